Source: an optimization exercise on an open RTL-to-GDS flow (aim: small area and a short achievable clock period). Production flows keep margins and buffers that such runs may drop. RTL that was checked went through simulation tests only; none was proved equivalent to the original. Runs are listed by start time; runs that overlapped did not see each other's results, and the first one shown may already differ from the original design. Not every run is shown, and edits may drop behaviour that the tests do not exercise. The RTL of runs 2 to 9, 11, 15, 16, 18, 20 and 22 was laid out without a check of its function. Power and IR drop assume default switching activity.

===== config.mk =====
export PLATFORM = sky130hd
export DESIGN_NAME = sgbm_bt_cost_top
export DESIGN_NICKNAME = sgbm_bt_cost_top
export VERILOG_FILES = /design/flow/design.v
export SDC_FILE = /design/flow/constraint.sdc
export NUM_CORES = 4
export LEC_CHECK = 0
export CAP_MARGIN = 20
export CORE_MARGIN = 2
export CORE_UTILIZATION = 40
export SLEW_MARGIN = 20

===== constraint.sdc =====
create_clock -name core_clock -period 8.0 [get_ports {clk}]
set_input_delay 1.6000 -clock core_clock [delete_from_list [all_inputs] [get_ports {clk}]]
set_output_delay 1.6000 -clock core_clock [all_outputs]
set_load 0.01 [all_outputs]

===== design.v =====
package sgbm_cost_pkg;
    localparam int NUM_DISP   = 8;
    localparam int MAX_WIDTH  = 256;
    localparam int COL_BITS   = 8;
    localparam int BORDER_VAL = 63;
    localparam int GRAD_MAX   = 126;
    localparam int PIX_SHIFT  = 2;
    localparam int PIPE_LAT   = 6;
    localparam int COL_W    = 24;
    localparam int PIX_BT_W = 24;
    localparam int GRAD_BT_W = 21;
    localparam int SAMPLE_W = 45;
endpackage
`timescale 1ns/10ps
module row_sequencer (
    input  logic       clk,
    input  logic       rst,
    input  logic       i_row_start,
    input  logic [7:0] i_width,
    output logic       o_run,
    output logic       o_border,
    output logic       o_cost_en,
    output logic       o_row_done
);
    logic       run;
    logic [8:0] cnt;
    logic [7:0] width_q;
    logic [8:0] width_ext;
    assign width_ext = {1'b0, width_q};
    always_ff @(posedge clk) begin
        if (rst) begin
            run     <= 1'b0;
            cnt     <= '0;
            width_q <= '0;
        end else if (i_row_start && !run) begin
            run     <= 1'b1;
            cnt     <= '0;
            width_q <= i_width;
        end else if (run) begin
            cnt <= cnt + 1'b1;
            if (cnt == width_ext + 9'(sgbm_cost_pkg::PIPE_LAT - 1)) begin
                run <= 1'b0;
            end
        end
    end
    assign o_run      = run;
    assign o_row_done = !run;
    assign o_border = (cnt <= 9'd1) || (cnt >= width_ext);
    assign o_cost_en = run &&
                       (cnt >= 9'(sgbm_cost_pkg::NUM_DISP + sgbm_cost_pkg::PIPE_LAT - 2)) &&
                       (cnt <= width_ext + 9'(sgbm_cost_pkg::PIPE_LAT - 2));
endmodule
`timescale 1ns/10ps
module sobel_prefilter (
    input  logic        clk,
    input  logic        rst,
    input  logic        i_run,
    input  logic        i_border,
    input  logic [23:0] i_col,
    output logic [44:0] o_sample
);
    localparam logic [7:0] BORDER8 = 8'(sgbm_cost_pkg::BORDER_VAL);
    localparam logic [6:0] BORDER7 = 7'(sgbm_cost_pkg::BORDER_VAL);
    logic [23:0]        col_d1;
    logic [23:0]        col_d2;
    logic signed [11:0] sobel_sum;
    logic signed [11:0] sobel_off;
    logic [7:0]         pix_next;
    logic [6:0]         grad_next;
    logic [7:0]         pix_hist  [0:2];
    logic [6:0]         grad_hist [0:2];
    logic [23:0]        pix_bt;
    logic [23:0]        grad_wide;
    function automatic logic signed [11:0] col_diff(input logic [7:0] a, input logic [7:0] b);
        col_diff = $signed({4'b0, a}) - $signed({4'b0, b});
    endfunction
    function automatic logic [23:0] half_bounds(input logic [7:0] prev, input logic [7:0] cur,
                                                input logic [7:0] next);
        logic [8:0] sum_l;
        logic [8:0] sum_r;
        logic [7:0] lo;
        logic [7:0] hi;
        sum_l = prev + cur;
        sum_r = cur + next;
        lo    = cur;
        hi    = cur;
        if (sum_l[8:1] < lo) begin
            lo = sum_l[8:1];
        end
        if (sum_r[8:1] < lo) begin
            lo = sum_r[8:1];
        end
        if (sum_l[8:1] > hi) begin
            hi = sum_l[8:1];
        end
        if (sum_r[8:1] > hi) begin
            hi = sum_r[8:1];
        end
        half_bounds = {cur, lo, hi};
    endfunction
    always_comb begin
        sobel_sum = col_diff(i_col[23:16], col_d2[23:16]) +
                    (col_diff(i_col[15:8], col_d2[15:8]) <<< 1) +
                    col_diff(i_col[7:0], col_d2[7:0]);
        sobel_off = sobel_sum + 12'(sgbm_cost_pkg::GRAD_MAX / 2);
        if (sobel_off < 0) begin
            grad_next = '0;
        end else if (sobel_off > 12'(sgbm_cost_pkg::GRAD_MAX)) begin
            grad_next = 7'(sgbm_cost_pkg::GRAD_MAX);
        end else begin
            grad_next = sobel_off[6:0];
        end
        pix_next = col_d1[15:8];
        if (i_border) begin
            grad_next = BORDER7;
            pix_next  = BORDER8;
        end
    end
    always_comb begin
        pix_bt    = half_bounds(pix_hist[2], pix_hist[1], pix_hist[0]);
        grad_wide = half_bounds({1'b0, grad_hist[2]}, {1'b0, grad_hist[1]},
                                {1'b0, grad_hist[0]});
    end
    always_ff @(posedge clk) begin
        if (i_run) begin
            col_d1   <= i_col;
            col_d2   <= col_d1;
            o_sample <= {pix_bt, grad_wide[22:16], grad_wide[14:8], grad_wide[6:0]};
        end
    end
    always_ff @(posedge clk) begin
        if (rst) begin
            pix_hist[0]  <= BORDER8;
            pix_hist[1]  <= BORDER8;
            pix_hist[2]  <= BORDER8;
            grad_hist[0] <= BORDER7;
            grad_hist[1] <= BORDER7;
            grad_hist[2] <= BORDER7;
        end else if (i_run) begin
            pix_hist[0]  <= pix_next;
            pix_hist[1]  <= pix_hist[0];
            pix_hist[2]  <= pix_hist[1];
            grad_hist[0] <= grad_next;
            grad_hist[1] <= grad_hist[0];
            grad_hist[2] <= grad_hist[1];
        end
    end
endmodule
`timescale 1ns/10ps
module disparity_window (
    input  logic         clk,
    input  logic         rst,
    input  logic         i_run,
    input  logic [44:0]  i_sample,
    output logic [359:0] o_window
);
    localparam logic [44:0] BORDER_SAMPLE = {{3{8'(sgbm_cost_pkg::BORDER_VAL)}},
                                             {3{7'(sgbm_cost_pkg::BORDER_VAL)}}};
    logic [44:0] hist [1:7];
    always_ff @(posedge clk) begin
        if (rst) begin
            for (int d = 1; d < 8; d++) begin
                hist[d] <= BORDER_SAMPLE;
            end
        end else if (i_run) begin
            hist[1] <= i_sample;
            for (int d = 2; d < 8; d++) begin
                hist[d] <= hist[d-1];
            end
        end
    end
    assign o_window[44:0] = i_sample;
    for (genvar d = 1; d < 8; d++) begin : g_out
        assign o_window[45*d +: 45] = hist[d];
    end
endmodule
`timescale 1ns/10ps
module bt_channel_cost #(
    parameter int W          = 8,
    parameter int COST_SHIFT = 0
) (
    input  logic                 clk,
    input  logic                 rst,
    input  logic                 i_en,
    input  logic [3*W-1:0]       i_left,
    input  logic [8*3*W-1:0]     i_window,
    output logic [55:0]          o_cost
);
    logic [55:0] cost_next;
    function automatic logic signed [W:0] sub(input logic [W-1:0] a, input logic [W-1:0] b);
        sub = $signed({1'b0, a}) - $signed({1'b0, b});
    endfunction
    function automatic logic signed [W:0] pos_max(input logic signed [W:0] a,
                                                  input logic signed [W:0] b);
        logic signed [W:0] m;
        m       = (a > b) ? a : b;
        pos_max = (m < 0) ? '0 : m;
    endfunction
    always_comb begin
        logic signed [W:0] c0;
        logic signed [W:0] c1;
        logic signed [W:0] c_min;
        logic [W-1:0]      l_val;
        logic [W-1:0]      l_lo;
        logic [W-1:0]      l_hi;
        logic [W-1:0]      r_val;
        logic [W-1:0]      r_lo;
        logic [W-1:0]      r_hi;
        l_val = i_left[3*W-1:2*W];
        l_lo  = i_left[2*W-1:W];
        l_hi  = i_left[W-1:0];
        for (int d = 0; d < 8; d++) begin
            r_val = i_window[3*W*d + 2*W +: W];
            r_lo  = i_window[3*W*d + W +: W];
            r_hi  = i_window[3*W*d +: W];
            c0 = pos_max(sub(l_val, r_hi), sub(r_lo, l_val));
            c1 = pos_max(sub(r_val, l_hi), sub(l_lo, r_val));
            c_min = (c0 < c1) ? c0 : c1;
            cost_next[7*d +: 7] = 7'(c_min >> COST_SHIFT);
        end
    end
    always_ff @(posedge clk) begin
        if (rst) begin
            o_cost <= '0;
        end else if (i_en) begin
            o_cost <= cost_next;
        end
    end
endmodule
`timescale 1ns/10ps
module cost_combine (
    input  logic        clk,
    input  logic        rst,
    input  logic        i_en,
    input  logic [55:0] i_pix_cost,
    input  logic [55:0] i_grad_cost,
    output logic [63:0] o_cost,
    output logic        o_valid
);
    logic [63:0] sum_next;
    always_comb begin
        for (int d = 0; d < 8; d++) begin
            sum_next[8*d +: 8] = {1'b0, i_pix_cost[7*d +: 7]} + {1'b0, i_grad_cost[7*d +: 7]};
        end
    end
    always_ff @(posedge clk) begin
        if (i_en) begin
            o_cost <= sum_next;
        end
    end
    always_ff @(posedge clk) begin
        if (rst) begin
            o_valid <= 1'b0;
        end else begin
            o_valid <= i_en;
        end
    end
endmodule
`timescale 1ns/10ps
module sgbm_bt_cost_top (
    input  logic        clk,
    input  logic        rst,
    input  logic        i_row_start,
    input  logic [7:0]  i_width,
    input  logic [23:0] i_left,
    input  logic [23:0] i_right,
    output logic [63:0] o_cost,
    output logic        o_valid,
    output logic        o_row_done
);
    logic         run;
    logic         border;
    logic         cost_en;
    logic [44:0]  left_sample;
    logic [44:0]  right_sample;
    logic [359:0] window;
    logic [191:0] win_pix;
    logic [167:0] win_grad;
    logic [55:0]  pix_cost;
    logic [55:0]  grad_cost;
    row_sequencer u_seq (
        .clk        (clk),
        .rst        (rst),
        .i_row_start(i_row_start),
        .i_width    (i_width),
        .o_run      (run),
        .o_border   (border),
        .o_cost_en  (cost_en),
        .o_row_done (o_row_done)
    );
    sobel_prefilter u_left_filter (
        .clk     (clk),
        .rst     (rst),
        .i_run   (run),
        .i_border(border),
        .i_col   (i_left),
        .o_sample(left_sample)
    );
    sobel_prefilter u_right_filter (
        .clk     (clk),
        .rst     (rst),
        .i_run   (run),
        .i_border(border),
        .i_col   (i_right),
        .o_sample(right_sample)
    );
    disparity_window u_window (
        .clk     (clk),
        .rst     (rst),
        .i_run   (run),
        .i_sample(right_sample),
        .o_window(window)
    );
    for (genvar d = 0; d < 8; d++) begin : g_slice
        assign win_pix[24*d +: 24]  = window[45*d + 21 +: 24];
        assign win_grad[21*d +: 21] = window[45*d +: 21];
    end
    bt_channel_cost #(.W(8), .COST_SHIFT(sgbm_cost_pkg::PIX_SHIFT)) u_pix_cost (
        .clk     (clk),
        .rst     (rst),
        .i_en    (run),
        .i_left  (left_sample[44:21]),
        .i_window(win_pix),
        .o_cost  (pix_cost)
    );
    bt_channel_cost #(.W(7), .COST_SHIFT(0)) u_grad_cost (
        .clk     (clk),
        .rst     (rst),
        .i_en    (run),
        .i_left  (left_sample[20:0]),
        .i_window(win_grad),
        .o_cost  (grad_cost)
    );
    cost_combine u_combine (
        .clk        (clk),
        .rst        (rst),
        .i_en       (cost_en),
        .i_pix_cost (pix_cost),
        .i_grad_cost(grad_cost),
        .o_cost     (o_cost),
        .o_valid    (o_valid)
    );
endmodule

===== run.sh =====
#!/bin/bash
# synth_recipe.tcl (not shown) runs the flow's synth.tcl, then flattens the netlist and writes it again
# the make line also repeats each setting of config.mk as NAME=value (left out here)
make -C /OpenROAD-flow-scripts/flow DESIGN_CONFIG=/design/flow/config.mk WORK_HOME=/design/flow/orfs CLKGATE_MAP_FILE= SYNTH_SCRIPT=/design/flow/synth_recipe.tcl finish

==> run notes, run 1 <==
Slew HR=0.206; Max Freq=143 MHz; DP HPWL=156,000 um; Worst-Margin Slew=1180 ps; GRT overflow=0; slowest CP cell=a2111oi_1; hold slack final=410 ps; Worst-Skew Late Latency=760 ps; detailed router's first-iteration violation count=3,074; routability cong.=0.915; CTS resizes=0; fin crit period=7010 ps; Worst Skew=59.8 ps; # setup viols final=0; status=complete, no violations; CTS Hold Bufs=0; CP required=8600 ps; die height=420 um; CP max stage delay=710 ps; Fin. Hold Viols=0; RSZ-0062 raised after global routing=no; most common flop cell mapped by yosys=dfxtp_1; CP endpoint kind=flip-flop; pin count of the biggest net entering global routing=180; leakage=34.9 nW; Synth-to-Final Area Change=10.5%; register area share after synthesis=0.261; Post-Syn Area=69,200 um^2; die width=420 um; WL/cell=18.9 um; final net count=9,273; # clock sinks=778; Setup TNS=0 ps; synthesis-stage register bit count=778; TritonCTS buffer count=95; Top Family by Delay on Critical Path=compound AO/OA/AOI/OAI gates; type of origin of the critical path=flip-flop; post-synthesis async set-or-reset flop share=0; Reg clk slew, reported paths=60 ps; vias in the first global route=55,600; CTS tree=done; MaxCap Viol Count=0; Setup CP Type=flip-flop to flip-flop; Max Slew Vio Count=0; # DRC=0; row cnt=152; Hold Path Class=flip-flop to flip-flop; initial antenna violation count=4; Buffers & Inverters on Critical Path=1; vias post-DR=56,500; DRT antenna net count=0; number of synthesized flops with an enable pin=250; vias per cell=5.44; # H-tree levels=3; CTS Buffer Depth=3; Final Cycle Share=0.877; Ports=125; fraction of layout cells with a size suffix above 1=0.0473; Root Buffer=clkbuf_16; Arr. time, crit path=7610 ps; Pwr per Cell Area=282 nW/um^2; first-pass GRT wire length=308,000 um; routed wire length=197,000 um; Synth Warn #=9; post-synthesis instance total=7,904; DR pass1 iterations=6; initial core utilization=0.403; total die area=176,000 um^2; CP max FO=9; Peak VDD IR=0.000201 V; Overall Global Routing Usage=0.221; PortBufs=124; area of the core=172,000 um^2; count of unique library cells instantiated by Yosys=128; Setup Fix Bufs, Post-CTS=0; Pwr Total=21.5 mW; Post-Syn Area per Cell=8.75 um^2
-- sequential cells by signal, summed over array words and instances (netlist names), 45 cells and up --
name	count
u_pix_cost.o_cost	48
u_right_filter.o_sample	45
u_window.hist	315
u_grad_cost.o_cost	56
u_left_filter.o_sample	45
u_combine.o_cost	64
-- kinds of logic after synthesis --
group | Yosys count | synth area share
and+or+nand+nor | 1938 | 0.131
buffers and inverters | 1120 | 0.0619
DFF | 778 | 0.261
muxes | 395 | 0.0580
adders and majority gates | 1223 | 0.233
xor gates and xnor gates | 448 | 0.0569
AOI/OAI and AO/OA | 2002 | 0.198
-- per-stage QoR --
step                instance area (um^2)  cells  setup slack [ps]  utilization
finish                             76400  10400               986        0.445
global route                       76400  10400               374        0.445
CTS                                76400  10400              1010        0.445
detailed placement                 73100  10200              1090        0.426
global placement                   73100  10200              1120        0.425
floorplan                          69200   7904               178            -
-- report_power, final --
group          switching, mW  total (mW)  internal, mW
Combinational           7.10        12.0          4.94
Clock                   1.94        4.61          2.67
Sequential             0.382        4.90          4.52
Total                   9.41        21.5          12.1
-- per-layer routing --
layer  up-vias  track usage  wire, um
li1      28300            -         -
met1     26900        0.293     91600
met2      1010        0.371     90500
met3       272       0.0216      6760
met4         0       0.0825      7730
met5         -            0         0
-- final cells by class --
cell class	instances	area [um^2]
diodes	2	5.00
clock buffers	119	2640
clock inverters	61	707
fillers	16700	95300
inverters	925	3480
multi-input cells	6006	46900
flip-flops and latches	778	18100
well taps	2310	2890
repair buffers	190	1780
-- layout by cell type (no fill, tap or decap), types with 101 or more instances in the layout --
| cell | n |
|---|---|
| ha_1 | 1112 |
| inv_1 | 923 |
| nand2_1 | 651 |
| nor2_1 | 547 |
| dfxtp_1 | 527 |
| a21oi_1 | 421 |
| mux2i_1 | 358 |
| o21ai_0 | 316 |
| xnor2_1 | 278 |
| edfxtp_1 | 250 |
| o211ai_1 | 244 |
| a21o_1 | 239 |
| xor2_1 | 168 |
| o21a_1 | 132 |
| nor2b_1 | 124 |
| clkdlybuf4s50_1 | 123 |
| nand3_1 | 111 |
| fa_1 | 106 |
| o21bai_1 | 101 |
-- path summary, 6_finish.rpt --
check | endpoint | slack [ps] | depth (start not counted) | start
worst min register to register | u_left_filter.col_d2[1] | 410 | 0 | u_left_filter.col_d1[1]
worst max-delay path | u_pix_cost.o_cost[32] | 990 | 25 | u_left_filter.o_sample[30]
worst max register to register | u_pix_cost.o_cost[32] | 990 | 25 | u_left_filter.o_sample[30]
worst min-delay path | u_left_filter.col_d2[1] | 410 | 0 | u_left_filter.col_d1[1]
-- cell usage after synthesis, types with 106 or more instances --
| cell type | n | area, um^2 |
|---|---|---|
| o21ai_0 | 316 | 1580 |
| ha_1 | 1112 | 13900 |
| nand2_1 | 651 | 2440 |
| a21o_1 | 239 | 1790 |
| nand3_1 | 111 | 556 |
| edfxtp_1 | 250 | 7510 |
| inv_1 | 923 | 3460 |
| o21a_1 | 132 | 991 |
| nor2b_1 | 124 | 776 |
| o211ai_1 | 244 | 1830 |
| clkbuf_1 | 161 | 604 |
| xor2_1 | 168 | 1470 |
| nor2_1 | 549 | 2060 |
| mux2i_1 | 358 | 3580 |
| dfxtp_1 | 528 | 10600 |
| xnor2_1 | 278 | 2430 |
| fa_1 | 106 | 2120 |
| a21oi_1 | 421 | 2110 |
-- worst reg2reg max path, cell delays in order (launching register included) --
cell	delay [ps]
edfxtp_1	660
inv_1	510
fa_1	590
nand2b_1	180
a211oi_1	200
o21ai_0	140
nand2b_1	110
xnor2_1	170
ha_1	300
a21o_1	170
a2111oi_1	710
a22o_1	280
a21oi_1	90
nand2_1	280
mux2i_1	150
or2_2	290
ha_1	290
and3_1	190
nand3_1	150
nor4_1	190
nand3_1	100
o31ai_1	100
o21ai_0	120
a22o_1	320
and2_1	210
a2111oi_0	380
==> inputs of run 2 (changes only) <==
==> design.v (replaced) <==
package sgbm_cost_pkg;
    localparam int NUM_DISP   = 8;
    localparam int MAX_WIDTH  = 256;
    localparam int COL_BITS   = 8;
    localparam int BORDER_VAL = 63;
    localparam int GRAD_MAX   = 126;
    localparam int PIX_SHIFT  = 2;
    localparam int PIPE_LAT   = 6;
    localparam int COL_W    = 24;
    localparam int PIX_BT_W = 24;
    localparam int GRAD_BT_W = 21;
    localparam int SAMPLE_W = 45;
endpackage
`timescale 1ns/10ps
module sgbm_bt_cost_top (
    input  logic        clk,
    input  logic        rst,
    input  logic        i_row_start,
    input  logic [7:0]  i_width,
    input  logic [23:0] i_left,
    input  logic [23:0] i_right,
    output logic [63:0] o_cost,
    output logic        o_valid,
    output logic        o_row_done
);
    logic              run;
    logic signed [8:0] rem;
    logic [3:0]        u;
    logic              b_pix;    
    logic              b_grad;   
    always_ff @(posedge clk) begin
        if (rst) begin
            run     <= 1'b0;
            o_valid <= 1'b0;
        end else begin
            if (!run) begin
                run <= i_row_start;
            end else if (rem == -9'sd5) begin
                run <= 1'b0;
            end
            o_valid <= run && (u >= 4'd12) && (rem >= -9'sd4);
        end
    end
    always_ff @(posedge clk) begin
        if (!run) begin
            rem <= $signed({1'b0, i_width});
            u   <= '0;
        end else begin
            rem <= rem - 9'sd1;
            if (u != 4'd15) u <= u + 4'd1;
        end
    end
    assign o_row_done = !run;
    assign b_pix  = !run || (u == 4'd0) || (rem <= 9'sd1);
    assign b_grad = (u <= 4'd2) || (rem <= -9'sd1);
    logic [9:0] ls1, ls2, ls3, rs1, rs2, rs3;
    logic [7:0] lp [0:4];
    logic [7:0] rp [0:10];
    logic [6:0] lg [0:2];
    logic [6:0] rg [0:8];
    function automatic logic [9:0] col_sum(input logic [23:0] c);
        col_sum = {2'b0, c[23:16]} + {1'b0, c[15:8], 1'b0} + {2'b0, c[7:0]};
    endfunction
    function automatic logic [6:0] grad_of(input logic [9:0] s_next, input logic [9:0] s_prev);
        logic signed [11:0] g;
        g = $signed({2'b0, s_next}) - $signed({2'b0, s_prev}) + 12'sd63;
        if (g < 0)              grad_of = 7'd0;
        else if (g > 12'sd126)  grad_of = 7'd126;
        else                    grad_of = g[6:0];
    endfunction
    always_ff @(posedge clk) begin
        ls1 <= col_sum(i_left);
        rs1 <= col_sum(i_right);
        ls2 <= ls1; ls3 <= ls2;
        rs2 <= rs1; rs3 <= rs2;
        lp[0] <= b_pix ? 8'd63 : i_left[15:8];
        rp[0] <= b_pix ? 8'd63 : i_right[15:8];
        for (int k = 1; k < 5; k++)  lp[k] <= lp[k-1];
        for (int k = 1; k < 11; k++) rp[k] <= rp[k-1];
        lg[0] <= b_grad ? 7'd63 : grad_of(ls1, ls3);
        rg[0] <= b_grad ? 7'd63 : grad_of(rs1, rs3);
        for (int k = 1; k < 3; k++) lg[k] <= lg[k-1];
        for (int k = 1; k < 9; k++) rg[k] <= rg[k-1];
    end
    function automatic logic [26:0] up_dn(input logic [7:0] pl, input logic [7:0] pc,
                                          input logic [7:0] pr, input logic [6:0] gl,
                                          input logic [6:0] gc, input logic [6:0] gr);
        logic [7:0] pmax, pmin;
        logic [6:0] gmax, gmin;
        logic [7:0] pu, pd;
        logic [6:0] gu, gd;
        pmax = (pl > pr) ? pl : pr;
        pmin = (pl < pr) ? pl : pr;
        gmax = (gl > gr) ? gl : gr;
        gmin = (gl < gr) ? gl : gr;
        pu = (pmax > pc) ? pmax - pc : 8'd0;
        pd = (pmin < pc) ? pc - pmin : 8'd0;
        gu = (gmax > gc) ? gmax - gc : 7'd0;
        gd = (gmin < gc) ? gc - gmin : 7'd0;
        up_dn = {pu[7:1], 8'({1'b0, pd} + 9'd1 >> 1), gu[6:1], 6'({1'b0, gd} + 8'd1 >> 1)};
    endfunction
    logic [26:0] ud_l;
    logic [26:0] ud_r [0:7];
    logic [7:0]  dp_abs [0:7];
    logic        dp_neg [0:7];
    logic [6:0]  dg_abs [0:7];
    logic        dg_neg [0:7];
    always_ff @(posedge clk) begin
        ud_l    <= up_dn(lp[4], lp[3], lp[2], lg[2], lg[1], lg[0]);
        ud_r[0] <= up_dn(rp[4], rp[3], rp[2], rg[2], rg[1], rg[0]);
        for (int k = 1; k < 8; k++) ud_r[k] <= ud_r[k-1];
        for (int d = 0; d < 8; d++) begin
            dp_neg[d] <= lp[3] < rp[3+d];
            dp_abs[d] <= (lp[3] < rp[3+d]) ? rp[3+d] - lp[3] : lp[3] - rp[3+d];
            dg_neg[d] <= lg[1] < rg[1+d];
            dg_abs[d] <= (lg[1] < rg[1+d]) ? rg[1+d] - lg[1] : lg[1] - rg[1+d];
        end
    end
    function automatic logic [7:0] bt_cost(input logic neg_p, input logic [7:0] ad_p,
                                           input logic neg_g, input logic [6:0] ad_g,
                                           input logic [26:0] l, input logic [26:0] r);
        logic [7:0] mp, lsel_p, rsel_p;
        logic [5:0] mg, lsel_g, rsel_g;
        logic signed [9:0] cp;
        logic signed [8:0] cg;
        logic [5:0] cp_q;
        logic [6:0] cg_q;
        rsel_p = neg_p ? r[19:12] : {1'b0, r[26:20]};
        lsel_p = neg_p ? {1'b0, l[26:20]} : l[19:12];
        mp     = (rsel_p > lsel_p) ? rsel_p : lsel_p;
        cp     = $signed({2'b0, ad_p}) - $signed({2'b0, mp});
        cp_q   = (cp < 0) ? 6'd0 : cp[7:2];
        rsel_g = neg_g ? r[5:0] : r[11:6];
        lsel_g = neg_g ? l[11:6] : l[5:0];
        mg     = (rsel_g > lsel_g) ? rsel_g : lsel_g;
        cg     = $signed({2'b0, ad_g}) - $signed({3'b0, mg});
        cg_q   = (cg < 0) ? 7'd0 : cg[6:0];
        bt_cost = {2'b0, cp_q} + {1'b0, cg_q};
    endfunction
    always_ff @(posedge clk) begin
        for (int d = 0; d < 8; d++) begin
            o_cost[8*d +: 8] <= bt_cost(dp_neg[d], dp_abs[d], dg_neg[d], dg_abs[d], ud_l, ud_r[d]);
        end
    end
endmodule
==> run notes, run 2 <==
Ports=125 (unchanged); routability cong.=0.869 (was 0.915); DP HPWL=88,800 um (was 156,000 um); most frequent cells in the layout=730 x dfxtp_1, 623 x ha_1, 458 x inv_1 (was 1,112 x ha_1, 923 x inv_1, 651 x nand2_1); type of origin of the critical path=flip-flop (unchanged); Synth Warn #=10 (was 9); vias in the first global route=32,400 (was 55,600); most instantiated cells after synthesis=730 x dfxtp_1, 623 x ha_1, 458 x inv_1 (was 1,112 x ha_1, 923 x inv_1, 651 x nand2_1); first-pass GRT wire length=174,000 um (was 308,000 um); DRT antenna net count=0 (unchanged); top flop regs=ud_r (216), rp (88) (was u_window.hist (315), u_combine.o_cost (64), u_grad_cost.o_cost (56)); final net count=5,454 (was 9,273); Overall Global Routing Usage=0.195 (was 0.221); most common flop cell mapped by yosys=dfxtp_1 (unchanged); CP required=8540 ps (was 8600 ps); die width=335 um (was 420 um); synth top area cells=dfxtp_1 33%, ha_1 18%, mux2i_1 5.9% (was ha_1 20%, dfxtp_1 15%, edfxtp_1 11%); initial core utilization=0.403 (about the same); post-synthesis async set-or-reset flop share=0 (unchanged); TritonCTS buffer count=81 (was 95); CTS tree=done (unchanged); Arr. time, crit path=6770 ps (was 7610 ps); Post-Syn Area=43,800 um^2 (was 69,200 um^2); Reg clk slew, reported paths=70 ps (was 60 ps); synthesis-stage register bit count=730 (was 778); PortBufs=124 (unchanged); most common cell after layout, fill and taps aside=dfxtp_1 (was ha_1); DR pass1 iterations=6 (unchanged); HP Start=lp[0][4] (was u_left_filter.col_d1[1]); row cnt=121 (was 152); MaxCap Viol Count=0 (unchanged); fin crit period=6230 ps (was 7010 ps); number of synthesized flops with an enable pin=0 (was 250); CTS Hold Bufs=0 (unchanged); area of the core=109,000 um^2 (was 172,000 um^2); register area share after synthesis=0.334 (was 0.261); die height=335 um (was 420 um); Worst-Margin Slew=1070 ps (was 1180 ps); RSZ-0062 raised after global routing=no (unchanged); Worst-Skew Late Latency=650 ps (was 760 ps); routed wire length=110,000 um (was 197,000 um); r2r startpoint=dg_neg[3] (was u_left_filter.o_sample[30]); # DRC=0 (unchanged); CTS Buffer Depth=3 (unchanged); largest area contributor in the synthesized netlist=dfxtp_1 (was ha_1); CP endpoint kind=flip-flop (unchanged); count leader, synth=dfxtp_1 (was ha_1); count of unique library cells instantiated by Yosys=91 (was 128); # clock sinks=730 (was 778); R2R depth=27 (was 25); Biggest register=ud_r (was u_window.hist); Setup CP Type=flip-flop to flip-flop (unchanged); worst setup path startpoint=dg_neg[3] (was u_left_filter.o_sample[30]); GRT overflow=0 (unchanged); # H-tree levels=3 (unchanged); fillcell total=10,400 (was 16,700); total die area=112,000 um^2 (was 176,000 um^2); Max Slew Vio Count=0 (unchanged); detailed router's first-iteration violation count=1,805 (was 3,074); fraction of layout cells with a size suffix above 1=0.0833 (was 0.0473); Post-Syn Area per Cell=9.64 um^2 (was 8.75 um^2); initial antenna violation count=4 (unchanged); Hold Path Class=flip-flop to flip-flop (unchanged); fin worst setup slack=1770 ps (was 986 ps); Max Freq=160 MHz (was 143 MHz); n_diodes=0 (was 2); post-synthesis instance total=4,541 (was 7,904); vias post-DR=32,200 (was 56,500); vias per cell=5.21 (was 5.44); CTS resizes=0 (unchanged); Root Buffer=clkbuf_16 (unchanged); # setup viols final=0 (unchanged); Worst Skew=27.7 ps (was 59.8 ps); Setup Fix Bufs, Post-CTS=0 (unchanged); CP max FO=12 (was 9); Synth-to-Final Area Change=13.2% (was 10.5%); Fin. Hold Viols=0 (unchanged); WL/cell=17.8 um (was 18.9 um); pin count of the biggest net entering global routing=20 (was 180); status=complete, no violations (unchanged); dpl ws=1700 ps (was 1090 ps); Largest register FFs=216 (was 315); Hold Path Cell Cnt=0 (unchanged); Setup TNS=0 ps (unchanged); Yosys top cell area share=0.334 (was 0.201); Slew HR=0.281 (was 0.206); Final Cycle Share=0.779 (was 0.877)
## run 2: changes by cell type after synthesis, moves of 202 or more
| cell | delta |
|---|---|
| ha_1 | -489 |
| nor2_1 | -309 |
| nand2_1 | -497 |
| o211ai_1 | -236 |
| inv_1 | -465 |
| edfxtp_1 | -250 |
| dfxtp_1 | +202 |
| a21oi_1 | -202 |
## run 2: kinds of logic (layout without fill, tap and decap cells)
logic type      count (synthesis)  in the layout  share of synthesized area
compound gates                969            969                      0.143
mux                           429            429                      0.103
simple gates                  932            932                      0.112
flops                         730            730                      0.334
buf+inv                       540            765                     0.0471
xor+xnor                      244            244                     0.0488
fa+ha+maj                     697            697                      0.212
## run 2: final timing paths
check | to | slack [ps]
worst max-delay path | o_cost[30] | 1770
worst min-delay path | lp[1][4] | 320
worst max register to register | o_cost[30] | 1770
worst min register to register | lp[1][4] | 320
## run 2: critical path, cell delays in order, from the launching register on
cell and delay [ps]:
dfxtp_1 680, mux2i_1 340, inv_1 70, ha_1 280
nor2b_1 130, o21a_1 120, o21a_1 100, o21ai_0 70
nand2b_1 80, a21oi_1 60, a31oi_1 750, mux2_2 420
ha_1 260, nor2b_1 130, o21ai_0 160, nand2b_1 100
a21o_1 190, a21o_1 200, a21boi_0 440, nor2_1 130
ha_1 230, fa_1 400, a21o_1 170, a21oi_1 220
nor2b_1 70, o21ai_0 140, nand2_1 80, xnor2_1 110
## run 2: routing by layer
metal	vias to the layer above	global-route usage	part of all wire
li1	16300	-	-
met1	15100	0.263	0.48
met2	607	0.323	0.45
met3	181	0.0265	0.041
met4	0	0.0606	0.031
met5	-	0	0
## run 2: stage by stage
step           hold slack (ps)  utilization  cell area, um^2  instances
6_report                   324        0.456            49500       6180
3_5_place_dp               312        0.429            46700       6028
2_1_floorplan              310            -            43800       4541
3_3_place_gp               310        0.429            46700       6028
5_1_grt                    331        0.456            49500       6180
4_1_cts                    325        0.456            49500       6179
## run 2: layout make-up
type / instances / area [um^2] / share of cell area
clock inverter: 52 / 663 / 0.0134
sequential: 730 / 14600 / 0.295
tap: 1414 / 1770 / 0.0357
clock buffer: 99 / 2180 / 0.0441
inverter: 459 / 1720 / 0.0348
timing repair buffer: 155 / 1470 / 0.0297
multi-input combinational: 3271 / 27100 / 0.547
Power of run 2 is not shown: the default activity estimate is doubtful for this run.
==> inputs of run 3 (changes only) <==
--- a/design.v
+++ b/design.v
@@ -82,64 +82,102 @@
         for (int k = 1; k < 3; k++) lg[k] <= lg[k-1];
         for (int k = 1; k < 9; k++) rg[k] <= rg[k-1];
     end
-    function automatic logic [26:0] up_dn(input logic [7:0] pl, input logic [7:0] pc,
+    function automatic logic [10:0] rsub(input logic [9:0] a, input logic [9:0] b, input logic ci);
+        logic       c;
+        logic [9:0] s;
+        c = ci;
+        for (int i = 0; i < 10; i++) begin
+            s[i] = a[i] ^ ~b[i] ^ c;
+            c    = (a[i] & ~b[i]) | (c & (a[i] ^ ~b[i]));
+        end
+        rsub = {c, s};
+    endfunction
+    function automatic logic [9:0] radd(input logic [9:0] a, input logic [9:0] b);
+        logic       c;
+        logic [9:0] s;
+        c = 1'b0;
+        for (int i = 0; i < 10; i++) begin
+            s[i] = a[i] ^ b[i] ^ c;
+            c    = (a[i] & b[i]) | (c & (a[i] ^ b[i]));
+        end
+        radd = s;
+    endfunction
+    function automatic logic [31:0] up_dn(input logic [7:0] pl, input logic [7:0] pc,
                                           input logic [7:0] pr, input logic [6:0] gl,
-                                          input logic [6:0] gc, input logic [6:0] gr);
+                                          input logic [6:0] gc, input logic [6:0] gr,
+                                          input logic is_left);
         logic [7:0] pmax, pmin;
         logic [6:0] gmax, gmin;
-        logic [7:0] pu, pd;
-        logic [6:0] gu, gd;
+        logic signed [9:0] pt, pu, gt, gu;
+        logic signed [8:0] pa, pb;
+        logic signed [6:0] ga, gb;
         pmax = (pl > pr) ? pl : pr;
         pmin = (pl < pr) ? pl : pr;
         gmax = (gl > gr) ? gl : gr;
         gmin = (gl < gr) ? gl : gr;
-        pu = (pmax > pc) ? pmax - pc : 8'd0;
-        pd = (pmin < pc) ? pc - pmin : 8'd0;
-        gu = (gmax > gc) ? gmax - gc : 7'd0;
-        gd = (gmin < gc) ? gc - gmin : 7'd0;
-        up_dn = {pu[7:1], 8'({1'b0, pd} + 9'd1 >> 1), gu[6:1], 6'({1'b0, gd} + 8'd1 >> 1)};
+        pt = (pmin < pc) ? $signed({2'b0, pc}) - $signed({2'b0, pmin}) : 10'sd0;
+        pu = (pmax > pc) ? $signed({2'b0, pmax}) - $signed({2'b0, pc}) : 10'sd0;
+        gt = (gmin < gc) ? $signed({3'b0, gc}) - $signed({3'b0, gmin}) : 10'sd0;
+        gu = (gmax > gc) ? $signed({3'b0, gmax}) - $signed({3'b0, gc}) : 10'sd0;
+        if (is_left) begin
+            pa = 9'((pt + 10'sd1) >>> 1);
+            pb = 9'((pu - 10'sd2) >>> 1);
+            ga = 7'((gt + 10'sd1) >>> 1);
+            gb = 7'((gu - 10'sd2) >>> 1);
+        end else begin
+            pa = 9'(pu >>> 1);
+            pb = 9'((pt - 10'sd1) >>> 1);
+            ga = 7'(gu >>> 1);
+            gb = 7'((gt - 10'sd1) >>> 1);
+        end
+        up_dn = {pa, pb, ga, gb};
     endfunction
-    logic [26:0] ud_l;
-    logic [26:0] ud_r [0:7];
-    logic [7:0]  dp_abs [0:7];
+    logic [31:0] ud_l;
+    logic [31:0] ud_r [0:7];
+    logic [7:0]  dp [0:7];
     logic        dp_neg [0:7];
-    logic [6:0]  dg_abs [0:7];
+    logic [6:0]  dg [0:7];
     logic        dg_neg [0:7];
     always_ff @(posedge clk) begin
-        ud_l    <= up_dn(lp[4], lp[3], lp[2], lg[2], lg[1], lg[0]);
-        ud_r[0] <= up_dn(rp[4], rp[3], rp[2], rg[2], rg[1], rg[0]);
+        logic [10:0] t;
+        ud_l    <= up_dn(lp[4], lp[3], lp[2], lg[2], lg[1], lg[0], 1'b1);
+        ud_r[0] <= up_dn(rp[4], rp[3], rp[2], rg[2], rg[1], rg[0], 1'b0);
         for (int k = 1; k < 8; k++) ud_r[k] <= ud_r[k-1];
         for (int d = 0; d < 8; d++) begin
-            dp_neg[d] <= lp[3] < rp[3+d];
-            dp_abs[d] <= (lp[3] < rp[3+d]) ? rp[3+d] - lp[3] : lp[3] - rp[3+d];
-            dg_neg[d] <= lg[1] < rg[1+d];
-            dg_abs[d] <= (lg[1] < rg[1+d]) ? rg[1+d] - lg[1] : lg[1] - rg[1+d];
+            t = rsub({2'b0, lp[3]}, {2'b0, rp[3+d]}, 1'b1);
+            dp_neg[d] <= t[8];
+            dp[d]     <= t[7:0] ^ {8{t[8]}};
+            t = rsub({3'b0, lg[1]}, {3'b0, rg[1+d]}, 1'b1);
+            dg_neg[d] <= t[7];
+            dg[d]     <= t[6:0] ^ {7{t[7]}};
         end
     end
     function automatic logic [7:0] bt_cost(input logic neg_p, input logic [7:0] ad_p,
                                            input logic neg_g, input logic [6:0] ad_g,
-                                           input logic [26:0] l, input logic [26:0] r);
-        logic [7:0] mp, lsel_p, rsel_p;
-        logic [5:0] mg, lsel_g, rsel_g;
-        logic signed [9:0] cp;
-        logic signed [8:0] cg;
-        logic [5:0] cp_q;
-        logic [6:0] cg_q;
-        rsel_p = neg_p ? r[19:12] : {1'b0, r[26:20]};
-        lsel_p = neg_p ? {1'b0, l[26:20]} : l[19:12];
-        mp     = (rsel_p > lsel_p) ? rsel_p : lsel_p;
-        cp     = $signed({2'b0, ad_p}) - $signed({2'b0, mp});
-        cp_q   = (cp < 0) ? 6'd0 : cp[7:2];
-        rsel_g = neg_g ? r[5:0] : r[11:6];
-        lsel_g = neg_g ? l[11:6] : l[5:0];
-        mg     = (rsel_g > lsel_g) ? rsel_g : lsel_g;
-        cg     = $signed({2'b0, ad_g}) - $signed({3'b0, mg});
-        cg_q   = (cg < 0) ? 7'd0 : cg[6:0];
-        bt_cost = {2'b0, cp_q} + {1'b0, cg_q};
+                                           input logic [31:0] l, input logic [31:0] r);
+        logic [8:0]  ap, bp, mp;
+        logic [6:0]  ag, bg, mg;
+        logic [10:0] t;
+        logic [5:0]  cp_q;
+        logic [6:0]  cg_q;
+        ap = neg_p ? r[22:14] : r[31:23];
+        bp = neg_p ? l[22:14] : l[31:23];
+        t  = rsub({1'b0, ~bp[8], bp[7:0]}, {1'b0, ~ap[8], ap[7:0]}, 1'b1);
+        mp = t[9] ? ap : bp;
+        t  = rsub({2'b0, ad_p}, {mp[8], mp}, 1'b1);
+        cp_q = t[9] ? 6'd0 : t[7:2];
+        ag = neg_g ? r[6:0] : r[13:7];
+        bg = neg_g ? l[6:0] : l[13:7];
+        t  = rsub({3'b0, ~bg[6], bg[5:0]}, {3'b0, ~ag[6], ag[5:0]}, 1'b1);
+        mg = t[7] ? ag : bg;
+        t  = rsub({3'b0, ad_g}, {{3{mg[6]}}, mg}, 1'b1);
+        cg_q = t[9] ? 7'd0 : t[6:0];
+        t  = {1'b0, radd({4'b0, cp_q}, {3'b0, cg_q})};
+        bt_cost = t[7:0];
     endfunction
     always_ff @(posedge clk) begin
         for (int d = 0; d < 8; d++) begin
-            o_cost[8*d +: 8] <= bt_cost(dp_neg[d], dp_abs[d], dg_neg[d], dg_abs[d], ud_l, ud_r[d]);
+            o_cost[8*d +: 8] <= bt_cost(dp_neg[d], dp[d], dg_neg[d], dg[d], ud_l, ud_r[d]);
         end
     end
 endmodule
--- a/config.mk
+++ b/config.mk
@@ -5,7 +5,9 @@
 export SDC_FILE = /design/flow/constraint.sdc
 export NUM_CORES = 4
 export LEC_CHECK = 0
+export ABC_CLOCK_PERIOD_IN_PS = 4000
 export CAP_MARGIN = 20
 export CORE_MARGIN = 2
 export CORE_UTILIZATION = 40
+export SETUP_SLACK_MARGIN = 4
 export SLEW_MARGIN = 20
==> run notes, run 3 <==
status=complete, no violations (unchanged); fin worst setup slack=1250 ps (was 1770 ps); DR pass1 iterations=5 (was 6); dpl ws=729 ps (was 1700 ps); RSZ-0062 raised after global routing=yes (was no); total die area=97,400 um^2 (was 112,000 um^2); Setup TNS=0 ps (unchanged); Slew HR=0.374 (was 0.281); post-synthesis instance total=3,434 (was 4,541); routed wire length=90,500 um (was 110,000 um); Final Cycle Share=0.844 (was 0.779); pin count of the biggest net entering global routing=20 (unchanged); Worst-Margin Slew=938 ps (was 1070 ps); vias per cell=4.87 (was 5.21); Final Util=0.509 (was 0.456); GRT overflow=0 (unchanged); TritonCTS buffer count=85 (was 81); CTS Buffer Depth=3 (unchanged); initial antenna violation count=6 (was 4); synth top area cells=dfxtp_1 40%, fa_1 14%, ha_1 11% (was dfxtp_1 33%, ha_1 18%, mux2i_1 5.9%); most common cell after layout, fill and taps aside=dfxtp_1 (unchanged); Biggest register=ud_r (unchanged); DRT antenna net count=0 (unchanged); Hold Path Cell Cnt=0 (unchanged); fillcell total=8,338 (was 10,400); row cnt=112 (was 121); Synth-to-Final Area Change=25.5% (was 13.2%); fin crit period=6750 ps (was 6230 ps); first-pass GRT wire length=142,000 um (was 174,000 um); most used cell, CP=fa_2; Largest register FFs=248 (was 216); CP endpoint kind=flip-flop (unchanged); count leader, synth=dfxtp_1 (unchanged); area occupied by registers=15,500 um^2 (was 14,600 um^2); largest area contributor in the synthesized netlist=dfxtp_1 (unchanged); Buffers & Inverters on Critical Path=7 (was 1); multi-input gate area in the final layout=23,300 um^2 (was 27,100 um^2); Ports=125 (unchanged); CTS tree=done (unchanged); R2R depth=31 (was 27); top flop regs=ud_r (248), rp (88) (was ud_r (216), rp (88)); n_diodes=0 (unchanged); Max Freq=148 MHz (was 160 MHz); fraction of layout cells with a size suffix above 1=0.276 (was 0.0833); Worst Skew=28.0 ps (was 27.7 ps); Arr. time, crit path=7340 ps (was 6770 ps); # setup viols final=0 (unchanged); post-synthesis async set-or-reset flop share=0 (unchanged); Synth Warn #=10 (unchanged); MaxCap Viol Count=0 (unchanged); Reg clk slew, reported paths=70 ps (about the same); synthesis-stage register bit count=767 (was 730); Root Buffer=clkbuf_16 (unchanged); GR Util met1=0.248 (was 0.263); most used routing layer=met2 (unchanged); Worst path depth=31 (was 27); CTS Hold Bufs=0 (unchanged); most instantiated cells after synthesis=767 x dfxtp_1, 394 x inv_1, 321 x ha_1 (was 730 x dfxtp_1, 623 x ha_1, 458 x inv_1); hold slack final=321 ps (was 324 ps); die width=312 um (was 335 um); register area share after synthesis=0.405 (was 0.334); most common flop cell mapped by yosys=dfxtp_1 (unchanged); Setup CP Type=flip-flop to flip-flop (unchanged); grt met2 use=0.308 (was 0.323); WL/cell=17.8 um (about the same); slowest CP cell=fa_2 (was a31oi_1); Worst-Skew Late Latency=660 ps (was 650 ps); Post-Syn Area=38,000 um^2 (was 43,800 um^2); final net count=4,403 (was 5,454); Fin. Hold Viols=0 (unchanged); Top Family by Delay on Critical Path=adder cells (was compound AO/OA/AOI/OAI gates); die height=312 um (was 335 um); CP max FO=3 (was 12); # DRC=0 (unchanged); vias post-DR=24,700 (was 32,200); CP max stage delay=480 ps (was 750 ps); Post-Syn Area per Cell=11.1 um^2 (was 9.64 um^2); Hold Path Class=flip-flop to flip-flop (unchanged); number of synthesized flops with an enable pin=0 (unchanged); count of unique library cells instantiated by Yosys=84 (was 91); routability cong.=0.858 (was 0.869); Overall Global Routing Usage=0.187 (was 0.195); PortBufs=124 (unchanged); most frequent cells in the layout=709 x dfxtp_1, 329 x inv_1, 256 x ha_1 (was 730 x dfxtp_1, 623 x ha_1, 458 x inv_1); DP HPWL=69,900 um (was 88,800 um); Max Slew Vio Count=0 (unchanged); CP required=8590 ps (was 8540 ps); # H-tree levels=3 (unchanged); detailed router's first-iteration violation count=1,204 (was 1,805); # clock sinks=767 (was 730); initial core utilization=0.405 (was 0.403); area of the core=93,600 um^2 (was 109,000 um^2); Yosys top cell area share=0.405 (was 0.334); type of origin of the critical path=flip-flop (unchanged); vias in the first global route=25,700 (was 32,400); met3 Track Usage GR=0.0319 (was 0.0265)
-- run 3: final timing paths --
path,start,end,slack (ps)
min reg2reg,rp[1][0],rp[2][0],320
max reg2reg,dp_neg[2],o_cost[21],1250
max,dp_neg[2],o_cost[21],1250
min,rp[1][0],rp[2][0],320
-- run 3: kinds of logic after synthesis --
kind of cell,Yosys count,share of synthesized area
DFF,767,0.405
and+or+nand+nor,609,0.0773
adders and majority gates,587,0.246
AOI/OAI and AO/OA,480,0.0853
buffers and inverters,473,0.0468
muxes,310,0.0919
xor gates and xnor gates,208,0.0480
-- run 3: through the flow --
step                instances  cell area (um^2)
floorplan                3434             39600
global placement         4738             41700
detailed placement       4738             41700
CTS                      5025             46500
global route             5078             47600
finish                   5078             47600
-- run 3: metal layers --
layer | up-vias | part of all wire
li1 | 12100 | -
met1 | 12000 | 0.46
met2 | 494 | 0.46
met3 | 141 | 0.043
met4 | 0 | 0.029
met5 | - | 0
-- run 3: layout make-up --
| cell class | count | area share |
|---|---|---|
| flip-flops and latches | 767 | 0.325 |
| multi-input cells | 2194 | 0.489 |
| inverters | 396 | 0.0316 |
| clock inverters | 37 | 0.00885 |
| well taps | 1254 | 0.0329 |
| repair buffers | 313 | 0.0607 |
| clock buffers | 117 | 0.0516 |
-- run 3: timing repair --
item	in CTS	in global routing
endpoints found under the setup margin	187	142
pin swaps	72	95
setup buffers	133	53
gates resized for setup	270	197
Power of run 3 is left out: the tool's default activity adds up to more than one toggle a clock period on the data nets, which glitch-free logic cannot reach.
==> inputs of run 4 (changes only) <==
--- a/config.mk
+++ b/config.mk
@@ -5,9 +5,7 @@
 export SDC_FILE = /design/flow/constraint.sdc
 export NUM_CORES = 4
 export LEC_CHECK = 0
-export ABC_CLOCK_PERIOD_IN_PS = 4000
 export CAP_MARGIN = 20
 export CORE_MARGIN = 2
 export CORE_UTILIZATION = 40
-export SETUP_SLACK_MARGIN = 4
 export SLEW_MARGIN = 20
==> run notes, run 4 <==
status=complete, no violations (unchanged); synthesis-stage register bit count=767 (unchanged); post-synthesis instance total=3,434 (unchanged); # H-tree levels=3 (unchanged); Fin. Hold Viols=0 (unchanged); Reg clk slew, reported paths=60 ps (was 70 ps); vias per cell=4.80 (was 4.87); DR pass1 iterations=6 (was 5); most common cell after layout, fill and taps aside=dfxtp_1 (unchanged); Max Slew Vio Count=0 (unchanged); die height=312 um (unchanged); TritonCTS buffer count=85 (unchanged); # DRC=0 (unchanged); Final Cycle Share=0.934 (was 0.844); CP required=8520 ps (was 8590 ps); grt met2 use=0.289 (was 0.308); most used cell, CP=fa_1 (was fa_2); Synth-to-Final Area Change=14.9% (was 25.5%); first-pass GRT wire length=136,000 um (was 142,000 um); type of origin of the critical path=flip-flop (unchanged); Biggest register=ud_r (unchanged); Largest register FFs=248 (unchanged); GR Util met1=0.242 (was 0.248); Overall Global Routing Usage=0.178 (was 0.187); RSZ-0062 raised after global routing=no (was yes); Worst-Skew Late Latency=640 ps (was 660 ps); count leader, synth=dfxtp_1 (unchanged); MaxCap Viol Count=0 (unchanged); R2R Setup Slk=530 ps (was 1250 ps); Ports=125 (unchanged); fraction of layout cells with a size suffix above 1=0.105 (was 0.276); R2R depth=31 (unchanged); routability cong.=0.875 (was 0.858); Post-Syn Area=38,000 um^2 (unchanged); Arr. time, crit path=7990 ps (was 7340 ps); post-synthesis async set-or-reset flop share=0 (unchanged); Slew HR=0.313 (was 0.374); DRT antenna net count=0 (unchanged); vias post-DR=23,600 (was 24,700); fin crit period=7470 ps (was 6750 ps); Yosys top cell area share=0.405 (unchanged); most frequent cells in the layout=760 x dfxtp_1, 394 x inv_1, 321 x ha_1 (was 709 x dfxtp_1, 329 x inv_1, 256 x ha_1); final net count=4,246 (was 4,403); top flop regs=ud_r (248), rp (88) (unchanged); row cnt=112 (unchanged); Worst Skew=21.9 ps (was 28.0 ps); met3 Track Usage GR=0.0328 (was 0.0319); CTS Buffer Depth=3 (unchanged); CP max FO=12 (was 3); Post-Syn Area per Cell=11.1 um^2 (unchanged); die width=312 um (unchanged); DP HPWL=69,300 um (was 69,900 um); Setup CP Type=flip-flop to flip-flop (unchanged); area of the core=93,600 um^2 (unchanged); most common flop cell mapped by yosys=dfxtp_1 (unchanged); register area share after synthesis=0.405 (unchanged); Worst-Margin Slew=1000 ps (was 938 ps); most used routing layer=met2 (unchanged); vias in the first global route=24,500 (was 25,700); initial core utilization=0.405 (unchanged); Hold Path Class=flip-flop to flip-flop (unchanged); CTS tree=done (unchanged); synth top area cells=dfxtp_1 40%, fa_1 14%, ha_1 11% (unchanged); number of synthesized flops with an enable pin=0 (unchanged); pin count of the biggest net entering global routing=20 (unchanged); routed wire length=85,100 um (was 90,500 um); HP Start=ls2[2] (was rp[1][0]); Max Freq=134 MHz (was 148 MHz); count of unique library cells instantiated by Yosys=84 (unchanged); PortBufs=124 (unchanged); most instantiated cells after synthesis=767 x dfxtp_1, 394 x inv_1, 321 x ha_1 (unchanged); slowest CP cell=dfxtp_2 (was fa_2); # setup viols final=0 (unchanged); total die area=97,400 um^2 (unchanged); detailed router's first-iteration violation count=1,357 (was 1,204); Synth Warn #=10 (unchanged); Worst Hold Endpoint=ls3[2] (was rp[2][0]); CP endpoint kind=flip-flop (unchanged); Worst R2R End=o_cost[54] (was o_cost[21]); CP max stage delay=430 ps (was 480 ps); Setup TNS=0 ps (unchanged); Hold Path Cell Cnt=0 (unchanged); WL/cell=17.3 um (was 17.8 um); largest area contributor in the synthesized netlist=dfxtp_1 (unchanged); # clock sinks=767 (unchanged); initial antenna violation count=2 (was 6); Setup Fix Bufs, Post-CTS=0 (was 133); GRT overflow=0 (unchanged); r2r startpoint=dp_neg[6] (was dp_neg[2]); Root Buffer=clkbuf_16 (unchanged)
[run 4: cell types whose count changed in the layout (fill, tap and decap cells not counted), sizes merged]
cell and delta:
diode +1, clkbuf -4, clkinvlp -4, clkinv +2
buf -157, inv +2, bufinv +2
[run 4: layout make-up]
class                      count  area [um^2]
clock buffer                 113         2420
multi-input combinational   2194        20800
tap                         1254         1570
timing repair buffer         156         1490
antenna                        1         2.50
fill                        8747        50000
inverter                     396         1490
sequential                   767        15400
clock inverter                39          447
[run 4: logic make-up after synthesis]
group           synth area share
flops                      0.405
simple gates              0.0773
fa+ha+maj                  0.246
compound gates            0.0853
buf+inv                   0.0468
mux                       0.0919
xor+xnor                  0.0480
[run 4: timing repair]
item / CTS / global route
endpoints found under the setup margin: 0 / 17
hold buffers: 0 / 0
resized for setup: 0 / 12
[run 4: through the flow]
step                setup WS, ps  std cells  hold WS (ps)  area, um^2   util
floorplan                    134       3434           310       38000      -
global placement             471       4767           310       40700  0.435
detailed placement           328       4767           312       40700  0.435
CTS                          340       4919           324       43600  0.466
global route               0.528       4919           329       43600  0.466
finish                       527       4920           324       43600  0.466
[run 4: worst max-delay path by stage]
| stage | slack (ps) | from | to |
|---|---|---|---|
| final | 530 | dp_neg[6] | o_cost[54] |
| after global routing | 0.5 | dp_neg[0] | o_cost[6] |
| after CTS | 340 | dp_neg[3] | o_cost[30] |
| after detailed placement | 330 | dp_neg[0] | o_cost[6] |
| after global placement | 470 | dp_neg[3] | o_cost[30] |
| after floorplan | 130 | dp_neg[3] | o_cost[30] |
[run 4: worst max-delay path: cells and delay by family, from the launching register on]
kind            cells  cell delay (ps)
buf+inv             7              610
flops               1              430
mux                 1              260
simple gates        3              400
compound gates      5             1070
fa+ha+maj          15             4550
[run 4: per-layer routing]
layer | wire, um | part of all wire
met1 | 40800 | 0.48
met2 | 38600 | 0.45
met3 | 3640 | 0.043
met4 | 1990 | 0.023
met5 | 0 | 0
Power of run 4 is left out for the same reason.
==> inputs of run 5 (changes only) <==
==> design.v (replaced) <==
package sgbm_cost_pkg;
    localparam int NUM_DISP   = 8;
    localparam int MAX_WIDTH  = 256;
    localparam int COL_BITS   = 8;
    localparam int BORDER_VAL = 63;
    localparam int GRAD_MAX   = 126;
    localparam int PIX_SHIFT  = 2;
    localparam int PIPE_LAT   = 6;
    localparam int COL_W    = 24;
    localparam int PIX_BT_W = 24;
    localparam int GRAD_BT_W = 21;
    localparam int SAMPLE_W = 45;
endpackage
`timescale 1ns/10ps
module sgbm_bt_cost_top (
    input  logic        clk,
    input  logic        rst,
    input  logic        i_row_start,
    input  logic [7:0]  i_width,
    input  logic [23:0] i_left,
    input  logic [23:0] i_right,
    output logic [63:0] o_cost,
    output logic        o_valid,
    output logic        o_row_done
);
    logic              run;
    logic signed [8:0] rem;
    logic [3:0]        u;
    logic              b_pix;    
    logic              b_grad;   
    always_ff @(posedge clk) begin
        if (rst) begin
            run     <= 1'b0;
            o_valid <= 1'b0;
        end else begin
            if (!run) begin
                run <= i_row_start;
            end else if (rem == -9'sd5) begin
                run <= 1'b0;
            end
            o_valid <= run && (u >= 4'd12) && (rem >= -9'sd4);
        end
    end
    always_ff @(posedge clk) begin
        if (!run) begin
            rem <= $signed({1'b0, i_width});
            u   <= '0;
        end else begin
            rem <= rem - 9'sd1;
            if (u != 4'd15) u <= u + 4'd1;
        end
    end
    assign o_row_done = !run;
    assign b_pix  = !run || (u == 4'd0) || (rem <= 9'sd1);
    assign b_grad = (u <= 4'd2) || (rem <= -9'sd1);
    function automatic logic [12:0] pfx(input logic [11:0] g_in, input logic [11:0] p_in,
                                        input logic ci);
        logic [11:0] g, p;
        logic [11:0] ng, np;
        g = g_in;
        p = p_in;
        g[0] = g_in[0] | (p_in[0] & ci);
        p[0] = 1'b0;
        for (int lvl = 0; lvl < 4; lvl++) begin
            ng = g;
            np = p;
            for (int i = 0; i < 12; i++) begin
                if (((i >> lvl) & 1) == 1) begin
                    int j;
                    j = ((i >> lvl) << lvl) - 1;
                    ng[i] = g[i] | (p[i] & g[j]);
                    np[i] = p[i] & p[j];
                end
            end
            g = ng;
            p = np;
        end
        pfx = {g, ci};
    endfunction
    function automatic logic [11:0] fadd(input logic [11:0] a, input logic [11:0] b, input logic ci);
        logic [12:0] c;
        c = pfx(a & b, a ^ b, ci);
        fadd = (a ^ b) ^ c[11:0];
    endfunction
    function automatic logic [11:0] fsub(input logic [11:0] a, input logic [11:0] b);
        fsub = fadd(a, ~b, 1'b1);
    endfunction
    logic [9:0] ls1, ls2, ls3, rs1, rs2, rs3;
    logic [7:0] lp [0:4];
    logic [7:0] rp [0:10];
    logic [6:0] lg [0:2];
    logic [6:0] rg [0:8];
    function automatic logic [9:0] col_sum(input logic [23:0] c);
        col_sum = {2'b0, c[23:16]} + {1'b0, c[15:8], 1'b0} + {2'b0, c[7:0]};
    endfunction
    function automatic logic [6:0] grad_of(input logic [9:0] s_next, input logic [9:0] s_prev);
        logic [11:0] e;
        e = fadd({2'b0, s_next}, ~{2'b0, s_prev}, 1'b0);
        if (!e[11] && (e[10:6] != 5'd0 || e[5:0] == 6'h3f)) grad_of = 7'd126;
        else if (e[11] && e[10:6] != 5'h1f)                 grad_of = 7'd0;
        else                                                grad_of = {~e[6], e[5:0]};
    endfunction
    always_ff @(posedge clk) begin
        ls1 <= col_sum(i_left);
        rs1 <= col_sum(i_right);
        ls2 <= ls1; ls3 <= ls2;
        rs2 <= rs1; rs3 <= rs2;
        lp[0] <= b_pix ? 8'd63 : i_left[15:8];
        rp[0] <= b_pix ? 8'd63 : i_right[15:8];
        for (int k = 1; k < 5; k++)  lp[k] <= lp[k-1];
        for (int k = 1; k < 11; k++) rp[k] <= rp[k-1];
        lg[0] <= b_grad ? 7'd63 : grad_of(ls1, ls3);
        rg[0] <= b_grad ? 7'd63 : grad_of(rs1, rs3);
        for (int k = 1; k < 3; k++) lg[k] <= lg[k-1];
        for (int k = 1; k < 9; k++) rg[k] <= rg[k-1];
    end
    function automatic logic [17:0] ud_pix(input logic [7:0] l, input logic [7:0] c,
                                           input logic [7:0] r, input logic is_left);
        logic [11:0] el, er, lr, hn, hu;
        logic [8:0]  emax, emin, u, y;
        el   = fsub({4'b0, l}, {4'b0, c});
        er   = fsub({4'b0, r}, {4'b0, c});
        lr   = fsub({4'b0, l}, {4'b0, r});
        emax = lr[11] ? er[8:0] : el[8:0];
        emin = lr[11] ? el[8:0] : er[8:0];
        u    = emax[8] ? 9'd0 : emax;
        y    = emin[8] ? emin : 9'd0;
        hn   = fsub(12'd0, {{4{y[8]}}, y[8:1]});
        hu   = fadd({4'b0, u[8:1]}, 12'hfff, 1'b0);
        if (is_left) ud_pix = {hn[8:0], hu[8:0]};
        else         ud_pix = {1'b0, u[8:1], ~y[8], ~y[8:1]};
    endfunction
    function automatic logic [13:0] ud_grad(input logic [6:0] l, input logic [6:0] c,
                                            input logic [6:0] r, input logic is_left);
        logic [11:0] el, er, lr, hn, hu;
        logic [7:0]  emax, emin, u, y;
        el   = fsub({5'b0, l}, {5'b0, c});
        er   = fsub({5'b0, r}, {5'b0, c});
        lr   = fsub({5'b0, l}, {5'b0, r});
        emax = lr[11] ? er[7:0] : el[7:0];
        emin = lr[11] ? el[7:0] : er[7:0];
        u    = emax[7] ? 8'd0 : emax;
        y    = emin[7] ? emin : 8'd0;
        hn   = fsub(12'd0, {{5{y[7]}}, y[7:1]});
        hu   = fadd({5'b0, u[7:1]}, 12'hfff, 1'b0);
        if (is_left) ud_grad = {hn[6:0], hu[6:0]};
        else         ud_grad = {u[7:1], ~y[7:1]};
    endfunction
    logic [17:0] udp_l, udp_r0;
    logic [13:0] udg_l, udg_r0;
    logic [17:0] udp_r [0:6];    
    logic [13:0] udg_r [0:6];
    logic [7:0]  dp [0:7];
    logic [8:0]  mp [0:7];
    logic [6:0]  dg [0:7];
    logic [6:0]  mg [0:7];
    assign udp_l  = ud_pix(lp[4], lp[3], lp[2], 1'b1);
    assign udp_r0 = ud_pix(rp[4], rp[3], rp[2], 1'b0);
    assign udg_l  = ud_grad(lg[2], lg[1], lg[0], 1'b1);
    assign udg_r0 = ud_grad(rg[2], rg[1], rg[0], 1'b0);
    always_ff @(posedge clk) begin
        logic signed [8:0] tp;
        logic signed [7:0] tg;
        logic              np, ng;
        logic [17:0]       rpud;
        logic [13:0]       rgud;
        logic signed [8:0] ap, bp;
        logic signed [6:0] ag, bg;
        logic [11:0]       t12;
        udp_r[0] <= udp_r0;
        udg_r[0] <= udg_r0;
        for (int k = 1; k < 7; k++) begin
            udp_r[k] <= udp_r[k-1];
            udg_r[k] <= udg_r[k-1];
        end
        for (int d = 0; d < 8; d++) begin
            rpud  = (d == 0) ? udp_r0 : udp_r[(d == 0) ? 0 : d-1];
            rgud  = (d == 0) ? udg_r0 : udg_r[(d == 0) ? 0 : d-1];
            tp    = 9'(fsub({4'b0, lp[3]}, {4'b0, rp[3+d]}));
            np    = tp[8];
            dp[d] <= tp[7:0] ^ {8{np}};
            ap    = np ? rpud[8:0] : rpud[17:9];
            bp    = np ? udp_l[8:0] : udp_l[17:9];
            t12   = fsub({3'b0, ~bp[8], bp[7:0]}, {3'b0, ~ap[8], ap[7:0]});
            mp[d] <= t12[11] ? ap : bp;
            tg    = 8'(fsub({5'b0, lg[1]}, {5'b0, rg[1+d]}));
            ng    = tg[7];
            dg[d] <= tg[6:0] ^ {7{ng}};
            ag    = ng ? rgud[6:0] : rgud[13:7];
            bg    = ng ? udg_l[6:0] : udg_l[13:7];
            t12   = fsub({5'b0, ~bg[6], bg[5:0]}, {5'b0, ~ag[6], ag[5:0]});
            mg[d] <= t12[11] ? ag : bg;
        end
    end
    function automatic logic [7:0] bt_cost(input logic [7:0] d_p, input logic [8:0] m_p,
                                           input logic [6:0] d_g, input logic [6:0] m_g);
        logic signed [9:0] rp_;
        logic signed [8:0] rg_;
        logic [5:0]        cp;
        logic [6:0]        cg;
        rp_ = 10'(fsub({4'b0, d_p}, {{3{m_p[8]}}, m_p}));
        rg_ = 9'(fsub({5'b0, d_g}, {{5{m_g[6]}}, m_g}));
        cp  = rp_[9] ? 6'd0 : rp_[7:2];
        cg  = rg_[8] ? 7'd0 : rg_[6:0];
        bt_cost = 8'(fadd({6'b0, cp}, {5'b0, cg}, 1'b0));
    endfunction
    always_ff @(posedge clk) begin
        for (int d = 0; d < 8; d++) begin
            o_cost[8*d +: 8] <= bt_cost(dp[d], mp[d], dg[d], mg[d]);
        end
    end
endmodule
==> run notes, run 5 <==
status=complete, no violations (unchanged); most common cell after layout, fill and taps aside=dfxtp_1 (unchanged); # DRC=0 (unchanged); fin crit period=6320 ps (was 7470 ps); detailed router's first-iteration violation count=1,219 (was 1,357); Worst Skew=26.5 ps (was 21.9 ps); Setup CP Type=flip-flop to flip-flop (unchanged); WL/cell=16.7 um (was 17.3 um); Root Buffer=clkbuf_16 (unchanged); Largest register FFs=105 (was 248); Worst-Margin Slew=1100 ps (was 1000 ps); # H-tree levels=3 (unchanged); post-synthesis async set-or-reset flop share=0 (unchanged); Fin. Hold Viols=0 (unchanged); initial core utilization=0.404 (was 0.405); number of synthesized flops with an enable pin=0 (unchanged); routability cong.=0.849 (was 0.875); count of unique library cells instantiated by Yosys=82 (was 84); Biggest register=udp_r (was ud_r); synthesis-stage register bit count=795 (was 767); type of origin of the critical path=flip-flop (unchanged); Synth-to-Final Area Change=14.3% (was 14.9%); Max Slew Vio Count=0 (unchanged); DRT antenna net count=0 (unchanged); Ports=125 (unchanged); CP required=8500 ps (was 8520 ps); Synth Warn #=11 (was 10); final net count=4,955 (was 4,246); most common flop cell mapped by yosys=dfxtp_1 (unchanged); fillcell total=9,561 (was 8,747); vias per cell=4.79 (was 4.80); CTS Buffer Depth=3 (unchanged); Max Freq=158 MHz (was 134 MHz); CTS resizes=0 (unchanged); most used cell, CP=ha_1 (was fa_1); CP max FO=12 (unchanged); most instantiated cells after synthesis=795 x dfxtp_1, 537 x inv_1, 501 x ha_1 (was 767 x dfxtp_1, 394 x inv_1, 321 x ha_1); Reg clk slew, reported paths=60 ps (about the same); Yosys top cell area share=0.388 (was 0.405); die height=324 um (was 312 um); synth top area cells=dfxtp_1 39%, ha_1 15%, fa_1 7.8% (was dfxtp_1 40%, fa_1 14%, ha_1 11%); vias post-DR=27,200 (was 23,600); Setup Fix Bufs, Post-CTS=0 (unchanged); dpl ws=1690 ps (was 328 ps); CTS Hold Bufs=0 (unchanged); slowest CP cell=xor2_1 (was dfxtp_2); CP max stage delay=700 ps (was 430 ps); Final Util=0.461 (was 0.466); die width=324 um (was 312 um); pin count of the biggest net entering global routing=30 (was 20); count leader, synth=dfxtp_1 (unchanged); CTS tree=done (unchanged); Arr. time, crit path=6810 ps (was 7990 ps); DP HPWL=76,600 um (was 69,300 um); Slew HR=0.260 (was 0.313); # clock sinks=795 (was 767); DR pass1 iterations=5 (was 6); area of the core=102,000 um^2 (was 93,600 um^2); RSZ-0062 raised after global routing=no (unchanged); Final Cycle Share=0.790 (was 0.934); Worst-Skew Late Latency=630 ps (was 640 ps); worst-path cell chain=inv_1 -> ha_1 -> a211oi_1 -> nor2_1 -> a221oi_2 -> nand2_1 -> mux2i_4 -> buf_4 -> inv_2 -> ha_1 -> and3_1 -> ha_1 -> xor2_1 -> mux2i_1 -> inv_1 -> ha_1 -> a2111oi_0 -> a31oi_4 -> and3_1 -> a311o_1; vias in the first global route=27,600 (was 24,500); GRT overflow=0 (unchanged); row cnt=117 (was 112); MaxCap Viol Count=0 (unchanged); Hold Path Class=flip-flop to flip-flop (unchanged); register area share after synthesis=0.388 (was 0.405); fraction of layout cells with a size suffix above 1=0.0639 (was 0.105); CP endpoint kind=flip-flop (unchanged); total die area=105,000 um^2 (was 97,400 um^2); Setup TNS=0 ps (unchanged); TritonCTS buffer count=84 (was 85); Post-Syn Area per Cell=10.1 um^2 (was 11.1 um^2); post-synthesis instance total=4,070 (was 3,434); routed wire length=94,800 um (was 85,100 um); top flop regs=udp_r (105), udg_r (91), rp (88) (was ud_r (248), rp (88)); PortBufs=124 (unchanged); Post-Syn Area=41,100 um^2 (was 38,000 um^2); fin worst setup slack=1680 ps (was 527 ps); Overall Global Routing Usage=0.180 (was 0.178); first-pass GRT wire length=150,000 um (was 136,000 um); largest area contributor in the synthesized netlist=dfxtp_1 (unchanged); initial antenna violation count=1 (was 2); # setup viols final=0 (unchanged); most frequent cells in the layout=795 x dfxtp_1, 537 x inv_1, 501 x ha_1 (was 760 x dfxtp_1, 394 x inv_1, 321 x ha_1)
## run 5: cell count changes after synthesis, moves of 28 or more
cell	before	now
mux2_2	145	12
xor2_1	139	101
a21oi_1	64	178
a21o_1	48	114
o21a_1	29	65
mux2i_1	148	213
xnor2_1	69	195
nand2_1	168	248
fa_1	266	160
dfxtp_1	767	795
nor2_1	190	225
ha_1	321	501
inv_1	394	537
## run 5: worst max-delay path, delay by kind of cell (launching register included)
kind | cells | cell delay, ps
multiplexers | 2 | 360
buffers and inverters | 4 | 1090
AND/OR/NAND/NOR | 4 | 720
adder cells (fa/ha/maj) | 4 | 1030
XOR/XNOR | 1 | 700
AO/OA/AOI/OAI | 5 | 1950
flip-flops | 1 | 310
## run 5: cell families (layout without fill, tap and decap cells)
group,Yosys count,count (layout),share of synthesized area
compound gates,705,705,0.118
fa+ha+maj,661,661,0.231
other cells,0,2,0
simple gates,765,765,0.0863
buf+inv,622,853,0.0587
xor+xnor,296,296,0.0631
flops,795,795,0.388
mux,226,226,0.0558
## run 5: final cells by class
cell class	instances	area (um^2)	share of cell area
inverter	540	2030	0.0433
multi-input combinational	2653	22800	0.486
timing repair buffer	161	1520	0.0324
antenna	2	5.00	0.000107
tap	1368	1710	0.0365
clock inverter	40	489	0.0104
clock buffer	112	2430	0.0518
sequential	795	15900	0.339
## run 5: final timing paths
kind	cells after the start	from	end	slack, ps
worst max-delay path	20	lg[1][2]	mg[5][0]	1680
worst min-delay path	0	rp[1][2]	rp[2][2]	320
worst max register to register	20	lg[1][2]	mg[5][0]	1680
worst min register to register	0	rp[1][2]	rp[2][2]	320
## run 5: metal layers
metal	up-vias	global-route usage	share of wire
li1	13900	-	-
met1	12700	0.241	0.48
met2	449	0.299	0.45
met3	135	0.0283	0.041
met4	0	0.0533	0.027
met5	-	0	0
## run 5: metrics by stage
| stage | area [um^2] | hold WS, ps | instances |
|---|---|---|---|
| after detailed placement | 44000 | 312 | 5517 |
| after global routing | 46900 | 321 | 5669 |
| after CTS | 46900 | 321 | 5669 |
| after global placement | 44000 | 310 | 5517 |
| after floorplan | 41100 | 310 | 4070 |
| final | 46900 | 319 | 5671 |
Power of run 5 is not shown: the default activity estimate is doubtful for this run.
==> inputs of run 6 (changes only) <==
--- a/config.mk
+++ b/config.mk
@@ -8,4 +8,5 @@
 export CAP_MARGIN = 20
 export CORE_MARGIN = 2
 export CORE_UTILIZATION = 40
+export SETUP_SLACK_MARGIN = 3
 export SLEW_MARGIN = 20
==> run notes, run 6 <==
routed wire length=99,100 um (was 94,800 um); WL/cell=17.1 um (was 16.7 um); top flop regs=udp_r (105), udg_r (91), rp (88) (unchanged); fin crit period=5160 ps (was 6320 ps); CP max FO=7 (was 12); Fin. Hold Viols=0 (unchanged); Max Freq=194 MHz (was 158 MHz); Root Buffer=clkbuf_16 (unchanged); PortBufs=124 (unchanged); Ports=125 (unchanged); Synth-to-Final Area Change=19.7% (was 14.3%); largest area contributor in the synthesized netlist=dfxtp_1 (unchanged); DR pass1 iterations=5 (unchanged); most common cell after layout, fill and taps aside=dfxtp_1 (unchanged); post-synthesis async set-or-reset flop share=0 (unchanged); fraction of layout cells with a size suffix above 1=0.121 (was 0.0639); status=complete, no violations (unchanged); die height=324 um (unchanged); Hold Path Class=flip-flop to flip-flop (unchanged); R2R Setup Slk=2840 ps (was 1680 ps); Worst-Margin Slew=908 ps (was 1100 ps); worst-path cell chain=clkinvlp_4 -> buf_4 -> fa_1 -> a21o_1 -> a21o_1 -> fa_2 -> xor2_1 -> a22oi_2 -> and4bb_4 -> mux2i_2 -> o311ai_4 -> buf_6 -> nand2_1 -> nand2_1 -> ha_1 -> nand4_1 -> a311oi_2 -> a211oi_2 -> buf_4 -> o21bai_4 -> mux2i_1 -> mux2i_1 (was inv_1 -> ha_1 -> a211oi_1 -> nor2_1 -> a221oi_2 -> nand2_1 -> mux2i_4 -> buf_4 -> inv_2 -> ha_1 -> and3_1 -> ha_1 -> xor2_1 -> mux2i_1 -> inv_1 -> ha_1 -> a2111oi_0 -> a31oi_4 -> and3_1 -> a311o_1); Reg clk slew, reported paths=60 ps (about the same); row cnt=117 (unchanged); routability cong.=0.869 (was 0.849); Synth Warn #=11 (unchanged); Slew HR=0.394 (was 0.260); # setup viols final=0 (unchanged); DP HPWL=77,100 um (was 76,600 um); Post-Syn Area per Cell=10.1 um^2 (unchanged); vias in the first global route=28,500 (was 27,600); # H-tree levels=3 (unchanged); Worst-Skew Late Latency=660 ps (was 630 ps); most instantiated cells after synthesis=795 x dfxtp_1, 537 x inv_1, 501 x ha_1 (unchanged); Setup TNS=0 ps (unchanged); CP required=8530 ps (was 8500 ps); type of origin of the critical path=flip-flop (unchanged); Max Slew Vio Count=0 (unchanged); fillcell total=9,306 (was 9,561); die width=324 um (unchanged); pin count of the biggest net entering global routing=30 (unchanged); final cell area excluding filler cells=49,100 um^2 (was 46,900 um^2); first-pass GRT wire length=155,000 um (was 150,000 um); MaxCap Viol Count=0 (unchanged); slowest CP cell=fa_1 (was xor2_1); CTS Hold Bufs=0 (unchanged); most common flop cell mapped by yosys=dfxtp_1 (unchanged); Buffers & Inverters on Critical Path=4 (unchanged); CP endpoint kind=flip-flop (unchanged); Arr. time, crit path=5690 ps (was 6810 ps); count of unique library cells instantiated by Yosys=82 (unchanged); CTS Buffer Depth=3 (unchanged); synth top area cells=dfxtp_1 39%, ha_1 15%, fa_1 7.8% (unchanged); post-synthesis instance total=4,070 (unchanged); Largest register FFs=105 (unchanged); Setup CP Type=flip-flop to flip-flop (unchanged); hold slack final=322 ps (was 319 ps); # DRC=0 (unchanged); DRT antenna net count=0 (unchanged); Final Util=0.483 (was 0.461); vias per cell=4.83 (was 4.79); count leader, synth=dfxtp_1 (unchanged); register area share after synthesis=0.388 (unchanged); n_diodes=0 (was 2); # clock sinks=795 (unchanged); TritonCTS buffer count=88 (was 84); Top Family by Delay on Critical Path=compound AO/OA/AOI/OAI gates (unchanged); Final Cycle Share=0.645 (was 0.790); initial antenna violation count=3 (was 1); synthesis-stage register bit count=795 (unchanged); vias post-DR=28,000 (was 27,200); most frequent cells in the layout=779 x dfxtp_1, 531 x inv_1, 490 x ha_1 (was 795 x dfxtp_1, 537 x inv_1, 501 x ha_1); RSZ-0062 raised after global routing=yes (was no); Overall Global Routing Usage=0.187 (was 0.180); multi-input gate area in the final layout=23,600 um^2 (was 22,800 um^2); CP max stage delay=460 ps (was 700 ps); Biggest register=udp_r (unchanged); CTS tree=done (unchanged); Post-Syn Area=41,100 um^2 (unchanged); DP Area=44,000 um^2 (about the same); detailed router's first-iteration violation count=1,274 (was 1,219); total die area=105,000 um^2 (unchanged); area of the core=102,000 um^2 (unchanged); Yosys top cell area share=0.388 (unchanged); GRT overflow=0 (unchanged); final net count=5,083 (was 4,955); area occupied by registers=15,900 um^2 (about the same); Worst Skew=23.6 ps (was 26.5 ps); number of synthesized flops with an enable pin=0 (unchanged); initial core utilization=0.404 (unchanged)
-- run 6: logic make-up (layout without fill, tap and decap cells) --
logic type               count (synthesis)  after routing  synth area share
AO/OA/AOI/OAI                          705            709             0.118
XOR/XNOR                               296            296            0.0631
adder cells (fa/ha/maj)                661            661             0.231
buffers and inverters                  622            984            0.0587
flip-flops                             795            795             0.388
multiplexers                           226            226            0.0558
AND/OR/NAND/NOR                        765            765            0.0863
-- run 6: area by class of cell --
| cell class | count | area share |
|---|---|---|
| Clock buffer | 121 | 0.0529 |
| Clock inverter | 42 | 0.0113 |
| Inverter | 540 | 0.0417 |
| Multi-Input combinational cell | 2657 | 0.481 |
| Sequential cell | 795 | 0.325 |
| Tap cell | 1368 | 0.0348 |
| Timing Repair Buffer | 281 | 0.0535 |
-- run 6: metrics by stage --
step / cells / setup WS (ps)
after detailed placement: 5510 / 1680
after global routing: 5804 / 2700
after global placement: 5509 / 1820
final: 5804 / 2840
after floorplan: 4070 / 3020
after CTS: 5740 / 3000
-- run 6: metal layers --
| metal | GRT usage | routed length, um | vias up |
|---|---|---|---|
| met5 | 0 | 0 | - |
| met2 | 0.308 | 45200 | 563 |
| met4 | 0.0770 | 4080 | 0 |
| met1 | 0.243 | 45500 | 13100 |
| li1 | - | - | 14200 |
| met3 | 0.0318 | 4320 | 185 |
-- run 6: final timing paths --
kind,startpoint,endpoint,depth (start not counted)
worst max-delay path,lp[3][1],mp[2][0],22
worst min-delay path,rs2[2],rs3[2],0
worst max register to register,lp[3][1],mp[2][0],22
worst min register to register,rs2[2],rs3[2],0
-- run 6: what timing repair did --
item | in CTS | in global routing
cloned | 4 | 1
setup endpoints to repair | 120 | 120
endpoints found under the hold margin | 0 | 0
resized for setup | 64 | 145
pin swaps | 32 | 66
setup buffers | 63 | 63
Power of run 6 is not shown: the default activity estimate is doubtful for this run.
==> inputs of run 7 (changes only) <==
--- a/config.mk
+++ b/config.mk
@@ -8,5 +8,5 @@
 export CAP_MARGIN = 20
 export CORE_MARGIN = 2
 export CORE_UTILIZATION = 40
-export SETUP_SLACK_MARGIN = 3
+export SETUP_SLACK_MARGIN = 5
 export SLEW_MARGIN = 20
==> run notes, run 7 <==
TritonCTS buffer count=88 (unchanged); Overall Global Routing Usage=0.199 (was 0.187); most common flop cell mapped by yosys=dfxtp_1 (unchanged); MaxCap Viol Count=0 (unchanged); Root Buffer=clkbuf_16 (unchanged); routability cong.=0.852 (was 0.869); PortBufs=124 (unchanged); fraction of layout cells with a size suffix above 1=0.281 (was 0.121); pin count of the biggest net entering global routing=30 (unchanged); Setup CP Type=flip-flop to flip-flop (unchanged); GRT overflow=0 (unchanged); post-synthesis instance total=4,070 (unchanged); initial core utilization=0.404 (unchanged); GR Util met1=0.257 (was 0.243); vias in the first global route=30,500 (was 28,500); r2r startpoint=lp[3][1] (unchanged); Ports=125 (unchanged); die height=324 um (unchanged); DP HPWL=77,800 um (was 77,100 um); first-pass GRT wire length=166,000 um (was 155,000 um); Synth-to-Final Area Change=32.9% (was 19.7%); WL/cell=17.6 um (was 17.1 um); # DRC=0 (unchanged); top flop regs=udp_r (105), udg_r (91), rp (88) (unchanged); Post-Syn Area per Cell=10.1 um^2 (unchanged); count leader, synth=dfxtp_1 (unchanged); grt met2 use=0.338 (was 0.308); total die area=105,000 um^2 (unchanged); synthesis-stage register bit count=795 (unchanged); Max Freq=200 MHz (was 194 MHz); routed wire length=108,000 um (was 99,100 um); fin crit period=4990 ps (was 5160 ps); register area share after synthesis=0.388 (unchanged); die width=324 um (unchanged); area of the core=102,000 um^2 (unchanged); Fin. Hold Viols=0 (unchanged); Hold Path Class=flip-flop to flip-flop (unchanged); post-synthesis async set-or-reset flop share=0 (unchanged); Synth Warn #=11 (unchanged); final net count=5,416 (was 5,083); # H-tree levels=3 (unchanged); Post-Syn Area=41,100 um^2 (unchanged); final cell area excluding filler cells=54,600 um^2 (was 49,100 um^2); number of synthesized flops with an enable pin=0 (unchanged); Max Slew Vio Count=0 (unchanged); detailed router's first-iteration violation count=1,429 (was 1,274); vias post-DR=30,000 (was 28,000); RSZ-0062 raised after global routing=yes (unchanged); initial antenna violation count=2 (was 3); Final Cycle Share=0.623 (was 0.645); Arr. time, crit path=5530 ps (was 5690 ps); Biggest register=udp_r (unchanged); status=complete, no violations (unchanged); most frequent cells in the layout=760 x dfxtp_1, 476 x inv_1, 430 x ha_1 (was 779 x dfxtp_1, 531 x inv_1, 490 x ha_1); row cnt=117 (unchanged); Largest register FFs=105 (unchanged); worst setup path startpoint=lp[3][1] (unchanged); CTS Buffer Depth=3 (unchanged); Setup TNS=0 ps (unchanged); most used routing layer=met2 (unchanged); largest area contributor in the synthesized netlist=dfxtp_1 (unchanged); met3 Track Usage GR=0.0275 (was 0.0318); Yosys top cell area share=0.388 (unchanged); CP required=8540 ps (was 8530 ps); vias per cell=4.89 (was 4.83); Worst Skew=24.8 ps (was 23.6 ps); Worst-Margin Slew=719 ps (was 908 ps); DP Area=44,800 um^2 (was 44,000 um^2); most instantiated cells after synthesis=795 x dfxtp_1, 537 x inv_1, 501 x ha_1 (unchanged); fillcell total=8,765 (was 9,306); Worst-Skew Late Latency=660 ps (about the same); CP max FO=8 (was 7); type of origin of the critical path=flip-flop (unchanged); synth top area cells=dfxtp_1 39%, ha_1 15%, fa_1 7.8% (unchanged); Slew HR=0.521 (was 0.394); DRT antenna net count=0 (unchanged); HP Start=rs2[7] (was rs2[2]); n_diodes=0 (unchanged); # clock sinks=795 (unchanged); Reg clk slew, reported paths=60 ps (about the same); CP endpoint kind=flip-flop (unchanged); CTS tree=done (unchanged); # setup viols final=0 (unchanged); count of unique library cells instantiated by Yosys=82 (unchanged); most common cell after layout, fill and taps aside=dfxtp_1 (unchanged); DR pass1 iterations=7 (was 5)
==> run 7: cell counts after synthesis <==
Identical to the previous run, type by type.
==> run 7: metal layers <==
metal / vias to the layer above / part of all wire / wire, um
li1: 14800 / - / -
met1: 14300 / 0.45 / 48400
met5: - / 0 / 0
met3: 195 / 0.042 / 4590
met2: 643 / 0.47 / 51300
met4: 0 / 0.037 / 4010
==> run 7: worst max-delay path, stage by stage, from the launching register on <==
cell        delay (ps)
dfxtp_2            350
clkinvlp_4         120
buf_6              140
fa_2               370
a21o_1             190
a21o_1             180
fa_2               650
nor2_1             110
o31ai_4            210
a21oi_2             70
ha_2               210
xnor2_4            470
nor2_1             120
a21oi_2            170
ha_1               290
a21oi_2            150
nor2b_1             60
o21ai_1            150
o21ai_1            100
nor3_2             150
buf_4              150
a21oi_4            100
mux2i_1            160
a31o_1             200
==> run 7: worst paths after layout <==
kind / to / slack [ps] / depth (start not counted)
worst max-delay path: mp[5][7] / 3010 / 23
worst min-delay path: rs3[7] / 320 / 0
worst max register to register: mp[5][7] / 3010 / 23
worst min register to register: rs3[7] / 320 / 0
==> run 7: stage by stage <==
step	std cells	utilization	worst slack, ps	hold slack [ps]
floorplan	4070	-	3180	310
global placement	5511	0.441	2220	310
detailed placement	5511	0.441	2060	312
CTS	6010	0.515	3170	324
global route	6133	0.536	2890	328
finish	6133	0.536	3010	322
==> run 7: cell families (layout without fill, tap and decap cells) <==
family | count (synthesis) | count (layout) | share of synthesized area
XOR/XNOR | 296 | 296 | 0.0631
multiplexers | 226 | 226 | 0.0558
buffers and inverters | 622 | 1309 | 0.0587
AO/OA/AOI/OAI | 705 | 713 | 0.118
flip-flops | 795 | 795 | 0.388
adder cells (fa/ha/maj) | 661 | 661 | 0.231
AND/OR/NAND/NOR | 765 | 765 | 0.0863
==> run 7: what timing repair did <==
action | CTS | global route
resized for setup | 596 | 284
cloned | 11 | 4
pin swaps | 273 | 241
setup buffers | 329 | 119
setup endpoints to repair | 281 | 262
hold buffers | 0 | 0
==> run 7: cell type report <==
type | instances | area [um^2] | area share
Multi-Input combinational cell | 2661 | 26200 | 0.481
Sequential cell | 795 | 16000 | 0.293
Timing Repair Buffer | 610 | 5480 | 0.100
Clock buffer | 122 | 2550 | 0.0468
Inverter | 540 | 2080 | 0.0381
Tap cell | 1368 | 1710 | 0.0314
Clock inverter | 37 | 520 | 0.00954
Power of run 7 is not shown: the default activity estimate is doubtful for this run.
==> inputs of run 8 (changes only) <==
==> design.v (replaced) <==
package sgbm_cost_pkg;
    localparam int NUM_DISP   = 8;
    localparam int MAX_WIDTH  = 256;
    localparam int COL_BITS   = 8;
    localparam int BORDER_VAL = 63;
    localparam int GRAD_MAX   = 126;
    localparam int PIX_SHIFT  = 2;
    localparam int PIPE_LAT   = 6;
    localparam int COL_W    = 24;
    localparam int PIX_BT_W = 24;
    localparam int GRAD_BT_W = 21;
    localparam int SAMPLE_W = 45;
endpackage
`timescale 1ns/10ps
module bt_pg #(
    parameter int W   = 8,
    parameter bit SUB = 1'b0
) (
    input  logic [W-1:0] a,
    input  logic [W-1:0] b,
    output logic [W-1:0] p,
    output logic [W-1:0] g
);
    if (SUB) begin : g_sub
        assign p = ~(a ^ b);
        assign g = a & ~b;
    end else begin : g_add
        assign p = a ^ b;
        assign g = a & b;
    end
endmodule
module bt_add #(
    parameter int W   = 8,
    parameter bit SUB = 1'b0,
    parameter bit CI  = 1'b0,
    parameter bit SUM = 1'b1
) (
    input  logic [W-1:0] a,
    input  logic [W-1:0] b,
    output logic [W-1:0] s,
    output logic         co
);
    logic [W-1:0] p;
    logic [W-1:0] g;
    logic [W:0]   c;
    bt_pg #(.W(W), .SUB(SUB)) u_pg (
        .a(a),
        .b(b),
        .p(p),
        .g(g)
    );
    always_comb begin
        logic [W-1:0] gg, pp, ng, np;
        gg    = g;
        pp    = p;
        gg[0] = p[0] ? CI : g[0];
        pp[0] = 1'b0;
        for (int lvl = 0; (1 << lvl) < W; lvl++) begin
            ng = gg;
            np = pp;
            for (int i = 0; i < W; i++) begin
                if (((i >> lvl) & 1) == 1) begin
                    ng[i] = pp[i] ? gg[((i >> lvl) << lvl) - 1] : gg[i];
                    np[i] = pp[i] & pp[((i >> lvl) << lvl) - 1];
                end
            end
            gg = ng;
            pp = np;
        end
        c = {gg, CI};
    end
    assign co = c[W];
    for (genvar i = 0; i < W; i++) begin : g_sum
        assign s[i] = SUM ? (c[i] ? ~p[i] : p[i]) : 1'b0;
    end
endmodule
`timescale 1ns/10ps
module sgbm_bt_cost_top (
    input  logic        clk,
    input  logic        rst,
    input  logic        i_row_start,
    input  logic [7:0]  i_width,
    input  logic [23:0] i_left,
    input  logic [23:0] i_right,
    output logic [63:0] o_cost,
    output logic        o_valid,
    output logic        o_row_done
);
    logic              run;
    logic signed [8:0] rem;
    logic [3:0]        u;
    logic              b_pix;    
    logic              b_grad;   
    always_ff @(posedge clk) begin
        if (rst) begin
            run     <= 1'b0;
            o_valid <= 1'b0;
        end else begin
            if (!run) begin
                run <= i_row_start;
            end else if (rem == -9'sd5) begin
                run <= 1'b0;
            end
            o_valid <= run && (u >= 4'd12) && (rem >= -9'sd4);
        end
    end
    always_ff @(posedge clk) begin
        if (!run) begin
            rem <= $signed({1'b0, i_width});
            u   <= '0;
        end else begin
            rem <= rem - 9'sd1;
            if (u != 4'd15) u <= u + 4'd1;
        end
    end
    assign o_row_done = !run;
    assign b_pix  = !run || (u == 4'd0) || (rem <= 9'sd1);
    assign b_grad = (u <= 4'd2) || (rem <= -9'sd1);
    logic [9:0] ls1, ls2, ls3, rs1, rs2, rs3;
    logic [7:0] lp [0:3];
    logic [7:0] rp [0:9];
    logic [6:0] lg [0:1];
    logic [6:0] rg [0:7];
    logic [6:0] lg_new, rg_new;    
    function automatic logic [9:0] col_sum(input logic [23:0] c);
        col_sum = {2'b0, c[23:16]} + {1'b0, c[15:8], 1'b0} + {2'b0, c[7:0]};
    endfunction
    function automatic logic [6:0] grad_of(input logic [9:0] e_s, input logic e_co);
        logic [10:0] e;
        e = {~e_co, e_s};
        if (!e[10] && (e[9:6] != 4'd0 || e[5:0] == 6'h3f)) grad_of = 7'd126;
        else if (e[10] && e[9:6] != 4'hf)                 grad_of = 7'd0;
        else                                              grad_of = {~e[6], e[5:0]};
    endfunction
    logic [9:0] le_s, re_s;
    logic       le_co, re_co;
    bt_add #(.W(10), .SUB(1'b1), .CI(1'b0)) u_le (.a(ls1), .b(ls3), .s(le_s), .co(le_co));
    bt_add #(.W(10), .SUB(1'b1), .CI(1'b0)) u_re (.a(rs1), .b(rs3), .s(re_s), .co(re_co));
    assign lg_new = b_grad ? 7'd63 : grad_of(le_s, le_co);
    assign rg_new = b_grad ? 7'd63 : grad_of(re_s, re_co);
    always_ff @(posedge clk) begin
        ls1 <= col_sum(i_left);
        rs1 <= col_sum(i_right);
        ls2 <= ls1; ls3 <= ls2;
        rs2 <= rs1; rs3 <= rs2;
        lp[0] <= b_pix ? 8'd63 : i_left[15:8];
        rp[0] <= b_pix ? 8'd63 : i_right[15:8];
        for (int k = 1; k < 4; k++)  lp[k] <= lp[k-1];
        for (int k = 1; k < 10; k++) rp[k] <= rp[k-1];
        lg[0] <= lg_new;
        rg[0] <= rg_new;
        lg[1] <= lg[0];
        for (int k = 1; k < 8; k++) rg[k] <= rg[k-1];
    end
    logic [14:0] udp_r_new;
    logic [12:0] udg_r_new;
    logic [16:0] udp_l_new;
    logic [13:0] udg_l_new;
    logic [7:0] rp_el, rp_er;
    logic       rp_el_c, rp_er_c, rp_lr_c;
    bt_add #(.W(8), .SUB(1'b1), .CI(1'b1)) u_rp_el (.a(rp[3]), .b(rp[2]), .s(rp_el), .co(rp_el_c));
    bt_add #(.W(8), .SUB(1'b1), .CI(1'b1)) u_rp_er (.a(rp[1]), .b(rp[2]), .s(rp_er), .co(rp_er_c));
    bt_add #(.W(8), .SUB(1'b1), .CI(1'b1), .SUM(1'b0)) u_rp_lr (.a(rp[3]), .b(rp[1]), .s(), .co(rp_lr_c));
    always_comb begin
        logic [8:0] el, er, emax, emin;
        el   = {~rp_el_c, rp_el};
        er   = {~rp_er_c, rp_er};
        emax = !rp_lr_c ? er : el;
        emin = !rp_lr_c ? el : er;
        udp_r_new = {emax[8] ? 7'd0 : emax[7:1], emin[8] ? ~emin[8:1] : 8'hff};
    end
    logic [6:0] rg_el, rg_er;
    logic       rg_el_c, rg_er_c, rg_lr_c;
    bt_add #(.W(7), .SUB(1'b1), .CI(1'b1)) u_rg_el (.a(rg[1]), .b(rg[0]), .s(rg_el), .co(rg_el_c));
    bt_add #(.W(7), .SUB(1'b1), .CI(1'b1)) u_rg_er (.a(rg_new), .b(rg[0]), .s(rg_er), .co(rg_er_c));
    bt_add #(.W(7), .SUB(1'b1), .CI(1'b1), .SUM(1'b0)) u_rg_lr (.a(rg[1]), .b(rg_new), .s(), .co(rg_lr_c));
    always_comb begin
        logic [7:0] el, er, emax, emin;
        el   = {~rg_el_c, rg_el};
        er   = {~rg_er_c, rg_er};
        emax = !rg_lr_c ? er : el;
        emin = !rg_lr_c ? el : er;
        udg_r_new = {emax[7] ? 6'd0 : emax[6:1], emin[7] ? ~emin[7:1] : 7'h7f};
    end
    logic [8:0] lp_c1;
    logic [8:0] lp_fl, lp_fr, lp_gl, lp_gr;
    logic       lp_fl_c, lp_fr_c, lp_gl_c, lp_gr_c, lp_lr_c;
    assign lp_c1 = {1'b0, lp[2]} + 9'd1;
    bt_add #(.W(9), .SUB(1'b1), .CI(1'b1)) u_lp_fl (.a(lp_c1), .b({1'b0, lp[3]}), .s(lp_fl), .co(lp_fl_c));
    bt_add #(.W(9), .SUB(1'b1), .CI(1'b1)) u_lp_fr (.a(lp_c1), .b({1'b0, lp[1]}), .s(lp_fr), .co(lp_fr_c));
    bt_add #(.W(9), .SUB(1'b1), .CI(1'b0)) u_lp_gl (.a({1'b0, lp[3]}), .b(lp_c1), .s(lp_gl), .co(lp_gl_c));
    bt_add #(.W(9), .SUB(1'b1), .CI(1'b0)) u_lp_gr (.a({1'b0, lp[1]}), .b(lp_c1), .s(lp_gr), .co(lp_gr_c));
    bt_add #(.W(8), .SUB(1'b1), .CI(1'b1), .SUM(1'b0)) u_lp_lr (.a(lp[3]), .b(lp[1]), .s(), .co(lp_lr_c));
    always_comb begin
        logic [9:0] f, g;
        f = !lp_lr_c ? {~lp_fl_c, lp_fl} : {~lp_fr_c, lp_fr};
        g = !lp_lr_c ? {~lp_gr_c, lp_gr} : {~lp_gl_c, lp_gl};
        udp_l_new = {f[9] ? 9'd0 : f[9:1], g[9] ? 8'hff : g[8:1]};
    end
    logic [7:0] lg_c1;
    logic [7:0] lg_fl, lg_fr, lg_gl, lg_gr;
    logic       lg_fl_c, lg_fr_c, lg_gl_c, lg_gr_c, lg_lr_c;
    assign lg_c1 = {1'b0, lg[0]} + 8'd1;
    bt_add #(.W(8), .SUB(1'b1), .CI(1'b1)) u_lg_fl (.a(lg_c1), .b({1'b0, lg[1]}), .s(lg_fl), .co(lg_fl_c));
    bt_add #(.W(8), .SUB(1'b1), .CI(1'b1)) u_lg_fr (.a(lg_c1), .b({1'b0, lg_new}), .s(lg_fr), .co(lg_fr_c));
    bt_add #(.W(8), .SUB(1'b1), .CI(1'b0)) u_lg_gl (.a({1'b0, lg[1]}), .b(lg_c1), .s(lg_gl), .co(lg_gl_c));
    bt_add #(.W(8), .SUB(1'b1), .CI(1'b0)) u_lg_gr (.a({1'b0, lg_new}), .b(lg_c1), .s(lg_gr), .co(lg_gr_c));
    bt_add #(.W(7), .SUB(1'b1), .CI(1'b1), .SUM(1'b0)) u_lg_lr (.a(lg[1]), .b(lg_new), .s(), .co(lg_lr_c));
    always_comb begin
        logic [8:0] f, g;
        f = !lg_lr_c ? {~lg_fl_c, lg_fl} : {~lg_fr_c, lg_fr};
        g = !lg_lr_c ? {~lg_gr_c, lg_gr} : {~lg_gl_c, lg_gl};
        udg_l_new = {f[8] ? 7'd0 : f[7:1], g[8] ? 7'h7f : g[7:1]};
    end
    logic [16:0] udp_l;
    logic [13:0] udg_l;
    logic [14:0] udp_r [0:7];    
    logic [12:0] udg_r [0:7];
    logic [7:0]  dp [0:7];
    logic        np [0:7];
    logic [6:0]  dg [0:7];
    logic        ng [0:7];
    always_ff @(posedge clk) begin
        udp_l    <= udp_l_new;
        udg_l    <= udg_l_new;
        udp_r[0] <= udp_r_new;
        udg_r[0] <= udg_r_new;
        for (int k = 1; k < 8; k++) begin
            udp_r[k] <= udp_r[k-1];
            udg_r[k] <= udg_r[k-1];
        end
    end
    logic [6:0] rp_q [0:7];    
    logic [7:0] rg_q [0:7];    
    for (genvar d = 0; d < 8; d++) begin : g_disp
        logic [7:0] tp;
        logic [6:0] tg;
        logic       tp_c, tg_c;
        bt_add #(.W(8), .SUB(1'b1), .CI(1'b1)) u_dp (.a(lp[2]), .b(rp[2+d]), .s(tp), .co(tp_c));
        bt_add #(.W(7), .SUB(1'b1), .CI(1'b1)) u_dg (.a(lg[0]), .b(rg[d]), .s(tg), .co(tg_c));
        always_ff @(posedge clk) begin
            np[d] <= ~tp_c;
            dp[d] <= tp ^ {8{~tp_c}};
            ng[d] <= ~tg_c;
            dg[d] <= tg ^ {7{~tg_c}};
        end
        logic [8:0] ap, bp, mp;
        logic       bp_ge_ap;
        logic [9:0] rpv;
        logic       rpv_c;
        assign ap = np[d] ? {udp_r[d][7], udp_r[d][7:0]} : {2'b0, udp_r[d][14:8]};
        assign bp = np[d] ? {udp_l[7], udp_l[7:0]} : udp_l[16:8];
        bt_add #(.W(9), .SUB(1'b1), .CI(1'b1), .SUM(1'b0)) u_cp (
            .a({~bp[8], bp[7:0]}), .b({~ap[8], ap[7:0]}), .s(), .co(bp_ge_ap));
        assign mp = bp_ge_ap ? bp : ap;
        bt_add #(.W(10), .SUB(1'b1), .CI(1'b1)) u_rp (
            .a({2'b0, dp[d]}), .b({mp[8], mp}), .s(rpv), .co(rpv_c));
        logic [6:0] ag, bg, mg;
        logic       bg_ge_ag;
        logic [8:0] rgv;
        logic       rgv_c;
        assign ag = ng[d] ? udg_r[d][6:0] : {1'b0, udg_r[d][12:7]};
        assign bg = ng[d] ? udg_l[6:0] : udg_l[13:7];
        bt_add #(.W(7), .SUB(1'b1), .CI(1'b1), .SUM(1'b0)) u_cg (
            .a({~bg[6], bg[5:0]}), .b({~ag[6], ag[5:0]}), .s(), .co(bg_ge_ag));
        assign mg = bg_ge_ag ? bg : ag;
        bt_add #(.W(9), .SUB(1'b1), .CI(1'b1)) u_rg (
            .a({2'b0, dg[d]}), .b({{2{mg[6]}}, mg}), .s(rgv), .co(rgv_c));
        always_ff @(posedge clk) begin
            rp_q[d] <= {rpv[9], rpv[7:2]};
            rg_q[d] <= {rgv[8], rgv[6:0]};
        end
        logic [6:0] sum_s;
        logic       sum_c;
        bt_add #(.W(7), .SUB(1'b0), .CI(1'b0)) u_sum (
            .a({1'b0, rp_q[d][6] ? 6'd0 : rp_q[d][5:0]}),
            .b(rg_q[d][7] ? 7'd0 : rg_q[d][6:0]),
            .s(sum_s), .co(sum_c));
        always_ff @(posedge clk) begin
            o_cost[8*d +: 8] <= {sum_c, sum_s};
        end
    end
endmodule
--- a/config.mk
+++ b/config.mk
@@ -8,5 +8,6 @@
 export CAP_MARGIN = 20
 export CORE_MARGIN = 2
 export CORE_UTILIZATION = 40
-export SETUP_SLACK_MARGIN = 5
+export SETUP_SLACK_MARGIN = 4.5
 export SLEW_MARGIN = 20
+export SYNTH_HIERARCHICAL = 1
==> run notes, run 8 <==
CTS Buffer Depth=3 (unchanged); PortBufs=124 (unchanged); CP required=8560 ps (was 8540 ps); dpl ws=3490 ps (was 2060 ps); CP max FO=7 (was 8); Post-Syn Area per Cell=9.33 um^2 (was 10.1 um^2); Setup TNS=0 ps (unchanged); pin count of the biggest net entering global routing=33 (was 30); RSZ-0062 raised after global routing=yes (unchanged); GRT overflow=0 (unchanged); # DRC=0 (unchanged); hold slack final=299 ps (was 322 ps); vias post-DR=37,300 (was 30,000); Biggest register=udp_r (unchanged); Synth-to-Final Area Change=22.0% (was 32.9%); first-pass GRT wire length=190,000 um (was 166,000 um); Largest register FFs=120 (was 105); fin worst setup slack=4000 ps (was 3010 ps); Reg clk slew, reported paths=60 ps (about the same); CTS tree=done (unchanged); most frequent cells in the layout=767 x dfxtp_1, 730 x inv_1, 475 x ha_1 (was 760 x dfxtp_1, 476 x inv_1, 430 x ha_1); Ports=125 (unchanged); die width=360 um (was 324 um); total die area=130,000 um^2 (was 105,000 um^2); Hold Path Class=flip-flop to flip-flop (unchanged); die height=360 um (was 324 um); area of the core=126,000 um^2 (was 102,000 um^2); Root Buffer=clkbuf_16 (unchanged); # clock sinks=831 (was 795); final net count=6,456 (was 5,416); initial core utilization=0.404 (about the same); status=complete, no violations (unchanged); MaxCap Viol Count=0 (unchanged); Synth Warn #=42 (was 11); WL/cell=16.6 um (was 17.6 um); Max Slew Vio Count=0 (unchanged); post-synthesis instance total=5,445 (was 4,070); # H-tree levels=3 (unchanged); Setup CP Type=flip-flop to flip-flop (unchanged); detailed router's first-iteration violation count=1,874 (was 1,429); Slew HR=0.267 (was 0.521); initial antenna violation count=7 (was 2); CP endpoint kind=flip-flop (unchanged); Arr. time, crit path=4550 ps (was 5530 ps); most common cell after layout, fill and taps aside=dfxtp_1 (unchanged); row cnt=130 (was 117); DR pass1 iterations=6 (was 7); fraction of layout cells with a size suffix above 1=0.250 (was 0.281); Final Cycle Share=0.500 (was 0.623); Max Freq=250 MHz (was 200 MHz); top flop regs=udp_r (120), udg_r (104), rp (80) (was udp_r (105), udg_r (91), rp (88)); Final Util=0.492 (was 0.536); Fin. Hold Viols=0 (unchanged); DRT antenna net count=0 (unchanged); routability cong.=0.861 (was 0.852); Worst-Margin Slew=1070 ps (was 719 ps); vias in the first global route=35,800 (was 30,500); TritonCTS buffer count=91 (was 88); vias per cell=4.99 (was 4.89); type of origin of the critical path=flip-flop (unchanged); routed wire length=124,000 um (was 108,000 um); Worst-Skew Late Latency=680 ps (was 660 ps); DP HPWL=92,900 um (was 77,800 um); # setup viols final=0 (unchanged); Post-Syn Area=50,800 um^2 (was 41,100 um^2); fin crit period=4000 ps (was 4990 ps); Overall Global Routing Usage=0.182 (was 0.199); Worst Skew=28.4 ps (was 24.8 ps)
-- run 8: critical path, cell delays in order (launching register included) --
cell and delay, ps:
dfxtp_2 320, inv_2 40, ha_4 220, nand3b_1 180, a311o_2 460, o311a_2 460
nor4_4 350, nor2b_4 100, o21ai_0 230, nand3_2 180, inv_1 140, ha_4 220
nor2b_1 140, a311oi_2 70, a21oi_2 190, buf_6 170, mux2i_4 320, nand2_1 100
-- run 8: through the flow --
step | std cells | area (um^2)
finish | 7473 | 62000
global route | 7472 | 62000
CTS | 7406 | 59100
detailed placement | 7125 | 53900
global placement | 7125 | 53900
floorplan | 5492 | 51400
-- run 8: final cells by class --
class,instances,area [um^2]
fill,11500,63900
multi-input combinational,3731,34200
sequential,831,16800
inverter,784,2960
timing repair buffer,311,2870
clock buffer,125,2630
tap,1650,2060
clock inverter,40,504
antenna,1,2.50
-- run 8: path summary, 6_finish.rpt --
path,from,to,slack [ps],depth (start not counted)
max,rs3[0],udg_r[0][4],4000,17
min reg2reg,lp[0][2],lp[1][2],300,0
max reg2reg,rs3[0],udg_r[0][4],4000,17
min,lp[0][2],lp[1][2],300,0
-- run 8: routing by layer --
layer | vias to the layer above | wire length (um) | share of wire | global-route usage
met5 | - | 0 | 0 | 0
met4 | 0 | 3670 | 0.030 | 0.0515
met3 | 208 | 5500 | 0.044 | 0.0294
met2 | 656 | 57300 | 0.46 | 0.306
met1 | 17400 | 57300 | 0.46 | 0.241
li1 | 19000 | - | - | -
-- run 8: timing repair --
item | 4_1_cts | 5_1_grt
hold buffers | 0 | 0
endpoints found under the setup margin | 153 | 129
setup buffers | 114 | 65
pin swaps | 76 | 145
gates resized for setup | 282 | 448
cloned | 2 | 0
Power of run 8 is not shown: default switching activity piles up to over one toggle a cycle in this logic, so the estimate is an artifact.
==> inputs of run 9 (changes only) <==
--- a/config.mk
+++ b/config.mk
@@ -8,6 +8,6 @@
 export CAP_MARGIN = 20
 export CORE_MARGIN = 2
 export CORE_UTILIZATION = 40
-export SETUP_SLACK_MARGIN = 4.5
+export SETUP_SLACK_MARGIN = 3
 export SLEW_MARGIN = 20
 export SYNTH_HIERARCHICAL = 1
==> run notes, run 9 <==
status=complete, no violations (unchanged); type of origin of the critical path=flip-flop (unchanged); # clock sinks=831 (unchanged); MaxCap Viol Count=0 (unchanged); Hold Path Class=flip-flop to flip-flop (unchanged); CTS tree=done (unchanged); RSZ-0062 raised after global routing=no (was yes); DP HPWL=92,000 um (was 92,900 um); pin count of the biggest net entering global routing=33 (unchanged); most frequent cells in the layout=831 x dfxtp_1, 783 x inv_1, 631 x ha_1 (was 767 x dfxtp_1, 730 x inv_1, 475 x ha_1); Ports=125 (unchanged); Synth-to-Final Area Change=12.0% (was 22.0%); TritonCTS buffer count=92 (was 91); R2R Setup Slk=3400 ps (was 4000 ps); total die area=130,000 um^2 (unchanged); Root Buffer=clkbuf_16 (unchanged); Overall Global Routing Usage=0.177 (was 0.182); R2R depth=15 (was 17); Worst-Skew Late Latency=690 ps (was 680 ps); CP max FO=8 (was 7); # DRC=0 (unchanged); most common cell after layout, fill and taps aside=dfxtp_1 (unchanged); Setup TNS=0 ps (unchanged); Post-Syn Area=50,800 um^2 (unchanged); CTS resizes=0 (was 282); fillcell total=12,100 (was 11,500); Worst Skew=31.0 ps (was 28.4 ps); top flop regs=udp_r (120), udg_r (104), rp (80) (unchanged); first-pass GRT wire length=185,000 um (was 190,000 um); Max Slew Vio Count=0 (unchanged); vias per cell=4.96 (was 4.99); Worst-Margin Slew=1050 ps (was 1070 ps); DR pass1 iterations=5 (was 6); die width=360 um (unchanged); initial core utilization=0.404 (unchanged); post-synthesis instance total=5,445 (unchanged); Largest register FFs=120 (unchanged); vias post-DR=36,200 (was 37,300); vias in the first global route=35,500 (was 35,800); area of the core=126,000 um^2 (unchanged); Synth Warn #=42 (unchanged); Reg clk slew, reported paths=60 ps (about the same); detailed router's first-iteration violation count=1,880 (was 1,874); r2r startpoint=ls3[2] (was rs3[0]); fraction of layout cells with a size suffix above 1=0.137 (was 0.250); routed wire length=115,000 um (was 124,000 um); # H-tree levels=3 (unchanged); die height=360 um (unchanged); Biggest register=udp_r (unchanged); Arr. time, crit path=5150 ps (was 4550 ps); Worst R2R End=udg_l[0] (was udg_r[0][4]); routability cong.=0.851 (was 0.861); Slew HR=0.279 (was 0.267); Final Cycle Share=0.575 (was 0.500); Fin. Hold Viols=0 (unchanged); crit path capture=udg_l[0] (was udg_r[0][4]); final net count=6,276 (was 6,456); Max Freq=217 MHz (was 250 MHz); CP required=8540 ps (was 8560 ps); fin crit period=4600 ps (was 4000 ps); Setup CP Type=flip-flop to flip-flop (unchanged); worst setup path startpoint=ls3[2] (was rs3[0]); CP endpoint kind=flip-flop (unchanged); Post-Syn Area per Cell=9.33 um^2 (unchanged); row cnt=130 (unchanged); PortBufs=124 (unchanged); GRT overflow=0 (unchanged); Setup Fix Bufs, Post-CTS=0 (was 114); WL/cell=15.8 um (was 16.6 um); DRT antenna net count=0 (unchanged); CTS Hold Bufs=0 (unchanged); CTS Buffer Depth=3 (unchanged); initial antenna violation count=5 (was 7); # setup viols final=0 (unchanged)
==> run 9: cell types whose count changed in the layout (fill, tap and decap cells not counted), sizes merged <==
cell           delta
buf             -181
clkbuf            +5
inv               +3
bufinv            -2
clkinv            -2
a21oi             -1
clkdlybuf4s50     +1
diode             +1
dlygate4sd2       -1
==> run 9: how the worst min path moves through the flow <==
stage / from / endpoint / slack [ps] / cells past startpoint
finish: lp[0][7] / lp[1][7] / 300 / 0
global route: lp[0][7] / lp[1][7] / 310 / 0
CTS: lp[0][7] / lp[1][7] / 310 / 0
detailed placement: lp[0][3] / lp[1][3] / 310 / 0
global placement: rs2[1] / rs3[1] / 310 / 0
floorplan: lp[0][0] / lp[1][0] / 310 / 0
==> run 9: worst max-delay path: stages, from the launching register on <==
cell	delay, ps
dfxtp_1	310
inv_1	40
ha_1	340
and2_1	180
a311o_1	460
o311a_2	460
nor4_2	450
nor2b_1	160
o21ai_0	220
nand3_1	240
ha_1	520
o21ai_0	180
o2bb2ai_2	200
o31ai_4	100
mux2i_1	490
a32oi_1	130
==> run 9: layer usage <==
layer | GRT usage | vias to the layer above | wire (um)
met5 | 0 | - | 0
met4 | 0.0601 | 0 | 3860
met3 | 0.0290 | 182 | 4910
met2 | 0.286 | 601 | 50500
met1 | 0.239 | 16800 | 55700
li1 | - | 18700 | -
==> run 9: layout make-up <==
| cell class | count | area [um^2] | area share |
|---|---|---|---|
| Multi-Input combinational cell | 3730 | 30700 | 0.540 |
| Sequential cell | 831 | 16600 | 0.292 |
| Inverter | 784 | 2940 | 0.0517 |
| Clock buffer | 129 | 2730 | 0.0480 |
| Tap cell | 1650 | 2060 | 0.0363 |
| Timing Repair Buffer | 131 | 1290 | 0.0226 |
| Clock inverter | 39 | 499 | 0.00877 |
| Antenna cell | 2 | 5.00 | 0.0000879 |
==> run 9: stage by stage <==
step / setup WS, ps / hold WS [ps] / cell area (um^2) / util / cells
2_1_floorplan: 4000 / 310 / 51000 / - / 5492
3_3_place_gp: 3270 / 310 / 53600 / 0.426 / 7124
3_5_place_dp: 3140 / 312 / 53600 / 0.426 / 7124
4_1_cts: 3120 / 313 / 56800 / 0.451 / 7292
5_1_grt: 3040 / 309 / 56900 / 0.452 / 7294
6_report: 3400 / 298 / 56900 / 0.452 / 7296
Power of run 9 is not shown: the default activity estimate is doubtful for this run.
==> inputs of run 10 (changes only) <==
==> design.v (replaced) <==
package sgbm_cost_pkg;
    localparam int NUM_DISP   = 8;
    localparam int MAX_WIDTH  = 256;
    localparam int COL_BITS   = 8;
    localparam int BORDER_VAL = 63;
    localparam int GRAD_MAX   = 126;
    localparam int PIX_SHIFT  = 2;
    localparam int PIPE_LAT   = 6;
    localparam int COL_W    = 24;
    localparam int PIX_BT_W = 24;
    localparam int GRAD_BT_W = 21;
    localparam int SAMPLE_W = 45;
endpackage
`timescale 1ns/10ps
module sgbm_bt_cost_top (
    input  logic        clk,
    input  logic        rst,
    input  logic        i_row_start,
    input  logic [7:0]  i_width,
    input  logic [23:0] i_left,
    input  logic [23:0] i_right,
    output logic [63:0] o_cost,
    output logic        o_valid,
    output logic        o_row_done
);
    logic              run;
    logic signed [8:0] rem;
    logic [3:0]        u;
    logic              b_pix;    
    logic              b_grad;   
    always_ff @(posedge clk) begin
        if (rst) begin
            run     <= 1'b0;
            o_valid <= 1'b0;
        end else begin
            if (!run) begin
                run <= i_row_start;
            end else if (rem == -9'sd5) begin
                run <= 1'b0;
            end
            o_valid <= run && (u >= 4'd12) && (rem >= -9'sd4);
        end
    end
    always_ff @(posedge clk) begin
        if (!run) begin
            rem <= $signed({1'b0, i_width});
            u   <= '0;
        end else begin
            rem <= rem - 9'sd1;
            if (u != 4'd15) u <= u + 4'd1;
        end
    end
    assign o_row_done = !run;
    assign b_pix  = !run || (u == 4'd0) || (rem <= 9'sd1);
    assign b_grad = (u <= 4'd2) || (rem <= -9'sd1);
    function automatic logic [12:0] pfx(input logic [11:0] g_in, input logic [11:0] p_in,
                                        input logic ci);
        logic [11:0] g, p;
        logic [11:0] ng, np;
        g = g_in;
        p = p_in;
        g[0] = g_in[0] | (p_in[0] & ci);
        p[0] = 1'b0;
        for (int lvl = 0; lvl < 4; lvl++) begin
            ng = g;
            np = p;
            for (int i = 0; i < 12; i++) begin
                if (((i >> lvl) & 1) == 1) begin
                    int j;
                    j = ((i >> lvl) << lvl) - 1;
                    ng[i] = g[i] | (p[i] & g[j]);
                    np[i] = p[i] & p[j];
                end
            end
            g = ng;
            p = np;
        end
        pfx = {g, ci};
    endfunction
    function automatic logic [11:0] fadd(input logic [11:0] a, input logic [11:0] b, input logic ci);
        logic [12:0] c;
        c = pfx(a & b, a ^ b, ci);
        fadd = (a ^ b) ^ c[11:0];
    endfunction
    function automatic logic [11:0] fsub(input logic [11:0] a, input logic [11:0] b);
        fsub = fadd(a, ~b, 1'b1);
    endfunction
    logic [9:0] ls1, ls2, ls3, rs1, rs2, rs3;
    logic [7:0] lp [0:3];
    logic [7:0] rp [0:9];
    logic [6:0] lg [0:1];
    logic [6:0] rg [0:7];
    logic [6:0] lg_new, rg_new;    
    function automatic logic [9:0] col_sum(input logic [23:0] c);
        col_sum = {2'b0, c[23:16]} + {1'b0, c[15:8], 1'b0} + {2'b0, c[7:0]};
    endfunction
    function automatic logic [6:0] grad_of(input logic [9:0] s_next, input logic [9:0] s_prev);
        logic [11:0] e;
        e = fadd({2'b0, s_next}, ~{2'b0, s_prev}, 1'b0);
        if (!e[11] && (e[10:6] != 5'd0 || e[5:0] == 6'h3f)) grad_of = 7'd126;
        else if (e[11] && e[10:6] != 5'h1f)                 grad_of = 7'd0;
        else                                                grad_of = {~e[6], e[5:0]};
    endfunction
    assign lg_new = b_grad ? 7'd63 : grad_of(ls1, ls3);
    assign rg_new = b_grad ? 7'd63 : grad_of(rs1, rs3);
    always_ff @(posedge clk) begin
        ls1 <= col_sum(i_left);
        rs1 <= col_sum(i_right);
        ls2 <= ls1; ls3 <= ls2;
        rs2 <= rs1; rs3 <= rs2;
        lp[0] <= b_pix ? 8'd63 : i_left[15:8];
        rp[0] <= b_pix ? 8'd63 : i_right[15:8];
        for (int k = 1; k < 4; k++)  lp[k] <= lp[k-1];
        for (int k = 1; k < 10; k++) rp[k] <= rp[k-1];
        lg[0] <= lg_new;
        rg[0] <= rg_new;
        lg[1] <= lg[0];
        for (int k = 1; k < 8; k++) rg[k] <= rg[k-1];
    end
    function automatic logic [14:0] ud_pix_r(input logic [7:0] l, input logic [7:0] c,
                                             input logic [7:0] r);
        logic [11:0] el, er, lr;
        logic [8:0]  emax, emin;
        el   = fsub({4'b0, l}, {4'b0, c});
        er   = fsub({4'b0, r}, {4'b0, c});
        lr   = fsub({4'b0, l}, {4'b0, r});
        emax = lr[11] ? er[8:0] : el[8:0];
        emin = lr[11] ? el[8:0] : er[8:0];
        ud_pix_r = {emax[8] ? 7'd0 : emax[7:1], emin[8] ? ~emin[8:1] : 8'hff};
    endfunction
    function automatic logic [12:0] ud_grad_r(input logic [6:0] l, input logic [6:0] c,
                                              input logic [6:0] r);
        logic [11:0] el, er, lr;
        logic [7:0]  emax, emin;
        el   = fsub({5'b0, l}, {5'b0, c});
        er   = fsub({5'b0, r}, {5'b0, c});
        lr   = fsub({5'b0, l}, {5'b0, r});
        emax = lr[11] ? er[7:0] : el[7:0];
        emin = lr[11] ? el[7:0] : er[7:0];
        ud_grad_r = {emax[7] ? 6'd0 : emax[6:1], emin[7] ? ~emin[7:1] : 7'h7f};
    endfunction
    function automatic logic [16:0] ud_pix_l(input logic [7:0] l, input logic [7:0] c,
                                             input logic [7:0] r);
        logic [11:0] c1, fl, fr, gl, gr, lr;
        logic [9:0]  f, g;
        c1 = fadd({4'b0, c}, 12'd1, 1'b0);
        fl = fsub(c1, {4'b0, l});
        fr = fsub(c1, {4'b0, r});
        gl = fadd({4'b0, l}, ~c1, 1'b0);
        gr = fadd({4'b0, r}, ~c1, 1'b0);
        lr = fsub({4'b0, l}, {4'b0, r});
        f  = lr[11] ? fl[9:0] : fr[9:0];
        g  = lr[11] ? gr[9:0] : gl[9:0];
        ud_pix_l = {f[9] ? 9'd0 : f[9:1], g[9] ? 8'hff : g[8:1]};
    endfunction
    function automatic logic [13:0] ud_grad_l(input logic [6:0] l, input logic [6:0] c,
                                              input logic [6:0] r);
        logic [11:0] c1, fl, fr, gl, gr, lr;
        logic [8:0]  f, g;
        c1 = fadd({5'b0, c}, 12'd1, 1'b0);
        fl = fsub(c1, {5'b0, l});
        fr = fsub(c1, {5'b0, r});
        gl = fadd({5'b0, l}, ~c1, 1'b0);
        gr = fadd({5'b0, r}, ~c1, 1'b0);
        lr = fsub({5'b0, l}, {5'b0, r});
        f  = lr[11] ? fl[8:0] : fr[8:0];
        g  = lr[11] ? gr[8:0] : gl[8:0];
        ud_grad_l = {f[8] ? 7'd0 : f[7:1], g[8] ? 7'h7f : g[7:1]};
    endfunction
    logic [16:0] udp_l;
    logic [13:0] udg_l;
    logic [14:0] udp_r [0:7];    
    logic [12:0] udg_r [0:7];
    logic [7:0]  dp [0:7];
    logic        np [0:7];
    logic [6:0]  dg [0:7];
    logic        ng [0:7];
    always_ff @(posedge clk) begin
        logic [11:0] t;
        udp_l    <= ud_pix_l(lp[3], lp[2], lp[1]);
        udg_l    <= ud_grad_l(lg[1], lg[0], lg_new);
        udp_r[0] <= ud_pix_r(rp[3], rp[2], rp[1]);
        udg_r[0] <= ud_grad_r(rg[1], rg[0], rg_new);
        for (int k = 1; k < 8; k++) begin
            udp_r[k] <= udp_r[k-1];
            udg_r[k] <= udg_r[k-1];
        end
        for (int d = 0; d < 8; d++) begin
            t     = fsub({4'b0, lp[2]}, {4'b0, rp[2+d]});
            np[d] <= t[11];
            dp[d] <= t[7:0] ^ {8{t[11]}};
            t     = fsub({5'b0, lg[0]}, {5'b0, rg[d]});
            ng[d] <= t[11];
            dg[d] <= t[6:0] ^ {7{t[11]}};
        end
    end
    logic [6:0] rp_q [0:7];    
    logic [7:0] rg_q [0:7];    
    always_ff @(posedge clk) begin
        logic [8:0]  ap, bp, mp;
        logic [6:0]  ag, bg, mg;
        logic [11:0] t;
        for (int d = 0; d < 8; d++) begin
            ap = np[d] ? {udp_r[d][7], udp_r[d][7:0]} : {2'b0, udp_r[d][14:8]};
            bp = np[d] ? {udp_l[7], udp_l[7:0]} : udp_l[16:8];
            t  = fsub({3'b0, ~bp[8], bp[7:0]}, {3'b0, ~ap[8], ap[7:0]});
            mp = t[11] ? ap : bp;
            t  = fsub({4'b0, dp[d]}, {{3{mp[8]}}, mp});
            rp_q[d] <= {t[11], t[7:2]};
            ag = ng[d] ? udg_r[d][6:0] : {1'b0, udg_r[d][12:7]};
            bg = ng[d] ? udg_l[6:0] : udg_l[13:7];
            t  = fsub({5'b0, ~bg[6], bg[5:0]}, {5'b0, ~ag[6], ag[5:0]});
            mg = t[11] ? ag : bg;
            t  = fsub({5'b0, dg[d]}, {{5{mg[6]}}, mg});
            rg_q[d] <= {t[11], t[6:0]};
        end
    end
    always_ff @(posedge clk) begin
        logic [11:0] t;
        for (int d = 0; d < 8; d++) begin
            t = fadd({6'b0, rp_q[d][6] ? 6'd0 : rp_q[d][5:0]},
                     {5'b0, rg_q[d][7] ? 7'd0 : rg_q[d][6:0]}, 1'b0);
            o_cost[8*d +: 8] <= t[7:0];
        end
    end
endmodule
--- a/config.mk
+++ b/config.mk
@@ -8,6 +8,5 @@
 export CAP_MARGIN = 20
 export CORE_MARGIN = 2
 export CORE_UTILIZATION = 40
-export SETUP_SLACK_MARGIN = 3
+export SETUP_SLACK_MARGIN = 4
 export SLEW_MARGIN = 20
-export SYNTH_HIERARCHICAL = 1
==> run notes, run 10 <==
status=complete, no violations (unchanged); Overall Global Routing Usage=0.177 (about the same); DR pass1 iterations=5 (unchanged); initial antenna violation count=10 (was 5); synthesis-stage register bit count=831; Hold Path Class=flip-flop to flip-flop (unchanged); Simple-Gate Fraction of Synth Area=0.0687; Max Slew Vio Count=0 (unchanged); most common cell after layout, fill and taps aside=dfxtp_1 (unchanged); multiplexer share of the synthesized area=0.0724; GRT overflow=0 (unchanged); CP required=8510 ps (was 8540 ps); Synth Warn #=13 (was 42); Fin. Hold Viols=0 (unchanged); DRT antenna net count=0 (unchanged); area of the core=102,000 um^2 (was 126,000 um^2); CP max FO=5 (was 8); r2r startpoint=ls3[0] (was ls3[2]); worst setup path startpoint=ls3[0] (was ls3[2]); detailed router's first-iteration violation count=1,263 (was 1,880); fraction of layout cells with a size suffix above 1=0.150 (was 0.137); vias post-DR=26,100 (was 36,200); total die area=106,000 um^2 (was 130,000 um^2); first-pass GRT wire length=146,000 um (was 185,000 um); post-synthesis async set-or-reset flop share=0; HP Start=lp[0][0] (was lp[0][7]); largest family of logic cells by synthesized area=adder cells; DP HPWL=73,900 um (was 92,000 um); most common flop cell mapped by yosys=dfxtp_1; final net count=4,768 (was 6,276); Post-Syn Area per Cell=11.0 um^2 (was 9.33 um^2); die width=325 um (was 360 um); Setup TNS=0 ps (unchanged); register area share after synthesis=0.403; CTS tree=done (unchanged); most frequent cells in the layout=805 x dfxtp_1, 522 x ha_1, 391 x inv_1 (was 831 x dfxtp_1, 783 x inv_1, 631 x ha_1); Synth-to-Final Area Change=17.4% (was 12.0%); number of synthesized flops with an enable pin=0; Post-Syn Area=41,300 um^2 (was 50,800 um^2); routability cong.=0.858 (was 0.851); vias per cell=4.79 (was 4.96); Worst Skew=14.8 ps (was 31.0 ps); # H-tree levels=3 (unchanged); routed wire length=93,800 um (was 115,000 um); Final Cycle Share=0.609 (was 0.575); vias in the first global route=26,300 (was 35,500); Compound-Gate Fraction of Synth Area=0.103; top flop regs=udp_r (120), udg_r (104), rp (80) (unchanged); Biggest register=udp_r (unchanged); PortBufs=124 (unchanged); Largest register FFs=120 (unchanged); Yosys top cell area share=0.403; Slew HR=0.342 (was 0.279); most instantiated cells after synthesis=831 x dfxtp_1, 529 x ha_1, 397 x inv_1; Ports=125 (unchanged); pin count of the biggest net entering global routing=28 (was 33); row cnt=117 (was 130); largest area contributor in the synthesized netlist=dfxtp_1; die height=325 um (was 360 um); Arr. time, crit path=5380 ps (was 5150 ps); Reg clk slew, reported paths=60 ps (about the same); Worst-Skew Late Latency=640 ps (was 690 ps); count leader, synth=dfxtp_1; CP endpoint kind=flip-flop (unchanged); post-synthesis adder-cell area fraction=0.242; post-synthesis instance total=3,763 (was 5,445); Worst-Margin Slew=986 ps (was 1050 ps); initial core utilization=0.404 (about the same); count of unique library cells instantiated by Yosys=70; CTS Hold Bufs=0 (unchanged); # setup viols final=0 (unchanged); Root Buffer=clkbuf_16 (unchanged); synth top area cells=dfxtp_1 40%, ha_1 16%, fa_1 8.2%; type of origin of the critical path=flip-flop (unchanged); # clock sinks=831 (unchanged); Max Freq=205 MHz (was 217 MHz); Setup CP Type=flip-flop to flip-flop (unchanged); RSZ-0062 raised after global routing=yes (was no); MaxCap Viol Count=0 (unchanged); # DRC=0 (unchanged); xor and xnor area share after synthesis=0.0664; TritonCTS buffer count=86 (was 92); CTS Buffer Depth=3 (unchanged); fin crit period=4870 ps (was 4600 ps); WL/cell=17.2 um (was 15.8 um)
-- run 10: final timing paths --
check,end,slack (ps),depth (start not counted)
setup reg to reg,udg_l[3],3130,23
setup / recovery,udg_l[3],3130,23
hold / removal,lp[1][0],320,0
hold reg to reg,lp[1][0],320,0
-- run 10: critical path, stage by stage, from the launching register on --
cell and delay, ps:
dfxtp_2 330, inv_2 50, ha_4 150, fa_2 340, a21oi_2 140, nor2b_2 50, a311o_1 350, nand3_2 90
nand2_2 60, fa_2 390, xor2_4 200, nand4b_1 120, mux2i_1 230, buf_4 150, nand2b_4 190, a21oi_4 90
ha_4 250, a21o_1 150, a21o_1 210, a41o_1 250, a21boi_4 150, a41o_4 280, or3_4 400, a2bb2oi_1 140
-- run 10: per-stage QoR --
stage,cells,util,setup slack (ps),hold slack [ps],instance area [um^2]
floorplan,3763,-,3380,310,41400
global placement,5189,0.433,3080,310,44100
detailed placement,5189,0.433,2910,312,44100
CTS,5398,0.469,3240,319,47800
global route,5447,0.475,3020,331,48500
finish,5448,0.475,3130,319,48500
-- run 10: cell families (layout without fill, tap and decap cells) --
group | after synthesis | in the layout
xor+xnor | 313 | 313
flops | 831 | 831
compound gates | 629 | 629
simple gates | 547 | 547
fa+ha+maj | 698 | 698
mux | 270 | 270
other cells | 0 | 1
buf+inv | 475 | 791
-- run 10: repair_timing --
| item | in CTS | in global routing |
|---|---|---|
| setup endpoints to repair | 112 | 76 |
| pin swaps | 42 | 32 |
| resized for setup | 83 | 73 |
| setup buffers | 53 | 49 |
-- run 10: routing by layer --
metal / up-vias / track usage / share of wire
li1: 13200 / - / -
met1: 12300 / 0.243 / 0.49
met2: 407 / 0.288 / 0.45
met3: 132 / 0.0240 / 0.032
met4: 2 / 0.0510 / 0.026
met5: - / 0 / 0.00016
-- run 10: area by class of cell --
type	count	area, um^2
timing repair buffer	238	2150
clock buffer	118	2520
fill	9386	53600
inverter	397	1490
antenna	1	2.50
multi-input combinational	2457	23400
sequential	831	16700
tap	1368	1710
clock inverter	38	460
Power of run 10 is not shown: the default activity estimate is doubtful for this run.
==> inputs of run 11 (changes only) <==
==> design.v (replaced) <==
package sgbm_cost_pkg;
    localparam int NUM_DISP   = 8;
    localparam int MAX_WIDTH  = 256;
    localparam int COL_BITS   = 8;
    localparam int BORDER_VAL = 63;
    localparam int GRAD_MAX   = 126;
    localparam int PIX_SHIFT  = 2;
    localparam int PIPE_LAT   = 6;
    localparam int COL_W    = 24;
    localparam int PIX_BT_W = 24;
    localparam int GRAD_BT_W = 21;
    localparam int SAMPLE_W = 45;
endpackage
`timescale 1ns/10ps
module bt_pg #(
    parameter int W   = 8,
    parameter bit SUB = 1'b0
) (
    input  logic [W-1:0] a,
    input  logic [W-1:0] b,
    output logic [W-1:0] p,
    output logic [W-1:0] g
);
    if (SUB) begin : g_sub
        assign p = ~(a ^ b);
        assign g = a & ~b;
    end else begin : g_add
        assign p = a ^ b;
        assign g = a & b;
    end
endmodule
module bt_add #(
    parameter int W   = 8,
    parameter bit SUB = 1'b0,
    parameter bit CI  = 1'b0,
    parameter bit SUM = 1'b1,
    parameter int SLO = 0
) (
    input  logic [W-1:0] a,
    input  logic [W-1:0] b,
    output logic [W-1:0] s,
    output logic         co
);
    logic [W-1:0] p;
    logic [W-1:0] g;
    logic [W:0]   c;
    bt_pg #(.W(W), .SUB(SUB)) u_pg (
        .a(a),
        .b(b),
        .p(p),
        .g(g)
    );
    always_comb begin
        logic [W-1:0] gg, pp, ng, np;
        gg    = g;
        pp    = p;
        gg[0] = p[0] ? CI : g[0];
        pp[0] = 1'b0;
        for (int lvl = 0; (1 << lvl) < W; lvl++) begin
            ng = gg;
            np = pp;
            for (int i = 0; i < W; i++) begin
                if (((i >> lvl) & 1) == 1) begin
                    ng[i] = pp[i] ? gg[((i >> lvl) << lvl) - 1] : gg[i];
                    np[i] = pp[i] & pp[((i >> lvl) << lvl) - 1];
                end
            end
            gg = ng;
            pp = np;
        end
        c = {gg, CI};
    end
    assign co = c[W];
    for (genvar i = 0; i < W; i++) begin : g_sum
        assign s[i] = (SUM && i >= SLO) ? (c[i] ? ~p[i] : p[i]) : 1'b0;
    end
endmodule
`timescale 1ns/10ps
module sgbm_bt_cost_top (
    input  logic        clk,
    input  logic        rst,
    input  logic        i_row_start,
    input  logic [7:0]  i_width,
    input  logic [23:0] i_left,
    input  logic [23:0] i_right,
    output logic [63:0] o_cost,
    output logic        o_valid,
    output logic        o_row_done
);
    logic              run;
    logic signed [8:0] rem;
    logic [3:0]        u;
    logic              b_pix;    
    logic              b_grad;   
    always_ff @(posedge clk) begin
        if (rst) begin
            run     <= 1'b0;
            o_valid <= 1'b0;
        end else begin
            if (!run) begin
                run <= i_row_start;
            end else if (rem == -9'sd5) begin
                run <= 1'b0;
            end
            o_valid <= run && (u >= 4'd12) && (rem >= -9'sd4);
        end
    end
    always_ff @(posedge clk) begin
        if (!run) begin
            rem <= $signed({1'b0, i_width});
            u   <= '0;
        end else begin
            rem <= rem - 9'sd1;
            if (u != 4'd15) u <= u + 4'd1;
        end
    end
    assign o_row_done = !run;
    assign b_pix  = !run || (u == 4'd0) || (rem <= 9'sd1);
    assign b_grad = (u <= 4'd2) || (rem <= -9'sd1);
    logic [9:0]  ls_a, ls_b, rs_a, rs_b;
    logic [10:0] le, re;
    logic [9:0]  ls_new, rs_new;
    logic [10:0] le_new, re_new;
    logic [7:0]  lp [0:3];
    logic [7:0]  rp [0:9];
    logic [6:0]  lg [0:1];
    logic [6:0]  rg [0:7];
    logic [6:0]  lg_new, rg_new;    
    bt_front u_lfront (.col(i_left),  .s_prev2(ls_b), .s(ls_new), .e(le_new));
    bt_front u_rfront (.col(i_right), .s_prev2(rs_b), .s(rs_new), .e(re_new));
    function automatic logic [6:0] grad_of(input logic [10:0] e);
        if (!e[10] && (e[9:6] != 4'd0 || e[5:0] == 6'h3f)) grad_of = 7'd126;
        else if (e[10] && e[9:6] != 4'hf)                 grad_of = 7'd0;
        else                                              grad_of = {~e[6], e[5:0]};
    endfunction
    assign lg_new = b_grad ? 7'd63 : grad_of(le);
    assign rg_new = b_grad ? 7'd63 : grad_of(re);
    always_ff @(posedge clk) begin
        ls_a <= ls_new; ls_b <= ls_a;
        rs_a <= rs_new; rs_b <= rs_a;
        le   <= le_new;
        re   <= re_new;
        lp[0] <= b_pix ? 8'd63 : i_left[15:8];
        rp[0] <= b_pix ? 8'd63 : i_right[15:8];
        for (int k = 1; k < 4; k++)  lp[k] <= lp[k-1];
        for (int k = 1; k < 10; k++) rp[k] <= rp[k-1];
        lg[0] <= lg_new;
        rg[0] <= rg_new;
        lg[1] <= lg[0];
        for (int k = 1; k < 8; k++) rg[k] <= rg[k-1];
    end
    function automatic logic [14:0] ud_pix_r(input logic [7:0] l, input logic [7:0] c,
                                             input logic [7:0] r);
        logic [8:0] el, er, emax, emin;
        el   = {1'b0, l} - {1'b0, c};
        er   = {1'b0, r} - {1'b0, c};
        emax = (l < r) ? er : el;
        emin = (l < r) ? el : er;
        ud_pix_r = {emax[8] ? 7'd0 : emax[7:1], emin[8] ? ~emin[8:1] : 8'hff};
    endfunction
    function automatic logic [16:0] ud_pix_l(input logic [7:0] l, input logic [7:0] c,
                                             input logic [7:0] r);
        logic [9:0] c1, fl, fr, gl, gr, f, g;
        c1 = {2'b0, c} + 10'd1;
        fl = c1 - {2'b0, l};
        fr = c1 - {2'b0, r};
        gl = {2'b0, l} + ~c1;
        gr = {2'b0, r} + ~c1;
        f  = (l < r) ? fl : fr;
        g  = (l < r) ? gr : gl;
        ud_pix_l = {f[9] ? 9'd0 : f[9:1], g[9] ? 8'hff : g[8:1]};
    endfunction
    logic [14:0] udp_r_new;
    logic [12:0] udg_r_new;
    logic [16:0] udp_l_new;
    logic [13:0] udg_l_new;
    assign udp_r_new = ud_pix_r(rp[3], rp[2], rp[1]);
    assign udp_l_new = ud_pix_l(lp[3], lp[2], lp[1]);
    logic [7:0] rg_el;
    logic [6:0] rg_er;
    logic       rg_er_c, rg_lr_c;
    assign rg_el = {1'b0, rg[1]} - {1'b0, rg[0]};
    bt_add #(.W(7), .SUB(1'b1), .CI(1'b1)) u_rg_er (.a(rg_new), .b(rg[0]), .s(rg_er), .co(rg_er_c));
    bt_add #(.W(7), .SUB(1'b1), .CI(1'b1), .SUM(1'b0)) u_rg_lr (.a(rg[1]), .b(rg_new), .s(), .co(rg_lr_c));
    always_comb begin
        logic [7:0] er, emax, emin;
        er   = {~rg_er_c, rg_er};
        emax = !rg_lr_c ? er : rg_el;
        emin = !rg_lr_c ? rg_el : er;
        udg_r_new = {emax[7] ? 6'd0 : emax[6:1], emin[7] ? ~emin[7:1] : 7'h7f};
    end
    logic [7:0] lg_c1;
    logic [8:0] lg_fl, lg_gl;
    logic [7:0] lg_fr, lg_gr;
    logic       lg_fr_c, lg_gr_c, lg_lr_c;
    assign lg_c1 = {1'b0, lg[0]} + 8'd1;
    assign lg_fl = {1'b0, lg_c1} - {2'b0, lg[1]};
    assign lg_gl = {2'b0, lg[1]} + ~{1'b0, lg_c1};
    bt_add #(.W(8), .SUB(1'b1), .CI(1'b1)) u_lg_fr (.a(lg_c1), .b({1'b0, lg_new}), .s(lg_fr), .co(lg_fr_c));
    bt_add #(.W(8), .SUB(1'b1), .CI(1'b0)) u_lg_gr (.a({1'b0, lg_new}), .b(lg_c1), .s(lg_gr), .co(lg_gr_c));
    bt_add #(.W(7), .SUB(1'b1), .CI(1'b1), .SUM(1'b0)) u_lg_lr (.a(lg[1]), .b(lg_new), .s(), .co(lg_lr_c));
    always_comb begin
        logic [8:0] f, g;
        f = !lg_lr_c ? lg_fl : {~lg_fr_c, lg_fr};
        g = !lg_lr_c ? {~lg_gr_c, lg_gr} : lg_gl;
        udg_l_new = {f[8] ? 7'd0 : f[7:1], g[8] ? 7'h7f : g[7:1]};
    end
    logic [16:0] udp_l;
    logic [13:0] udg_l;
    logic [14:0] udp_r [0:7];    
    logic [12:0] udg_r [0:7];
    logic [7:0]  dp [0:7];
    logic        np [0:7];
    logic [6:0]  dg [0:7];
    logic        ng [0:7];
    always_ff @(posedge clk) begin
        logic [8:0] tp;
        logic [7:0] tg;
        udp_l    <= udp_l_new;
        udg_l    <= udg_l_new;
        udp_r[0] <= udp_r_new;
        udg_r[0] <= udg_r_new;
        for (int k = 1; k < 8; k++) begin
            udp_r[k] <= udp_r[k-1];
            udg_r[k] <= udg_r[k-1];
        end
        for (int d = 0; d < 8; d++) begin
            tp    = {1'b0, lp[2]} - {1'b0, rp[2+d]};
            np[d] <= tp[8];
            dp[d] <= tp[7:0] ^ {8{tp[8]}};
            tg    = {1'b0, lg[0]} - {1'b0, rg[d]};
            ng[d] <= tg[7];
            dg[d] <= tg[6:0] ^ {7{tg[7]}};
        end
    end
    logic [6:0] rp_q [0:7];    
    logic [7:0] rg_q [0:7];    
    for (genvar d = 0; d < 8; d++) begin : g_disp
        logic [8:0] ap, bp, mp;
        logic       bp_ge_ap;
        logic [7:0] rpv;
        logic       rpv_c;
        assign ap = np[d] ? {udp_r[d][7], udp_r[d][7:0]} : {2'b0, udp_r[d][14:8]};
        assign bp = np[d] ? {udp_l[7], udp_l[7:0]} : udp_l[16:8];
        bt_add #(.W(9), .SUB(1'b1), .CI(1'b1), .SUM(1'b0)) u_cp (
            .a({~bp[8], bp[7:0]}), .b({~ap[8], ap[7:0]}), .s(), .co(bp_ge_ap));
        assign mp = bp_ge_ap ? bp : ap;
        bt_add #(.W(8), .SUB(1'b1), .CI(1'b1), .SLO(2)) u_rp (
            .a(dp[d]), .b(mp[7:0]), .s(rpv), .co(rpv_c));
        logic [6:0] ag, bg, mg;
        logic       bg_ge_ag;
        logic [6:0] rgv;
        logic       rgv_c;
        assign ag = ng[d] ? udg_r[d][6:0] : {1'b0, udg_r[d][12:7]};
        assign bg = ng[d] ? udg_l[6:0] : udg_l[13:7];
        bt_add #(.W(7), .SUB(1'b1), .CI(1'b1), .SUM(1'b0)) u_cg (
            .a({~bg[6], bg[5:0]}), .b({~ag[6], ag[5:0]}), .s(), .co(bg_ge_ag));
        assign mg = bg_ge_ag ? bg : ag;
        bt_add #(.W(7), .SUB(1'b1), .CI(1'b1)) u_rg (
            .a(dg[d]), .b(mg), .s(rgv), .co(rgv_c));
        always_ff @(posedge clk) begin
            rp_q[d] <= {~mp[8] & ~rpv_c, rpv[7:2]};
            rg_q[d] <= {~mg[6] & ~rgv_c, rgv};
        end
        always_ff @(posedge clk) begin
            o_cost[8*d +: 8] <= {2'b0, rp_q[d][6] ? 6'd0 : rp_q[d][5:0]} +
                                {1'b0, rg_q[d][7] ? 7'd0 : rg_q[d][6:0]};
        end
    end
endmodule
module bt_front (
    input  logic [23:0] col,
    input  logic [9:0]  s_prev2,
    output logic [9:0]  s,
    output logic [10:0] e
);
    logic [9:0]  x0, y0, x1, y1;
    logic [10:0] ex, ey, nz;
    logic [9:0]  a, b, c2;
    logic [10:0] s_full;
    logic        s_co, e_co;
    assign a  = {2'b0, col[23:16]};
    assign c2 = {1'b0, col[15:8], 1'b0};
    assign b  = {2'b0, col[7:0]};
    assign x0 = a ^ c2 ^ b;
    assign y0 = {((a[8:0] & c2[8:0]) | (a[8:0] & b[8:0]) | (c2[8:0] & b[8:0])), 1'b0};
    assign nz = ~{1'b0, s_prev2};
    assign ex = {1'b0, x0} ^ {1'b0, y0} ^ nz;
    assign ey = {(({1'b0, x0[9:0]} & {1'b0, y0[9:0]}) | ({1'b0, x0[9:0]} & nz[10:0]) |
                  ({1'b0, y0[9:0]} & nz[10:0]))} << 1;
    bt_add #(.W(10), .SUB(1'b0), .CI(1'b0)) u_s (.a(x0), .b(y0), .s(s), .co(s_co));
    bt_add #(.W(11), .SUB(1'b0), .CI(1'b0)) u_e (.a(ex), .b(ey), .s(e), .co(e_co));
endmodule
--- a/config.mk
+++ b/config.mk
@@ -8,5 +8,6 @@
 export CAP_MARGIN = 20
 export CORE_MARGIN = 2
 export CORE_UTILIZATION = 40
-export SETUP_SLACK_MARGIN = 4
+export SETUP_SLACK_MARGIN = 4.5
 export SLEW_MARGIN = 20
+export SYNTH_HIERARCHICAL = 1
==> run notes, run 11 <==
Setup TNS=0 ps (unchanged); Ports=125 (unchanged); Hold Path Cell Cnt=0 (unchanged); # H-tree levels=3 (unchanged); Post-Syn Area per Cell=9.77 um^2 (was 11.0 um^2); most common cell after layout, fill and taps aside=dfxtp_1 (unchanged); area of the core=116,000 um^2 (was 102,000 um^2); vias in the first global route=33,800 (was 26,300); most used cell, CP=buf_4; grt met2 use=0.319 (was 0.288); die width=347 um (was 325 um); fin crit period=3680 ps (was 4870 ps); CTS Hold Bufs=0 (unchanged); PortBufs=124 (unchanged); routed wire length=121,000 um (was 93,800 um); Arr. time, crit path=4220 ps (was 5380 ps); CP max FO=6 (was 5); DP HPWL=87,300 um (was 73,900 um); WL/cell=17.7 um (was 17.2 um); GR Util met1=0.260 (was 0.243); Max Freq=272 MHz (was 205 MHz); Largest register FFs=120 (unchanged); CP required=8550 ps (was 8510 ps); most used routing layer=met2 (unchanged); Worst Skew=23.9 ps (was 14.8 ps); top flop regs=udp_r (120), udg_r (104), rp (80) (unchanged); vias post-DR=34,100 (was 26,100); HP Start=ls_a[0] (was lp[0][0]); R2R depth=17 (was 23); Worst Hold Endpoint=ls_b[0] (was lp[1][0]); Final Util=0.510 (was 0.475); Root Buffer=clkbuf_16 (unchanged); status=complete, no violations (unchanged); hold slack final=318 ps (was 319 ps); Final Cycle Share=0.459 (was 0.609); initial core utilization=0.404 (about the same); most frequent cells in the layout=779 x dfxtp_1, 592 x inv_1, 447 x ha_1 (was 805 x dfxtp_1, 522 x ha_1, 391 x inv_1); Buffers & Inverters on Critical Path=4 (was 2); CP endpoint kind=flip-flop (unchanged); # setup viols final=0 (unchanged); first-pass GRT wire length=183,000 um (was 146,000 um); slowest CP cell=dfxtp_4 (was or3_4); met3 Track Usage GR=0.0284 (was 0.0240); Biggest register=udp_r (unchanged); Post-Place Cells=6,409 (was 5,189); Synth Warn #=39 (was 13); Non-Filler Instances=6,799 (was 5,448); row cnt=125 (was 117); Top Family by Delay on Critical Path=compound AO/OA/AOI/OAI gates (unchanged); Reg clk slew, reported paths=60 ps (about the same); R2R Setup Slk=4320 ps (was 3130 ps); Worst R2R End=rp_q[4][6] (was udg_l[3]); Max Slew Vio Count=0 (unchanged); Slew HR=0.326 (was 0.342); r2r startpoint=np[4] (was ls3[0]); fraction of layout cells with a size suffix above 1=0.266 (was 0.150); Setup CP Type=flip-flop to flip-flop (unchanged); Worst-Margin Slew=1010 ps (was 986 ps); Overall Global Routing Usage=0.192 (was 0.177); initial antenna violation count=3 (was 10); TritonCTS buffer count=91 (was 86); routability cong.=0.860 (was 0.858); final net count=5,887 (was 4,768); total die area=120,000 um^2 (was 106,000 um^2); # clock sinks=833 (was 831); detailed router's first-iteration violation count=1,604 (was 1,263); type of origin of the critical path=flip-flop (unchanged); Hold Path Class=flip-flop to flip-flop (unchanged); pin count of the biggest net entering global routing=20 (was 28); CTS tree=done (unchanged); vias per cell=5.02 (was 4.79); CP max stage delay=370 ps (was 400 ps); # DRC=0 (unchanged); Post-Syn Area=47,100 um^2 (was 41,300 um^2); GRT overflow=0 (unchanged); DR pass1 iterations=5 (unchanged); RSZ-0062 raised after global routing=yes (unchanged); DRT antenna net count=0 (unchanged); post-synthesis instance total=4,817 (was 3,763); MaxCap Viol Count=0 (unchanged); Worst-Skew Late Latency=680 ps (was 640 ps); Synth-to-Final Area Change=26.2% (was 17.4%); Fin. Hold Viols=0 (unchanged); CTS Buffer Depth=3 (unchanged); die height=347 um (was 325 um); worst-path cell chain=buf_4 -> mux2_4 -> ha_4 -> o211ai_1 -> a21oi_2 -> nor3_2 -> o41ai_4 -> buf_4 -> buf_4 -> mux2_2 -> inv_1 -> ha_4 -> nand2b_4 -> a21oi_2 -> o31ai_2 -> mux2i_1 -> a311oi_1 (was inv_2 -> ha_4 -> fa_2 -> a21oi_2 -> nor2b_2 -> a311o_1 -> nand3_2 -> nand2_2 -> fa_2 -> xor2_4 -> nand4b_1 -> mux2i_1 -> buf_4 -> nand2b_4 -> a21oi_4 -> ha_4 -> a21o_1 -> a21o_1 -> a41o_1 -> a21boi_4 -> a41o_4 -> or3_4 -> a2bb2oi_1)
[run 11: per-stage QoR]
step / setup slack [ps] / area [um^2]
global placement: 2930 / 50300
detailed placement: 2940 / 50300
global route: 4190 / 59400
floorplan: 4210 / 47500
CTS: 4330 / 56600
finish: 4320 / 59400
[run 11: metal layers]
layer  vias to the layer above  wire (um)
li1                      17100          -
met1                     16100      56400
met2                       677      55700
met3                       189       5370
met4                         0       3000
met5                         -          0
[run 11: area by class of cell]
| class | count | area [um^2] |
|---|---|---|
| Antenna cell | 2 | 5.00 |
| Inverter | 686 | 2640 |
| Multi-Input combinational cell | 3231 | 31400 |
| Clock inverter | 50 | 852 |
| Sequential cell | 833 | 16800 |
| Timing Repair Buffer | 355 | 3260 |
| Fill cell | 10300 | 57000 |
| Tap cell | 1524 | 1910 |
| Clock buffer | 118 | 2520 |
[run 11: how the worst max path moves through the flow]
stage | start | end | slack (ps) | cells past startpoint
after global routing | np[4] | rp_q[4][6] | 4190 | 18
after CTS | np[1] | rp_q[1][6] | 4330 | 16
after global placement | np[1] | rp_q[1][6] | 2930 | 14
after detailed placement | np[1] | rp_q[1][6] | 2940 | 14
after floorplan | i_left[18] | le[10] | 4210 | 11
final | np[4] | rp_q[4][6] | 4320 | 17
[run 11: timing repair]
action | 4_1_cts | 5_1_grt
endpoints found under the setup margin | 177 | 159
hold endpoints to repair | 0 | 0
setup buffers | 142 | 74
gates resized for setup | 450 | 455
cloned | 4 | 0
pin swaps | 189 | 151
Power of run 11 is not shown: default switching activity piles up to over one toggle a cycle in this logic, so the estimate is an artifact.
==> inputs of run 12 (changes only) <==
--- a/design.v
+++ b/design.v
@@ -116,7 +116,9 @@
     end
     assign o_row_done = !run;
     assign b_pix  = !run || (u == 4'd0) || (rem <= 9'sd1);
-    assign b_grad = (u <= 4'd2) || (rem <= -9'sd1);
+    always_ff @(posedge clk) begin
+        b_grad <= !run || (u <= 4'd1) || (rem <= 9'sd0);
+    end
     logic [9:0]  ls_a, ls_b, rs_a, rs_b;
     logic [10:0] le, re;
     logic [9:0]  ls_new, rs_new;
--- a/config.mk
+++ b/config.mk
@@ -8,6 +8,6 @@
 export CAP_MARGIN = 20
 export CORE_MARGIN = 2
 export CORE_UTILIZATION = 40
-export SETUP_SLACK_MARGIN = 4.5
+export SETUP_SLACK_MARGIN = 3.5
 export SLEW_MARGIN = 20
 export SYNTH_HIERARCHICAL = 1
==> run notes, run 12 <==
vias per cell=4.89 (was 5.02); Setup TNS=0 ps (unchanged); CP max FO=18 (was 6); Hold Path Class=flip-flop to flip-flop (unchanged); Synth Warn #=39 (unchanged); Ports=125 (unchanged); area occupied by registers=16,700 um^2 (was 16,800 um^2); HP Start=lp[0][7] (was ls_a[0]); Biggest register=udp_r (unchanged); DRT antenna net count=0 (unchanged); Worst R2R End=rp_q[5][6] (was rp_q[4][6]); status=complete, no violations (unchanged); total die area=120,000 um^2 (about the same); WL/cell=16.5 um (was 17.7 um); RSZ-0062 raised after global routing=yes (unchanged); CTS Buffer Depth=3 (unchanged); Largest register FFs=120 (unchanged); TritonCTS buffer count=89 (was 91); Synth-to-Final Area Change=13.3% (was 26.2%); Reg clk slew, reported paths=60 ps (about the same); DR pass1 iterations=5 (unchanged); GRT overflow=0 (unchanged); Fin. Hold Viols=0 (unchanged); Max Slew Vio Count=0 (unchanged); final net count=5,657 (was 5,887); multi-input gate area in the final layout=27,300 um^2 (was 31,400 um^2); Max Freq=236 MHz (was 272 MHz); CTS tree=done (unchanged); most frequent cells in the layout=826 x dfxtp_1, 690 x inv_1, 584 x ha_1 (was 779 x dfxtp_1, 592 x inv_1, 447 x ha_1); MaxCap Viol Count=0 (unchanged); Final Cycle Share=0.531 (was 0.459); Root Buffer=clkbuf_16 (unchanged); Slew HR=0.319 (was 0.326); # DRC=0 (unchanged); DP HPWL=85,300 um (was 87,300 um); R2R Setup Slk=3760 ps (was 4320 ps); R2R depth=14 (was 17); worst setup path startpoint=np[5] (was np[4]); die width=346 um (was 347 um); type of origin of the critical path=flip-flop (unchanged); Post-Syn Area=46,800 um^2 (was 47,100 um^2); fraction of layout cells with a size suffix above 1=0.130 (was 0.266); pin count of the biggest net entering global routing=28 (was 20); Worst Skew=17.1 ps (was 23.9 ps); die height=346 um (was 347 um); r2r startpoint=np[5] (was np[4]); Arr. time, crit path=4810 ps (was 4220 ps); top flop regs=udp_r (120), udg_r (104), rp (80) (unchanged); routed wire length=108,000 um (was 121,000 um); Worst Hold Endpoint=lp[1][7] (was ls_b[0]); # clock sinks=834 (was 833); Post-Syn Area per Cell=9.74 um^2 (was 9.77 um^2); CP endpoint kind=flip-flop (unchanged); row cnt=125 (unchanged); first-pass GRT wire length=170,000 um (was 183,000 um); # setup viols final=0 (unchanged); fillcell total=11,000 (was 10,300); # H-tree levels=3 (unchanged); initial antenna violation count=2 (was 3); Setup CP Type=flip-flop to flip-flop (unchanged); initial core utilization=0.403 (was 0.404); CP required=8570 ps (was 8550 ps); Overall Global Routing Usage=0.180 (was 0.192); area of the core=116,000 um^2 (about the same); PortBufs=124 (unchanged); fin crit period=4240 ps (was 3680 ps); vias post-DR=32,100 (was 34,100); CTS Hold Bufs=0 (unchanged); Hold Path Cell Cnt=0 (unchanged); most common cell after layout, fill and taps aside=dfxtp_1 (unchanged); vias in the first global route=31,600 (was 33,800); routability cong.=0.865 (was 0.860); Worst-Skew Late Latency=660 ps (was 680 ps); detailed router's first-iteration violation count=1,570 (was 1,604); Worst-Margin Slew=1020 ps (was 1010 ps); post-synthesis instance total=4,810 (was 4,817)
==> run 12: changes by cell type in the layout (fill, tap and decap cells not counted), moves of 34 or more <==
cell,change
buf_4,-157
inv_1,+98
mux2_2,+90
ha_4,-128
dfxtp_1,+47
dlygate4sd2_1,-34
a21oi_1,+39
buf_6,-45
nor2_1,+55
o21ai_0,+37
inv_2,-76
ha_1,+137
clkdlybuf4s50_1,+42
mux2_4,-78
==> run 12: repair_timing <==
item,in CTS,in global routing
endpoints found under the setup margin,28,21
pin swaps,0,3
resized for setup,9,6
setup buffers,0,3
==> run 12: critical path, stage by stage (launching register included) <==
cell and delay (ps):
dfxtp_2 570, mux2_2 390, ha_1 320, o211ai_1 90, a21oi_1 160, nor3_1 110, o41ai_4 710, mux2_2 410
inv_1 50, ha_1 220, nor3b_2 310, nor3_2 130, o31ai_2 310, mux2i_1 120, a311oi_1 230
==> run 12: area by class of cell <==
cell class                 count  area share
timing repair buffer         134      0.0248
tap                         1524      0.0359
clock buffer                 123      0.0497
inverter                     691      0.0489
multi-input combinational   3218       0.515
antenna                        1   0.0000471
clock inverter                42      0.0112
sequential                   834       0.315
==> run 12: per-stage QoR <==
step                setup WS (ps)  utilization  cell area (um^2)  instances  hold slack (ps)
global route                 3480        0.457             53100       6566              329
detailed placement           3130        0.428             49700       6398              312
CTS                          3530        0.457             53000       6563              322
finish                       3760        0.457             53100       6567              323
floorplan                    3920            -             46900       4819              310
global placement             3240        0.428             49700       6398              310
==> run 12: per-layer routing <==
metal	track usage	wire length, um
met5	0	0
met4	0.0479	2610
met3	0.0310	4920
met2	0.291	47700
met1	0.245	53000
==> run 12: worst max-delay path by stage <==
stage	end	slack, ps
floorplan	rp_q[1][6]	3920
global placement	rp_q[0][6]	3240
detailed placement	rp_q[0][6]	3130
CTS	rp_q[5][6]	3530
global route	rp_q[6][6]	3480
finish	rp_q[5][6]	3760
Power of run 12 is not shown: the default activity estimate is doubtful for this run.
==> inputs of run 13 (changes only) <==
--- a/config.mk
+++ b/config.mk
@@ -8,6 +8,6 @@
 export CAP_MARGIN = 20
 export CORE_MARGIN = 2
 export CORE_UTILIZATION = 40
-export SETUP_SLACK_MARGIN = 3.5
+export SETUP_SLACK_MARGIN = 4
 export SLEW_MARGIN = 20
 export SYNTH_HIERARCHICAL = 1
==> run notes, run 13 <==
status=complete, no violations (unchanged); RSZ-0062 raised after global routing=yes (unchanged); total die area=120,000 um^2 (unchanged); fin crit period=3930 ps (was 4240 ps); Max Slew Vio Count=0 (unchanged); Hold Path Class=flip-flop to flip-flop (unchanged); PortBufs=124 (unchanged); Post-Syn Area=46,800 um^2 (unchanged); Slew HR=0.348 (was 0.319); DP HPWL=85,100 um (was 85,300 um); Biggest register=udp_r (unchanged); Fin. Hold Viols=0 (unchanged); vias in the first global route=31,900 (was 31,600); die height=346 um (unchanged); Reg clk slew, reported paths=60 ps (about the same); row cnt=125 (unchanged); Arr. time, crit path=4490 ps (was 4810 ps); # setup viols final=0 (unchanged); final net count=5,691 (was 5,657); Worst-Skew Late Latency=660 ps (about the same); Synth-to-Final Area Change=14.1% (was 13.3%); Final Cycle Share=0.491 (was 0.531); # H-tree levels=3 (unchanged); CP required=8560 ps (was 8570 ps); die width=346 um (unchanged); DRT antenna net count=0 (unchanged); Synth Warn #=39 (unchanged); Largest register FFs=120 (unchanged); WL/cell=16.5 um (about the same); Overall Global Routing Usage=0.179 (was 0.180); Ports=125 (unchanged); area occupied by registers=16,700 um^2 (about the same); MaxCap Viol Count=0 (unchanged); fraction of layout cells with a size suffix above 1=0.142 (was 0.130); detailed router's first-iteration violation count=1,447 (was 1,570); Setup CP Type=flip-flop to flip-flop (unchanged); multi-input gate area in the final layout=27,500 um^2 (was 27,300 um^2); CTS Hold Bufs=0 (unchanged); # clock sinks=834 (unchanged); vias post-DR=32,400 (was 32,100); top flop regs=udp_r (120), udg_r (104), rp (80) (unchanged); TritonCTS buffer count=87 (was 89); Worst-Margin Slew=977 ps (was 1020 ps); first-pass GRT wire length=171,000 um (was 170,000 um); CTS Buffer Depth=3 (unchanged); # DRC=0 (unchanged); most common cell after layout, fill and taps aside=dfxtp_1 (unchanged); Max Freq=255 MHz (was 236 MHz); type of origin of the critical path=flip-flop (unchanged); fillcell total=10,900 (was 11,000); Root Buffer=clkbuf_16 (unchanged); Setup TNS=0 ps (unchanged); area of the core=116,000 um^2 (unchanged); vias per cell=4.90 (was 4.89); Post-Syn Area per Cell=9.74 um^2 (unchanged); DR pass1 iterations=9 (was 5); CP max FO=16 (was 18); Worst Skew=22.5 ps (was 17.1 ps); post-synthesis instance total=4,810 (unchanged); routability cong.=0.854 (was 0.865); most frequent cells in the layout=815 x dfxtp_1, 688 x inv_1, 578 x ha_1 (was 826 x dfxtp_1, 690 x inv_1, 584 x ha_1); initial antenna violation count=3 (was 2); routed wire length=109,000 um (was 108,000 um); CTS tree=done (unchanged); GRT overflow=0 (unchanged); initial core utilization=0.403 (unchanged); pin count of the biggest net entering global routing=28 (unchanged); CP endpoint kind=flip-flop (unchanged)
-- run 13: cell types whose count changed in the layout (fill, tap and decap cells not counted), sizes merged --
cell | previous run | this run
clkbuf | 123 | 112
bufinv | 12 | 13
diode | 1 | 5
inv | 693 | 694
buf | 10 | 45
and2 | 15 | 16
clkinvlp | 5 | 7
clkinv | 23 | 19
-- run 13: per-stage QoR --
step                utilization  setup WS (ps)  hold WS (ps)  instance area (um^2)  instances
floorplan                     -           4010           310                 46900       4819
global placement          0.428           3240           310                 49700       6398
detailed placement        0.428           3170           312                 49700       6398
CTS                       0.457           3990           321                 53100       6571
global route              0.460           3870           324                 53400       6591
finish                    0.460           4070           325                 53400       6596
-- run 13: critical path, stage by stage (launching register included) --
cell      delay, ps
dfxtp_4         480
mux2_2          420
ha_1            340
o221ai_1        180
o41ai_4         410
buf_4           200
mux2_2          330
inv_1            80
ha_1            310
nor3b_1         380
o22ai_1         210
o31ai_4         110
mux2i_1         120
a311oi_1        260
-- run 13: area by class of cell --
cell class,count,share of cell area
clock inverters,42,0.0118
inverters,691,0.0486
diodes,5,0.000234
multi-input cells,3219,0.515
well taps,1524,0.0357
flip-flops and latches,834,0.313
repair buffers,169,0.0299
clock buffers,112,0.0457
-- run 13: path summary, 6_finish.rpt --
kind,startpoint,to,slack (ps),depth (start not counted)
hold reg to reg,ls_a[8],ls_b[8],320,0
setup / recovery,np[0],rp_q[0][6],4070,13
setup reg to reg,np[0],rp_q[0][6],4070,13
hold / removal,ls_a[8],ls_b[8],320,0
-- run 13: what timing repair did --
item | 4_1_cts | 5_1_grt
hold endpoints to repair | 0 | 0
setup buffers | 19 | 19
cloned | 0 | 1
pin swaps | 8 | 20
setup endpoints to repair | 62 | 75
resized for setup | 20 | 53
-- run 13: routing by layer --
metal | GRT usage | wire [um] | vias up
met3 | 0.0276 | 4340 | 144
li1 | - | - | 16600
met5 | 0 | 0 | -
met4 | 0.0477 | 2740 | 0
met2 | 0.295 | 48300 | 545
met1 | 0.244 | 53200 | 15000
Power of run 13 is left out: the tool's default activity adds up to more than one toggle a clock period on the data nets, which glitch-free logic cannot reach.
==> inputs of run 14 (changes only) <==
--- a/config.mk
+++ b/config.mk
@@ -7,7 +7,7 @@
 export LEC_CHECK = 0
 export CAP_MARGIN = 20
 export CORE_MARGIN = 2
-export CORE_UTILIZATION = 40
+export CORE_UTILIZATION = 60
 export SETUP_SLACK_MARGIN = 4
 export SLEW_MARGIN = 20
 export SYNTH_HIERARCHICAL = 1
==> run notes, run 14 <==
status=complete, no violations (unchanged); Hold Path Cell Cnt=0 (unchanged); CP max FO=4 (was 16); DP HPWL=82,100 um (was 85,100 um); R2R Setup Slk=4130 ps (was 4070 ps); TritonCTS buffer count=90 (was 87); worst-path cell chain=clkdlybuf4s50_1 -> inv_1 -> fa_1 -> inv_1 -> ha_1 -> xnor2_1 -> ha_1 -> and2_4 -> a221o_1 -> a41oi_2 -> xnor2_1 (was mux2_2 -> ha_1 -> o221ai_1 -> o41ai_4 -> buf_4 -> mux2_2 -> inv_1 -> ha_1 -> nor3b_1 -> o22ai_1 -> o31ai_4 -> mux2i_1 -> a311oi_1); worst setup path startpoint=i_left[6] (was np[0]); Slew HR=0.329 (was 0.348); Max Slew Vio Count=0 (unchanged); r2r startpoint=np[7] (was np[0]); DRT antenna net count=0 (unchanged); CP max stage delay=560 ps (was 480 ps); Setup CP Type=input pin to flip-flop (was flip-flop to flip-flop); Biggest register=udp_r (unchanged); # H-tree levels=3 (unchanged); top flop regs=udp_r (120), udg_r (104), rp (80) (unchanged); vias in the first global route=31,500 (was 31,900); MaxCap Viol Count=0 (unchanged); die width=283 um (was 346 um); Final Cycle Share=0.490 (was 0.491); fin crit period=3920 ps (was 3930 ps); pin count of the biggest net entering global routing=28 (unchanged); Post-Syn Area per Cell=9.74 um^2 (unchanged); Reg clk slew, reported paths=60 ps (about the same); total die area=80,300 um^2 (was 120,000 um^2); Hold Path Class=flip-flop to flip-flop (unchanged); Worst Skew=20.2 ps (was 22.5 ps); first-pass GRT wire length=168,000 um (was 171,000 um); RSZ-0062 raised after global routing=yes (unchanged); post-synthesis instance total=4,810 (unchanged); PortBufs=124 (unchanged); detailed router's first-iteration violation count=1,544 (was 1,447); CTS Buffer Depth=3 (unchanged); Worst R2R End=rp_q[7][6] (was rp_q[0][6]); routability cong.=0.890 (was 0.854); initial antenna violation count=5 (was 3); Root Buffer=clkbuf_16 (unchanged); # clock sinks=834 (unchanged); DP Area=49,100 um^2 (was 49,700 um^2); Arr. time, crit path=4480 ps (was 4490 ps); row cnt=102 (was 125); Largest register FFs=120 (unchanged); Fin. Hold Viols=0 (unchanged); initial core utilization=0.606 (was 0.403); routed wire length=107,000 um (was 109,000 um); WL/cell=17.4 um (was 16.5 um); CTS Hold Bufs=0 (unchanged); R2R depth=15 (was 13); Setup TNS=0 ps (unchanged); type of origin of the critical path=input pin (was flip-flop); CP endpoint kind=flip-flop (unchanged); HP Start=ls_a[9] (was ls_a[8]); Worst-Skew Late Latency=640 ps (was 660 ps); Synth Warn #=39 (unchanged); area of the core=77,300 um^2 (was 116,000 um^2); fraction of layout cells with a size suffix above 1=0.144 (was 0.142); Max Freq=255 MHz (about the same); Synth-to-Final Area Change=13.2% (was 14.1%); CP required=8570 ps (was 8560 ps); CTS tree=done (unchanged); final cell area excluding filler cells=53,000 um^2 (was 53,400 um^2); vias per cell=5.27 (was 4.90); # setup viols final=0 (unchanged); most frequent cells in the layout=810 x dfxtp_1, 689 x inv_1, 578 x ha_1 (was 815 x dfxtp_1, 688 x inv_1, 578 x ha_1); # DRC=0 (unchanged); Overall Global Routing Usage=0.264 (was 0.179); die height=283 um (was 346 um); DR pass1 iterations=5 (was 9); Worst Hold Endpoint=ls_b[9] (was ls_b[8]); Ports=125 (unchanged); vias post-DR=32,200 (was 32,400); final net count=5,690 (was 5,691); Post-Syn Area=46,800 um^2 (unchanged); Worst-Margin Slew=1010 ps (was 977 ps); slowest CP cell=fa_1 (was dfxtp_4); most common cell after layout, fill and taps aside=dfxtp_1 (unchanged); GRT overflow=0 (unchanged)
-- run 14: final cells by class --
class	count	area (um^2)
flip-flops and latches	834	16700
well taps	1040	1300
clock inverters	48	699
fillers	6246	24300
diodes	2	5.00
inverters	691	2600
multi-input cells	3218	27500
repair buffers	166	1570
clock buffers	120	2600
-- run 14: worst max-delay path by stage --
| stage | endpoint | slack [ps] |
|---|---|---|
| 2_1_floorplan | le[10] | 4010 |
| 3_3_place_gp | rp_q[7][6] | 3310 |
| 3_5_place_dp | rp_q[7][6] | 3320 |
| 4_1_cts | rp_q[7][6] | 3940 |
| 5_1_grt | rp_q[7][6] | 3810 |
| 6_report | le[10] | 4080 |
-- run 14: layer usage --
layer	vias to the layer above	GRT usage	wire length (um)
li1	16700	-	-
met1	14900	0.363	50800
met2	557	0.433	47800
met3	161	0.0367	5020
met4	0	0.0788	2940
met5	-	0	0
-- run 14: stage by stage --
| stage | hold WS, ps | util | setup slack (ps) | cells |
|---|---|---|---|---|
| 5_1_grt | 331 | 0.686 | 3810 | 6117 |
| 4_1_cts | 327 | 0.681 | 3940 | 6098 |
| 3_3_place_gp | 310 | 0.635 | 3310 | 5916 |
| 3_5_place_dp | 312 | 0.635 | 3320 | 5916 |
| 2_1_floorplan | 310 | - | 4010 | 4819 |
| 6_report | 327 | 0.686 | 4080 | 6119 |
-- run 14: worst max-delay path: cells and delay by family --
kind	cells	cell delay, ps
compound gates	2	610
xor+xnor	2	270
fa+ha+maj	3	1210
buf+inv	3	590
simple gates	1	200
-- run 14: timing repair --
item,in CTS,in global routing
resized for setup,25,50
gates cloned,0,0
pin swaps,8,18
setup endpoints to repair,59,71
setup buffers,14,19
Power of run 14 is not shown: the default activity estimate is doubtful for this run.
==> inputs of run 15 (changes only) <==
--- a/design.v
+++ b/design.v
@@ -182,8 +182,8 @@
     logic [6:0] rg_er;
     logic       rg_er_c, rg_lr_c;
     assign rg_el = {1'b0, rg[1]} - {1'b0, rg[0]};
-    bt_add #(.W(7), .SUB(1'b1), .CI(1'b1)) u_rg_er (.a(rg_new), .b(rg[0]), .s(rg_er), .co(rg_er_c));
-    bt_add #(.W(7), .SUB(1'b1), .CI(1'b1), .SUM(1'b0)) u_rg_lr (.a(rg[1]), .b(rg_new), .s(), .co(rg_lr_c));
+    bt_add #(.W(7), .SUB(1'b0), .CI(1'b1)) u_rg_er (.a(rg_new), .b(~rg[0]), .s(rg_er), .co(rg_er_c));
+    bt_add #(.W(7), .SUB(1'b0), .CI(1'b1), .SUM(1'b0)) u_rg_lr (.a(rg[1]), .b(~rg_new), .s(), .co(rg_lr_c));
     always_comb begin
         logic [7:0] er, emax, emin;
         er   = {~rg_er_c, rg_er};
@@ -198,9 +198,9 @@
     assign lg_c1 = {1'b0, lg[0]} + 8'd1;
     assign lg_fl = {1'b0, lg_c1} - {2'b0, lg[1]};
     assign lg_gl = {2'b0, lg[1]} + ~{1'b0, lg_c1};
-    bt_add #(.W(8), .SUB(1'b1), .CI(1'b1)) u_lg_fr (.a(lg_c1), .b({1'b0, lg_new}), .s(lg_fr), .co(lg_fr_c));
-    bt_add #(.W(8), .SUB(1'b1), .CI(1'b0)) u_lg_gr (.a({1'b0, lg_new}), .b(lg_c1), .s(lg_gr), .co(lg_gr_c));
-    bt_add #(.W(7), .SUB(1'b1), .CI(1'b1), .SUM(1'b0)) u_lg_lr (.a(lg[1]), .b(lg_new), .s(), .co(lg_lr_c));
+    bt_add #(.W(8), .SUB(1'b0), .CI(1'b1)) u_lg_fr (.a(lg_c1), .b(~{1'b0, lg_new}), .s(lg_fr), .co(lg_fr_c));
+    bt_add #(.W(8), .SUB(1'b0), .CI(1'b0)) u_lg_gr (.a({1'b0, lg_new}), .b(~lg_c1), .s(lg_gr), .co(lg_gr_c));
+    bt_add #(.W(7), .SUB(1'b0), .CI(1'b1), .SUM(1'b0)) u_lg_lr (.a(lg[1]), .b(~lg_new), .s(), .co(lg_lr_c));
     always_comb begin
         logic [8:0] f, g;
         f = !lg_lr_c ? lg_fl : {~lg_fr_c, lg_fr};
@@ -244,22 +244,22 @@
         logic       rpv_c;
         assign ap = np[d] ? {udp_r[d][7], udp_r[d][7:0]} : {2'b0, udp_r[d][14:8]};
         assign bp = np[d] ? {udp_l[7], udp_l[7:0]} : udp_l[16:8];
-        bt_add #(.W(9), .SUB(1'b1), .CI(1'b1), .SUM(1'b0)) u_cp (
-            .a({~bp[8], bp[7:0]}), .b({~ap[8], ap[7:0]}), .s(), .co(bp_ge_ap));
+        bt_add #(.W(9), .SUB(1'b0), .CI(1'b1), .SUM(1'b0)) u_cp (
+            .a({~bp[8], bp[7:0]}), .b({ap[8], ~ap[7:0]}), .s(), .co(bp_ge_ap));
         assign mp = bp_ge_ap ? bp : ap;
-        bt_add #(.W(8), .SUB(1'b1), .CI(1'b1), .SLO(2)) u_rp (
-            .a(dp[d]), .b(mp[7:0]), .s(rpv), .co(rpv_c));
+        bt_add #(.W(8), .SUB(1'b0), .CI(1'b1), .SLO(2)) u_rp (
+            .a(dp[d]), .b(~mp[7:0]), .s(rpv), .co(rpv_c));
         logic [6:0] ag, bg, mg;
         logic       bg_ge_ag;
         logic [6:0] rgv;
         logic       rgv_c;
         assign ag = ng[d] ? udg_r[d][6:0] : {1'b0, udg_r[d][12:7]};
         assign bg = ng[d] ? udg_l[6:0] : udg_l[13:7];
-        bt_add #(.W(7), .SUB(1'b1), .CI(1'b1), .SUM(1'b0)) u_cg (
-            .a({~bg[6], bg[5:0]}), .b({~ag[6], ag[5:0]}), .s(), .co(bg_ge_ag));
+        bt_add #(.W(7), .SUB(1'b0), .CI(1'b1), .SUM(1'b0)) u_cg (
+            .a({~bg[6], bg[5:0]}), .b({ag[6], ~ag[5:0]}), .s(), .co(bg_ge_ag));
         assign mg = bg_ge_ag ? bg : ag;
-        bt_add #(.W(7), .SUB(1'b1), .CI(1'b1)) u_rg (
-            .a(dg[d]), .b(mg), .s(rgv), .co(rgv_c));
+        bt_add #(.W(7), .SUB(1'b0), .CI(1'b1)) u_rg (
+            .a(dg[d]), .b(~mg), .s(rgv), .co(rgv_c));
         always_ff @(posedge clk) begin
             rp_q[d] <= {~mp[8] & ~rpv_c, rpv[7:2]};
             rg_q[d] <= {~mg[6] & ~rgv_c, rgv};
--- a/config.mk
+++ b/config.mk
@@ -8,6 +8,6 @@
 export CAP_MARGIN = 20
 export CORE_MARGIN = 2
 export CORE_UTILIZATION = 60
-export SETUP_SLACK_MARGIN = 4
+export SETUP_SLACK_MARGIN = 4.5
 export SLEW_MARGIN = 20
 export SYNTH_HIERARCHICAL = 1
==> run notes, run 15 <==
routed wire length=123,000 um (was 107,000 um); most frequent cells in the layout=783 x dfxtp_1, 470 x inv_1, 427 x ha_1 (was 810 x dfxtp_1, 689 x inv_1, 578 x ha_1); Slew HR=0.361 (was 0.329); Fin. Hold Viols=0 (unchanged); Biggest register=udp_r (unchanged); Worst-Margin Slew=958 ps (was 1010 ps); Setup CP Type=flip-flop to flip-flop (was input pin to flip-flop); DP HPWL=81,700 um (was 82,100 um); TritonCTS buffer count=89 (was 90); die width=281 um (was 283 um); # setup viols final=0 (unchanged); vias per cell=5.63 (was 5.27); CTS tree=done (unchanged); Setup TNS=0 ps (unchanged); Max Slew Vio Count=0 (unchanged); n_diodes=0 (was 2); vias post-DR=35,300 (was 32,200); post-synthesis instance total=4,778 (was 4,810); status=complete, no violations (unchanged); most common cell after layout, fill and taps aside=dfxtp_1 (unchanged); slowest CP cell=dfxtp_4 (was fa_1); DRT antenna net count=0 (unchanged); final net count=5,905 (was 5,690); Overall Global Routing Usage=0.283 (was 0.264); Post-Syn Area per Cell=9.61 um^2 (was 9.74 um^2); Arr. time, crit path=4340 ps (was 4480 ps); worst-path cell chain=buf_8 -> mux2_4 -> ha_4 -> o211ai_1 -> a21oi_1 -> nor3_2 -> o41ai_2 -> buf_4 -> clkinvlp_4 -> buf_6 -> nor2_2 -> a21oi_2 -> inv_1 -> ha_4 -> nor2_1 -> a21oi_2 -> o31ai_2 -> mux2i_1 -> a311oi_1 (was clkdlybuf4s50_1 -> inv_1 -> fa_1 -> inv_1 -> ha_1 -> xnor2_1 -> ha_1 -> and2_4 -> a221o_1 -> a41oi_2 -> xnor2_1); type of origin of the critical path=flip-flop (was input pin); DR pass1 iterations=5 (unchanged); row cnt=101 (was 102); RSZ-0062 raised after global routing=yes (unchanged); Max Freq=262 MHz (was 255 MHz); Final Cycle Share=0.476 (was 0.490); fraction of layout cells with a size suffix above 1=0.256 (was 0.144); CP endpoint kind=flip-flop (unchanged); Hold Path Class=flip-flop to flip-flop (unchanged); worst setup path startpoint=np[0] (was i_left[6]); initial antenna violation count=2 (was 5); # DRC=0 (unchanged); fin crit period=3810 ps (was 3920 ps); r2r startpoint=np[0] (was np[7]); PortBufs=124 (unchanged); CP max stage delay=390 ps (was 560 ps); CP max FO=5 (was 4); Worst Skew=22.7 ps (was 20.2 ps); Root Buffer=clkbuf_16 (unchanged); HP Start=rs_a[0] (was ls_a[9]); WL/cell=19.6 um (was 17.4 um); routability cong.=0.902 (was 0.890); Synth-to-Final Area Change=26.9% (was 13.2%); Reg clk slew, reported paths=60 ps (about the same); Largest register FFs=120 (unchanged); GRT overflow=0 (unchanged); # clock sinks=834 (unchanged); vias in the first global route=32,700 (was 31,500); detailed router's first-iteration violation count=2,294 (was 1,544); # H-tree levels=3 (unchanged); top flop regs=udp_r (120), udg_r (104), rp (80) (unchanged); total die area=78,800 um^2 (was 80,300 um^2); initial core utilization=0.606 (about the same); Synth Warn #=39 (unchanged); first-pass GRT wire length=176,000 um (was 168,000 um); CTS Hold Bufs=0 (unchanged); MaxCap Viol Count=0 (unchanged); CP required=8530 ps (was 8570 ps); area of the core=75,800 um^2 (was 77,300 um^2); fillcell total=5,009 (was 6,246); CTS Buffer Depth=3 (unchanged); Ports=125 (unchanged); die height=281 um (was 283 um); pin count of the biggest net entering global routing=28 (unchanged); Post-Syn Area=45,900 um^2 (was 46,800 um^2); Worst-Skew Late Latency=640 ps (about the same)
## run 15: final timing paths
check                    end  slack [ps]  cells after the start
setup reg to reg  rp_q[0][6]        4190                     19
hold / removal       rs_b[0]         320                      0
setup / recovery  rp_q[0][6]        4190                     19
hold reg to reg      rs_b[0]         320                      0
## run 15: metrics by stage
| step | hold slack [ps] | instances | worst slack, ps | utilization | area [um^2] |
|---|---|---|---|---|---|
| detailed placement | 312 | 5814 | 3420 | 0.638 | 48400 |
| CTS | 322 | 6120 | 4390 | 0.715 | 54200 |
| finish | 321 | 6266 | 4190 | 0.769 | 58300 |
| floorplan | 310 | 4786 | 4210 | - | 46300 |
| global placement | 310 | 5814 | 3460 | 0.638 | 48400 |
| global route | 323 | 6266 | 4000 | 0.769 | 58300 |
## run 15: layout make-up
class                           count  area (um^2)  area share
Sequential cell                   834        16800       0.289
Timing Repair Buffer              406         3580      0.0615
Timing Repair inverter             14          100     0.00172
Clock buffer                      114         2510      0.0431
Clock inverter                     49          628      0.0108
Tap cell                          978         1220      0.0210
Inverter                          544         2100      0.0360
Multi-Input combinational cell   3327        31300       0.537
## run 15: metal layers
layer | routed length (um) | vias to the layer above | track usage
met2 | 57000 | 1000 | 0.471
met1 | 54100 | 16800 | 0.381
li1 | - | 17200 | -
met5 | 0 | - | 0
met3 | 6280 | 301 | 0.0313
met4 | 5610 | 0 | 0.103
## run 15: repair_timing
action                                  in CTS  in global routing
setup buffers                              135                138
pin swaps                                  154                209
resized for setup                          413                605
gates cloned                                 8                  8
endpoints found under the setup margin     156                143
## run 15: worst max-delay path, delay by kind of cell (launching register included)
kind            cells  cell delay [ps]
flops               1              390
compound gates      7             1310
simple gates        3              320
buf+inv             5              670
mux                 2              490
fa+ha+maj           2              500
Power of run 15 is left out: the tool's default activity adds up to more than one toggle a clock period on the data nets, which glitch-free logic cannot reach.
==> inputs of run 16 (changes only) <==
--- a/config.mk
+++ b/config.mk
@@ -8,6 +8,6 @@
 export CAP_MARGIN = 20
 export CORE_MARGIN = 2
 export CORE_UTILIZATION = 60
-export SETUP_SLACK_MARGIN = 4.5
+export SETUP_SLACK_MARGIN = 4.25
 export SLEW_MARGIN = 20
 export SYNTH_HIERARCHICAL = 1
==> run notes, run 16 <==
status=complete, no violations (unchanged); Biggest register=udp_r (unchanged); CTS Buffer Depth=3 (unchanged); Worst R2R End=rp_q[7][6] (was rp_q[0][6]); DP Area=48,400 um^2 (about the same); detailed router's first-iteration violation count=1,685 (was 2,294); initial core utilization=0.606 (unchanged); final cell area excluding filler cells=54,600 um^2 (was 58,300 um^2); Max Slew Vio Count=0 (unchanged); Worst Hold Endpoint=ls_b[1] (was rs_b[0]); DP HPWL=81,200 um (was 81,700 um); Largest register FFs=120 (unchanged); Post-Syn Area per Cell=9.61 um^2 (unchanged); first-pass GRT wire length=168,000 um (was 176,000 um); fraction of layout cells with a size suffix above 1=0.169 (was 0.256); # clock sinks=834 (unchanged); Root Buffer=clkbuf_16 (unchanged); top flop regs=udp_r (120), udg_r (104), rp (80) (unchanged); post-synthesis instance total=4,778 (unchanged); most common cell after layout, fill and taps aside=dfxtp_1 (unchanged); routed wire length=112,000 um (was 123,000 um); Setup TNS=0 ps (unchanged); Reg clk slew, reported paths=60 ps (about the same); Ports=125 (unchanged); Post-Place Cells=5,812 (was 5,814); Worst Skew=30.4 ps (was 22.7 ps); Non-Filler Instances=6,119 (was 6,266); Setup CP Type=flip-flop to flip-flop (unchanged); CP max FO=8 (was 5); area of the core=75,800 um^2 (unchanged); routability cong.=0.921 (was 0.902); R2R Setup Slk=4160 ps (was 4190 ps); HP Start=ls_a[1] (was rs_a[0]); # DRC=0 (unchanged); Worst-Skew Late Latency=650 ps (was 640 ps); pin count of the biggest net entering global routing=28 (unchanged); multi-input gate area in the final layout=28,600 um^2 (was 31,300 um^2); # setup viols final=0 (unchanged); Max Freq=261 MHz (was 262 MHz); row cnt=101 (unchanged); CP required=8530 ps (about the same); WL/cell=18.2 um (was 19.6 um); RSZ-0062 raised after global routing=yes (unchanged); die width=281 um (unchanged); Hold Path Cell Cnt=0 (unchanged); R2R depth=17 (was 19); worst setup path startpoint=np[7] (was np[0]); Final Cycle Share=0.480 (was 0.476); fin crit period=3840 ps (was 3810 ps); Worst-Margin Slew=913 ps (was 958 ps); DRT antenna net count=0 (unchanged); PortBufs=124 (unchanged); type of origin of the critical path=flip-flop (unchanged); vias per cell=5.44 (was 5.63); Fin. Hold Viols=0 (unchanged); Synth Warn #=39 (unchanged); MaxCap Viol Count=0 (unchanged); CTS tree=done (unchanged); most frequent cells in the layout=792 x dfxtp_1, 518 x ha_1, 493 x inv_1 (was 783 x dfxtp_1, 470 x inv_1, 427 x ha_1); r2r startpoint=np[7] (was np[0]); DR pass1 iterations=7 (was 5); die height=281 um (unchanged); area occupied by registers=16,800 um^2 (about the same); vias in the first global route=31,200 (was 32,700); Post-Syn Area=45,900 um^2 (unchanged); vias post-DR=33,300 (was 35,300); CP endpoint kind=flip-flop (unchanged); # H-tree levels=3 (unchanged); Arr. time, crit path=4370 ps (was 4340 ps); GRT overflow=0 (unchanged); initial antenna violation count=4 (was 2); CTS Hold Bufs=0 (unchanged); fillcell total=5,646 (was 5,009); Slew HR=0.391 (was 0.361); Overall Global Routing Usage=0.272 (was 0.283); TritonCTS buffer count=88 (was 89); Hold Path Class=flip-flop to flip-flop (unchanged); Synth-to-Final Area Change=18.8% (was 26.9%); final net count=5,754 (was 5,905); total die area=78,800 um^2 (unchanged)
[run 16: worst max-delay path, cell delays in order, from the launching register on]
cell	delay [ps]
dfxtp_4	460
buf_8	180
mux2i_4	290
ha_4	240
o22ai_1	180
nor3_2	90
o41ai_4	510
clkinvlp_4	350
buf_6	200
nor2_2	100
a21oi_2	40
inv_2	70
ha_4	140
nand2b_4	140
a21oi_4	70
o31ai_4	260
mux2i_1	120
a311oi_1	280
[run 16: per-stage QoR]
| step | utilization | hold WS [ps] | setup WS (ps) |
|---|---|---|---|
| 4_1_cts | 0.685 | 324 | 4020 |
| 2_1_floorplan | - | 310 | 4150 |
| 5_1_grt | 0.719 | 329 | 4020 |
| 3_3_place_gp | 0.638 | 310 | 3490 |
| 3_5_place_dp | 0.638 | 312 | 3450 |
| 6_report | 0.720 | 322 | 4160 |
[run 16: routing by layer]
layer | wire [um] | GRT usage | up-vias
met5 | 0 | 0 | -
met4 | 3180 | 0.0725 | 0
met3 | 5060 | 0.0338 | 201
met2 | 51200 | 0.451 | 700
met1 | 52300 | 0.373 | 15500
li1 | - | - | 16900
[run 16: how the worst max path moves through the flow]
stage	slack [ps]	to
2_1_floorplan	4150	rp_q[0][6]
3_3_place_gp	3490	rp_q[7][6]
3_5_place_dp	3450	rp_q[7][6]
4_1_cts	4020	rp_q[7][6]
5_1_grt	4020	rp_q[5][6]
6_report	4160	rp_q[7][6]
[run 16: cell type report]
cell class,instances,share of cell area
timing repair inverter,7,0.000826
clock inverter,55,0.0158
clock buffer,110,0.0458
timing repair buffer,264,0.0445
sequential,834,0.308
antenna,1,0.0000459
tap,978,0.0224
multi-input combinational,3326,0.525
inverter,544,0.0380
[run 16: what timing repair did]
| item | in CTS | in global routing |
|---|---|---|
| gates cloned | 0 | 7 |
| setup buffers | 11 | 123 |
| resized for setup | 66 | 361 |
| setup endpoints to repair | 115 | 113 |
| pin swaps | 21 | 104 |
Power of run 16 is left out for the same reason.
==> inputs of run 17 (changes only) <==
==> design.v: back to that of run 12 <==
--- a/config.mk
+++ b/config.mk
@@ -7,7 +7,7 @@
 export LEC_CHECK = 0
 export CAP_MARGIN = 20
 export CORE_MARGIN = 2
-export CORE_UTILIZATION = 60
+export CORE_UTILIZATION = 40
 export SETUP_SLACK_MARGIN = 4.25
 export SLEW_MARGIN = 20
 export SYNTH_HIERARCHICAL = 1
==> run notes, run 17 <==
status=complete, no violations (unchanged); die height=346 um (was 281 um); Worst-Skew Late Latency=650 ps (about the same); # H-tree levels=3 (unchanged); DP HPWL=86,200 um (was 81,200 um); DR pass1 iterations=5 (was 7); first-pass GRT wire length=174,000 um (was 168,000 um); fraction of layout cells with a size suffix above 1=0.182 (was 0.169); initial antenna violation count=3 (was 4); Overall Global Routing Usage=0.183 (was 0.272); Max Slew Vio Count=0 (unchanged); # DRC=0 (unchanged); Worst R2R End=rp_q[1][6] (was rp_q[7][6]); CTS Buffer Depth=3 (unchanged); routability cong.=0.857 (was 0.921); Root Buffer=clkbuf_16 (unchanged); pin count of the biggest net entering global routing=28 (unchanged); Max Freq=267 MHz (was 261 MHz); row cnt=125 (was 101); Post-Syn Area=46,800 um^2 (was 45,900 um^2); CTS tree=done (unchanged); # clock sinks=834 (unchanged); Biggest register=udp_r (unchanged); Synth-to-Final Area Change=17.6% (was 18.8%); fillcell total=10,900 (was 5,646); CP max FO=8 (unchanged); top flop regs=udp_r (120), udg_r (104), rp (80) (unchanged); initial core utilization=0.403 (was 0.606); Setup TNS=0 ps (unchanged); crit path capture=rp_q[1][6] (was rp_q[7][6]); DRT antenna net count=0 (unchanged); Slew HR=0.359 (was 0.391); area of the core=116,000 um^2 (was 75,800 um^2); # setup viols final=0 (unchanged); Hold Path Class=flip-flop to flip-flop (unchanged); TritonCTS buffer count=91 (was 88); R2R depth=17 (unchanged); n_diodes=0 (was 1); final net count=5,749 (was 5,754); Setup CP Type=flip-flop to flip-flop (unchanged); worst setup path startpoint=np[1] (was np[7]); R2R Setup Slk=4250 ps (was 4160 ps); most common cell after layout, fill and taps aside=dfxtp_1 (unchanged); Worst Skew=23.2 ps (was 30.4 ps); total die area=120,000 um^2 (was 78,800 um^2); PortBufs=124 (unchanged); Hold Path Cell Cnt=0 (unchanged); WL/cell=16.9 um (was 18.2 um); CP required=8550 ps (was 8530 ps); CTS Hold Bufs=0 (unchanged); GRT overflow=0 (unchanged); type of origin of the critical path=flip-flop (unchanged); routed wire length=112,000 um (about the same); Largest register FFs=120 (unchanged); Worst-Margin Slew=960 ps (was 913 ps); post-synthesis instance total=4,810 (was 4,778); die width=346 um (was 281 um); Ports=125 (unchanged); vias per cell=4.92 (was 5.44); Fin. Hold Viols=0 (unchanged); Synth Warn #=39 (unchanged); RSZ-0062 raised after global routing=yes (unchanged); r2r startpoint=np[1] (was np[7]); vias post-DR=32,800 (was 33,300); Post-Syn Area per Cell=9.74 um^2 (was 9.61 um^2); CP endpoint kind=flip-flop (unchanged); vias in the first global route=32,100 (was 31,200); fin crit period=3750 ps (was 3840 ps); Reg clk slew, reported paths=60 ps (about the same); detailed router's first-iteration violation count=1,392 (was 1,685); most frequent cells in the layout=793 x dfxtp_1, 663 x inv_1, 534 x ha_1 (was 792 x dfxtp_1, 518 x ha_1, 493 x inv_1); MaxCap Viol Count=0 (unchanged); Final Cycle Share=0.468 (was 0.480); Arr. time, crit path=4300 ps (was 4370 ps)
-- run 17: per-layer routing --
layer / part of all wire / up-vias / track usage
li1: - / 16800 / -
met3: 0.040 / 145 / 0.0264
met4: 0.019 / 4 / 0.0419
met2: 0.45 / 512 / 0.304
met1: 0.49 / 15300 / 0.250
met5: 0.00029 / - / 0
-- run 17: how the worst min path moves through the flow --
stage                   from  endpoint  slack (ps)
floorplan           lp[0][0]  lp[1][0]         310
global route         ls_a[8]   ls_b[8]         330
finish               ls_a[2]   ls_b[2]         320
global placement     rs_a[4]   rs_b[4]         310
CTS                  ls_a[2]   ls_b[2]         320
detailed placement   ls_a[4]   ls_b[4]         310
-- run 17: what timing repair did --
action	4_1_cts	5_1_grt
setup buffers	33	57
gates cloned	1	0
pin swaps	25	86
setup endpoints to repair	123	99
resized for setup	62	214
-- run 17: worst max-delay path: stages (launching register included) --
cell and delay [ps]:
dfxtp_4 420, buf_6 160, mux2_2 370, inv_1 70
ha_1 140, o211ai_1 90, a21oi_1 160, nor3_2 70
o41ai_4 370, buf_4 200, mux2_2 330, inv_1 70
ha_1 260, nor3b_4 280, nor3_4 80, o31ai_2 220
mux2i_1 120, a311oi_1 250
-- run 17: final cells by class --
type / instances / area (um^2) / area share
Clock buffer: 113 / 2520 / 0.0457
Sequential cell: 834 / 16800 / 0.305
Tap cell: 1524 / 1910 / 0.0346
Timing Repair Buffer: 223 / 2100 / 0.0381
Inverter: 691 / 2620 / 0.0476
Clock inverter: 51 / 688 / 0.0125
Multi-Input combinational cell: 3219 / 28500 / 0.517
-- run 17: stage by stage --
stage	utilization	cell area [um^2]	hold WS (ps)	std cells	setup slack (ps)
floorplan	-	47200	310	4819	4150
global placement	0.430	50000	311	6400	3330
detailed placement	0.430	50000	312	6400	3270
CTS	0.462	53700	324	6598	4180
global route	0.474	55100	331	6655	4100
finish	0.474	55100	323	6655	4250
Power of run 17 is not shown: the default activity estimate is doubtful for this run.
==> inputs of run 18 (changes only) <==
--- a/design.v
+++ b/design.v
@@ -176,14 +176,16 @@
     logic [12:0] udg_r_new;
     logic [16:0] udp_l_new;
     logic [13:0] udg_l_new;
-    assign udp_r_new = ud_pix_r(rp[3], rp[2], rp[1]);
-    assign udp_l_new = ud_pix_l(lp[3], lp[2], lp[1]);
+    always_ff @(posedge clk) begin
+        udp_r_new <= ud_pix_r(rp[2], rp[1], rp[0]);
+        udp_l_new <= ud_pix_l(lp[2], lp[1], lp[0]);
+    end
     logic [7:0] rg_el;
     logic [6:0] rg_er;
     logic       rg_er_c, rg_lr_c;
     assign rg_el = {1'b0, rg[1]} - {1'b0, rg[0]};
-    bt_add #(.W(7), .SUB(1'b1), .CI(1'b1)) u_rg_er (.a(rg_new), .b(rg[0]), .s(rg_er), .co(rg_er_c));
-    bt_add #(.W(7), .SUB(1'b1), .CI(1'b1), .SUM(1'b0)) u_rg_lr (.a(rg[1]), .b(rg_new), .s(), .co(rg_lr_c));
+    bt_add #(.W(7), .SUB(1'b0), .CI(1'b1)) u_rg_er (.a(rg_new), .b(~rg[0]), .s(rg_er), .co(rg_er_c));
+    bt_add #(.W(7), .SUB(1'b0), .CI(1'b1), .SUM(1'b0)) u_rg_lr (.a(rg[1]), .b(~rg_new), .s(), .co(rg_lr_c));
     always_comb begin
         logic [7:0] er, emax, emin;
         er   = {~rg_er_c, rg_er};
@@ -198,9 +200,9 @@
     assign lg_c1 = {1'b0, lg[0]} + 8'd1;
     assign lg_fl = {1'b0, lg_c1} - {2'b0, lg[1]};
     assign lg_gl = {2'b0, lg[1]} + ~{1'b0, lg_c1};
-    bt_add #(.W(8), .SUB(1'b1), .CI(1'b1)) u_lg_fr (.a(lg_c1), .b({1'b0, lg_new}), .s(lg_fr), .co(lg_fr_c));
-    bt_add #(.W(8), .SUB(1'b1), .CI(1'b0)) u_lg_gr (.a({1'b0, lg_new}), .b(lg_c1), .s(lg_gr), .co(lg_gr_c));
-    bt_add #(.W(7), .SUB(1'b1), .CI(1'b1), .SUM(1'b0)) u_lg_lr (.a(lg[1]), .b(lg_new), .s(), .co(lg_lr_c));
+    bt_add #(.W(8), .SUB(1'b0), .CI(1'b1)) u_lg_fr (.a(lg_c1), .b(~{1'b0, lg_new}), .s(lg_fr), .co(lg_fr_c));
+    bt_add #(.W(8), .SUB(1'b0), .CI(1'b0)) u_lg_gr (.a({1'b0, lg_new}), .b(~lg_c1), .s(lg_gr), .co(lg_gr_c));
+    bt_add #(.W(7), .SUB(1'b0), .CI(1'b1), .SUM(1'b0)) u_lg_lr (.a(lg[1]), .b(~lg_new), .s(), .co(lg_lr_c));
     always_comb begin
         logic [8:0] f, g;
         f = !lg_lr_c ? lg_fl : {~lg_fr_c, lg_fr};
@@ -215,8 +217,8 @@
     logic        np [0:7];
     logic [6:0]  dg [0:7];
     logic        ng [0:7];
+    logic        sp [0:7];       
     always_ff @(posedge clk) begin
-        logic [8:0] tp;
         logic [7:0] tg;
         udp_l    <= udp_l_new;
         udg_l    <= udg_l_new;
@@ -227,9 +229,6 @@
             udg_r[k] <= udg_r[k-1];
         end
         for (int d = 0; d < 8; d++) begin
-            tp    = {1'b0, lp[2]} - {1'b0, rp[2+d]};
-            np[d] <= tp[8];
-            dp[d] <= tp[7:0] ^ {8{tp[8]}};
             tg    = {1'b0, lg[0]} - {1'b0, rg[d]};
             ng[d] <= tg[7];
             dg[d] <= tg[6:0] ^ {7{tg[7]}};
@@ -238,31 +237,49 @@
     logic [6:0] rp_q [0:7];    
     logic [7:0] rg_q [0:7];    
     for (genvar d = 0; d < 8; d++) begin : g_disp
-        logic [8:0] ap, bp, mp;
-        logic       bp_ge_ap;
+        logic [8:0] tp;
+        logic [8:0] a1, b1;
+        logic       b1_ge_a1;
+        logic [14:0] ud_r1;
+        assign tp    = {1'b0, lp[2]} - {1'b0, rp[2+d]};
+        assign ud_r1 = (d == 0) ? udp_r_new : udp_r[(d == 0) ? 0 : d-1];
+        assign a1 = tp[8] ? {ud_r1[7], ud_r1[7:0]} : {2'b0, ud_r1[14:8]};
+        assign b1 = tp[8] ? {udp_l_new[7], udp_l_new[7:0]} : udp_l_new[16:8];
+        bt_add #(.W(9), .SUB(1'b0), .CI(1'b1), .SUM(1'b0)) u_cp (
+            .a({~b1[8], b1[7:0]}), .b({a1[8], ~a1[7:0]}), .s(), .co(b1_ge_a1));
+        always_ff @(posedge clk) begin
+            np[d] <= tp[8];
+            dp[d] <= tp[7:0] ^ {8{tp[8]}};
+            sp[d] <= b1_ge_a1;
+        end
+        logic [8:0] mp;
         logic [7:0] rpv;
         logic       rpv_c;
-        assign ap = np[d] ? {udp_r[d][7], udp_r[d][7:0]} : {2'b0, udp_r[d][14:8]};
-        assign bp = np[d] ? {udp_l[7], udp_l[7:0]} : udp_l[16:8];
-        bt_add #(.W(9), .SUB(1'b1), .CI(1'b1), .SUM(1'b0)) u_cp (
-            .a({~bp[8], bp[7:0]}), .b({~ap[8], ap[7:0]}), .s(), .co(bp_ge_ap));
-        assign mp = bp_ge_ap ? bp : ap;
-        bt_add #(.W(8), .SUB(1'b1), .CI(1'b1), .SLO(2)) u_rp (
-            .a(dp[d]), .b(mp[7:0]), .s(rpv), .co(rpv_c));
-        logic [6:0] ag, bg, mg;
+        always_comb begin
+            case ({np[d], sp[d]})
+                2'b00:   mp = {2'b0, udp_r[d][14:8]};       
+                2'b01:   mp = udp_l[16:8];                  
+                2'b10:   mp = {udp_r[d][7], udp_r[d][7:0]};  
+                default: mp = {udp_l[7], udp_l[7:0]};       
+            endcase
+        end
+        bt_add #(.W(8), .SUB(1'b0), .CI(1'b1), .SLO(2)) u_rp (
+            .a(dp[d]), .b(~mp[7:0]), .s(rpv), .co(rpv_c));
+        logic [6:0] ag, bg;
         logic       bg_ge_ag;
-        logic [6:0] rgv;
-        logic       rgv_c;
+        logic [6:0] rga, rgb;
+        logic       rga_c, rgb_c;
         assign ag = ng[d] ? udg_r[d][6:0] : {1'b0, udg_r[d][12:7]};
         assign bg = ng[d] ? udg_l[6:0] : udg_l[13:7];
-        bt_add #(.W(7), .SUB(1'b1), .CI(1'b1), .SUM(1'b0)) u_cg (
-            .a({~bg[6], bg[5:0]}), .b({~ag[6], ag[5:0]}), .s(), .co(bg_ge_ag));
-        assign mg = bg_ge_ag ? bg : ag;
-        bt_add #(.W(7), .SUB(1'b1), .CI(1'b1)) u_rg (
-            .a(dg[d]), .b(mg), .s(rgv), .co(rgv_c));
+        bt_add #(.W(7), .SUB(1'b0), .CI(1'b1), .SUM(1'b0)) u_cg (
+            .a({~bg[6], bg[5:0]}), .b({ag[6], ~ag[5:0]}), .s(), .co(bg_ge_ag));
+        bt_add #(.W(7), .SUB(1'b0), .CI(1'b1)) u_rga (
+            .a(dg[d]), .b(~ag), .s(rga), .co(rga_c));
+        bt_add #(.W(7), .SUB(1'b0), .CI(1'b1)) u_rgb (
+            .a(dg[d]), .b(~bg), .s(rgb), .co(rgb_c));
         always_ff @(posedge clk) begin
             rp_q[d] <= {~mp[8] & ~rpv_c, rpv[7:2]};
-            rg_q[d] <= {~mg[6] & ~rgv_c, rgv};
+            rg_q[d] <= bg_ge_ag ? {~bg[6] & ~rgb_c, rgb} : {~ag[6] & ~rga_c, rga};
         end
         always_ff @(posedge clk) begin
             o_cost[8*d +: 8] <= {2'b0, rp_q[d][6] ? 6'd0 : rp_q[d][5:0]} +
--- a/config.mk
+++ b/config.mk
@@ -8,6 +8,6 @@
 export CAP_MARGIN = 20
 export CORE_MARGIN = 2
 export CORE_UTILIZATION = 40
-export SETUP_SLACK_MARGIN = 4.25
+export SETUP_SLACK_MARGIN = 4.5
 export SLEW_MARGIN = 20
 export SYNTH_HIERARCHICAL = 1
==> run notes, run 18 <==
initial core utilization=0.404 (was 0.403); # setup viols final=0 (unchanged); RSZ-0062 raised after global routing=yes (unchanged); fraction of layout cells with a size suffix above 1=0.163 (was 0.182); status=complete, no violations (unchanged); Arr. time, crit path=4050 ps (was 4300 ps); Setup TNS=0 ps (unchanged); DRT antenna net count=0 (unchanged); routed wire length=121,000 um (was 112,000 um); DP HPWL=93,500 um (was 86,200 um); Worst-Skew Late Latency=680 ps (was 650 ps); # H-tree levels=3 (unchanged); most frequent cells in the layout=853 x dfxtp_1, 597 x ha_1, 523 x inv_1 (was 793 x dfxtp_1, 663 x inv_1, 534 x ha_1); Worst Skew=32.7 ps (was 23.2 ps); Post-Syn Area per Cell=9.97 um^2 (was 9.74 um^2); CP max FO=11 (was 8); Synth Warn #=41 (was 39); post-synthesis instance total=5,019 (was 4,810); area of the core=124,000 um^2 (was 116,000 um^2); most common cell after layout, fill and taps aside=dfxtp_1 (unchanged); first-pass GRT wire length=188,000 um (was 174,000 um); dpl ws=3480 ps (was 3270 ps); final cell area excluding filler cells=58,700 um^2 (was 55,100 um^2); TritonCTS buffer count=95 (was 91); Fin. Hold Viols=0 (unchanged); DP Area=53,300 um^2 (was 50,000 um^2); Root Buffer=clkbuf_16 (unchanged); type of origin of the critical path=flip-flop (unchanged); detailed router's first-iteration violation count=1,683 (was 1,392); Final Cycle Share=0.438 (was 0.468); CTS tree=done (unchanged); Max Freq=285 MHz (was 267 MHz); Worst-Margin Slew=953 ps (was 960 ps); fin crit period=3500 ps (was 3750 ps); CP required=8540 ps (was 8550 ps); Setup CP Type=flip-flop to flip-flop (unchanged); fin worst setup slack=4500 ps (was 4250 ps); # DRC=0 (unchanged); R2R Setup Slk=4500 ps (was 4250 ps); Slew HR=0.365 (was 0.359); total die area=128,000 um^2 (was 120,000 um^2); GRT overflow=0 (unchanged); row cnt=129 (was 125); # clock sinks=865 (was 834); DR pass1 iterations=5 (unchanged); routability cong.=0.855 (was 0.857); Overall Global Routing Usage=0.187 (was 0.183); Largest register FFs=120 (unchanged); final net count=6,028 (was 5,749); Post-Syn Area=50,000 um^2 (was 46,800 um^2); vias per cell=5.03 (was 4.92); MaxCap Viol Count=0 (unchanged); vias post-DR=35,200 (was 32,800); WL/cell=17.3 um (was 16.9 um); Post-Place Cells=6,712 (was 6,400); top flop regs=udp_r (120), udg_r (104), rp (80) (unchanged); Reg clk slew, reported paths=60 ps (about the same); die width=358 um (was 346 um); CP endpoint kind=flip-flop (unchanged); die height=358 um (was 346 um); Hold Path Class=flip-flop to flip-flop (unchanged); pin count of the biggest net entering global routing=30 (was 28); Synth-to-Final Area Change=17.3% (was 17.6%); CTS Buffer Depth=3 (unchanged); vias in the first global route=34,700 (was 32,100); Non-Filler Instances=6,995 (was 6,655); Ports=125 (unchanged); PortBufs=124 (unchanged); Max Slew Vio Count=0 (unchanged); initial antenna violation count=10 (was 3); fillcell total=11,500 (was 10,900); Biggest register=udp_r (unchanged)
## run 18: cell types whose count changed in the layout (fill, tap and decap cells not counted), sizes merged, moves of 29 or more
| cell | previous run | this run |
|---|---|---|
| dfxtp | 834 | 865 |
| dlygate4sd2 | 10 | 39 |
| ha | 584 | 640 |
| inv | 692 | 561 |
| mux2 | 338 | 189 |
| mux2i | 42 | 160 |
| mux4 | 0 | 56 |
| nand2 | 179 | 209 |
| o21ai | 156 | 195 |
| xnor2 | 348 | 387 |
## run 18: final cells by class
| type | instances | area (um^2) | area share |
|---|---|---|---|
| clock inverters | 55 | 835 | 0.0142 |
| diodes | 1 | 2.50 | 0.0000426 |
| repair buffers | 244 | 2420 | 0.0412 |
| inverters | 557 | 2120 | 0.0361 |
| multi-input cells | 3519 | 31300 | 0.534 |
| well taps | 1637 | 2050 | 0.0349 |
| flip-flops and latches | 865 | 17300 | 0.296 |
| clock buffers | 116 | 2580 | 0.0439 |
| repair inverters | 1 | 7.51 | 0.000128 |
## run 18: worst paths after layout
check,start,end,cells past startpoint
worst max-delay path,lp[2][0],sp[3],18
worst min register to register,ls_a[2],ls_b[2],0
worst max register to register,lp[2][0],sp[3],18
worst min-delay path,ls_a[2],ls_b[2],0
## run 18: what timing repair did
action | in CTS | in global routing
setup buffers | 61 | 38
setup endpoints to repair | 59 | 41
cloned | 10 | 2
gates resized for setup | 179 | 81
hold buffers | 0 | 0
pin swaps | 105 | 42
## run 18: critical path, cell delays in order, from the launching register on
cell and delay [ps]:
dfxtp_4 400, clkinvlp_4 90, buf_6 150, buf_4 140, ha_2 190, fa_2 380
nor2b_1 110, o21ai_0 80, nand2b_1 110, a21o_1 120, a21o_1 180, a31oi_4 120
buf_12 170, mux2_2 270, ha_1 310, o211ai_1 170, a21oi_1 70, nor3_1 210
o41ai_2 90
## run 18: through the flow
stage / hold WS, ps / utilization
detailed placement: 312 / 0.430
finish: 326 / 0.473
global placement: 311 / 0.430
global route: 333 / 0.473
floorplan: 310 / -
CTS: 327 / 0.467
## run 18: per-layer routing
metal	vias up	global-route usage	wire length, um
li1	17900	-	-
met1	16500	0.255	58600
met2	670	0.301	53400
met3	163	0.0304	5330
met4	0	0.0577	3610
met5	-	0	0
Power of run 18 is not shown: the default activity estimate is doubtful for this run.
==> inputs of run 19 (changes only) <==
==> design.v: back to that of run 12 <==
==> flow/run.sh (new file) <==
#!/bin/bash
# Layout with the standard flow (standard.sh: unchanged synthesis and
# steps). The one change: the port buffers are buf_4 instead of the default
# pick (a slow delay buffer), so the input and output paths lose less time.
set -euo pipefail
export BUFFER_PORTS_ARGS="-buffer_cell sky130_fd_sc_hd__buf_4"
bash standard.sh > standard.log 2>&1
==> standard.sh (new file) <==
#!/bin/bash
# synth_recipe.tcl (not shown) runs the flow's synth.tcl, then flattens the netlist and writes it again
# the make line also repeats each setting of config.mk as NAME=value (left out here)
make -C /OpenROAD-flow-scripts/flow DESIGN_CONFIG=/design/flow/config.mk WORK_HOME=/design/flow/orfs CLKGATE_MAP_FILE= SYNTH_SCRIPT=/design/flow/synth_recipe.tcl "${@:-finish}"
--- a/config.mk
+++ b/config.mk
@@ -8,6 +8,6 @@
 export CAP_MARGIN = 20
 export CORE_MARGIN = 2
 export CORE_UTILIZATION = 40
-export SETUP_SLACK_MARGIN = 4.5
+export SETUP_SLACK_MARGIN = 4.25
 export SLEW_MARGIN = 20
 export SYNTH_HIERARCHICAL = 1
removed: run.sh
==> run notes, run 19 <==
status=complete, no violations (unchanged); # H-tree levels=3 (unchanged); HP Start=ls_a[9] (was ls_a[2]); detailed router's first-iteration violation count=1,707 (was 1,683); routed wire length=113,000 um (was 121,000 um); CP max FO=9 (was 11); CTS Buffer Depth=3 (unchanged); Biggest register=udp_r (unchanged); Max Slew Vio Count=0 (unchanged); top flop regs=udp_r (120), udg_r (104), rp (80) (unchanged); Hold Path Cell Cnt=0 (unchanged); most common cell after layout, fill and taps aside=dfxtp_1 (unchanged); post-synthesis instance total=4,810 (was 5,019); initial antenna violation count=6 (was 10); Fin. Hold Viols=0 (unchanged); area of the core=116,000 um^2 (was 124,000 um^2); die height=346 um (was 358 um); # clock sinks=834 (was 865); Post-Syn Area=46,800 um^2 (was 50,000 um^2); Setup TNS=0 ps (unchanged); Max Freq=266 MHz (was 285 MHz); # setup viols final=0 (unchanged); Worst Skew=30.8 ps (was 32.7 ps); R2R Setup Slk=4240 ps (was 4500 ps); Worst R2R End=rp_q[4][6] (was sp[3]); CP required=8520 ps (was 8540 ps); PortBufs=124 (unchanged); pin count of the biggest net entering global routing=28 (was 30); CTS Hold Bufs=0 (unchanged); r2r startpoint=np[4] (was lp[2][0]); type of origin of the critical path=flip-flop (unchanged); total die area=120,000 um^2 (was 128,000 um^2); MaxCap Viol Count=0 (unchanged); Final Cycle Share=0.470 (was 0.438); CP endpoint kind=flip-flop (unchanged); Reg clk slew, reported paths=60 ps (about the same); fin crit period=3760 ps (was 3500 ps); Slew HR=0.360 (was 0.365); Setup CP Type=flip-flop to flip-flop (unchanged); DRT antenna net count=0 (unchanged); CTS tree=done (unchanged); TritonCTS buffer count=89 (was 95); R2R depth=17 (was 18); DR pass1 iterations=5 (unchanged); first-pass GRT wire length=174,000 um (was 188,000 um); vias in the first global route=32,100 (was 34,700); Synth Warn #=39 (was 41); most frequent cells in the layout=799 x dfxtp_1, 674 x inv_1, 542 x ha_1 (was 853 x dfxtp_1, 597 x ha_1, 523 x inv_1); Arr. time, crit path=4280 ps (was 4050 ps); Hold Path Class=flip-flop to flip-flop (unchanged); Overall Global Routing Usage=0.184 (was 0.187); Largest register FFs=120 (unchanged); Root Buffer=clkbuf_16 (unchanged); routability cong.=0.854 (was 0.855); fraction of layout cells with a size suffix above 1=0.196 (was 0.163); WL/cell=17.0 um (was 17.3 um); GRT overflow=0 (unchanged); Synth-to-Final Area Change=16.2% (was 17.3%); Worst-Margin Slew=959 ps (was 953 ps); initial core utilization=0.403 (was 0.404); Worst-Skew Late Latency=650 ps (was 680 ps); row cnt=125 (was 129); DP HPWL=86,000 um (was 93,500 um); RSZ-0062 raised after global routing=yes (unchanged); Worst Hold Endpoint=ls_b[9] (was ls_b[2]); vias post-DR=32,800 (was 35,200); final net count=5,731 (was 6,028); Ports=125 (unchanged); # DRC=0 (unchanged); vias per cell=4.94 (was 5.03); die width=346 um (was 358 um); Post-Syn Area per Cell=9.74 um^2 (was 9.97 um^2)
==> run 19: metrics by stage <==
step	setup slack, ps	cell area [um^2]	utilization	cells	hold WS (ps)
CTS	4120	53300	0.458	6593	320
detailed placement	3300	49700	0.428	6400	312
global placement	3430	49700	0.428	6400	310
finish	4240	54400	0.468	6641	322
global route	4030	54400	0.468	6639	328
floorplan	4150	47200	-	4819	310
==> run 19: per-layer routing <==
metal,up-vias,GRT usage,wire length (um),part of all wire
met5,-,0,0,0
met4,0,0.0556,3130,0.028
met3,169,0.0245,4800,0.042
met2,604,0.294,49800,0.44
met1,15300,0.258,55400,0.49
li1,16800,-,-,-
==> run 19: worst max-delay path by stage <==
stage | startpoint | to | slack (ps) | depth (start not counted)
after floorplan | np[1] | rp_q[1][6] | 4150 | 17
after CTS | np[4] | rp_q[4][6] | 4120 | 13
after detailed placement | np[4] | rp_q[4][6] | 3300 | 14
after global routing | np[4] | rp_q[4][6] | 4030 | 17
after global placement | np[3] | rp_q[3][6] | 3430 | 14
final | np[4] | rp_q[4][6] | 4240 | 17
==> run 19: layout make-up <==
type / instances / area, um^2
fill: 10900 / 61800
multi-input combinational: 3219 / 28300
sequential: 834 / 16800
inverter: 691 / 2620
clock buffer: 119 / 2570
tap: 1524 / 1910
timing repair buffer: 207 / 1680
clock inverter: 45 / 573
antenna: 2 / 5.00
==> run 19: timing repair <==
| item | CTS | global route |
|---|---|---|
| setup endpoints to repair | 111 | 87 |
| pin swaps | 8 | 48 |
| gates cloned | 0 | 2 |
| setup buffers | 29 | 44 |
| gates resized for setup | 50 | 172 |
==> run 19: critical path, stage by stage, from the launching register on <==
cell and delay (ps):
dfxtp_4 400, buf_6 150, mux2_2 350, inv_1 60, ha_1 240, o211ai_1 220, a21oi_2 60, nor3_2 260
o41ai_4 100, buf_4 190, buf_4 140, mux2_2 220, inv_1 50, ha_2 390, nand3_1 100, o31ai_2 290
mux2i_1 120, a311oi_1 280
Power of run 19 is not shown: the default activity estimate is doubtful for this run.
==> inputs of run 20 (changes only) <==
==> design.v: back to that of run 18 <==
==> run.sh (new file) <==
#!/bin/bash
# synth_recipe.tcl (not shown) runs the flow's synth.tcl, then flattens the netlist and writes it again
# the make line also repeats each setting of config.mk as NAME=value (left out here)
make -C /OpenROAD-flow-scripts/flow DESIGN_CONFIG=/design/flow/config.mk WORK_HOME=/design/flow/orfs CLKGATE_MAP_FILE= SYNTH_SCRIPT=/design/flow/synth_recipe.tcl finish
--- a/config.mk
+++ b/config.mk
@@ -7,7 +7,8 @@
 export LEC_CHECK = 0
 export CAP_MARGIN = 20
 export CORE_MARGIN = 2
-export CORE_UTILIZATION = 40
-export SETUP_SLACK_MARGIN = 4.25
+export CORE_UTILIZATION = 65
+export CTS_BUF_LIST = sky130_fd_sc_hd__clkbuf_8
+export SETUP_SLACK_MARGIN = 4.5
 export SLEW_MARGIN = 20
 export SYNTH_HIERARCHICAL = 1
removed: flow/run.sh
removed: standard.sh
==> run notes, run 20 <==
status=complete, no violations (unchanged); CTS tree=done (unchanged); # DRC=0 (unchanged); Worst-Skew Late Latency=800 ps (was 650 ps); # clock sinks=865 (was 834); Worst Skew=34.4 ps (was 30.8 ps); Slew HR=0.365 (was 0.360); fillcell total=5,376 (was 10,900); Setup CP Type=flip-flop to flip-flop (unchanged); Reg clk slew, reported paths=70 ps (was 60 ps); routed wire length=120,000 um (was 113,000 um); Ports=125 (unchanged); Synth-to-Final Area Change=15.6% (was 16.2%); GRT overflow=0 (unchanged); Overall Global Routing Usage=0.299 (was 0.184); Worst-Margin Slew=952 ps (was 959 ps); DP HPWL=89,300 um (was 86,000 um); # H-tree levels=4 (was 3); TritonCTS buffer count=145 (was 89); Buffers & Inverters on Critical Path=3 (was 5); pin count of the biggest net entering global routing=30 (was 28); type of origin of the critical path=flip-flop (unchanged); Fin. Hold Viols=0 (unchanged); RSZ-0062 raised after global routing=yes (unchanged); most frequent cells in the layout=849 x dfxtp_1, 596 x ha_1, 562 x inv_1 (was 799 x dfxtp_1, 674 x inv_1, 542 x ha_1); fin crit period=3560 ps (was 3760 ps); crit path capture=sp[0] (was rp_q[4][6]); worst setup path startpoint=lp[2][0] (was np[4]); Post-Syn Area per Cell=9.97 um^2 (was 9.74 um^2); R2R depth=17 (unchanged); Hold Path Class=flip-flop to flip-flop (unchanged); die height=281 um (was 346 um); initial antenna violation count=3 (was 6); Top Family by Delay on Critical Path=compound AO/OA/AOI/OAI gates (unchanged); most common cell after layout, fill and taps aside=dfxtp_1 (unchanged); CP max FO=13 (was 9); Final Cycle Share=0.446 (was 0.470); top flop regs=udp_r (120), udg_r (104), rp (80) (unchanged); DRT antenna net count=0 (unchanged); vias post-DR=36,000 (was 32,800); R2R Setup Slk=4440 ps (was 4240 ps); final net count=6,098 (was 5,731); post-synthesis instance total=5,019 (was 4,810); routability cong.=0.920 (was 0.854); fraction of layout cells with a size suffix above 1=0.174 (was 0.196); row cnt=101 (was 125); Setup TNS=0 ps (unchanged); total die area=79,200 um^2 (was 120,000 um^2); PortBufs=124 (unchanged); WL/cell=18.5 um (was 17.0 um); # setup viols final=0 (unchanged); DR pass1 iterations=5 (unchanged); CP endpoint kind=flip-flop (unchanged); Worst R2R End=sp[0] (was rp_q[4][6]); Arr. time, crit path=4270 ps (was 4280 ps); CP max stage delay=460 ps (was 400 ps); slowest CP cell=a21oi_4 (was dfxtp_4); area of the core=76,100 um^2 (was 116,000 um^2); Largest register FFs=120 (unchanged); Max Slew Vio Count=0 (unchanged); detailed router's first-iteration violation count=2,207 (was 1,707); MaxCap Viol Count=0 (unchanged); worst-path cell chain=clkinvlp_4 -> buf_12 -> ha_2 -> fa_2 -> nor2b_2 -> o21ai_2 -> a21boi_2 -> o21ai_0 -> nand2b_1 -> a21o_1 -> buf_4 -> a21oi_4 -> mux2i_1 -> ha_1 -> nand2_1 -> nor3_2 -> o41ai_2 (was buf_6 -> mux2_2 -> inv_1 -> ha_1 -> o211ai_1 -> a21oi_2 -> nor3_2 -> o41ai_4 -> buf_4 -> buf_4 -> mux2_2 -> inv_1 -> ha_2 -> nand3_1 -> o31ai_2 -> mux2i_1 -> a311oi_1); die width=281 um (was 346 um); Root Buffer=clkbuf_8 (was clkbuf_16); Worst path depth=17 (unchanged); Synth Warn #=41 (was 39); vias per cell=5.55 (was 4.94); vias in the first global route=35,200 (was 32,100); Biggest register=udp_r (unchanged); initial core utilization=0.658 (was 0.403); r2r startpoint=lp[2][0] (was np[4]); Post-Syn Area=50,000 um^2 (was 46,800 um^2); Max Freq=281 MHz (was 266 MHz); CTS Buffer Depth=3 (unchanged); CP required=8700 ps (was 8520 ps); first-pass GRT wire length=186,000 um (was 174,000 um)
[run 20: cell count changes in the layout (fill, tap and decap cells not counted), moves of 35 or more]
cell,before,now
clkdlybuf4s50_1,0,84
buf_4,187,105
mux4_2,0,56
dfxtp_1,799,849
xnor2_1,340,375
clkbuf_16,93,1
ha_1,542,596
inv_1,674,562
clkbuf_8,17,171
mux2i_1,42,156
mux2_2,322,168
[run 20: area by class of cell]
type / instances / area (um^2) / area share
well taps: 1030 / 1290 / 0.0223
flip-flops and latches: 865 / 17400 / 0.300
multi-input cells: 3521 / 31400 / 0.543
inverters: 557 / 2120 / 0.0367
diodes: 1 / 2.50 / 0.0000433
clock buffers: 171 / 2350 / 0.0407
clock inverters: 82 / 638 / 0.0110
repair buffers: 263 / 2660 / 0.0459
[run 20: layer usage]
layer | vias up | part of all wire | GRT usage
met5 | - | 0 | 0
met4 | 0 | 0.032 | 0.106
met3 | 240 | 0.057 | 0.0478
met2 | 909 | 0.46 | 0.489
met1 | 16900 | 0.45 | 0.402
li1 | 18000 | - | -
[run 20: worst min-delay path by stage]
stage          startpoint  endpoint  slack, ps  depth (start not counted)
3_3_place_gp      rs_a[3]   rs_b[3]        310                          0
2_1_floorplan     ls_a[0]   ls_b[0]        310                          0
4_1_cts          rg[3][2]  rg[4][2]        310                          0
5_1_grt          rg[3][2]  rg[4][2]        330                          0
3_5_place_dp      rs_a[8]   rs_b[8]        310                          0
6_report         rg[3][2]  rg[4][2]        320                          0
[run 20: stage by stage]
step / std cells / hold WS, ps / instance area (um^2) / setup WS [ps] / util
floorplan: 5027 / 310 / 50300 / 4210 / -
global placement: 6101 / 310 / 52500 / 3490 / 0.690
detailed placement: 6101 / 313 / 52500 / 3460 / 0.690
CTS: 6444 / 315 / 56800 / 4460 / 0.746
global route: 6490 / 329 / 57800 / 4270 / 0.760
finish: 6490 / 319 / 57800 / 4440 / 0.760
[run 20: timing repair]
item	in CTS	in global routing
pin swaps	85	95
endpoints found under the setup margin	44	55
setup buffers	80	44
cloned	10	1
hold buffers	0	0
resized for setup	132	152
Power of run 20 is not shown: the default activity estimate is doubtful for this run.
==> inputs of run 21 (changes only) <==
--- a/design.v
+++ b/design.v
@@ -92,18 +92,18 @@
     logic [3:0]        u;
     logic              b_pix;    
     logic              b_grad;   
+    logic run_d;
+    logic row_done_q;    
+    always_comb begin
+        if (rst)       run_d = 1'b0;
+        else if (!run) run_d = i_row_start;
+        else           run_d = (rem != -9'sd5);
+    end
     always_ff @(posedge clk) begin
-        if (rst) begin
-            run     <= 1'b0;
-            o_valid <= 1'b0;
-        end else begin
-            if (!run) begin
-                run <= i_row_start;
-            end else if (rem == -9'sd5) begin
-                run <= 1'b0;
-            end
-            o_valid <= run && (u >= 4'd12) && (rem >= -9'sd4);
-        end
+        run        <= run_d;
+        row_done_q <= !run_d;
+        if (rst) o_valid <= 1'b0;
+        else     o_valid <= run && (u >= 4'd12) && (rem >= -9'sd4);
     end
     always_ff @(posedge clk) begin
         if (!run) begin
@@ -114,7 +114,7 @@
             if (u != 4'd15) u <= u + 4'd1;
         end
     end
-    assign o_row_done = !run;
+    assign o_row_done = row_done_q;
     assign b_pix  = !run || (u == 4'd0) || (rem <= 9'sd1);
     always_ff @(posedge clk) begin
         b_grad <= !run || (u <= 4'd1) || (rem <= 9'sd0);
@@ -151,34 +151,37 @@
         lg[1] <= lg[0];
         for (int k = 1; k < 8; k++) rg[k] <= rg[k-1];
     end
-    function automatic logic [14:0] ud_pix_r(input logic [7:0] l, input logic [7:0] c,
-                                             input logic [7:0] r);
-        logic [8:0] el, er, emax, emin;
-        el   = {1'b0, l} - {1'b0, c};
-        er   = {1'b0, r} - {1'b0, c};
-        emax = (l < r) ? er : el;
-        emin = (l < r) ? el : er;
-        ud_pix_r = {emax[8] ? 7'd0 : emax[7:1], emin[8] ? ~emin[8:1] : 8'hff};
-    endfunction
-    function automatic logic [16:0] ud_pix_l(input logic [7:0] l, input logic [7:0] c,
-                                             input logic [7:0] r);
-        logic [9:0] c1, fl, fr, gl, gr, f, g;
-        c1 = {2'b0, c} + 10'd1;
-        fl = c1 - {2'b0, l};
-        fr = c1 - {2'b0, r};
-        gl = {2'b0, l} + ~c1;
-        gr = {2'b0, r} + ~c1;
-        f  = (l < r) ? fl : fr;
-        g  = (l < r) ? gr : gl;
-        ud_pix_l = {f[9] ? 9'd0 : f[9:1], g[9] ? 8'hff : g[8:1]};
-    endfunction
     logic [14:0] udp_r_new;
     logic [12:0] udg_r_new;
     logic [16:0] udp_l_new;
     logic [13:0] udg_l_new;
+    logic [8:0] lp_c1;
     always_ff @(posedge clk) begin
-        udp_r_new <= ud_pix_r(rp[2], rp[1], rp[0]);
-        udp_l_new <= ud_pix_l(lp[2], lp[1], lp[0]);
+        lp_c1 <= {1'b0, lp[0]} + 9'd1;
+    end
+    logic [7:0] rp_el, rp_er;
+    logic       rp_el_c, rp_er_c, rp_lr_c;
+    bt_add #(.W(8), .SUB(1'b0), .CI(1'b1)) u_rp_el (.a(rp[2]), .b(~rp[1]), .s(rp_el), .co(rp_el_c));
+    bt_add #(.W(8), .SUB(1'b0), .CI(1'b1)) u_rp_er (.a(rp[0]), .b(~rp[1]), .s(rp_er), .co(rp_er_c));
+    bt_add #(.W(8), .SUB(1'b0), .CI(1'b1), .SUM(1'b0)) u_rp_lr (.a(rp[2]), .b(~rp[0]), .s(), .co(rp_lr_c));
+    logic [8:0] lp_fl, lp_fr, lp_gl, lp_gr;
+    logic       lp_fl_c, lp_fr_c, lp_gl_c, lp_gr_c, lp_lr_c;
+    bt_add #(.W(9), .SUB(1'b0), .CI(1'b1)) u_lp_fl (.a(lp_c1), .b(~{1'b0, lp[2]}), .s(lp_fl), .co(lp_fl_c));
+    bt_add #(.W(9), .SUB(1'b0), .CI(1'b1)) u_lp_fr (.a(lp_c1), .b(~{1'b0, lp[0]}), .s(lp_fr), .co(lp_fr_c));
+    bt_add #(.W(9), .SUB(1'b0), .CI(1'b0)) u_lp_gl (.a({1'b0, lp[2]}), .b(~lp_c1), .s(lp_gl), .co(lp_gl_c));
+    bt_add #(.W(9), .SUB(1'b0), .CI(1'b0)) u_lp_gr (.a({1'b0, lp[0]}), .b(~lp_c1), .s(lp_gr), .co(lp_gr_c));
+    bt_add #(.W(8), .SUB(1'b0), .CI(1'b1), .SUM(1'b0)) u_lp_lr (.a(lp[2]), .b(~lp[0]), .s(), .co(lp_lr_c));
+    always_ff @(posedge clk) begin
+        logic [8:0] el, er, emax, emin;
+        logic [9:0] f, g;
+        el   = {~rp_el_c, rp_el};
+        er   = {~rp_er_c, rp_er};
+        emax = !rp_lr_c ? er : el;
+        emin = !rp_lr_c ? el : er;
+        udp_r_new <= {emax[8] ? 7'd0 : emax[7:1], emin[8] ? ~emin[8:1] : 8'hff};
+        f = !lp_lr_c ? {~lp_fl_c, lp_fl} : {~lp_fr_c, lp_fr};
+        g = !lp_lr_c ? {~lp_gr_c, lp_gr} : {~lp_gl_c, lp_gl};
+        udp_l_new <= {f[9] ? 9'd0 : f[9:1], g[9] ? 8'hff : g[8:1]};
     end
     logic [7:0] rg_el;
     logic [6:0] rg_er;
@@ -237,20 +240,19 @@
     logic [6:0] rp_q [0:7];    
     logic [7:0] rg_q [0:7];    
     for (genvar d = 0; d < 8; d++) begin : g_disp
-        logic [8:0] tp;
-        logic [8:0] a1, b1;
-        logic       b1_ge_a1;
+        logic [8:0]  tp;
+        logic        pos_ge, neg_ge;
         logic [14:0] ud_r1;
         assign tp    = {1'b0, lp[2]} - {1'b0, rp[2+d]};
         assign ud_r1 = (d == 0) ? udp_r_new : udp_r[(d == 0) ? 0 : d-1];
-        assign a1 = tp[8] ? {ud_r1[7], ud_r1[7:0]} : {2'b0, ud_r1[14:8]};
-        assign b1 = tp[8] ? {udp_l_new[7], udp_l_new[7:0]} : udp_l_new[16:8];
-        bt_add #(.W(9), .SUB(1'b0), .CI(1'b1), .SUM(1'b0)) u_cp (
-            .a({~b1[8], b1[7:0]}), .b({a1[8], ~a1[7:0]}), .s(), .co(b1_ge_a1));
+        bt_add #(.W(9), .SUB(1'b0), .CI(1'b1), .SUM(1'b0)) u_cpp (
+            .a(udp_l_new[16:8]), .b(~{2'b0, ud_r1[14:8]}), .s(), .co(pos_ge));
+        bt_add #(.W(8), .SUB(1'b0), .CI(1'b1), .SUM(1'b0)) u_cpn (
+            .a({~udp_l_new[7], udp_l_new[6:0]}), .b({ud_r1[7], ~ud_r1[6:0]}), .s(), .co(neg_ge));
         always_ff @(posedge clk) begin
             np[d] <= tp[8];
             dp[d] <= tp[7:0] ^ {8{tp[8]}};
-            sp[d] <= b1_ge_a1;
+            sp[d] <= tp[8] ? neg_ge : pos_ge;
         end
         logic [8:0] mp;
         logic [7:0] rpv;
==> flow/run.sh (new file) <==
#!/bin/bash
# Layout with the standard flow (standard.sh: unchanged synthesis and
# steps). The one change: the port buffers are buf_4 instead of the default
# pick (a slow delay buffer), so the input and output paths lose less time.
set -euo pipefail
export BUFFER_PORTS_ARGS="-buffer_cell sky130_fd_sc_hd__buf_4"
bash standard.sh > standard.log 2>&1
==> standard.sh (new file) <==
#!/bin/bash
# synth_recipe.tcl (not shown) runs the flow's synth.tcl, then flattens the netlist and writes it again
# the make line also repeats each setting of config.mk as NAME=value (left out here)
make -C /OpenROAD-flow-scripts/flow DESIGN_CONFIG=/design/flow/config.mk WORK_HOME=/design/flow/orfs CLKGATE_MAP_FILE= SYNTH_SCRIPT=/design/flow/synth_recipe.tcl "${@:-finish}"
--- a/config.mk
+++ b/config.mk
@@ -7,8 +7,7 @@
 export LEC_CHECK = 0
 export CAP_MARGIN = 20
 export CORE_MARGIN = 2
-export CORE_UTILIZATION = 65
-export CTS_BUF_LIST = sky130_fd_sc_hd__clkbuf_8
-export SETUP_SLACK_MARGIN = 4.5
+export CORE_UTILIZATION = 40
+export SETUP_SLACK_MARGIN = 4.75
 export SLEW_MARGIN = 20
 export SYNTH_HIERARCHICAL = 1
removed: run.sh
==> run notes, run 21 <==
vias per cell=5.03 (was 5.55); Synth Warn #=44 (was 41); Arr. time, crit path=3870 ps (was 4270 ps); TritonCTS buffer count=95 (was 145); PortBufs=124 (unchanged); Post-Syn Area per Cell=9.57 um^2 (was 9.97 um^2); Ports=125 (unchanged); # DRC=0 (unchanged); top flop regs=udp_r (120), udg_r (104), rp (80) (unchanged); CP max FO=3 (was 13); routed wire length=127,000 um (was 120,000 um); vias in the first global route=37,100 (was 35,200); Worst Skew=18.0 ps (was 34.4 ps); RSZ-0062 raised after global routing=yes (unchanged); routability cong.=0.871 (was 0.920); Biggest register=udp_r (unchanged); fraction of layout cells with a size suffix above 1=0.150 (was 0.174); Fin. Hold Viols=0 (unchanged); pin count of the biggest net entering global routing=33 (was 30); Worst-Margin Slew=944 ps (was 952 ps); die height=367 um (was 281 um); total die area=135,000 um^2 (was 79,200 um^2); area of the core=131,000 um^2 (was 76,100 um^2); fin crit period=3290 ps (was 3560 ps); die width=367 um (was 281 um); WL/cell=16.8 um (was 18.5 um); # setup viols final=0 (unchanged); Reg clk slew, reported paths=60 ps (was 70 ps); detailed router's first-iteration violation count=1,811 (was 2,207); Max Slew Vio Count=0 (unchanged); Slew HR=0.370 (was 0.365); R2R Setup Slk=4880 ps (was 4440 ps); Post-Syn Area=52,700 um^2 (was 50,000 um^2); DRT antenna net count=0 (unchanged); Hold Path Class=flip-flop to flip-flop (unchanged); Setup CP Type=input pin to flip-flop (was flip-flop to flip-flop); # clock sinks=875 (was 865); Overall Global Routing Usage=0.183 (was 0.299); post-synthesis instance total=5,507 (was 5,019); CTS Buffer Depth=3 (unchanged); DR pass1 iterations=5 (unchanged); Max Freq=304 MHz (was 281 MHz); status=complete, no violations (unchanged); most common cell after layout, fill and taps aside=dfxtp_1 (unchanged); Synth-to-Final Area Change=13.9% (was 15.6%); MaxCap Viol Count=0 (unchanged); GRT overflow=0 (unchanged); CP endpoint kind=flip-flop (unchanged); type of origin of the critical path=input pin (was flip-flop); Setup TNS=0 ps (unchanged); first-pass GRT wire length=198,000 um (was 186,000 um); Largest register FFs=120 (unchanged); Worst-Skew Late Latency=690 ps (was 800 ps); final net count=6,538 (was 6,098); CTS tree=done (unchanged); CP required=8570 ps (was 8700 ps); initial core utilization=0.402 (was 0.658); initial antenna violation count=4 (was 3); # H-tree levels=3 (was 4); Root Buffer=clkbuf_16 (was clkbuf_8); most frequent cells in the layout=867 x dfxtp_1, 694 x ha_1, 644 x inv_1 (was 849 x dfxtp_1, 596 x ha_1, 562 x inv_1); Final Cycle Share=0.411 (was 0.446); DP HPWL=102,000 um (was 89,300 um); row cnt=133 (was 101); vias post-DR=38,000 (was 36,000)
run 21: layout make-up:
type                    count  area (um^2)
clock inverters            49          656
fillers                 12400        71100
clock buffers             128         2660
multi-input cells        3883        33100
diodes                      2         5.00
well taps                1755         2200
inverters                 682         2600
flip-flops and latches    875        17500
repair buffers            173         1340
run 21: stage by stage:
step | std cells | hold slack (ps) | util | instance area [um^2] | setup WS, ps
after CTS | 7517 | 320 | 0.454 | 59500 | 4700
after global routing | 7545 | 324 | 0.458 | 60100 | 4670
after detailed placement | 7323 | 312 | 0.425 | 55800 | 3880
after global placement | 7323 | 311 | 0.425 | 55800 | 3900
final | 7547 | 321 | 0.458 | 60100 | 4710
after floorplan | 5543 | 310 | - | 53100 | 4210
run 21: worst max-delay path, stage by stage:
cell	delay (ps)
buf_6	70
inv_2	30
fa_1	570
inv_2	70
ha_4	250
xnor2_4	180
ha_4	230
and2_4	150
a221o_1	390
a31oi_1	220
xnor2_1	100
run 21: final timing paths:
path | to | start | cells past startpoint
worst min-delay path | lp[2][6] | lp[1][6] | 0
worst max register to register | udg_l[8] | le[8] | 14
worst max-delay path | re[9] | i_right[6] | 11
worst min register to register | lp[2][6] | lp[1][6] | 0
run 21: routing by layer:
layer	part of all wire	GRT usage	routed length [um]	vias up
met1	0.49	0.252	61400	17700
met4	0.026	0.0490	3260	0
met5	0	0	0	-
met2	0.44	0.296	55800	698
met3	0.048	0.0311	6020	178
li1	-	-	-	19400
run 21: repair_timing:
action / CTS / global route
resized for setup: 52 / 87
hold buffers: 0 / 0
endpoints found under the setup margin: 41 / 61
cloned: 0 / 1
pin swaps: 47 / 74
endpoints found under the hold margin: 0 / 0
setup buffers: 17 / 27
Power of run 21 is not shown: the default activity estimate is doubtful for this run.
==> inputs of run 22 (changes only) <==
--- a/design.v
+++ b/design.v
@@ -295,20 +295,25 @@
     output logic [9:0]  s,
     output logic [10:0] e
 );
-    logic [9:0]  x0, y0, x1, y1;
-    logic [10:0] ex, ey, nz;
     logic [9:0]  a, b, c2;
-    logic [10:0] s_full;
+    logic [9:0]  t1, g1;
+    logic [9:0]  x0, y0;
+    logic [10:0] nz, t2, g2, ex, ey;
     logic        s_co, e_co;
     assign a  = {2'b0, col[23:16]};
     assign c2 = {1'b0, col[15:8], 1'b0};
     assign b  = {2'b0, col[7:0]};
-    assign x0 = a ^ c2 ^ b;
-    assign y0 = {((a[8:0] & c2[8:0]) | (a[8:0] & b[8:0]) | (c2[8:0] & b[8:0])), 1'b0};
+    bt_pg #(.W(8), .SUB(1'b0)) u_pg1 (.a(a[7:0]), .b(b[7:0]), .p(t1[7:0]), .g(g1[7:0]));
+    assign t1[9:8] = 2'b0;
+    assign g1[9:8] = 2'b0;
+    assign x0 = t1 ^ c2;
+    assign y0 = {g1[8:0] | (t1[8:0] & c2[8:0]), 1'b0};
     assign nz = ~{1'b0, s_prev2};
-    assign ex = {1'b0, x0} ^ {1'b0, y0} ^ nz;
-    assign ey = {(({1'b0, x0[9:0]} & {1'b0, y0[9:0]}) | ({1'b0, x0[9:0]} & nz[10:0]) |
-                  ({1'b0, y0[9:0]} & nz[10:0]))} << 1;
+    bt_pg #(.W(10), .SUB(1'b0)) u_pg2 (.a(x0), .b(y0), .p(t2[9:0]), .g(g2[9:0]));
+    assign t2[10] = 1'b0;
+    assign g2[10] = 1'b0;
+    assign ex = t2 ^ nz;
+    assign ey = {g2[9:0] | (t2[9:0] & nz[9:0]), 1'b0};
     bt_add #(.W(10), .SUB(1'b0), .CI(1'b0)) u_s (.a(x0), .b(y0), .s(s), .co(s_co));
     bt_add #(.W(11), .SUB(1'b0), .CI(1'b0)) u_e (.a(ex), .b(ey), .s(e), .co(e_co));
 endmodule
==> run notes, run 22 <==
initial antenna violation count=6 (was 4); Slew HR=0.364 (was 0.370); detailed router's first-iteration violation count=2,064 (was 1,811); fin crit period=3510 ps (was 3290 ps); die height=367 um (about the same); Worst-Margin Slew=953 ps (was 944 ps); top layer in use=met4 (unchanged); Final Cycle Share=0.439 (was 0.411); CTS Hold Bufs=0 (unchanged); DRT antenna net count=0 (unchanged); Setup TNS=0 ps (unchanged); Largest register FFs=120 (unchanged); # DRC=0 (unchanged); PortBufs=124 (unchanged); CTS tree=done (unchanged); Root Buffer=clkbuf_16 (unchanged); fraction of layout cells with a size suffix above 1=0.151 (was 0.150); R2R Setup Slk=4890 ps (was 4880 ps); Reg clk slew, reported paths=70 ps (was 60 ps); Hold Path Cell Cnt=0 (unchanged); Worst-Skew Late Latency=700 ps (was 690 ps); Worst R2R End=udg_r[0][2] (was udg_l[8]); Ports=125 (unchanged); MaxCap Viol Count=0 (unchanged); # clock sinks=875 (unchanged); Overall Global Routing Usage=0.186 (was 0.183); vias post-DR=37,900 (was 38,000); die width=367 um (about the same); vias per cell=5.05 (was 5.03); vias in the first global route=37,300 (was 37,100); Setup CP Type=input pin to flip-flop (unchanged); CP max FO=4 (was 3); Synth Warn #=44 (unchanged); top flop regs=udp_r (120), udg_r (104), rp (80) (unchanged); r2r startpoint=re[8] (was le[8]); Worst Skew=26.8 ps (was 18.0 ps); status=complete, no violations (unchanged); fillcell total=12,400 (about the same); Post-Place Cells=7,309 (was 7,323); most frequent cells in the layout=866 x dfxtp_1, 710 x ha_1, 630 x inv_1 (was 867 x dfxtp_1, 694 x ha_1, 644 x inv_1); type of origin of the critical path=input pin (unchanged); total die area=135,000 um^2 (about the same); HP Start=rs_a[6] (was lp[1][6]); routability cong.=0.878 (was 0.871); RSZ-0062 raised after global routing=yes (unchanged); Worst Hold Endpoint=rs_b[6] (was lp[2][6]); final net count=6,556 (was 6,538); WL met1=60,800 um (was 61,400 um); Final Util=0.459 (was 0.458); # setup viols final=0 (unchanged); Non-Filler Instances=7,518 (was 7,547); DP HPWL=102,000 um (about the same); # H-tree levels=3 (unchanged); initial core utilization=0.402 (about the same); Synth-to-Final Area Change=14.1% (was 13.9%); met2 WL=56,600 um (was 55,800 um); Post-Syn Area=52,800 um^2 (was 52,700 um^2); Fin. Hold Viols=0 (unchanged); Arr. time, crit path=4150 ps (was 3870 ps); CTS Buffer Depth=3 (unchanged); most common cell after layout, fill and taps aside=dfxtp_1 (unchanged); Hold Path Class=flip-flop to flip-flop (unchanged); CP endpoint kind=flip-flop (unchanged); Max Freq=285 MHz (was 304 MHz); Biggest register=udp_r (unchanged); post-synthesis instance total=5,489 (was 5,507); CP required=8640 ps (was 8570 ps); GRT overflow=0 (unchanged); pin count of the biggest net entering global routing=33 (unchanged); row cnt=133 (unchanged); WL met3=5990 um (was 6020 um); first-pass GRT wire length=201,000 um (was 198,000 um); R2R depth=15 (was 14); TritonCTS buffer count=95 (unchanged); routed wire length=127,000 um (about the same); area of the core=131,000 um^2 (about the same); WL/cell=16.9 um (was 16.8 um); Max Slew Vio Count=0 (unchanged); Post-Syn Area per Cell=9.62 um^2 (was 9.57 um^2); n_diodes=0 (was 2); DR pass1 iterations=5 (unchanged)
==> run 22: what timing repair did <==
item / CTS / global route
setup buffers: 16 / 24
gates resized for setup: 33 / 84
pin swaps: 45 / 46
endpoints found under the setup margin: 42 / 54
endpoints found under the hold margin: 0 / 0
gates cloned: 0 / 1
==> run 22: worst max-delay path: stages <==
cell     delay [ps]
buf_4           120
ha_4            220
ha_2            150
or2_4           240
ha_4            210
ha_2            170
or2_4           230
ha_4            260
and2_4          160
a221o_1         400
a41oi_2         240
xnor2_1         130
==> run 22: worst max path at each step <==
stage,startpoint,end,depth (start not counted)
4_1_cts,i_right[17],re[10],13
6_report,i_left[20],le[10],12
2_1_floorplan,i_left[21],le[9],11
3_3_place_gp,i_right[17],re[9],13
3_5_place_dp,i_right[17],re[10],13
5_1_grt,i_right[23],re[10],11
==> run 22: final cells by class <==
cell class | count | area (um^2) | area share
Sequential cell | 875 | 17500 | 0.291
Clock buffer | 127 | 2710 | 0.0450
Clock inverter | 41 | 470 | 0.00781
Inverter | 636 | 2410 | 0.0400
Multi-Input combinational cell | 3915 | 33600 | 0.558
Tap cell | 1755 | 2200 | 0.0365
Timing Repair Buffer | 169 | 1330 | 0.0220
==> run 22: per-stage QoR <==
stage	setup WS (ps)	cell area (um^2)	hold slack (ps)
floorplan	3980	53500	310
global placement	3690	56100	310
detailed placement	3660	56100	312
CTS	4530	59600	313
global route	4410	60200	323
finish	4490	60200	324
==> run 22: metal layers <==
| layer | up-vias | GRT usage |
|---|---|---|
| met3 | 190 | 0.0328 |
| met1 | 17600 | 0.250 |
| met5 | - | 0 |
| met2 | 710 | 0.303 |
| met4 | 0 | 0.0538 |
| li1 | 19400 | - |
Power of run 22 is not shown: the default activity estimate is doubtful for this run.
==> inputs of run 23 (changes only) <==
--- a/design.v
+++ b/design.v
@@ -295,25 +295,20 @@
     output logic [9:0]  s,
     output logic [10:0] e
 );
+    logic [9:0]  x0, y0, x1, y1;
+    logic [10:0] ex, ey, nz;
     logic [9:0]  a, b, c2;
-    logic [9:0]  t1, g1;
-    logic [9:0]  x0, y0;
-    logic [10:0] nz, t2, g2, ex, ey;
+    logic [10:0] s_full;
     logic        s_co, e_co;
     assign a  = {2'b0, col[23:16]};
     assign c2 = {1'b0, col[15:8], 1'b0};
     assign b  = {2'b0, col[7:0]};
-    bt_pg #(.W(8), .SUB(1'b0)) u_pg1 (.a(a[7:0]), .b(b[7:0]), .p(t1[7:0]), .g(g1[7:0]));
-    assign t1[9:8] = 2'b0;
-    assign g1[9:8] = 2'b0;
-    assign x0 = t1 ^ c2;
-    assign y0 = {g1[8:0] | (t1[8:0] & c2[8:0]), 1'b0};
+    assign x0 = a ^ c2 ^ b;
+    assign y0 = {((a[8:0] & c2[8:0]) | (a[8:0] & b[8:0]) | (c2[8:0] & b[8:0])), 1'b0};
     assign nz = ~{1'b0, s_prev2};
-    bt_pg #(.W(10), .SUB(1'b0)) u_pg2 (.a(x0), .b(y0), .p(t2[9:0]), .g(g2[9:0]));
-    assign t2[10] = 1'b0;
-    assign g2[10] = 1'b0;
-    assign ex = t2 ^ nz;
-    assign ey = {g2[9:0] | (t2[9:0] & nz[9:0]), 1'b0};
+    assign ex = {1'b0, x0} ^ {1'b0, y0} ^ nz;
+    assign ey = {(({1'b0, x0[9:0]} & {1'b0, y0[9:0]}) | ({1'b0, x0[9:0]} & nz[10:0]) |
+                  ({1'b0, y0[9:0]} & nz[10:0]))} << 1;
     bt_add #(.W(10), .SUB(1'b0), .CI(1'b0)) u_s (.a(x0), .b(y0), .s(s), .co(s_co));
     bt_add #(.W(11), .SUB(1'b0), .CI(1'b0)) u_e (.a(ex), .b(ey), .s(e), .co(e_co));
 endmodule
--- a/config.mk
+++ b/config.mk
@@ -11,3 +11,4 @@
 export SETUP_SLACK_MARGIN = 4.75
 export SLEW_MARGIN = 20
 export SYNTH_HIERARCHICAL = 1
+export TNS_END_PERCENT = 30
==> run notes, run 23 <==
Post-Syn Area per Cell=9.57 um^2 (was 9.62 um^2); Setup CP Type=input pin to flip-flop (unchanged); TritonCTS buffer count=93 (was 95); die width=367 um (about the same); status=complete, no violations (unchanged); vias per cell=5.06 (was 5.05); initial core utilization=0.402 (about the same); MaxCap Viol Count=0 (unchanged); Max Slew Vio Count=0 (unchanged); # H-tree levels=3 (unchanged); total die area=135,000 um^2 (about the same); Overall Global Routing Usage=0.184 (was 0.186); row cnt=133 (unchanged); RSZ-0062 raised after global routing=yes (unchanged); routed wire length=127,000 um (about the same); # clock sinks=875 (unchanged); Worst-Skew Late Latency=690 ps (was 700 ps); fillcell total=12,700 (was 12,400); vias in the first global route=36,500 (was 37,300); CTS tree=done (unchanged); fin crit period=3350 ps (was 3510 ps); Setup TNS=0 ps (unchanged); fraction of layout cells with a size suffix above 1=0.142 (was 0.151); Biggest register=udp_r (unchanged); final net count=6,531 (was 6,556); WL/cell=16.9 um (about the same); Slew HR=0.348 (was 0.364); Largest register FFs=120 (unchanged); most common cell after layout, fill and taps aside=dfxtp_1 (unchanged); R2R depth=6 (was 15); n_diodes=0 (unchanged); Root Buffer=clkbuf_16 (unchanged); CP max FO=3 (was 4); Ports=125 (unchanged); DP HPWL=102,000 um (about the same); Arr. time, crit path=3950 ps (was 4150 ps); Final Cycle Share=0.419 (was 0.439); die height=367 um (about the same); area of the core=131,000 um^2 (about the same); # DRC=0 (unchanged); Hold Path Class=flip-flop to flip-flop (unchanged); Reg clk slew, reported paths=60 ps (was 70 ps); CP required=8600 ps (was 8640 ps); Synth Warn #=44 (unchanged); Worst-Margin Slew=976 ps (was 953 ps); CP endpoint kind=flip-flop (unchanged); post-synthesis instance total=5,507 (was 5,489); CTS Buffer Depth=3 (unchanged); most frequent cells in the layout=866 x dfxtp_1, 702 x ha_1, 655 x inv_1 (was 866 x dfxtp_1, 710 x ha_1, 630 x inv_1); Post-Syn Area=52,700 um^2 (was 52,800 um^2); Max Freq=298 MHz (was 285 MHz); # setup viols final=0 (unchanged); routability cong.=0.869 (was 0.878); pin count of the biggest net entering global routing=33 (unchanged); hold slack final=317 ps (was 324 ps); initial antenna violation count=4 (was 6); Fin. Hold Viols=0 (unchanged); DRT antenna net count=0 (unchanged); Worst Skew=26.7 ps (was 26.8 ps); PortBufs=124 (unchanged); top flop regs=udp_r (120), udg_r (104), rp (80) (unchanged); GRT overflow=0 (unchanged); vias post-DR=38,100 (was 37,900); Hold Path Cell Cnt=0 (unchanged); type of origin of the critical path=input pin (unchanged); detailed router's first-iteration violation count=2,059 (was 2,064); CTS Hold Bufs=0 (unchanged); DR pass1 iterations=5 (unchanged); Synth-to-Final Area Change=13.3% (was 14.1%); first-pass GRT wire length=198,000 um (was 201,000 um)
-- run 23: routing by layer --
metal,track usage,wire (um),share of wire,vias to the layer above
met5,0,18,0.00014,-
met1,0.252,60800,0.48,17700
met2,0.294,55500,0.44,783
met3,0.0346,6900,0.054,204
met4,0.0570,3940,0.031,2
li1,-,-,-,19400
-- run 23: layout make-up --
cell class	count	area, um^2	share of cell area
Tap cell	1755	2200	0.0368
Sequential cell	875	17500	0.294
Timing Repair Buffer	168	1280	0.0215
Clock inverter	34	519	0.00870
Clock buffer	135	2710	0.0453
Multi-Input combinational cell	3883	32900	0.550
Inverter	682	2600	0.0436
-- run 23: final timing paths --
kind | start | slack, ps | endpoint
min | rs_a[7] | 320 | rs_b[7]
max reg2reg | ng[7] | 4860 | rg_q[7][3]
min reg2reg | rs_a[7] | 320 | rs_b[7]
max | i_left[13] | 4650 | le[9]
-- run 23: timing repair --
item,4_1_cts,5_1_grt
pin swaps,9,65
cloned,0,2
endpoints found under the setup margin,40,73
resized for setup,19,79
setup buffers,6,32
-- run 23: per-stage QoR --
stage	util	instance area, um^2	setup slack [ps]	instances
5_1_grt	0.455	59700	4600	7532
4_1_cts	0.451	59100	4660	7498
6_report	0.455	59700	4650	7532
2_1_floorplan	-	53100	4210	5543
3_3_place_gp	0.425	55800	3890	7323
3_5_place_dp	0.425	55800	3870	7323
-- run 23: critical path: stages --
cell and delay (ps):
buf_4 90, inv_2 40, fa_1 580, inv_2 70
ha_4 290, xnor2_4 120, ha_4 230, and2_4 160
a221o_1 410, a31oi_1 220, xnor2_1 140
Power of run 23 is not shown: the default activity estimate is doubtful for this run.
==> inputs of run 24 (changes only) <==
--- a/config.mk
+++ b/config.mk
@@ -8,7 +8,6 @@
 export CAP_MARGIN = 20
 export CORE_MARGIN = 2
 export CORE_UTILIZATION = 40
-export SETUP_SLACK_MARGIN = 4.75
+export SETUP_SLACK_MARGIN = 4.5
 export SLEW_MARGIN = 20
 export SYNTH_HIERARCHICAL = 1
-export TNS_END_PERCENT = 30
==> run notes, run 24 <==
status=complete, no violations (unchanged); type of origin of the critical path=input pin (unchanged); PortBufs=124 (unchanged); Worst R2R End=udg_l[7] (was rg_q[7][3]); TritonCTS buffer count=94 (was 93); vias per cell=5.05 (was 5.06); Hold Path Cell Cnt=0 (unchanged); RSZ-0062 raised after global routing=no (was yes); Synth-to-Final Area Change=12.4% (was 13.3%); WL/cell=16.8 um (was 16.9 um); # setup viols final=0 (unchanged); Final Cycle Share=0.423 (was 0.419); final net count=6,504 (was 6,531); R2R depth=14 (was 6); Max Freq=296 MHz (was 298 MHz); # H-tree levels=3 (unchanged); Reg clk slew, reported paths=60 ps (about the same); Setup TNS=0 ps (unchanged); most common cell after layout, fill and taps aside=dfxtp_1 (unchanged); Post-Syn Area per Cell=9.57 um^2 (unchanged); Ports=125 (unchanged); initial core utilization=0.402 (unchanged); pin count of the biggest net entering global routing=33 (unchanged); Synth Warn #=44 (unchanged); CP max stage delay=570 ps (was 580 ps); area of the core=131,000 um^2 (unchanged); most frequent cells in the layout=869 x dfxtp_1, 712 x ha_1, 669 x inv_1 (was 866 x dfxtp_1, 702 x ha_1, 655 x inv_1); routed wire length=126,000 um (was 127,000 um); Arr. time, crit path=3960 ps (was 3950 ps); Setup CP Type=input pin to flip-flop (unchanged); MaxCap Viol Count=0 (unchanged); fraction of layout cells with a size suffix above 1=0.134 (was 0.142); r2r startpoint=le[6] (was ng[7]); die width=367 um (unchanged); hold slack final=321 ps (was 317 ps); initial antenna violation count=7 (was 4); top flop regs=udp_r (120), udg_r (104), rp (80) (unchanged); DRT antenna net count=0 (unchanged); post-synthesis instance total=5,507 (unchanged); Worst Hold Endpoint=ls_b[7] (was rs_b[7]); Fin. Hold Viols=0 (unchanged); vias post-DR=38,000 (was 38,100); fin crit period=3380 ps (was 3350 ps); Final Util=0.452 (was 0.455); CTS tree=done (unchanged); # DRC=0 (unchanged); die height=367 um (unchanged); CTS Buffer Depth=3 (unchanged); first-pass GRT wire length=198,000 um (about the same); DR pass1 iterations=5 (unchanged); Biggest register=udp_r (unchanged); vias in the first global route=36,700 (was 36,500); HP Start=ls_a[7] (was rs_a[7]); R2R Setup Slk=4740 ps (was 4860 ps); Worst-Margin Slew=932 ps (was 976 ps); worst-path cell chain=buf_4 -> inv_8 -> fa_1 -> inv_1 -> ha_1 -> xnor2_1 -> ha_1 -> nand2_1 -> nor3_2 -> o2111ai_2 -> a31oi_1 -> xnor2_1 (was buf_4 -> inv_2 -> fa_1 -> inv_2 -> ha_4 -> xnor2_4 -> ha_4 -> and2_4 -> a221o_1 -> a31oi_1 -> xnor2_1); CP required=8580 ps (was 8600 ps); Post-Syn Area=52,700 um^2 (unchanged); Largest register FFs=120 (unchanged); Worst Skew=28.3 ps (was 26.7 ps); slowest CP cell=fa_1 (unchanged); detailed router's first-iteration violation count=1,901 (was 2,059); DP HPWL=101,000 um (was 102,000 um); CP endpoint kind=flip-flop (unchanged); total die area=135,000 um^2 (unchanged); Worst-Skew Late Latency=710 ps (was 690 ps); Hold Path Class=flip-flop to flip-flop (unchanged); fillcell total=12,600 (was 12,700); GRT overflow=0 (unchanged); Overall Global Routing Usage=0.183 (was 0.184); CP max FO=4 (was 3); Root Buffer=clkbuf_16 (unchanged); Max Slew Vio Count=0 (unchanged); # clock sinks=875 (unchanged); row cnt=133 (unchanged); routability cong.=0.870 (was 0.869); n_diodes=0 (unchanged); Slew HR=0.378 (was 0.348)
[run 24: layer usage]
metal | vias up | track usage | wire [um]
met3 | 167 | 0.0311 | 6280
li1 | 19400 | - | -
met1 | 17700 | 0.251 | 60600
met5 | - | 0 | 0
met4 | 0 | 0.0464 | 3070
met2 | 719 | 0.299 | 56100
[run 24: layout make-up]
cell class              instances  area, um^2  area share
multi-input cells            3883       32600       0.550
inverters                     682        2600      0.0438
repair buffers                140        1060      0.0179
clock inverters                65         768      0.0130
clock buffers                 112        2530      0.0427
flip-flops and latches        875       17500       0.296
well taps                    1755        2200      0.0371
[run 24: worst max path at each step]
stage	from	endpoint	slack, ps	cells past startpoint
finish	i_right[18]	re[9]	4620	12
global route	i_right[18]	re[10]	4500	12
CTS	re[6]	udg_r[0][2]	4550	14
detailed placement	i_right[18]	re[9]	3890	12
global placement	i_right[18]	re[10]	3900	12
floorplan	i_left[18]	le[10]	4210	11
[run 24: critical path, delay by kind of cell]
kind,cells,cell delay [ps]
compound gates,2,400
xor+xnor,2,230
fa+ha+maj,3,1210
buf+inv,3,210
simple gates,2,310
[run 24: what timing repair did]
action,4_1_cts,5_1_grt
pin swaps,0,3
gates resized for setup,7,15
endpoints found under the setup margin,20,30
setup buffers,1,13
hold buffers,0,0
hold endpoints to repair,0,0
[run 24: metrics by stage]
| step | area, um^2 | setup WS [ps] | std cells |
|---|---|---|---|
| floorplan | 53100 | 4210 | 5543 |
| global placement | 55800 | 3900 | 7321 |
| detailed placement | 55800 | 3890 | 7321 |
| CTS | 59100 | 4550 | 7499 |
| global route | 59300 | 4500 | 7512 |
| finish | 59300 | 4620 | 7512 |
Power of run 24 is not shown: the default activity estimate is doubtful for this run.
==> inputs of run 25 (changes only) <==
--- a/config.mk
+++ b/config.mk
@@ -8,6 +8,6 @@
 export CAP_MARGIN = 20
 export CORE_MARGIN = 2
 export CORE_UTILIZATION = 40
-export SETUP_SLACK_MARGIN = 4.5
+export SETUP_SLACK_MARGIN = 5.0
 export SLEW_MARGIN = 20
 export SYNTH_HIERARCHICAL = 1
==> run notes, run 25 <==
CTS Hold Bufs=0 (unchanged); most common cell after layout, fill and taps aside=dfxtp_1 (unchanged); vias post-DR=38,500 (was 38,000); status=complete, no violations (unchanged); GRT overflow=0 (unchanged); Post-Syn Area per Cell=9.57 um^2 (unchanged); DR pass1 iterations=5 (unchanged); fin crit period=3340 ps (was 3380 ps); die width=367 um (unchanged); pin count of the biggest net entering global routing=33 (unchanged); most frequent cells in the layout=856 x dfxtp_1, 685 x ha_1, 636 x inv_1 (was 869 x dfxtp_1, 712 x ha_1, 669 x inv_1); row cnt=133 (unchanged); top flop regs=udp_r (120), udg_r (104), rp (80) (unchanged); Largest register FFs=120 (unchanged); die height=367 um (unchanged); final cell area excluding filler cells=61,000 um^2 (was 59,300 um^2); # DRC=0 (unchanged); Synth-to-Final Area Change=15.8% (was 12.4%); CP max FO=4 (unchanged); area of the core=131,000 um^2 (unchanged); TritonCTS buffer count=93 (was 94); detailed router's first-iteration violation count=1,865 (was 1,901); final net count=6,602 (was 6,504); Non-Filler Instances=7,608 (was 7,512); Reg clk slew, reported paths=60 ps (about the same); initial antenna violation count=8 (was 7); vias in the first global route=37,600 (was 36,700); Post-Syn Area=52,700 um^2 (unchanged); Worst-Margin Slew=962 ps (was 932 ps); Setup TNS=0 ps (unchanged); Setup CP Type=input pin to flip-flop (unchanged); RSZ-0062 raised after global routing=yes (was no); PortBufs=124 (unchanged); DP Area=55,800 um^2 (about the same); CTS tree=done (unchanged); dpl ws=3880 ps (was 3890 ps); Max Slew Vio Count=0 (unchanged); DRT antenna net count=0 (unchanged); # clock sinks=875 (unchanged); vias per cell=5.06 (was 5.05); CP endpoint kind=flip-flop (unchanged); fraction of layout cells with a size suffix above 1=0.172 (was 0.134); first-pass GRT wire length=203,000 um (was 198,000 um); type of origin of the critical path=input pin (unchanged); Final Cycle Share=0.417 (was 0.423); Worst Skew=25.3 ps (was 28.3 ps); MaxCap Viol Count=0 (unchanged); Worst-Skew Late Latency=690 ps (was 710 ps); DP HPWL=102,000 um (was 101,000 um); initial core utilization=0.402 (unchanged); Biggest register=udp_r (unchanged); # H-tree levels=3 (unchanged); Root Buffer=clkbuf_16 (unchanged); post-synthesis instance total=5,507 (unchanged); total die area=135,000 um^2 (unchanged); Max Freq=299 MHz (was 296 MHz); # setup viols final=0 (unchanged); Ports=125 (unchanged); CTS Buffer Depth=3 (unchanged); Hold Path Class=flip-flop to flip-flop (unchanged); Post-Place Cells=7,323 (was 7,321); routability cong.=0.862 (was 0.870); Overall Global Routing Usage=0.188 (was 0.183); fin worst setup slack=4660 ps (was 4620 ps); WL/cell=17.0 um (was 16.8 um); Arr. time, crit path=3960 ps (about the same); routed wire length=129,000 um (was 126,000 um); Fin. Hold Viols=0 (unchanged); Synth Warn #=44 (unchanged); Slew HR=0.359 (was 0.378); CP required=8620 ps (was 8580 ps)
run 25: cell count changes in the layout (fill, tap and decap cells not counted), moves of 17 or more:
cell / change
inv_2: +27
buf_4: +77
inv_1: -33
ha_1: -27
ha_4: +24
a21oi_1: -17
run 25: area by class of cell:
type	instances	area, um^2
clock inverters	52	691
multi-input cells	3883	33500
clock buffers	120	2590
inverters	682	2620
diodes	2	5.00
well taps	1755	2200
fillers	12500	70100
repair buffers	239	1910
flip-flops and latches	875	17600
run 25: worst max-delay path, stage by stage:
cell and delay [ps]:
buf_8 70, inv_4 30, fa_1 580, inv_2 70
ha_4 230, xnor2_4 130, ha_4 320, nand2_4 60
nor3_4 210, buf_4 140, o211ai_1 110, a31oi_1 260
xnor2_1 140
run 25: per-layer routing:
metal  global-route usage  vias up  routed length [um]
li1                     -    19600                   -
met1                0.255    18000               61400
met2                0.310      755               58900
met3               0.0317      165                6140
met4               0.0448        0                2800
met5                    0        -                   0
run 25: worst paths after layout:
kind | slack, ps | from | end | cells past startpoint
max | 4660 | i_right[2] | re[7] | 13
min | 330 | lp[1][0] | lp[2][0] | 0
max reg2reg | 4930 | le[7] | udg_l[13] | 15
min reg2reg | 330 | lp[1][0] | lp[2][0] | 0
run 25: what timing repair did:
action / 4_1_cts / 5_1_grt
pin swaps: 99 / 83
setup buffers: 56 / 54
gates resized for setup: 135 / 107
endpoints found under the setup margin: 131 / 99
gates cloned: 1 / 0
run 25: through the flow:
| stage | hold slack [ps] | util |
|---|---|---|
| 5_1_grt | 328 | 0.465 |
| 3_3_place_gp | 311 | 0.426 |
| 2_1_floorplan | 310 | - |
| 3_5_place_dp | 312 | 0.426 |
| 4_1_cts | 326 | 0.458 |
| 6_report | 326 | 0.465 |
Power of run 25 is not shown: the default activity estimate is doubtful for this run.
==> inputs of run 26 (changes only) <==
--- a/config.mk
+++ b/config.mk
@@ -7,7 +7,7 @@
 export LEC_CHECK = 0
 export CAP_MARGIN = 20
 export CORE_MARGIN = 2
-export CORE_UTILIZATION = 40
-export SETUP_SLACK_MARGIN = 5.0
+export CORE_UTILIZATION = 55
+export SETUP_SLACK_MARGIN = 4.75
 export SLEW_MARGIN = 20
 export SYNTH_HIERARCHICAL = 1
==> run notes, run 26 <==
# clock sinks=875 (unchanged); pin count of the biggest net entering global routing=33 (unchanged); Max Slew Vio Count=0 (unchanged); row cnt=113 (was 133); PortBufs=124 (unchanged); initial core utilization=0.555 (was 0.402); final cell area excluding filler cells=59,400 um^2 (was 61,000 um^2); Max Freq=306 MHz (was 299 MHz); die height=314 um (was 367 um); post-synthesis instance total=5,507 (unchanged); Root Buffer=clkbuf_16 (unchanged); routability cong.=0.873 (was 0.862); Final Cycle Share=0.409 (was 0.417); Worst-Skew Late Latency=680 ps (was 690 ps); # H-tree levels=3 (unchanged); Synth-to-Final Area Change=12.7% (was 15.8%); Fin. Hold Viols=0 (unchanged); first-pass GRT wire length=198,000 um (was 203,000 um); CP max FO=3 (was 4); MaxCap Viol Count=0 (unchanged); Setup CP Type=input pin to flip-flop (unchanged); Hold Path Class=flip-flop to flip-flop (unchanged); fraction of layout cells with a size suffix above 1=0.153 (was 0.172); type of origin of the critical path=input pin (unchanged); # DRC=0 (unchanged); CP required=8600 ps (was 8620 ps); vias per cell=5.36 (was 5.06); Post-Syn Area per Cell=9.57 um^2 (unchanged); DRT antenna net count=0 (unchanged); area of the core=95,000 um^2 (was 131,000 um^2); vias post-DR=37,900 (was 38,500); DP Area=55,200 um^2 (was 55,800 um^2); most frequent cells in the layout=865 x dfxtp_1, 698 x ha_1, 639 x inv_1 (was 856 x dfxtp_1, 685 x ha_1, 636 x inv_1); total die area=98,300 um^2 (was 135,000 um^2); DR pass1 iterations=5 (unchanged); Setup TNS=0 ps (unchanged); TritonCTS buffer count=96 (was 93); initial antenna violation count=0 (was 8); CTS tree=done (unchanged); n_diodes=0 (was 2); CTS Hold Bufs=0 (unchanged); RSZ-0062 raised after global routing=yes (unchanged); Slew HR=0.378 (was 0.359); Post-Syn Area=52,700 um^2 (unchanged); die width=314 um (was 367 um); most common cell after layout, fill and taps aside=dfxtp_1 (unchanged); Largest register FFs=120 (unchanged); CP endpoint kind=flip-flop (unchanged); detailed router's first-iteration violation count=1,763 (was 1,865); fin crit period=3270 ps (was 3340 ps); # setup viols final=0 (unchanged); vias in the first global route=36,800 (was 37,600); Worst Skew=20.4 ps (was 25.3 ps); routed wire length=126,000 um (was 129,000 um); CTS Buffer Depth=3 (unchanged); Reg clk slew, reported paths=60 ps (about the same); status=complete, no violations (unchanged); top flop regs=udp_r (120), udg_r (104), rp (80) (unchanged); Ports=125 (unchanged); Biggest register=udp_r (unchanged); Arr. time, crit path=3870 ps (was 3960 ps); Synth Warn #=44 (unchanged); final net count=6,546 (was 6,602); Overall Global Routing Usage=0.255 (was 0.188); GRT overflow=0 (unchanged); Worst-Margin Slew=931 ps (was 962 ps); DP HPWL=99,200 um (was 102,000 um); WL/cell=17.8 um (was 17.0 um)
run 26: per-layer routing:
| layer | track usage | routed length [um] | up-vias |
|---|---|---|---|
| met2 | 0.410 | 55700 | 660 |
| met1 | 0.354 | 60800 | 17600 |
| li1 | - | - | 19500 |
| met5 | 0 | 0 | - |
| met4 | 0.0755 | 3660 | 0 |
| met3 | 0.0379 | 5550 | 185 |
run 26: area by class of cell:
type                    count  area (um^2)
inverters                 682         2600
clock inverters            44          449
clock buffers             132         2780
well taps                1265         1580
fillers                  8135        35600
repair buffers            180         1380
flip-flops and latches    875        17500
multi-input cells        3883        33100
run 26: through the flow:
step           hold slack, ps  utilization  setup slack (ps)  std cells
2_1_floorplan             310            -              4210       5543
3_3_place_gp              311        0.581              3920       6832
3_5_place_dp              312        0.581              3910       6832
4_1_cts                   311        0.619              4700       7028
5_1_grt                   322        0.625              4620       7061
6_report                  313        0.625              4730       7061
run 26: timing repair:
item                                   4_1_cts  5_1_grt
gates resized for setup                     46       96
pin swaps                                   38       97
endpoints found under the hold margin        0        0
cloned                                       0        1
setup endpoints to repair                   40       67
setup buffers                               20       32
run 26: final timing paths:
path / start / slack, ps / endpoint / cells after the start
max: i_right[13] / 4730 / re[9] / 11
min: lp[1][7] / 310 / lp[2][7] / 0
max reg2reg: ng[7] / 4880 / rg_q[7][1] / 6
min reg2reg: lp[1][7] / 310 / lp[2][7] / 0
run 26: worst max-delay path: stages:
cell	delay, ps
buf_4	80
inv_1	40
fa_1	550
inv_2	70
ha_4	260
xnor2_4	160
ha_4	230
and2_4	150
a221o_1	380
a31oi_1	210
xnor2_1	130
Power of run 26 is not shown: the default activity estimate is doubtful for this run.

==> separate check: timing with driven ports <==
The flow's constraints put no driver on any port. The routed layouts listed below were extracted and timed again, unchanged, in two steps.
Step 1, drivers: a clkbuf_16 drives clk and a buf_2 each remaining input, both assumed.
Step 2 moves the port delays by t, midway between the first and last clock arrival at a register: inputs arrive t later, outputs are due t later. That takes back most of the time a late clock gives input paths.
Three values: ideal, step 1, step 2; two values: the first two.
run	t, ns	slack for setup (ns)	slew at the worst register clock pin (ns)	cell pins on the clock port's net
run 1	0.808	0.986 / 0.986 / 0.986	0.07 / 0.07	1
run 2	0.706	1.766 / 1.766 / 1.766	0.07 / 0.07	1
run 3	0.706	1.247 / 1.247 / 1.247	0.07 / 0.07	1
run 4	0.689	0.527 / 0.527 / 0.527	0.06 / 0.06	1
run 5	0.688	1.683 / 1.683 / 1.683	0.07 / 0.07	1
run 6	0.709	2.839 / 2.839 / 2.839	0.06 / 0.06	1
run 7	0.717	3.012 / 3.012 / 3.012	0.07 / 0.07	1
run 8	0.740	4.002 / 4.002 / 3.884	0.06 / 0.06	1
run 9	0.750	3.397 / 3.397 / 3.397	0.07 / 0.07	1
run 10	0.702	3.131 / 3.131 / 3.131	0.07 / 0.07	1
run 11	0.736	4.325 / 4.325 / 3.851	0.06 / 0.06	1
run 12	0.726	3.756 / 3.756 / 3.344	0.07 / 0.07	1
run 13	0.714	4.071 / 4.071 / 3.418	0.07 / 0.07	1
run 14	0.696	4.082 / 4.126 / 3.430	0.07 / 0.07	1
run 15	0.704	4.190 / 4.190 / 3.896	0.07 / 0.07	1
run 16	0.704	4.164 / 4.164 / 3.642	0.07 / 0.07	1
run 17	0.712	4.253 / 4.253 / 3.628	0.06 / 0.06	1
run 18	0.730	4.496 / 4.496 / 3.874	0.07 / 0.07	1
run 19	0.712	4.241 / 4.241 / 3.758	0.07 / 0.07	1
run 20	0.851	4.436 / 4.436 / 3.754	0.07 / 0.07	1
run 21	0.755	4.708 / 4.739 / 3.984	0.07 / 0.07	1
run 22	0.761	4.489 / 4.540 / 3.779	0.07 / 0.07	1
run 23	0.756	4.649 / 4.673 / 3.917	0.07 / 0.07	1
run 24	0.767	4.617 / 4.669 / 3.902	0.07 / 0.07	1
run 25	0.757	4.661 / 4.688 / 3.931	0.07 / 0.07	1
run 26	0.736	4.728 / 4.755 / 4.020	0.06 / 0.06	1
After both steps setup and hold are still met in every run listed. For run 23, which loses most, drivers alone change the setup slack by +0.024 ns; drivers and shift together by -0.732 ns.
